From an optimization exercise on the open Yosys and OpenROAD flow, aimed at small area, a short achievable clock period and few clock cycles per item; shortcuts taken in it are not production practice. Only simulation tests tie the RTL to the original design; equivalence was not proved. The runs stand in the order in which they began. Some may have run side by side, so a run need not build on the results above it, and the first need not be the original design. Some runs may be left out. An edit can pass the tests and still lose a function that they never use. No activity file was given, so power comes from the tool's default toggle rates.

==> design/flow/run.sh <==
#!/bin/bash
# synth_recipe.tcl (not shown) runs the flow's synth.tcl, then flattens the netlist and writes it again
# the make line also repeats each setting of config.mk as NAME=value (left out here)
make -C /OpenROAD-flow-scripts/flow DESIGN_CONFIG=/design/flow/config.mk WORK_HOME=/design/flow/orfs CLKGATE_MAP_FILE= SYNTH_SCRIPT=/design/flow/synth_recipe.tcl finish
==> design/flow/config.mk <==
export PLATFORM = sky130hd
export DESIGN_NAME = lru_key_value_cache
export DESIGN_NICKNAME = lru_key_value_cache
export VERILOG_FILES = /design/flow/design.v
export SDC_FILE = /design/flow/constraint.sdc
export NUM_CORES = 4
export LEC_CHECK = 0
export CAP_MARGIN = 20
export CORE_MARGIN = 2
export CORE_UTILIZATION = 40
export SLEW_MARGIN = 20
==> design/flow/constraint.sdc <==
create_clock -name core_clock -period 6.0 [get_ports {clk}]
set_input_delay 1.2000 -clock core_clock [delete_from_list [all_inputs] [get_ports {clk}]]
set_output_delay 1.2000 -clock core_clock [all_outputs]
set_load 0.01 [all_outputs]
==> design/flow/design.v <==
package lkv_pkg;
  localparam int MAX_ENTRIES_DEF = 16;
  localparam int KEY_BITS_DEF    = 16;
  localparam int VALUE_BITS_DEF  = 32;
  localparam int             CAP_BITS  = 5;
  localparam logic [CAP_BITS-1:0] CAP_RESET = 5'd16;
  typedef enum logic {
    CMD_GET = 1'b0,
    CMD_PUT = 1'b1
  } cmd_t;
  typedef enum logic [1:0] {
    ST_IDLE,
    ST_MATCH,
    ST_UPDATE,
    ST_REPLY
  } state_t;
  typedef struct packed {
    logic capture;
    logic lookup;
    logic update;
    logic reply;
  } ctl_cmd_t;
endpackage
module lkv_ram #(
  parameter int WIDTH = 32,
  parameter int DEPTH = 16
) (
  input  logic                     clk,
  input  logic                     we,
  input  logic [$clog2(DEPTH)-1:0] waddr,
  input  logic [WIDTH-1:0]         wdata,
  input  logic                     re,
  input  logic [$clog2(DEPTH)-1:0] raddr,
  output logic [WIDTH-1:0]         rdata
);
  logic [WIDTH-1:0] mem [DEPTH];
  always_ff @(posedge clk) begin
    if (we) begin
      mem[waddr] <= wdata;
    end
    if (re) begin
      rdata <= mem[raddr];
    end
  end
endmodule
module lkv_ctrl (
  input  logic              clk,
  input  logic              rst,
  input  logic              in_valid,
  output logic              in_ready,
  output logic              out_valid,
  input  logic              out_ready,
  output lkv_pkg::ctl_cmd_t cmd
);
  lkv_pkg::state_t state;
  lkv_pkg::state_t state_next;
  always_ff @(posedge clk) begin
    if (rst) begin
      state <= lkv_pkg::ST_IDLE;
    end else begin
      state <= state_next;
    end
  end
  always_comb begin
    state_next = state;
    cmd        = '0;
    in_ready   = 1'b0;
    unique case (state)
      lkv_pkg::ST_IDLE: begin
        in_ready = 1'b1;
        if (in_valid) begin
          cmd.capture = 1'b1;
          state_next  = lkv_pkg::ST_MATCH;
        end
      end
      lkv_pkg::ST_MATCH: begin
        cmd.lookup = 1'b1;
        state_next = lkv_pkg::ST_UPDATE;
      end
      lkv_pkg::ST_UPDATE: begin
        cmd.update = 1'b1;
        state_next = lkv_pkg::ST_REPLY;
      end
      lkv_pkg::ST_REPLY: begin
        if (!out_valid || out_ready) begin
          cmd.reply  = 1'b1;
          state_next = lkv_pkg::ST_IDLE;
        end
      end
      default: state_next = lkv_pkg::ST_IDLE;
    endcase
  end
  always_ff @(posedge clk) begin
    if (rst) begin
      out_valid <= 1'b0;
    end else if (cmd.reply) begin
      out_valid <= 1'b1;
    end else if (out_ready) begin
      out_valid <= 1'b0;
    end
  end
endmodule
module lkv_datapath #(
  parameter int MAX_ENTRIES = lkv_pkg::MAX_ENTRIES_DEF,
  parameter int KEY_BITS    = lkv_pkg::KEY_BITS_DEF,
  parameter int VALUE_BITS  = lkv_pkg::VALUE_BITS_DEF
) (
  input  logic                          clk,
  input  logic                          rst,
  input  logic                          cfg_write_en,
  input  logic [lkv_pkg::CAP_BITS-1:0]  cfg_write_data,
  input  lkv_pkg::ctl_cmd_t             cmd,
  input  lkv_pkg::cmd_t                 in_command,
  input  logic [KEY_BITS-1:0]           in_key,
  input  logic [VALUE_BITS-1:0]         in_value,
  output logic                          out_hit,
  output logic [VALUE_BITS-1:0]         out_read_value,
  output logic                          out_evicted,
  output logic [KEY_BITS-1:0]           out_evicted_key
);
  localparam int IW  = $clog2(MAX_ENTRIES);
  localparam int CW  = $clog2(MAX_ENTRIES + 1);
  localparam int CXW = (CW > lkv_pkg::CAP_BITS) ? CW : lkv_pkg::CAP_BITS;
  logic [lkv_pkg::CAP_BITS-1:0]   cap_reg;
  lkv_pkg::cmd_t                  cmd_q;
  logic [KEY_BITS-1:0]   key_q;
  logic [VALUE_BITS-1:0] val_q;
  logic                  slot_valid [MAX_ENTRIES];
  logic [KEY_BITS-1:0]   slot_key   [MAX_ENTRIES];
  logic [IW-1:0]         slot_rank  [MAX_ENTRIES];
  logic [CW-1:0]         used_count;
  logic                  match_any;
  logic [IW-1:0]         hit_idx;
  logic [IW-1:0]         hit_rank;
  logic [IW-1:0]         lru_idx;
  logic [IW-1:0]         free_idx;
  logic [CXW-1:0]        cap_ext;
  logic [CXW-1:0]        eff_cap;
  logic                  need_evict;
  logic                  hit_q;
  logic [IW-1:0]         hit_idx_q;
  logic [IW-1:0]         hit_rank_q;
  logic [IW-1:0]         lru_idx_q;
  logic [IW-1:0]         free_idx_q;
  logic                  evict_q;
  logic [IW-1:0]         target;
  logic                  is_put;
  logic                  put_miss;
  logic                  vram_we;
  logic [IW-1:0]         vram_waddr;
  logic [VALUE_BITS-1:0] vram_rdata;
  logic [KEY_BITS-1:0]   kram_rdata;
  always_ff @(posedge clk) begin
    if (rst) begin
      cap_reg <= lkv_pkg::CAP_RESET;
    end else if (cfg_write_en) begin
      cap_reg <= cfg_write_data;
    end
  end
  always_ff @(posedge clk) begin
    if (cmd.capture) begin
      cmd_q <= in_command;
      key_q <= in_key;
      val_q <= in_value;
    end
  end
  always_comb begin
    match_any = 1'b0;
    hit_idx   = '0;
    hit_rank  = '0;
    lru_idx   = '0;
    free_idx  = '0;
    for (int i = MAX_ENTRIES - 1; i >= 0; i--) begin
      if (slot_valid[i] && slot_key[i] == key_q) begin
        match_any = 1'b1;
        hit_idx   = IW'(i);
        hit_rank  = hit_rank | slot_rank[i];
      end
      if (slot_valid[i] && CW'(slot_rank[i]) == used_count - CW'(1)) begin
        lru_idx = IW'(i);
      end
      if (!slot_valid[i]) begin
        free_idx = IW'(i);
      end
    end
  end
  always_comb begin
    cap_ext = CXW'(cap_reg);
    if (cap_ext == '0) begin
      eff_cap = CXW'(1);
    end else if (cap_ext > CXW'(MAX_ENTRIES)) begin
      eff_cap = CXW'(MAX_ENTRIES);
    end else begin
      eff_cap = cap_ext;
    end
    need_evict = CXW'(used_count) >= eff_cap;
  end
  always_ff @(posedge clk) begin
    if (cmd.lookup) begin
      hit_q      <= match_any;
      hit_idx_q  <= hit_idx;
      hit_rank_q <= hit_rank;
      lru_idx_q  <= lru_idx;
      free_idx_q <= free_idx;
      evict_q    <= need_evict;
    end
  end
  assign is_put   = (cmd_q == lkv_pkg::CMD_PUT);
  assign put_miss = is_put && !hit_q;
  assign target   = evict_q ? lru_idx_q : free_idx_q;
  always_ff @(posedge clk) begin
    if (rst) begin
      for (int i = 0; i < MAX_ENTRIES; i++) begin
        slot_valid[i] <= 1'b0;
      end
      used_count <= '0;
    end else if (cmd.update && put_miss) begin
      slot_valid[target] <= 1'b1;
      if (!evict_q) begin
        used_count <= used_count + CW'(1);
      end
    end
  end
  always_ff @(posedge clk) begin
    if (cmd.update) begin
      for (int i = 0; i < MAX_ENTRIES; i++) begin
        if (hit_q) begin
          if (IW'(i) == hit_idx_q) begin
            slot_rank[i] <= '0;
          end else if (slot_valid[i] && slot_rank[i] < hit_rank_q) begin
            slot_rank[i] <= slot_rank[i] + IW'(1);
          end
        end else if (is_put) begin
          if (IW'(i) == target) begin
            slot_rank[i] <= '0;
            slot_key[i]  <= key_q;
          end else if (slot_valid[i]) begin
            slot_rank[i] <= slot_rank[i] + IW'(1);
          end
        end
      end
    end
  end
  assign vram_we    = cmd.update && is_put;
  assign vram_waddr = hit_q ? hit_idx_q : target;
  lkv_ram #(
    .WIDTH (VALUE_BITS),
    .DEPTH (MAX_ENTRIES)
  ) u_value_ram (
    .clk   (clk),
    .we    (vram_we),
    .waddr (vram_waddr),
    .wdata (val_q),
    .re    (cmd.update),
    .raddr (hit_idx_q),
    .rdata (vram_rdata)
  );
  lkv_ram #(
    .WIDTH (KEY_BITS),
    .DEPTH (MAX_ENTRIES)
  ) u_key_ram (
    .clk   (clk),
    .we    (cmd.update && put_miss),
    .waddr (target),
    .wdata (key_q),
    .re    (cmd.update),
    .raddr (lru_idx_q),
    .rdata (kram_rdata)
  );
  always_ff @(posedge clk) begin
    if (cmd.reply) begin
      out_hit         <= hit_q;
      out_read_value  <= (!is_put && hit_q) ? vram_rdata : '0;
      out_evicted     <= put_miss && evict_q;
      out_evicted_key <= (put_miss && evict_q) ? kram_rdata : '0;
    end
  end
endmodule
module lru_key_value_cache (
  input  logic                         clk,
  input  logic                         rst,
  input  logic                         cfg_write_en,
  input  logic [4:0]                   cfg_write_data,
  input  logic                         req_valid,
  output logic                         req_ready,
  input  logic                         req_command,
  input  logic [15:0]                  req_lookup_key,
  input  logic [31:0]                  req_write_value,
  output logic                         rsp_valid,
  input  logic                         rsp_ready,
  output logic                         rsp_hit,
  output logic [31:0]                  rsp_read_value,
  output logic                         rsp_evicted,
  output logic [15:0]                  rsp_evicted_key
);
  localparam int MAX_ENTRIES = lkv_pkg::MAX_ENTRIES_DEF;
  localparam int KEY_BITS    = lkv_pkg::KEY_BITS_DEF;
  localparam int VALUE_BITS  = lkv_pkg::VALUE_BITS_DEF;
  lkv_pkg::ctl_cmd_t cmd;
  lkv_ctrl u_ctrl (
    .clk       (clk),
    .rst       (rst),
    .in_valid  (req_valid),
    .in_ready  (req_ready),
    .out_valid (rsp_valid),
    .out_ready (rsp_ready),
    .cmd       (cmd)
  );
  lkv_datapath #(
    .MAX_ENTRIES (MAX_ENTRIES),
    .KEY_BITS    (KEY_BITS),
    .VALUE_BITS  (VALUE_BITS)
  ) u_datapath (
    .clk             (clk),
    .rst             (rst),
    .cfg_write_en    (cfg_write_en),
    .cfg_write_data  (cfg_write_data),
    .cmd             (cmd),
    .in_command      (lkv_pkg::cmd_t'(req_command)),
    .in_key          (req_lookup_key),
    .in_value        (req_write_value),
    .out_hit         (rsp_hit),
    .out_read_value  (rsp_read_value),
    .out_evicted     (rsp_evicted),
    .out_evicted_key (rsp_evicted_key)
  );
endmodule
==> run_results.csv, run 1 <==
group,metric,value,unit
status,status,"complete, no violations",
clock_tree,cts_buffer_depth,3,
sta,setup_viol,0,
final_layout,final_cell_mix,"edfxtp_1 (1253), mux4_2 (240), xnor2_1 (188)",
final_layout,nFillCells,10800,
setup_path,crit_path_end_kind,"register",
route,drcViolationCount,0,
synth,synth_top_flop_cell,"edfxtp_1",
final_layout,largestRegisters,"u_datapath.u_value_ram.mem: 512 flops, u_datapath.slot_key: 256 flops, u_datapath.u_key_ram.mem: 256 flops",
sta,hold_viol_final,0,
pwr,cellPowerDensity,384,nW/µm²
floorplan,fp.dieH,365,µm
clock_tree,cts_made_buffers,138,
route,drt_pass1_iterations,7,
clock_tree,cts_setup_buffers,0,
setup_path,crit_fanout,26,
floorplan,initial_core_util,0.403,
final_layout,ff_latch_area,38200,µm²
clock_tree,h-tree-depth,4,
setup_path,slowest_stage,"edfxtp_1",
grt,first_global_vias,27700,
clock_tree,clock_latency,770,ps
setup_path,worstPathArrival,4340,ps
pwr,leakage,19.2,nW
pwr,peakVddDrop,305,µV
placement,hpwl,73400,µm
synth,synth_nets,2939,
synth,avgSynthCellArea,18.6,µm²
sta,fmax,0.270,GHz
setup_path,path_depth,10,
grt,track_usage,0.190,
sta,skew,34.1,ps
synth,ys_seq_area_frac,0.731,
setup_path,path_cells,"buf_12, xor2_1, nor4_1, nand4_1, nor3_1, nor2_1, o31ai_1, a211oi_1, nor3_1, o31a_1",
min_path,hp-class,"reg -> reg",
clock_tree,cts_hold_buffers,0,
floorplan,core,130000,µm²
final_layout,final_nets,3164,
floorplan,die_w,365,µm
route,viasPerCell,5.45,
sta,setup_tns,0,ps
clock_tree,clock-sinks,1282,
setup_path,r2r_start,"u_datapath.key_q[7]",
synth,synth_warnings,6,
clock_tree,path_clk_slew,60,ps
floorplan,dieArea,134000,µm²
final_layout,largest_register_ff_count,512,
grt,grt_max_degree,85,
floorplan,row_count,132,
setup_path,r2r_end,"u_datapath.hit_idx_q[1]",
floorplan,ioPinCount,111,
setup_path,r2r_cells,10,
pwr,p_seq_frac,0.483,
sta,period_share,0.617,
setup_path,crit_type,"reg -> reg",
synth,syn_inst,2804,
placement,numPortBuffers,110,
min_path,worst_hold_path.num_cells,1,
setup_path,r2r_slack,2300,ps
sta,hold_slack,515,ps
sta,rsz0062_at_grt,"false",
synth,ys_ff_latch,1282,
clock_tree,cts_tree,"built",
setup_path,path_common_cell,"nor3_1",
min_path,holdCritStartpoint,"u_datapath.u_key_ram.rdata[12]",
pwr,clkPwrFrac,0.354,
sta,drv_slew,0,
pwr,total_power,23.2,mW
grt,antenna_found_initial,1,
sta,layout_min_cycle_time,3700,ps
sta,slew_headroom,0.232,
min_path,holdPathEnd,"u_datapath.out_evicted_key[12]",
pwr,switchingPower,6.16,mW
pwr,comb_power_share,0.163,
sta,tightest_slew,1140,ps
synth,synth_edf_count,1253,
route,drtIter0Drc,2549,
route,via_count,26500,
setup_path,worstPathRequired,6630,ps
final_layout,layout_commonest_cell,"edfxtp_1",
setup_path,cpPeakStageDelay,830,ps
setup_path,path_delay_family,"simple AND/OR/NAND/NOR gates",
clock_tree,cts-root-buf,"clkbuf_16",
placement,gp_congestion,0.906,
setup_path,crit_buf_inv,1,
synth,synth_cell_type_count,54,
route,antenna_left,0,
route,avgRoutedWirePerCell,25.6,µm
grt,grt_pass1_wl,185000,µm
final_layout,layout-drive-gt1-share,0.190,
final_layout,syn_to_final_growth,15.8,%
job,maxCapViolCount,0,
synth,synth_area,52300,µm²
clock_tree,ctsResizeCount,0,
setup_path,critPathLaunchType,"register",
final_layout,antenna_cells,0,
pwr,internal_power,17.1,mW
final_layout,multi_input_area,13600,µm²
route,routed_wl,125000,µm
pwr,swShare,0.265,
final_layout,regMostFlops,"u_datapath.u_value_ram.mem",
synth,ys_async_sr_fraction,0,
grt,grt_remaining_overflow,0,
[power by group through the flow]
stage	registers, mW	clock network [mW]	logic (mW)
global placement	11.4	0	3.76
global route	11.3	8.76	4.10
floorplan	11.3	0	2.46
detailed placement	11.4	0	3.83
finish	11.2	8.23	3.78
CTS	11.2	8.43	3.86
[cells by family after synthesis]
family          Yosys count  share of synthesized area
fa+ha+maj                76                     0.0182
simple gates            517                     0.0515
buf+inv                 162                     0.0128
mux                     252                      0.106
xor+xnor                359                     0.0609
flops                  1282                      0.731
compound gates          156                     0.0198
[metrics by stage]
| stage | setup slack, ps | instance area, µm² | instances | utilization |
|---|---|---|---|---|
| 2_1_floorplan | 1690 | 52300 | 2804 | - |
| 3_3_place_gp | 2340 | 56000 | 4626 | 0.432 |
| 3_5_place_dp | 2330 | 56100 | 4630 | 0.433 |
| 4_1_cts | 2320 | 60500 | 4873 | 0.466 |
| 5_1_grt | 2030 | 60500 | 4874 | 0.467 |
| 6_report | 2300 | 60500 | 4874 | 0.467 |
[how the worst max path moves through the flow]
| stage | from | end | slack (ps) |
|---|---|---|---|
| finish | u_datapath.key_q[7] | u_datapath.hit_idx_q[1] | 2300 |
| global route | u_datapath.key_q[7] | u_datapath.hit_idx_q[1] | 2030 |
| CTS | u_ctrl.state[0] | u_datapath.u_value_ram.mem[12][12] | 2320 |
| detailed placement | u_ctrl.state[0] | u_datapath.u_value_ram.mem[12][12] | 2330 |
| global placement | u_datapath.key_q[14] | u_datapath.hit_idx_q[1] | 2340 |
| floorplan | u_ctrl.state[0] | u_datapath.u_key_ram.mem[15][0] | 1690 |
[layout make-up]
cell class / count / share of cell area
timing repair buffer: 208 / 0.0325
multi-input combinational: 1360 / 0.225
sequential: 1282 / 0.631
tap: 1742 / 0.0360
clock buffer: 165 / 0.0603
inverter: 39 / 0.00242
clock inverter: 78 / 0.0121
[layer usage]
layer  part of all wire  track usage
met1               0.43        0.257
met2               0.49        0.313
met3              0.060       0.0373
met4              0.023       0.0550
met5                  0            0
[cell usage after synthesis, types with 4 or more instances]
cell / instances / share of area
or3_1: 4 / 0.00048
a22o_1: 17 / 0.0028
xnor2_1: 188 / 0.032
nor2_1: 184 / 0.013
o22ai_1: 17 / 0.0020
nor2b_1: 27 / 0.0032
nand3_1: 27 / 0.0026
or4_1: 5 / 0.00072
a221oi_1: 17 / 0.0028
edfxtp_1: 1253 / 0.72
mux4_2: 240 / 0.10
buf_2: 43 / 0.0041
nor4_2: 11 / 0.0026
nor3_1: 35 / 0.0034
inv_1: 37 / 0.0027
nand4_1: 61 / 0.0073
dfxtp_1: 29 / 0.011
nand2b_1: 22 / 0.0026
nand2_1: 44 / 0.0032
ha_1: 76 / 0.018
mux2i_1: 9 / 0.0017
and2_1: 51 / 0.0061
clkbuf_1: 68 / 0.0049
nor4_1: 29 / 0.0035
or2_2: 5 / 0.00060
o21ai_0: 24 / 0.0023
xor2_1: 169 / 0.028
a21oi_1: 39 / 0.0037
a21o_1: 17 / 0.0024
buf_1: 11 / 0.00079
Testbench counts, summed over its fixed seeds: cycles 32,008, items 8,000.
==> run 2: changes to the inputs <==
==> design/flow/design.v (replaced) <==
package lkv_pkg;
  localparam int MAX_ENTRIES_DEF = 16;
  localparam int KEY_BITS_DEF    = 16;
  localparam int VALUE_BITS_DEF  = 32;
  localparam int             CAP_BITS  = 5;
  localparam logic [CAP_BITS-1:0] CAP_RESET = 5'd16;
  typedef enum logic {
    CMD_GET = 1'b0,
    CMD_PUT = 1'b1
  } cmd_t;
  typedef enum logic [1:0] {
    ST_IDLE,
    ST_MATCH,
    ST_UPDATE,
    ST_REPLY
  } state_t;
  typedef struct packed {
    logic capture;
    logic lookup;
    logic update;
    logic reply;
  } ctl_cmd_t;
endpackage
module lru_key_value_cache (
  input  logic                         clk,
  input  logic                         rst,
  input  logic                         cfg_write_en,
  input  logic [4:0]                   cfg_write_data,
  input  logic                         req_valid,
  output logic                         req_ready,
  input  logic                         req_command,
  input  logic [15:0]                  req_lookup_key,
  input  logic [31:0]                  req_write_value,
  output logic                         rsp_valid,
  input  logic                         rsp_ready,
  output logic                         rsp_hit,
  output logic [31:0]                  rsp_read_value,
  output logic                         rsp_evicted,
  output logic [15:0]                  rsp_evicted_key
);
  localparam int N  = 16;
  localparam int KW = 16;
  localparam int VW = 32;
  logic          s_v;
  logic          s_put;
  logic [KW-1:0] s_key;
  logic [VW-1:0] s_val;
  logic [N-1:0]  vld;
  logic [KW-1:0] ekey [N];
  logic [VW-1:0] eval [N];
  logic [3:0]    lim_m1;
  logic          go;
  logic [N-1:0]  m;
  logic [N-1:0]  ge;
  logic          hit;
  logic          putmiss;
  logic          full;
  logic [N-1:0]  en;
  logic [VW-1:0] hv;
  logic [KW-1:0] lastkey;
  assign go        = s_v & (~rsp_valid | rsp_ready);
  assign req_ready = ~s_v | ~rsp_valid | rsp_ready;
  always_ff @(posedge clk) begin
    if (rst) begin
      s_v <= 1'b0;
    end else if (req_ready) begin
      s_v <= req_valid;
    end
  end
  always_ff @(posedge clk) begin
    if (req_ready) begin
      s_put <= req_command;
      s_key <= req_lookup_key;
      s_val <= req_write_value;
    end
  end
  always_ff @(posedge clk) begin
    if (rst) begin
      lim_m1 <= 4'd15;
    end else if (cfg_write_en) begin
      if (cfg_write_data == 5'd0) begin
        lim_m1 <= 4'd0;
      end else if (cfg_write_data > 5'd16) begin
        lim_m1 <= 4'd15;
      end else begin
        lim_m1 <= 4'(cfg_write_data - 5'd1);
      end
    end
  end
  always_comb begin
    for (int i = 0; i < N; i++) begin
      m[i] = vld[i] && (ekey[i] == s_key);
    end
    for (int i = 0; i < N; i++) begin
      ge[i] = |(m >> i);
    end
    hit     = ge[0];
    putmiss = s_put & ~hit;
    full    = vld[lim_m1];
    en[0]   = go & (hit | s_put);
    for (int i = 1; i < N; i++) begin
      en[i] = go & (ge[i] | putmiss);
    end
    hv      = '0;
    lastkey = '0;
    for (int i = 0; i < N; i++) begin
      hv = hv | ({VW{m[i]}} & eval[i]);
      if (i == N - 1) begin
        lastkey = lastkey | ({KW{vld[i]}} & ekey[i]);
      end else begin
        lastkey = lastkey | ({KW{vld[i] & ~vld[i+1]}} & ekey[i]);
      end
    end
  end
  always_ff @(posedge clk) begin
    if (en[0]) begin
      ekey[0] <= s_key;
      eval[0] <= s_put ? s_val : hv;
    end
    for (int i = 1; i < N; i++) begin
      if (en[i]) begin
        ekey[i] <= ekey[i-1];
        eval[i] <= eval[i-1];
      end
    end
  end
  always_ff @(posedge clk) begin
    if (rst) begin
      vld <= '0;
    end else if (go && putmiss && !full) begin
      vld <= {vld[N-2:0], 1'b1};
    end
  end
  always_ff @(posedge clk) begin
    if (rst) begin
      rsp_valid <= 1'b0;
    end else if (go) begin
      rsp_valid <= 1'b1;
    end else if (rsp_ready) begin
      rsp_valid <= 1'b0;
    end
  end
  always_ff @(posedge clk) begin
    if (go) begin
      rsp_hit         <= hit;
      rsp_read_value  <= s_put ? '0 : hv;
      rsp_evicted     <= putmiss & full;
      rsp_evicted_key <= (putmiss & full) ? lastkey : '0;
    end
  end
endmodule
==> run 2 against run 1 <==
Compared with the run above:
- still clean on timing, DRC and antenna
- die area decreased by 32%
- synthesized cell count fell by 25%
- register-to-register slack worse by 1300 ps
- cell count fell by 29%
- maximum frequency is 26% lower
- count of clock-buffer cells in the layout fell by 53
- critical path type unchanged
==> run_results.csv, run 2 <==
group,metric,value,unit
status,status,"complete, no violations",
sta,period_share,0.838,
synth,synth_edf_count,867,
synth,ys_ff_latch,889,
placement,place_area,37900,µm²
floorplan,dieArea,91200,µm²
final_layout,layout_commonest_cell,"edfxtp_1",
clock_tree,ctsResizeCount,0,
final_layout,largestRegisters,"eval: 512 flops, ekey: 256 flops",
synth,netlist.area_leader.share,0.733,
pwr,clkPwrFrac,0.438,
synth,synth_area,35500,µm²
sta,tightest_slew,1060,ps
route,viasPerCell,6.33,
placement,gp_congestion,1.02,
setup_path,path_cells,"xnor2_1, nand3_1, nor4_1, and3_2, buf_4, nor3_1, a21oi_4, buf_4",
synth,avgSynthCellArea,16.9,µm²
grt,first_global_vias,21800,
clock_tree,cts_tree,"built",
setup_path,cpPeakStageDelay,770,ps
sta,setup_tns,0,ps
floorplan,fp.dieH,302,µm
sta,drv_slew,0,
sta,fin_ws,971,ps
clock_tree,clock-sinks,889,
final_layout,syn_to_final_growth,15.6,%
final_layout,largest_register_ff_count,512,
final_layout,multi_input_area,8230,µm²
final_layout,antenna_cells,0,
synth,synth_top_area_cell,"edfxtp_1",
final_layout,ff_latch_area,26500,µm²
grt,grt_remaining_overflow,0,
clock_tree,cts_buffer_depth,3,
final_layout,regMostFlops,"eval",
grt,track_usage,0.257,
clock_tree,cts-root-buf,"clkbuf_16",
synth,ys_top_cells_by_count,"edfxtp_1 (867), xnor2_1 (232), a221oi_1 (149), a22o_1 (149), nor2_1 (110)",
pwr,cellPowerDensity,334,nW/µm²
setup_path,crit_fanout,35,
setup_path,critPathLaunchType,"register",
clock_tree,clock_latency,670,ps
placement,hpwl,72300,µm
route,via_count,22000,
route,routed_wl,119000,µm
setup_path,worstPathArrival,5320,ps
setup_path,path_common_cell,"buf_4",
final_layout,nFillCells,7465,
final_layout,final_nets,2292,
grt,grt_pass1_wl,166000,µm
sta,slew_headroom,0.290,
pwr,p_seq_frac,0.523,
synth,synth_warnings,3,
clock_tree,path_clk_slew,70,ps
clock_tree,cts_made_buffers,94,
final_layout,final_cell_mix,"edfxtp_1 (867), xnor2_1 (232), a22o_1 (149), a221oi_1 (149), clkdlybuf4s50_1 (110)",
synth,synth_top_flop_cell,"edfxtp_1",
synth,syn_inst,2100,
synth,yosysMostFrequentCell,"edfxtp_1",
synth,synth_cell_type_count,46,
setup_path,worstPathRequired,6290,ps
pwr,peakVddDrop,247,µV
setup_path,crit_buf_inv,2,
route,drcViolationCount,0,
setup_path,crit_type,"reg -> reg",
pwr,switchingPower,3.01,mW
floorplan,core,88200,µm²
floorplan,ioPinCount,111,
floorplan,row_count,109,
pwr,comb_power_share,0.039,
placement,numPortBuffers,110,
min_path,hp-class,"reg -> reg",
pwr,leakage,12.8,nW
clock_tree,h-tree-depth,3,
synth,ys_seq_area_frac,0.746,
floorplan,initial_core_util,0.402,
synth,synth_nets,2160,
sta,layout_min_cycle_time,5030,ps
clock_tree,cts_setup_buffers,0,
setup_path,path_delay_family,"simple AND/OR/NAND/NOR gates",
job,maxCapViolCount,0,
final_layout,layout-drive-gt1-share,0.109,
route,avgRoutedWirePerCell,34.2,µm
route,antenna_left,0,
final_layout,finish.instance_area,41100,µm²
clock_tree,cts_hold_buffers,0,
sta,setup_viol,0,
setup_path,r2r_slack,970,ps
sta,fmax,0.199,GHz
route,drt_pass1_iterations,6,
floorplan,die_w,302,µm
sta,rsz0062_at_grt,"false",
setup_path,crit_path_end_kind,"register",
placement,pre_cts_ws,1010,ps
pwr,internal_power,10.7,mW
route,drtIter0Drc,3207,
synth,ys_async_sr_fraction,0,
grt,antenna_found_initial,0,
pwr,swShare,0.219,
sta,hold_viol_final,0,
setup_path,slowest_stage,"edfxtp_1",
synth,synth.area.top_cells,"edfxtp_1 (73%), xnor2_1 (5.7%), a221oi_1 (3.7%), a22o_1 (3.7%), a22oi_1 (1.8%)",
sta,skew,40.4,ps
grt,grt_max_degree,65,
[run 2: changes by cell type in the layout (fill, tap and decap cells not counted), moves of 28 or more]
cell,previous run,this run
edfxtp_1,1253,867
xor2_1,169,24
a22oi_1,0,86
and2_1,50,0
mux4_2,240,5
inv_1,37,9
ha_1,75,1
and4_1,0,32
nand2_1,44,9
a22o_1,17,149
a221oi_1,17,149
nor2_1,163,105
clkbuf_16,141,95
xnor2_1,188,232
[run 2: power groups by stage]
stage / sequential (mW) / combinational, mW / clock, mW
2_1_floorplan: 7.21 / 0.316 / 0
3_3_place_gp: 7.29 / 0.534 / 0
3_5_place_dp: 7.29 / 0.531 / 0
4_1_cts: 7.17 / 0.534 / 6.07
5_1_grt: 7.18 / 0.557 / 6.30
6_report: 7.17 / 0.539 / 6.00
[run 2: worst paths after layout]
| check | from | cells past startpoint | to |
|---|---|---|---|
| min reg2reg | eval[8][18] | 0 | eval[9][18] |
| min | eval[8][18] | 0 | eval[9][18] |
| max reg2reg | s_key[1] | 8 | ekey[2][4] |
| max | s_key[1] | 8 | ekey[2][4] |
[run 2: routing by layer]
metal	vias to the layer above	track usage	wire length, µm
li1	8725	-	-
met1	11300	0.362	47300
met2	1693	0.394	53300
met3	289	0.0622	14100
met4	0	0.0814	3900
met5	-	0	0
[run 2: logic make-up after synthesis]
| logic type | share of synthesized area |
|---|---|
| muxes | 0.00740 |
| DFF | 0.746 |
| and+or+nand+nor | 0.0539 |
| adders and majority gates | 0.000352 |
| buffers and inverters | 0.0282 |
| xor gates and xnor gates | 0.0631 |
| AOI/OAI and AO/OA | 0.101 |
[run 2: cell type report]
class,instances,share of cell area
Sequential cell,889,0.645
Clock inverter,58,0.0170
Inverter,12,0.00113
Tap cell,1165,0.0355
Multi-Input combinational cell,1055,0.201
Timing Repair Buffer,180,0.0414
Clock buffer,112,0.0595
[run 2: metrics by stage]
stage / total power [mW] / utilization / std cells / hold WS [ps]
3_3_place_gp: 7.82 / 0.430 / 3301 / 428
5_1_grt: 14.0 / 0.465 / 3471 / 450
4_1_cts: 13.8 / 0.465 / 3471 / 442
3_5_place_dp: 7.82 / 0.430 / 3301 / 433
6_report: 13.7 / 0.465 / 3471 / 441
2_1_floorplan: 7.53 / - / 2100 / 426
Testbench counts for the RTL of run 2, summed over its fixed seeds: cycles 8,016, items 8,000.
==> run 3: changes to the inputs <==
--- a/design/flow/design.v
+++ b/design/flow/design.v
@@ -47,2 +47,3 @@
   logic [VW-1:0] s_val;
+  logic [4:0]    cnt;
   logic [N-1:0]  vld;
@@ -60,2 +61,3 @@
   logic [KW-1:0] lastkey;
+  logic          rd_q;
   assign go        = s_v & (~rsp_valid | rsp_ready);
@@ -91,2 +93,5 @@
     for (int i = 0; i < N; i++) begin
+      vld[i] = cnt > 5'(i);
+    end
+    for (int i = 0; i < N; i++) begin
       m[i] = vld[i] && (ekey[i] == s_key);
@@ -98,3 +103,3 @@
     putmiss = s_put & ~hit;
-    full    = vld[lim_m1];
+    full    = cnt > {1'b0, lim_m1};
     en[0]   = go & (hit | s_put);
@@ -128,5 +133,5 @@
     if (rst) begin
-      vld <= '0;
+      cnt <= '0;
     end else if (go && putmiss && !full) begin
-      vld <= {vld[N-2:0], 1'b1};
+      cnt <= cnt + 5'd1;
     end
@@ -142,6 +147,7 @@
   end
+  assign rsp_read_value = {VW{rd_q}} & eval[0];
   always_ff @(posedge clk) begin
     if (go) begin
+      rd_q            <= hit & ~s_put;
       rsp_hit         <= hit;
-      rsp_read_value  <= s_put ? '0 : hv;
       rsp_evicted     <= putmiss & full;
--- a/design/flow/config.mk
+++ b/design/flow/config.mk
@@ -10,2 +10,3 @@
 export CORE_UTILIZATION = 40
+export SETUP_SLACK_MARGIN = 3.2
 export SLEW_MARGIN = 20
==> run 3 against run 2 <==
Compared with the run above:
- synthesized cell count rose by 1.1%
- highest routed layer is now met5
- critical path type unchanged
- routed wire length is 17% higher
- maximum frequency grew 49%
- count of clock-buffer cells in the layout is 4 lower
- total power decreased by 1.3%
- cell area rose by 14%
- die area fell by 2.6%
==> run_results.csv, run 3 <==
group,metric,value,unit
final_layout,layout-drive-gt1-share,0.296,
setup_path,worstPathRequired,6380,ps
route,drt_pass1_iterations,14,
synth,synth_area,34600,µm²
clock_tree,path_clk_slew,60,ps
synth,synthSimpleGateAreaFrac,0.0613,
synth,avgSynthCellArea,16.3,µm²
synth,muxShareOfSynthArea,0.00883,
sta,setup_tns,0,ps
placement,gp_congestion,0.965,
pwr,total_power,13.5,mW
sta,hold_viol_final,0,
synth,ys_top_cells_by_count,"edfxtp_1 (836), xnor2_1 (173), a22oi_1 (169)",
final_layout,layout_commonest_cell,"edfxtp_1",
route,avgRoutedWirePerCell,36.4,µm
synth,ys_ff_latch,847,
clock_tree,clock_latency,700,ps
placement,numPortBuffers,110,
grt,grt_remaining_overflow,0,
floorplan,core,85400,µm²
route,routed_wl,138000,µm
sta,tightest_slew,1170,ps
sta,setup_viol,0,
route,via_count,24500,
grt,grt_max_degree,44,
route,drcViolationCount,0,
job,maxCapViolCount,0,
setup_path,r2r_end,"eval[4][23]",
synth,ys_seq_area_frac,0.732,
setup_path,crit_fanout,9,
synth,synth_compound_area_frac,0.104,
setup_path,crit_type,"reg -> reg",
sta,layout_min_cycle_time,3360,ps
final_layout,utilization,0.548,
grt,track_usage,0.293,
synth,synth_top_area_cell,"edfxtp_1",
clock_tree,cts-root-buf,"clkbuf_16",
synth,synth_fa_ha_area_frac,0.00362,
floorplan,dieArea,88800,µm²
setup_path,worstPathArrival,3740,ps
final_layout,final_cell_mix,"edfxtp_1 (836), a22oi_1 (167), xnor2_1 (143)",
pwr,cellPowerDensity,289,nW/µm²
setup_path,r2r_cells,16,
setup_path,crit_path_end,"eval[4][23]",
floorplan,initial_core_util,0.405,
sta,slew_headroom,0.216,
pwr,leakage,15.5,nW
grt,first_global_vias,24000,
clock_tree,h-tree-depth,3,
synth,synth.area.top_cells,"edfxtp_1 (73%), xnor2_1 (4.4%), a22oi_1 (3.7%), nand4_1 (2.2%), xor2_1 (2.1%)",
final_layout,regMostFlops,"eval",
synth,syn_inst,2124,
floorplan,fp.dieH,298,µm
synth,synth_cell_type_count,68,
final_layout,largest_register_ff_count,512,
synth,synth_xor_area_frac,0.0651,
clock_tree,cts_hold_buffers,0,
route,viasPerCell,6.45,
final_layout,largestRegisters,"eval: 512 flops, ekey: 256 flops, s_val: 32 flops",
route,drtIter0Drc,3999,
route,antenna_left,0,
sta,skew,41.4,ps
status,status,"complete, no violations",
clock_tree,cts_buffer_depth,3,
sta,fmax,0.297,GHz
synth,synth_top_flop_cell,"edfxtp_1",
setup_path,crit_path_end_kind,"register",
synth,synth_warnings,3,
clock_tree,cts_tree,"built",
setup_path,critPathLaunchType,"register",
synth,netlist.area_leader.share,0.726,
synth,synth_edf_count,836,
pwr,peakVddDrop,210,µV
clock_tree,cts_made_buffers,91,
setup_path,cp-startpoint,"s_key[8]",
placement,hpwl,72000,µm
synth,yosysMostFrequentCell,"edfxtp_1",
floorplan,ioPinCount,111,
setup_path,r2r_start,"s_key[8]",
grt,grt_pass1_wl,184000,µm
setup_path,r2r_slack,2640,ps
synth,ys_async_sr_fraction,0,
grt,antenna_found_initial,3,
clock_tree,clock-sinks,847,
final_layout,syn_to_final_growth,35.3,%
floorplan,die_w,298,µm
floorplan,row_count,107,
min_path,hp-class,"reg -> reg",
sta,rsz0062_at_grt,"true",
synth,synth_nets,2193,
sta,period_share,0.561,
sta,drv_slew,0,
final_layout,final_nets,2651,
synth,synth_comb_area_leader,"compound AO/OA/AOI/OAI gates",
run 3: logic make-up after synthesis:
logic type	Yosys count
flip-flops	847
AO/OA/AOI/OAI	461
AND/OR/NAND/NOR	360
XOR/XNOR	257
buffers and inverters	160
multiplexers	29
adder cells (fa/ha/maj)	10
run 3: final cells by class:
type / instances / area, µm²
diodes: 1 / 2.50
clock buffers: 108 / 2340
clock inverters: 58 / 661
fillers: 6675 / 38600
inverters: 38 / 146
multi-input cells: 1124 / 10000
flip-flops and latches: 847 / 25300
well taps: 1144 / 1430
repair buffers: 479 / 6820
repair inverters: 1 / 7.51
run 3: per-stage QoR:
step	setup WS, ps	cells	hold slack (ps)	instance area, µm²
after detailed placement	1240	3317	434	37500
final	2640	3800	434	46800
after CTS	2740	3732	441	45200
after global routing	2590	3799	453	46800
after floorplan	2630	2124	421	35000
after global placement	1240	3317	428	37500
run 3: worst min-delay path by stage:
stage | start | endpoint | slack [ps] | cells past startpoint
2_1_floorplan | s_key[14] | ekey[0][14] | 420 | 0
3_3_place_gp | eval[3][24] | eval[4][24] | 430 | 0
3_5_place_dp | eval[2][15] | eval[3][15] | 430 | 0
4_1_cts | eval[6][28] | eval[7][28] | 440 | 0
5_1_grt | eval[13][0] | eval[14][0] | 450 | 0
6_report | eval[5][24] | eval[6][24] | 430 | 0
run 3: critical path, stage by stage, from the launching register on:
cell	delay (ps)
edfxtp_1	460
buf_12	200
xnor2_4	210
nand4_1	120
or4_4	540
nor2_4	150
a2111oi_4	60
buf_4	190
buf_6	130
nand4_4	110
buf_4	120
buf_6	100
nor3_4	40
nor2_4	120
buf_12	200
buf_12	130
buf_16	140
run 3: report_power, final:
part	internal [mW]	total [mW]	switching, mW	leakage (nW)
registers	6.67	6.82	0.144	7.84
logic	0.457	1.00	0.545	6.27
clock network	3.18	5.71	2.54	1.44
total	10.3	13.5	3.23	15.5
run 3: timing repair:
item	CTS	global route
cloned	44	29
setup endpoints to repair	877	856
pin swaps	71	35
setup buffers	205	38
resized for setup	511	116
run 3: per-layer routing:
metal | part of all wire | track usage | vias to the layer above | routed length, µm
met1 | 0.36 | 0.390 | 12400 | 49400
met3 | 0.14 | 0.0715 | 431 | 18800
met4 | 0.060 | 0.141 | 2 | 8270
met5 | 0.00030 | 0 | - | 42
met2 | 0.45 | 0.453 | 2167 | 61900
li1 | - | - | 9560 | -
Testbench counts for the RTL of run 3, summed over its fixed seeds: cycles 8,016, items 8,000.
==> run 4: changes to the inputs <==
--- a/design/flow/config.mk
+++ b/design/flow/config.mk
@@ -7,2 +7,3 @@
 export LEC_CHECK = 0
+export ABC_CLOCK_PERIOD_IN_PS = 2800
 export CAP_MARGIN = 20
==> run 4 against run 3 <==
Compared with the run above:
- still clean on timing, DRC and antenna
- critical path depth is the same
- count of clock-buffer cells in the layout is the same
- synthesized cell count is the same
- clock skew is the same
- worst hold slack is the same
- area after synthesis is the same
- maximum frequency is the same
- cell area is the same
- clock power is essentially flat
- flip-flop and latch count is the same
- global-route usage is the same
- critical endpoint unchanged
- largest cell class unchanged
- largest power group unchanged
==> run_results.csv, run 4 <==
group,metric,value,unit
status,status,"complete, no violations",
grt,grt_pass1_wl,184000,µm
route,drcViolationCount,0,
final_layout,layout_commonest_cell,"edfxtp_1",
synth,synth_top_flop_cell,"edfxtp_1",
synth,synth_top_area_cell,"edfxtp_1",
job,maxCapViolCount,0,
setup_path,crit_path_end_kind,"register",
final_layout,largestRegisters,"eval: 512 flops, ekey: 256 flops, s_val: 32 flops",
synth,avgSynthCellArea,16.3,µm²
placement,place_area,37500,µm²
pwr,total_power,13.5,mW
pwr,p_seq_frac,0.504,
clock_tree,clock-sinks,847,
pwr,leakage,15.5,nW
synth,syn_inst,2124,
route,routed_wl,138000,µm
setup_path,worstPathRequired,6380,ps
pwr,swShare,0.238,
final_layout,syn_to_final_growth,35.3,%
sta,hold_viol_final,0,
synth,synth_edf_count,836,
pwr,clkPwrFrac,0.422,
synth,yosysMostFrequentCell,"edfxtp_1",
route,drtIter0Drc,3999,
floorplan,ioPinCount,111,
clock_tree,clock_latency,700,ps
route,avgRoutedWirePerCell,36.4,µm
clock_tree,cts-root-buf,"clkbuf_16",
sta,skew,41.4,ps
clock_tree,h-tree-depth,3,
synth,synth.area.top_cells,"edfxtp_1 (73%), xnor2_1 (4.4%), a22oi_1 (3.7%), nand4_1 (2.2%), xor2_1 (2.1%)",
pwr,comb_power_share,0.074,
setup_path,r2r_cells,16,
setup_path,worstPathArrival,3740,ps
floorplan,fp.dieH,298,µm
grt,first_global_vias,24000,
final_layout,layout-drive-gt1-share,0.296,
floorplan,row_count,107,
min_path,worst_hold_path.num_cells,0,
synth,ys_seq_area_frac,0.732,
grt,grt_remaining_overflow,0,
sta,fin_ws,2640,ps
sta,tightest_slew,1170,ps
placement,pre_cts_ws,1240,ps
route,antenna_left,0,
floorplan,dieArea,88800,µm²
final_layout,finish.instance_area,46800,µm²
placement,gp_congestion,0.965,
grt,track_usage,0.293,
synth,synth_cell_type_count,68,
floorplan,initial_core_util,0.405,
sta,drv_slew,0,
pwr,cellPowerDensity,289,nW/µm²
sta,period_share,0.561,
final_layout,final_cell_mix,"edfxtp_1 (836), a22oi_1 (167), xnor2_1 (143)",
setup_path,r2r_end,"eval[4][23]",
setup_path,critPathLaunchType,"register",
floorplan,die_w,298,µm
clock_tree,path_clk_slew,60,ps
synth,synth_warnings,3,
sta,fmax,0.297,GHz
synth,ys_top_cells_by_count,"edfxtp_1 (836), xnor2_1 (173), a22oi_1 (169)",
placement,numPortBuffers,110,
route,drt_pass1_iterations,14,
synth,ys_ff_latch,847,
synth,synth_area,34600,µm²
final_layout,utilization,0.548,
sta,setup_viol,0,
synth,synth_nets,2193,
min_path,holdCritStartpoint,"eval[5][24]",
min_path,hp-class,"reg -> reg",
placement,hpwl,72000,µm
setup_path,r2r_slack,2640,ps
pwr,peakVddDrop,210,µV
sta,setup_tns,0,ps
clock_tree,cts_buffer_depth,3,
final_layout,largest_register_ff_count,512,
grt,antenna_found_initial,3,
route,via_count,24500,
synth,ys_async_sr_fraction,0,
setup_path,r2r_start,"s_key[8]",
sta,rsz0062_at_grt,"true",
clock_tree,cts_hold_buffers,0,
final_layout,final_nets,2651,
final_layout,regMostFlops,"eval",
synth,netlist.area_leader.share,0.726,
setup_path,crit_fanout,9,
clock_tree,cts_made_buffers,91,
sta,slew_headroom,0.216,
sta,layout_min_cycle_time,3360,ps
floorplan,core,85400,µm²
route,viasPerCell,6.45,
min_path,holdPathEnd,"eval[6][24]",
pwr,internal_power,10.3,mW
setup_path,crit_type,"reg -> reg",
pwr,switchingPower,3.23,mW
grt,grt_max_degree,44,
clock_tree,cts_tree,"built",
==> run 4: cell counts after synthesis <==
Identical to the previous run, type by type.
==> run 4: timing repair <==
action | in CTS | in global routing
pin swaps | 71 | 35
endpoints found under the setup margin | 877 | 856
gates resized for setup | 511 | 116
endpoints found under the hold margin | 0 | 0
cloned | 44 | 29
setup buffers | 205 | 38
==> run 4: worst max-delay path by stage <==
| stage | from | endpoint | slack [ps] | cells past startpoint |
|---|---|---|---|---|
| after floorplan | cnt[0] | ekey[12][0] | 2630 | 11 |
| after global placement | cnt[4] | eval[13][1] | 1240 | 9 |
| after detailed placement | cnt[4] | eval[13][19] | 1240 | 9 |
| after CTS | s_key[11] | ekey[3][8] | 2740 | 17 |
| after global routing | s_key[2] | eval[4][23] | 2590 | 17 |
| final | s_key[8] | eval[4][23] | 2640 | 16 |
==> run 4: per-layer routing <==
layer | global-route usage | wire length (µm)
met4 | 0.141 | 8270
met2 | 0.453 | 61900
met3 | 0.0715 | 18800
met1 | 0.390 | 49400
met5 | 0 | 42
==> run 4: through the flow <==
stage	cells	hold slack (ps)
5_1_grt	3799	453
4_1_cts	3732	441
3_3_place_gp	3317	428
6_report	3800	434
3_5_place_dp	3317	434
2_1_floorplan	2124	421
==> run 4: kinds of logic (layout without fill, tap and decap cells) <==
| family | count (synthesis) | in the layout | synth area share |
|---|---|---|---|
| AOI/OAI and AO/OA | 461 | 464 | 0.104 |
| xor gates and xnor gates | 257 | 257 | 0.0651 |
| adders and majority gates | 10 | 10 | 0.00362 |
| buffers and inverters | 160 | 684 | 0.0249 |
| DFF | 847 | 847 | 0.732 |
| muxes | 29 | 29 | 0.00883 |
| other | 0 | 1 | 0 |
| and+or+nand+nor | 360 | 364 | 0.0613 |
==> run 4: worst max-delay path: stages (launching register included) <==
cell and delay, ps:
edfxtp_1 460, buf_12 200, xnor2_4 210, nand4_1 120, or4_4 540, nor2_4 150, a2111oi_4 60, buf_4 190
buf_6 130, nand4_4 110, buf_4 120, buf_6 100, nor3_4 40, nor2_4 120, buf_12 200, buf_12 130
buf_16 140
==> run 4: power by group through the flow <==
stage	Combinational (mW)	Clock, mW	Sequential (mW)
after floorplan	0.337	0	6.87
after detailed placement	0.559	0	6.96
after global routing	1.02	5.98	6.83
after CTS	0.874	5.75	6.81
final	1.00	5.71	6.82
after global placement	0.557	0	6.96
==> run 4: layout make-up <==
| class | instances | area (µm²) |
|---|---|---|
| Clock buffer | 108 | 2340 |
| Timing Repair inverter | 1 | 7.51 |
| Antenna cell | 1 | 2.50 |
| Inverter | 38 | 146 |
| Tap cell | 1144 | 1430 |
| Sequential cell | 847 | 25300 |
| Clock inverter | 58 | 661 |
| Timing Repair Buffer | 479 | 6820 |
| Fill cell | 6675 | 38600 |
| Multi-Input combinational cell | 1124 | 10000 |
==> run 5: changes to the inputs <==
--- a/design/flow/design.v
+++ b/design/flow/design.v
@@ -53,2 +53,6 @@
   logic          go;
+  logic [N-1:0]  mq;       
+  logic [N-1:0]  eq_old;   
+  logic          eq_prev;  
+  logic [N-1:0]  mq_d;
   logic [N-1:0]  m;
@@ -76,2 +80,3 @@
       s_val <= req_write_value;
+      mq    <= mq_d;
     end
@@ -96,3 +101,3 @@
     for (int i = 0; i < N; i++) begin
-      m[i] = vld[i] && (ekey[i] == s_key);
+      m[i] = vld[i] & mq[i];
     end
@@ -117,2 +122,12 @@
       end
+    end
+  end
+  always_comb begin
+    eq_prev = (req_lookup_key == s_key);
+    for (int i = 0; i < N; i++) begin
+      eq_old[i] = (req_lookup_key == ekey[i]);
+    end
+    mq_d[0] = en[0] ? eq_prev : eq_old[0];
+    for (int i = 1; i < N; i++) begin
+      mq_d[i] = en[i] ? eq_old[i-1] : eq_old[i];
     end
--- a/design/flow/config.mk
+++ b/design/flow/config.mk
@@ -7,3 +7,2 @@
 export LEC_CHECK = 0
-export ABC_CLOCK_PERIOD_IN_PS = 2800
 export CAP_MARGIN = 20
@@ -11,3 +10,3 @@
 export CORE_UTILIZATION = 40
-export SETUP_SLACK_MARGIN = 3.2
+export SETUP_SLACK_MARGIN = 3.0
 export SLEW_MARGIN = 20
==> run 5 against run 4 <==
Compared with the run above:
- still clean on timing, DRC and antenna
- first-iteration DRC count decreased by 14%
- combinational power decreased by 42%
- die area increased by 0.58%
- global-route usage decreased by 3.0 points
- flip-flop and latch count increased by 16
- routed wire length decreased by 12%
- area after synthesis increased by 0.59%
- critical path type is now reg -> out
==> run_results.csv, run 5 <==
group,metric,value,unit
setup_path,cpPeakStageDelay,550,ps
synth,synth_area,34800,µm²
sta,fmax,0.313,GHz
sta,hold_viol_final,0,
placement,numPortBuffers,110,
pwr,leakage,13.7,nW
clock_tree,cts_made_buffers,91,
status,status,"complete, no violations",
final_layout,final_cell_count_no_fill,3558,
synth,synth_warnings,3,
route,avgRoutedWirePerCell,34.1,µm
grt,first_global_vias,22400,
final_layout,final_nets,2401,
placement,pre_cts_ws,1380,ps
route,drt_pass1_iterations,6,
synth,syn_inst,2143,
clock_tree,cts_buffer_depth,3,
pwr,peakVddDrop,215,µV
setup_path,crit_path_end_kind,"output port",
clock_tree,cts-root-buf,"clkbuf_16",
route,drtIter0Drc,3459,
synth,ys_seq_area_frac,0.742,
final_layout,layout_commonest_cell,"edfxtp_1",
placement,gp_congestion,0.970,
setup_path,worstPathArrival,2000,ps
synth,yosysMostFrequentCell,"edfxtp_1",
setup_path,worstPathRequired,4800,ps
synth,synth_cell_type_count,58,
sta,skew,56.2,ps
route,antenna_left,0,
final_layout,final_cell_mix,"edfxtp_1 (852), xor2_1 (272), a22oi_1 (151)",
sta,fin_ws,2800,ps
sta,drv_slew,0,
route,routed_wl,121000,µm
final_layout,largest_register_ff_count,512,
clock_tree,clock_latency,660,ps
floorplan,initial_core_util,0.402,
clock_tree,cts_hold_buffers,0,
synth,synth_top_area_cell,"edfxtp_1",
final_layout,layout-drive-gt1-share,0.143,
synth,ys_async_sr_fraction,0,
synth,synth_edf_count,852,
synth,synth.area.top_cells,"edfxtp_1 (74%), xor2_1 (6.8%), a22oi_1 (3.3%), a222oi_1 (1.9%), nor4_1 (1.4%)",
grt,grt_pass1_wl,168000,µm
floorplan,fp.dieH,299,µm
clock_tree,h-tree-depth,3,
placement,placedCellCount,3332,
clock_tree,cts_tree,"built",
synth,ys_ff_latch,863,
setup_path,crit_type,"reg -> out",
final_layout,antenna_cells,0,
floorplan,row_count,108,
sta,hold_slack,430,ps
setup_path,crit_fanout,32,
min_path,hp-class,"reg -> reg",
grt,grt_remaining_overflow,0,
placement,hpwl,75200,µm
route,viasPerCell,6.32,
synth,ys_top_cells_by_count,"edfxtp_1 (852), xor2_1 (272), a22oi_1 (151)",
floorplan,dieArea,89400,µm²
sta,period_share,0.533,
setup_path,slowest_stage,"clkdlybuf4s50_1",
sta,setup_viol,0,
grt,track_usage,0.263,
synth,netlist.area_leader.share,0.735,
sta,rsz0062_at_grt,"true",
final_layout,syn_to_final_growth,19.5,%
final_layout,largestRegisters,"eval: 512 flops, ekey: 256 flops, s_val: 32 flops",
floorplan,core,86500,µm²
pwr,cellPowerDensity,319,nW/µm²
sta,layout_min_cycle_time,3200,ps
sta,slew_headroom,0.396,
clock_tree,path_clk_slew,60,ps
route,via_count,22500,
sta,setup_tns,0,ps
grt,grt_max_degree,50,
floorplan,ioPinCount,111,
synth,synth_top_flop_cell,"edfxtp_1",
synth,synth_nets,2212,
floorplan,die_w,299,µm
setup_path,path_cells,"buf_12, and2_1, clkdlybuf4s50_1",
pwr,total_power,13.3,mW
job,maxCapViolCount,0,
route,drcViolationCount,0,
grt,antenna_found_initial,0,
clock_tree,clock-sinks,863,
sta,tightest_slew,907,ps
synth,avgSynthCellArea,16.2,µm²
setup_path,critPathLaunchType,"register",
final_layout,regMostFlops,"eval",
run 5: layout make-up:
class | count | area [µm²]
clock buffer | 107 | 2360
clock inverter | 57 | 652
fill | 7269 | 44900
inverter | 24 | 136
multi-input combinational | 1127 | 8940
sequential | 863 | 25800
tap | 1155 | 1450
timing repair buffer | 224 | 2220
timing repair inverter | 1 | 5.00
run 5: stage by stage:
step           utilization  cell area (µm²)
3_3_place_gp         0.435            37600
6_report             0.481            41600
5_1_grt              0.481            41600
3_5_place_dp         0.435            37600
4_1_cts              0.476            41100
2_1_floorplan            -            35100
run 5: timing repair:
action,in CTS,in global routing
setup endpoints to repair,873,524
pin swaps,15,7
gates cloned,2,4
gates resized for setup,62,42
setup buffers,29,27
run 5: path summary, 6_finish.rpt:
path,startpoint,endpoint,slack (ps),cells after the start
worst max-delay path,rd_q,rsp_read_value[2],2800,3
worst max register to register,cnt[4],eval[5][4],2980,9
worst min register to register,eval[9][1],eval[10][1],430,0
worst min-delay path,eval[9][1],eval[10][1],430,0
run 5: critical path, delay by kind of cell, from the launching register on:
family	cells	cell delay (ps)
buffers and inverters	2	730
and+or+nand+nor	1	200
DFF	1	370
run 5: kinds of logic (layout without fill, tap and decap cells):
group                      after synthesis  in the layout  share of synthesized area
and+or+nand+nor                        363            363                     0.0564
buffers and inverters                  155            413                     0.0173
muxes                                   25             25                    0.00719
DFF                                    863            863                      0.742
xor gates and xnor gates               273            273                     0.0687
adders and majority gates               10             10                    0.00360
AOI/OAI and AO/OA                      454            456                      0.105
run 5: report_power, final:
| group | switching, mW | total, mW | internal [mW] |
|---|---|---|---|
| Sequential | 0.166 | 6.97 | 6.81 |
| Clock | 2.41 | 5.71 | 3.30 |
| Combinational | 0.372 | 0.580 | 0.208 |
run 5: layer usage:
metal,track usage,vias to the layer above,part of all wire
li1,-,9067,-
met1,0.341,11500,0.37
met2,0.435,1621,0.48
met3,0.0459,305,0.096
met4,0.118,0,0.050
met5,0,-,0
Testbench counts for the RTL of run 5, summed over its fixed seeds: cycles 8,016, items 8,000.
==> run 6: changes to the inputs <==
--- a/design/flow/config.mk
+++ b/design/flow/config.mk
@@ -10,3 +10,3 @@
 export CORE_UTILIZATION = 40
-export SETUP_SLACK_MARGIN = 3.0
+export SETUP_SLACK_MARGIN = 2.6
 export SLEW_MARGIN = 20
==> run 6 against run 5 <==
Compared with the run above:
- synthesized cell count stayed put
- critical path type is now in -> out
- sequential power hardly changed
- cell count is 0.73% lower
- routed wire length is 2.3% lower
- core utilization is 0.51 points lower
- worst hold slack better by 5.8 ps
- clock power hardly changed
- combinational power is 5.0% lower
- clock skew is 28 ps lower
==> run_results.csv, run 6 <==
group,metric,value,unit
synth,synth_cell_type_count,58,
sta,drv_slew,0,
floorplan,die_w,299,µm
clock_tree,h-tree-depth,3,
pwr,total_power,13.3,mW
clock_tree,cts_made_buffers,89,
synth,synth_top_flop_cell,"edfxtp_1",
route,via_count,22200,
clock_tree,clock-sinks,863,
final_layout,antenna_cells,0,
clock_tree,cts_hold_buffers,0,
grt,first_global_vias,22100,
final_layout,largest_register_ff_count,512,
pwr,leakage,13.5,nW
route,drcViolationCount,0,
route,avgRoutedWirePerCell,33.6,µm
sta,tightest_slew,995,ps
synth,synth_area,34800,µm²
sta,period_share,0.558,
floorplan,dieArea,89400,µm²
placement,hpwl,77300,µm
grt,grt_max_degree,50,
grt,antenna_found_initial,1,
min_path,hp-class,"reg -> reg",
sta,slew_headroom,0.337,
setup_path,worstPathArrival,2150,ps
job,maxCapViolCount,0,
sta,hold_slack,436,ps
pwr,peakVddDrop,256,µV
clock_tree,clock_latency,660,ps
synth,synth_nets,2212,
route,dr_wl_met2,56700,µm
sta,hold_viol_final,0,
grt,grt_pass1_wl,167000,µm
route,dr_wl_met3,11100,µm
synth,ys_seq_area_frac,0.742,
sta,setup_viol,0,
floorplan,core,86500,µm²
grt,grt_remaining_overflow,0,
clock_tree,cts_buffer_depth,3,
grt,track_usage,0.261,
placement,numPortBuffers,110,
sta,setup_tns,0,ps
placement,placedCellCount,3333,
floorplan,fp.dieH,299,µm
route,viasPerCell,6.29,
pwr,cellPowerDensity,322,nW/µm²
final_layout,final_nets,2376,
final_layout,final_cell_mix,"edfxtp_1 (852), xor2_1 (272), a22oi_1 (151)",
final_layout,regMostFlops,"eval",
final_layout,layout_commonest_cell,"edfxtp_1",
clock_tree,cts_tree,"built",
synth,avgSynthCellArea,16.2,µm²
synth,syn_inst,2143,
synth,synth.area.top_cells,"edfxtp_1 (74%), xor2_1 (6.8%), a22oi_1 (3.3%), a222oi_1 (1.9%), nor4_1 (1.4%)",
floorplan,initial_core_util,0.402,
placement,place_area,37600,µm²
final_layout,finish.instance_area,41100,µm²
setup_path,crit_path_end_kind,"output port",
sta,layout_min_cycle_time,3350,ps
route,drt_pass1_iterations,7,
route,antenna_left,0,
route,top_layer_used,"met5",
synth,synth_edf_count,852,
final_layout,multi_input_area,8930,µm²
final_layout,largestRegisters,"eval: 512 flops, ekey: 256 flops, s_val: 32 flops",
final_layout,layout-drive-gt1-share,0.133,
final_layout,final_cell_count_no_fill,3532,
synth,ys_async_sr_fraction,0,
synth,ys_ff_latch,863,
synth,netlist.area_leader.share,0.735,
sta,fmax,0.298,GHz
synth,yosysMostFrequentCell,"edfxtp_1",
setup_path,crit_type,"in -> out",
floorplan,ioPinCount,111,
clock_tree,path_clk_slew,60,ps
setup_path,crit_fanout,3,
status,status,"complete, no violations",
sta,rsz0062_at_grt,"false",
sta,skew,27.7,ps
synth,synth_warnings,3,
final_layout,nFillCells,7369,
final_layout,ff_latch_area,25800,µm²
route,routed_wl,119000,µm
placement,gp_congestion,1.01,
setup_path,critPathLaunchType,"input port",
synth,ys_top_cells_by_count,"edfxtp_1 (852), xor2_1 (272), a22oi_1 (151)",
clock_tree,cts-root-buf,"clkbuf_16",
setup_path,worstPathRequired,4800,ps
synth,synth_top_area_cell,"edfxtp_1",
route,wl_met1,44700,µm
floorplan,row_count,108,
final_layout,syn_to_final_growth,18.2,%
route,drtIter0Drc,3539,
run 6: cell count changes in the layout (fill, tap and decap cells not counted), sizes merged, moves of 2 or more:
cell / delta
clkinvlp: +3
clkdlybuf4s50: +8
clkbuf: -11
inv: +2
buf: -24
a21oi: +2
dlymetal6s2s: -6
run 6: repair_timing:
action	CTS	global route
resized for setup	36	14
pin swaps	11	3
endpoints found under the setup margin	844	252
gates cloned	6	1
setup buffers	25	6
run 6: path summary, 6_finish.rpt:
path                             startpoint           to  slack (ps)  cells past startpoint
worst max-delay path              rsp_ready    req_ready        2650                      4
worst min-delay path            eval[5][19]  eval[6][19]         440                      0
worst max register to register        s_put  eval[4][24]        2700                      6
worst min register to register  eval[5][19]  eval[6][19]         440                      0
run 6: cell type report:
| type | instances | share of cell area |
|---|---|---|
| inverter | 24 | 0.00277 |
| tap | 1155 | 0.0351 |
| clock inverter | 62 | 0.0175 |
| sequential | 863 | 0.628 |
| multi-input combinational | 1131 | 0.217 |
| timing repair buffer | 197 | 0.0443 |
| timing repair inverter | 1 | 0.000182 |
| clock buffer | 99 | 0.0556 |
run 6: kinds of logic (layout without fill, tap and decap cells):
| group | after synthesis | after routing | share of synthesized area |
|---|---|---|---|
| DFF | 863 | 863 | 0.742 |
| buffers and inverters | 155 | 383 | 0.0173 |
| adders and majority gates | 10 | 10 | 0.00360 |
| and+or+nand+nor | 363 | 363 | 0.0564 |
| muxes | 25 | 25 | 0.00719 |
| xor gates and xnor gates | 273 | 273 | 0.0687 |
| AOI/OAI and AO/OA | 454 | 460 | 0.105 |
run 6: critical path, cell delays in order:
cell and delay (ps):
clkdlybuf4s50_1 440, nor2b_4 180, nand2_4 150, buf_6 170
run 6: through the flow:
| step | utilization | worst slack, ps |
|---|---|---|
| after CTS | 0.474 | 2510 |
| after floorplan | - | 1940 |
| after global routing | 0.476 | 2610 |
| after detailed placement | 0.435 | 1320 |
| after global placement | 0.435 | 1420 |
| final | 0.476 | 2650 |
run 6: routing by layer:
metal / vias up / track usage
met5: - / 0
met4: 2 / 0.115
met3: 262 / 0.0408
met2: 1515 / 0.430
met1: 11400 / 0.343
li1: 9042 / -
run 6: report_power, final:
group | leakage, nW | internal (mW) | switching, mW
Sequential | 8.04 | 6.81 | 0.172
Clock | 1.47 | 3.33 | 2.40
Combinational | 3.95 | 0.193 | 0.358
Total | 13.5 | 10.3 | 2.93
==> run 7: changes to the inputs <==
--- a/design/flow/design.v
+++ b/design/flow/design.v
@@ -53,2 +53,12 @@
   logic          go;
+  logic          s_load;
+  logic          take;
+  logic          k_v;
+  logic          k_put;
+  logic [KW-1:0] k_key;
+  logic [VW-1:0] k_val;
+  logic [N-1:0]  kmq;
+  logic          k_eqp;
+  logic [N-1:0]  bq;       
+  logic          bq_prev;  
   logic [N-1:0]  mq;       
@@ -67,3 +77,5 @@
   assign go        = s_v & (~rsp_valid | rsp_ready);
-  assign req_ready = ~s_v | ~rsp_valid | rsp_ready;
+  assign s_load    = go | ~s_v;
+  assign take      = req_valid & ~k_v;
+  assign req_ready = ~k_v;
   always_ff @(posedge clk) begin
@@ -71,12 +83,30 @@
       s_v <= 1'b0;
-    end else if (req_ready) begin
-      s_v <= req_valid;
-    end
-  end
-  always_ff @(posedge clk) begin
-    if (req_ready) begin
-      s_put <= req_command;
-      s_key <= req_lookup_key;
-      s_val <= req_write_value;
+    end else if (s_load) begin
+      s_v <= k_v | take;
+    end
+  end
+  always_ff @(posedge clk) begin
+    if (s_load) begin
+      s_put <= k_v ? k_put : req_command;
+      s_key <= k_v ? k_key : req_lookup_key;
+      s_val <= k_v ? k_val : req_write_value;
       mq    <= mq_d;
+    end
+  end
+  always_ff @(posedge clk) begin
+    if (rst) begin
+      k_v <= 1'b0;
+    end else if (k_v) begin
+      k_v <= ~go;
+    end else begin
+      k_v <= take & ~s_load;
+    end
+  end
+  always_ff @(posedge clk) begin
+    if (~k_v) begin
+      k_put <= req_command;
+      k_key <= req_lookup_key;
+      k_val <= req_write_value;
+      kmq   <= eq_old;
+      k_eqp <= eq_prev;
     end
@@ -129,5 +159,7 @@
     end
-    mq_d[0] = en[0] ? eq_prev : eq_old[0];
+    bq      = k_v ? kmq : eq_old;
+    bq_prev = k_v ? k_eqp : eq_prev;
+    mq_d[0] = en[0] ? bq_prev : bq[0];
     for (int i = 1; i < N; i++) begin
-      mq_d[i] = en[i] ? eq_old[i-1] : eq_old[i];
+      mq_d[i] = en[i] ? bq[i-1] : bq[i];
     end
--- a/design/flow/config.mk
+++ b/design/flow/config.mk
@@ -10,3 +10,3 @@
 export CORE_UTILIZATION = 40
-export SETUP_SLACK_MARGIN = 2.6
+export SETUP_SLACK_MARGIN = 3.4
 export SLEW_MARGIN = 20
==> run 7 against run 6 <==
Compared with the run above:
- critical path depth rose by 1
- worst setup slack gained 190 ps
- sequential share of layout area is 8.3 points lower
- register-to-register slack better by 310 ps
- first-iteration DRC count grew 17%
- total power grew 12%
- critical path type is now reg -> out
- largest power group unchanged
==> run_results.csv, run 7 <==
group,metric,value,unit
synth,synth_nets,2362,
job,maxCapViolCount,0,
clock_tree,clock_latency,700,ps
pwr,leakage,17.2,nW
route,routed_wl,148000,µm
floorplan,dieArea,94600,µm²
synth,netlist.area_leader.share,0.694,
pwr,total_power,14.8,mW
synth,ys_seq_area_frac,0.737,
synth,synth_top_flop_cell,"edfxtp_1",
floorplan,die_w,308,µm
placement,numPortBuffers,110,
route,viasPerCell,6.52,
final_layout,layout-drive-gt1-share,0.289,
route,wl_met1,50300,µm
setup_path,r2r_start,"cnt[1]",
setup_path,critPathLaunchType,"register",
final_layout,syn_to_final_growth,35.4,%
grt,first_global_vias,25100,
floorplan,core,91500,µm²
sta,tightest_slew,976,ps
route,dr_wl_met3,18500,µm
final_layout,layout_commonest_cell,"edfxtp_1",
synth,synth_warnings,3,
clock_tree,clock-sinks,930,
floorplan,ioPinCount,111,
synth,synth_area,36800,µm²
route,drcViolationCount,0,
sta,setup_viol,0,
min_path,hp-class,"reg -> reg",
setup_path,crit_fanout,7,
final_layout,final_cell_mix,"edfxtp_1 (852), xor2_1 (268), a22oi_1 (122)",
sta,layout_min_cycle_time,3160,ps
final_layout,largest_register_ff_count,512,
setup_path,worstPathRequired,4800,ps
sta,slew_headroom,0.349,
route,antenna_left,0,
pwr,peakVddDrop,242,µV
route,avgRoutedWirePerCell,36.7,µm
route,drtIter0Drc,4136,
grt,grt_max_degree,64,
synth,ys_async_sr_fraction,0,
setup_path,crit_type,"reg -> out",
floorplan,fp.dieH,308,µm
grt,track_usage,0.288,
clock_tree,cts_made_buffers,96,
placement,place_area,40000,µm²
min_path,holdCritStartpoint,"eval[14][8]",
clock_tree,cts_tree,"built",
clock_tree,cts-root-buf,"clkbuf_16",
synth,avgSynthCellArea,16.1,µm²
min_path,holdPathEnd,"eval[15][8]",
clock_tree,h-tree-depth,3,
pwr,cellPowerDensity,296,nW/µm²
sta,period_share,0.527,
floorplan,row_count,111,
final_layout,regMostFlops,"eval",
floorplan,initial_core_util,0.403,
setup_path,r2r_end,"ekey[12][4]",
synth,syn_inst,2293,
synth,ys_top_cells_by_count,"edfxtp_1 (852), xor2_1 (272), a22oi_1 (122)",
min_path,worst_hold_path.num_cells,0,
synth,ys_ff_latch,930,
synth,synth_edf_count,852,
grt,antenna_found_initial,0,
final_layout,final_nets,2848,
route,top_layer_used,"met5",
sta,skew,47.9,ps
final_layout,largestRegisters,"eval: 512 flops, ekey: 256 flops",
sta,fmax,0.317,GHz
sta,rsz0062_at_grt,"true",
final_layout,finish.instance_area,49900,µm²
synth,synth_cell_type_count,56,
placement,hpwl,75300,µm
setup_path,worstPathArrival,1960,ps
clock_tree,cts_buffer_depth,3,
sta,drv_slew,0,
setup_path,crit_path_end_kind,"output port",
status,status,"complete, no violations",
synth,synth.area.top_cells,"edfxtp_1 (69%), xor2_1 (6.5%), dfxtp_1 (4.2%), a22oi_1 (2.5%), a221oi_1 (2.0%)",
route,via_count,26300,
placement,gp_congestion,0.964,
synth,synth_top_area_cell,"edfxtp_1",
grt,grt_pass1_wl,192000,µm
sta,setup_tns,0,ps
route,dr_wl_met2,67600,µm
sta,hold_viol_final,0,
setup_path,r2r_cells,15,
synth,yosysMostFrequentCell,"edfxtp_1",
route,drt_pass1_iterations,8,
grt,grt_remaining_overflow,0,
clock_tree,path_clk_slew,60,ps
setup_path,r2r_slack,3010,ps
run 7: cell types whose count changed after synthesis, sizes merged, moves of 29 or more:
| cell | delta |
|---|---|
| nand2 | -34 |
| dfxtp | +67 |
| a22oi | -29 |
| a221oi | +31 |
| mux2 | +51 |
| inv | +41 |
| a21oi | +45 |
run 7: worst max path at each step:
| stage | end | slack [ps] | cells past startpoint | from |
|---|---|---|---|---|
| 2_1_floorplan | mq[5] | 2700 | 11 | cnt[0] |
| 3_3_place_gp | eval[10][10] | 1750 | 10 | cnt[3] |
| 3_5_place_dp | eval[10][19] | 1590 | 10 | cnt[3] |
| 4_1_cts | rsp_read_value[14] | 2670 | 3 | rd_q |
| 5_1_grt | rsp_read_value[8] | 2810 | 5 | rd_q |
| 6_report | rsp_read_value[8] | 2840 | 5 | rd_q |
run 7: critical path, stage by stage (launching register included):
cell and delay (ps):
edfxtp_1 510, buf_12 200, clkbuf_16 160, buf_12 140, and2_4 140, buf_6 110
run 7: area by class of cell:
cell class,instances,area [µm²]
diodes,1,2.50
clock buffers,118,2490
clock inverters,55,528
fillers,6986,41600
inverters,65,258
multi-input cells,1173,10300
flip-flops and latches,930,27200
well taps,1186,1480
repair buffers,512,7640
repair inverters,1,7.51
run 7: repair_timing:
| action | in CTS | in global routing |
|---|---|---|
| gates resized for setup | 351 | 285 |
| setup buffers | 193 | 71 |
| endpoints found under the setup margin | 935 | 872 |
| hold buffers | 0 | 0 |
| pin swaps | 45 | 41 |
| gates cloned | 59 | 26 |
| hold endpoints to repair | 0 | 0 |
run 7: power by group:
part	leakage (nW)	switching [mW]	internal (mW)
clock	1.46	2.66	3.23
combinational	7.17	0.725	0.604
sequential	8.61	0.200	7.36
run 7: stage by stage:
| stage | utilization | setup slack (ps) | hold WS (ps) | cells |
|---|---|---|---|---|
| 3_5_place_dp | 0.437 | 1590 | 434 | 3518 |
| 6_report | 0.545 | 2840 | 433 | 4041 |
| 3_3_place_gp | 0.437 | 1750 | 430 | 3518 |
| 2_1_floorplan | - | 2700 | 425 | 2293 |
| 5_1_grt | 0.545 | 2810 | 451 | 4040 |
| 4_1_cts | 0.524 | 2670 | 446 | 3943 |
run 7: per-layer routing:
metal,track usage,vias to the layer above
met5,0,-
met4,0.153,2
met3,0.0617,607
met2,0.469,2348
met1,0.361,13200
li1,-,10200
run 7: logic make-up (layout without fill, tap and decap cells):
kind of cell	Yosys count	after routing	share of synthesized area
AO/OA/AOI/OAI	497	502	0.106
XOR/XNOR	276	276	0.0656
adder cells (fa/ha/maj)	10	10	0.00340
buffers and inverters	198	751	0.0205
flip-flops	930	930	0.737
multiplexers	74	74	0.0218
other	0	1	0
AND/OR/NAND/NOR	308	311	0.0455
Testbench counts for the RTL of run 7, summed over its fixed seeds: cycles 8,016, items 8,000.
==> run 8: changes to the inputs <==
==> design/flow/flow/run.sh (new file) <==
#!/bin/bash
set -e
echo 'export BUFFER_PORTS_ARGS = -buffer_cell sky130_fd_sc_hd__buf_4' >> "$FLOW_CONFIG"
bash standard.sh > standard.log 2>&1
==> design/flow/standard.sh (new file) <==
#!/bin/bash
# synth_recipe.tcl (not shown) runs the flow's synth.tcl, then flattens the netlist and writes it again
# the make line also repeats each setting of config.mk as NAME=value (left out here)
make -C /OpenROAD-flow-scripts/flow DESIGN_CONFIG=/design/flow/config.mk WORK_HOME=/design/flow/orfs CLKGATE_MAP_FILE= SYNTH_SCRIPT=/design/flow/synth_recipe.tcl "${@:-finish}"
--- a/design/flow/config.mk
+++ b/design/flow/config.mk
@@ -12 +12,2 @@
 export SLEW_MARGIN = 20
+export BUFFER_PORTS_ARGS = -buffer_cell sky130_fd_sc_hd__buf_4
removed: design/flow/run.sh
==> run 8 against run 7 <==
Compared with the run above:
- maximum frequency is 3.7% higher
- first-iteration DRC count is 4.1% lower
- synthesized cell count stayed put
- worst hold slack hardly changed
- worst setup slack better by 110 ps
- clock skew is 13 ps higher
- critical endpoint is now mq[7]
- register-to-register slack worse by 60 ps
- sequential power hardly changed
- non-clock buffer count is 64 lower
==> run_results.csv, run 8 <==
group,metric,value,unit
status,status,"complete, no violations",
placement,hpwl,73700,µm
pwr,cellPowerDensity,307,nW/µm²
synth,avgSynthCellArea,16.1,µm²
setup_path,crit_fanout,13,
route,viasPerCell,6.42,
synth,netlist.area_leader.share,0.694,
final_layout,final_cell_mix,"edfxtp_1 (852), xor2_1 (272), buf_4 (187)",
synth,synth_edf_count,852,
sta,drv_slew,0,
setup_path,critPathLaunchType,"register",
sta,setup_tns,0,ps
synth,ys_async_sr_fraction,0,
min_path,hp-class,"reg -> reg",
clock_tree,cts_hold_buffers,0,
floorplan,ioPinCount,111,
route,drt_pass1_iterations,6,
sta,skew,60.9,ps
setup_path,worstPathArrival,3570,ps
sta,tightest_slew,1090,ps
final_layout,layout-drive-gt1-share,0.275,
grt,grt_pass1_wl,187000,µm
final_layout,nFillCells,7170,
clock_tree,cts-root-buf,"clkbuf_16",
clock_tree,cts_buffer_depth,3,
grt,antenna_found_initial,1,
clock_tree,path_clk_slew,60,ps
sta,layout_min_cycle_time,3050,ps
setup_path,crit_path_end_kind,"register",
floorplan,core,91500,µm²
synth,ys_top_cells_by_count,"edfxtp_1 (852), xor2_1 (272), a22oi_1 (122)",
route,drcViolationCount,0,
sta,rsz0062_at_grt,"true",
clock_tree,clock-sinks,930,
synth,synth_area,36800,µm²
synth,synth_top_area_cell,"edfxtp_1",
synth,syn_inst,2293,
job,maxCapViolCount,0,
clock_tree,cts_tree,"built",
setup_path,path_cells,"buf_12, o21ai_2, o21ai_2, a2111oi_4, and3b_2, buf_6, a31oi_4, buf_6, a21oi_4, buf_8, buf_12, mux2i_1",
route,drtIter0Drc,3965,
synth,synth_nets,2362,
placement,numPortBuffers,110,
pwr,peakVddDrop,227,µV
setup_path,worstPathRequired,6520,ps
final_layout,largest_register_ff_count,512,
final_layout,syn_to_final_growth,31.6,%
sta,fin_ws,2950,ps
synth,synth_cell_type_count,56,
final_layout,layout_commonest_cell,"edfxtp_1",
route,routed_wl,139000,µm
synth,synth.area.top_cells,"edfxtp_1 (69%), xor2_1 (6.5%), dfxtp_1 (4.2%), a22oi_1 (2.5%), a221oi_1 (2.0%)",
synth,ys_ff_latch,930,
sta,fmax,0.328,GHz
grt,first_global_vias,25000,
grt,grt_max_degree,47,
clock_tree,h-tree-depth,3,
final_layout,largestRegisters,"eval: 512 flops, ekey: 256 flops",
sta,hold_viol_final,0,
setup_path,cpPeakStageDelay,430,ps
clock_tree,clock_latency,710,ps
route,avgRoutedWirePerCell,34.9,µm
route,antenna_left,0,
final_layout,regMostFlops,"eval",
floorplan,dieArea,94600,µm²
floorplan,die_w,308,µm
setup_path,r2r_slack,2950,ps
grt,grt_remaining_overflow,0,
placement,pre_cts_ws,1410,ps
final_layout,final_nets,2780,
route,via_count,25500,
sta,setup_viol,0,
synth,synth_warnings,3,
floorplan,row_count,111,
sta,slew_headroom,0.264,
floorplan,initial_core_util,0.403,
clock_tree,cts_made_buffers,96,
floorplan,fp.dieH,308,µm
sta,period_share,0.508,
placement,gp_congestion,0.932,
setup_path,crit_type,"reg -> reg",
synth,yosysMostFrequentCell,"edfxtp_1",
synth,ys_seq_area_frac,0.737,
setup_path,slowest_stage,"a2111oi_4",
pwr,leakage,16.8,nW
grt,track_usage,0.281,
synth,synth_top_flop_cell,"edfxtp_1",
-- run 8: cell counts after synthesis --
No cell type changed its count.
-- run 8: area by class of cell --
| cell class | instances | area (µm²) | area share |
|---|---|---|---|
| sequential | 930 | 27200 | 0.560 |
| multi-input combinational | 1169 | 9850 | 0.203 |
| timing repair buffer | 448 | 6530 | 0.135 |
| clock buffer | 127 | 2610 | 0.0538 |
| tap | 1186 | 1480 | 0.0306 |
| clock inverter | 49 | 572 | 0.0118 |
| inverter | 65 | 260 | 0.00537 |
| timing repair inverter | 1 | 5.00 | 0.000103 |
| antenna | 1 | 2.50 | 0.0000516 |
-- run 8: cells by family (layout without fill, tap and decap cells) --
family                     count (synthesis)  in the layout  synth area share
AOI/OAI and AO/OA                        497            500             0.106
DFF                                      930            930             0.737
adders and majority gates                 10             10           0.00340
and+or+nand+nor                          308            309            0.0455
muxes                                     74             74            0.0218
other                                      0              1                 0
xor gates and xnor gates                 276            276            0.0656
buffers and inverters                    198            690            0.0205
-- run 8: path summary, 6_finish.rpt --
kind | startpoint | end | cells after the start
worst max-delay path | cnt[0] | mq[7] | 12
worst min-delay path | eval[5][14] | eval[6][14] | 0
worst max register to register | cnt[0] | mq[7] | 12
worst min register to register | eval[5][14] | eval[6][14] | 0
-- run 8: layer usage --
metal | up-vias | routed length, µm | GRT usage
li1 | 10000 | - | -
met1 | 12900 | 48200 | 0.351
met2 | 2155 | 64700 | 0.453
met3 | 451 | 17200 | 0.0707
met4 | 0 | 8790 | 0.141
met5 | - | 0 | 0
-- run 8: repair_timing --
action                                  CTS  global route
gates resized for setup                 243           108
endpoints found under the setup margin  874           854
setup buffers                           173            47
pin swaps                                41            31
cloned                                   61            16
-- run 8: metrics by stage --
stage          utilization  hold slack (ps)  total power, mW  cell area [µm²]  instances
6_report             0.530              433             14.9            48500       3976
3_3_place_gp         0.432              429             8.39            39600       3502
3_5_place_dp         0.432              432             8.41            39600       3502
2_1_floorplan            -              425             8.01            37200       2293
5_1_grt              0.530              434             15.2            48500       3975
4_1_cts              0.514              431             14.8            47000       3912
-- run 8: critical path: cells and delay by family, from the launching register on --
family | cells | cell delay (ps)
flops | 1 | 390
buf+inv | 5 | 830
simple gates | 1 | 280
mux | 1 | 250
compound gates | 5 | 1140
-- run 8: where the power goes --
group | switching (mW) | total [mW] | internal (mW)
clock | 2.67 | 6.10 | 3.43
combinational | 0.669 | 1.23 | 0.559
sequential | 0.199 | 7.56 | 7.36
total | 3.53 | 14.9 | 11.4
==> run 9: changes to the inputs <==
--- a/design/flow/design.v
+++ b/design/flow/design.v
@@ -47,3 +47,2 @@
   logic [VW-1:0] s_val;
-  logic [4:0]    cnt;
   logic [N-1:0]  vld;
@@ -75,3 +74,2 @@
   logic [KW-1:0] lastkey;
-  logic          rd_q;
   assign go        = s_v & (~rsp_valid | rsp_ready);
@@ -128,5 +126,2 @@
     for (int i = 0; i < N; i++) begin
-      vld[i] = cnt > 5'(i);
-    end
-    for (int i = 0; i < N; i++) begin
       m[i] = vld[i] & mq[i];
@@ -138,3 +133,3 @@
     putmiss = s_put & ~hit;
-    full    = cnt > {1'b0, lim_m1};
+    full    = vld[lim_m1];
     en[0]   = go & (hit | s_put);
@@ -180,5 +175,5 @@
     if (rst) begin
-      cnt <= '0;
+      vld <= '0;
     end else if (go && putmiss && !full) begin
-      cnt <= cnt + 5'd1;
+      vld <= {vld[N-2:0], 1'b1};
     end
@@ -194,6 +189,5 @@
   end
-  assign rsp_read_value = {VW{rd_q}} & eval[0];
   always_ff @(posedge clk) begin
     if (go) begin
-      rd_q            <= hit & ~s_put;
+      rsp_read_value  <= s_put ? '0 : hv;
       rsp_hit         <= hit;
--- a/design/flow/config.mk
+++ b/design/flow/config.mk
@@ -10,4 +10,5 @@
 export CORE_UTILIZATION = 40
-export SETUP_SLACK_MARGIN = 3.4
+export SETUP_SLACK_MARGIN = 3.1
 export SLEW_MARGIN = 20
+export TNS_END_PERCENT = 10
 export BUFFER_PORTS_ARGS = -buffer_cell sky130_fd_sc_hd__buf_4
==> run 9 against run 8 <==
Compared with the run above:
- area after synthesis rose by 3.9%
- highest routed layer unchanged
- via count fell by 7.9%
- combinational power fell by 43%
- cell count fell by 3.5%
- global-route usage fell by 3.1 points
- still clean on timing, DRC and antenna
==> run_results.csv, run 9 <==
group,metric,value,unit
status,status,"complete, no violations",
sta,tightest_slew,1290,ps
sta,setup_viol,0,
route,viasPerCell,6.13,
final_layout,antenna_cells,0,
setup_path,crit_path_end,"req_ready",
route,drtIter0Drc,3193,
synth,avgSynthCellArea,16.3,µm²
final_layout,largest_register_ff_count,512,
clock_tree,h-tree-depth,3,
route,routed_wl,124000,µm
placement,gp_congestion,0.983,
floorplan,row_count,113,
clock_tree,cts_hold_buffers,0,
synth,synth_top_flop_cell,"edfxtp_1",
pwr,comb_power_share,0.046,
setup_path,worstPathArrival,1960,ps
placement,hpwl,76600,µm
final_layout,syn_to_final_growth,16.6,%
clock_tree,clock_latency,700,ps
floorplan,dieArea,98200,µm²
setup_path,crit_fanout,17,
grt,grt_max_degree,44,
synth,ys_seq_area_frac,0.739,
synth,ys_async_sr_fraction,0,
final_layout,finish.instance_area,44600,µm²
min_path,hp-class,"reg -> reg",
synth,yosysMostFrequentCell,"edfxtp_1",
placement,place_area,40700,µm²
sta,slew_headroom,0.135,
sta,period_share,0.526,
synth,ys_top_cells_by_count,"edfxtp_1 (883), xnor2_1 (240), a221oi_1 (133), a22o_1 (133), clkbuf_1 (114)",
final_layout,final_cell_mix,"edfxtp_1 (883), xnor2_1 (240), buf_4 (170)",
sta,layout_min_cycle_time,3160,ps
route,drcViolationCount,0,
synth,synth_warnings,3,
route,avgRoutedWirePerCell,32.3,µm
route,drt_pass1_iterations,6,
placement,pre_cts_ws,2090,ps
clock_tree,cts_buffer_depth,3,
synth,syn_inst,2342,
sta,hold_slack,434,ps
final_layout,regMostFlops,"eval",
sta,setup_tns,0,ps
sta,fmax,0.317,GHz
sta,skew,45.4,ps
sta,fin_ws,2840,ps
grt,first_global_vias,23600,
setup_path,worstPathRequired,4800,ps
route,antenna_left,0,
floorplan,die_w,313,µm
setup_path,cp-startpoint,"k_v",
pwr,internal_power,11.7,mW
clock_tree,cts_tree,"built",
grt,grt_pass1_wl,176000,µm
synth,synth_area,38300,µm²
placement,numPortBuffers,110,
synth,ys_ff_latch,972,
grt,grt_remaining_overflow,0,
grt,antenna_found_initial,0,
setup_path,r2r_cells,5,
final_layout,layout_commonest_cell,"edfxtp_1",
setup_path,crit_type,"reg -> out",
route,via_count,23500,
final_layout,largestRegisters,"eval: 512 flops, ekey: 256 flops",
pwr,cellPowerDensity,339,nW/µm²
floorplan,ioPinCount,111,
synth,synth.area.top_cells,"edfxtp_1 (69%), xnor2_1 (5.5%), dfxtp_1 (4.7%), a221oi_1 (3.0%), a22o_1 (3.0%)",
setup_path,crit_path_end_kind,"output port",
sta,hold_viol_final,0,
grt,track_usage,0.249,
synth,synth_cell_type_count,48,
clock_tree,cts_made_buffers,101,
synth,synth_edf_count,883,
pwr,swShare,0.225,
final_layout,layout-drive-gt1-share,0.177,
pwr,total_power,15.1,mW
sta,drv_slew,0,
job,maxCapViolCount,0,
setup_path,r2r_end,"eval[4][14]",
setup_path,critPathLaunchType,"register",
sta,rsz0062_at_grt,"true",
synth,synth_top_area_cell,"edfxtp_1",
pwr,leakage,14.8,nW
floorplan,core,94900,µm²
pwr,switchingPower,3.41,mW
floorplan,fp.dieH,313,µm
pwr,peakVddDrop,230,µV
setup_path,r2r_start,"vld[5]",
clock_tree,cts-root-buf,"clkbuf_16",
synth,synth_nets,2402,
clock_tree,clock-sinks,972,
clock_tree,path_clk_slew,60,ps
floorplan,initial_core_util,0.404,
synth,netlist.area_leader.share,0.693,
final_layout,final_nets,2545,
pwr,clkPwrFrac,0.433,
setup_path,r2r_slack,2890,ps
pwr,p_seq_frac,0.521,
==> run 9: final cells by class <==
cell class	instances	area, µm²
Clock buffer	132	2780
Fill cell	8026	50200
Clock inverter	58	722
Tap cell	1265	1580
Timing Repair Buffer	187	1560
Inverter	55	210
Multi-Input combinational cell	1168	9490
Sequential cell	972	28300
==> run 9: worst min path at each step <==
stage,from,to,cells after the start
floorplan,kmq[15],kmq[15],2
global placement,eval[8][6],eval[9][6],0
detailed placement,eval[6][29],eval[7][29],0
CTS,eval[14][12],eval[15][12],0
global route,eval[14][12],eval[15][12],0
finish,eval[8][2],eval[9][2],0
==> run 9: logic make-up (layout without fill, tap and decap cells) <==
logic type / Yosys count / in the layout / share of synthesized area
compound gates: 433 / 434 / 0.0918
buf+inv: 204 / 432 / 0.0208
xor+xnor: 272 / 272 / 0.0622
mux: 131 / 131 / 0.0372
flops: 972 / 972 / 0.739
simple gates: 329 / 330 / 0.0486
fa+ha+maj: 1 / 1 / 0.000327
==> run 9: worst max-delay path, stage by stage (launching register included) <==
cell and delay [ps]:
dfxtp_4 660, inv_2 360, buf_4 260
==> run 9: repair_timing <==
action                                  4_1_cts  5_1_grt
setup buffers                                13       20
gates resized for setup                      13       11
gates cloned                                  2        0
endpoints found under the setup margin      836      574
pin swaps                                     8        5
==> run 9: power by group through the flow <==
stage          combinational [mW]  clock [mW]  sequential [mW]
2_1_floorplan               0.405           0             7.93
3_3_place_gp                0.647           0             8.03
3_5_place_dp                0.658           0             8.03
4_1_cts                     0.686        6.64             7.89
5_1_grt                     0.736        6.91             7.91
6_report                    0.697        6.56             7.89
==> run 9: metrics by stage <==
stage / cells / util
finish: 3837 / 0.471
global route: 3837 / 0.471
CTS: 3817 / 0.468
detailed placement: 3612 / 0.429
global placement: 3610 / 0.429
floorplan: 2342 / -
==> run 9: layer usage <==
metal	track usage	part of all wire	vias up
met5	0	0	-
met4	0.122	0.054	0
met3	0.0473	0.089	341
met2	0.407	0.48	1596
met1	0.320	0.38	12000
li1	-	-	9547
Testbench counts for the RTL of run 9, summed over its fixed seeds: cycles 8,016, items 8,000.
==> run 10: changes to the inputs <==
--- a/design/flow/config.mk
+++ b/design/flow/config.mk
@@ -10,3 +10,3 @@
 export CORE_UTILIZATION = 40
-export SETUP_SLACK_MARGIN = 3.1
+export SETUP_SLACK_MARGIN = 3.3
 export SLEW_MARGIN = 20
==> run 10 against run 9 <==
Compared with the run above:
- worst setup slack improved by 160 ps
- non-clock buffer count up 4
- critical path depth increased by 4
- highest routed layer unchanged
- sequential share of layout area decreased by 0.14 points
- via count is 0.36% higher
- largest power group unchanged
- total power barely moved
- maximum frequency increased by 5.4%
==> run_results.csv, run 10 <==
group,metric,value,unit
route,via_count,23600,
final_layout,layout_commonest_cell,"edfxtp_1",
pwr,comb_power_share,0.047,
floorplan,row_count,113,
setup_path,path_cells,"buf_4, xnor2_1, nand4_1, nor4_1, mux2i_1, mux2i_1",
setup_path,slowest_stage,"nor4_1",
job,maxCapViolCount,0,
grt,first_global_vias,23700,
final_layout,final_cell_count_no_fill,3844,
setup_path,worstPathArrival,3530,ps
synth,ys_async_sr_fraction,0,
final_layout,multi_input_area,9540,µm²
final_layout,regMostFlops,"eval",
setup_path,cpPeakStageDelay,1080,ps
final_layout,ff_latch_area,28300,µm²
route,drt_pass1_iterations,5,
pwr,clkPwrFrac,0.432,
floorplan,fp.dieH,313,µm
setup_path,crit_fanout,18,
setup_path,r2r_slack,3200,ps
grt,track_usage,0.250,
pwr,cellPowerDensity,338,nW/µm²
grt,antenna_found_initial,0,
final_layout,antenna_cells,0,
pwr,switchingPower,3.39,mW
synth,synth_warnings,3,
synth,syn_inst,2342,
clock_tree,path_clk_slew,60,ps
sta,layout_min_cycle_time,3000,ps
setup_path,crit_buf_inv,1,
floorplan,initial_core_util,0.404,
setup_path,r2r_cells,6,
synth,synth_cell_type_count,48,
floorplan,core,94900,µm²
min_path,hp-class,"reg -> reg",
setup_path,path_common_cell,"mux2i_1",
grt,grt_max_degree,44,
min_path,holdCritStartpoint,"eval[8][2]",
synth,synth_xor_area_frac,0.0622,
synth,muxShareOfSynthArea,0.0372,
clock_tree,h-tree-depth,3,
setup_path,cp-startpoint,"req_lookup_key[14]",
sta,skew,44.5,ps
route,viasPerCell,6.14,
placement,placedCellCount,3612,
clock_tree,cts_hold_buffers,0,
pwr,p_seq_frac,0.521,
setup_path,crit_type,"in -> reg",
final_layout,final_nets,2552,
placement,place_area,40700,µm²
synth,yosysMostFrequentCell,"edfxtp_1",
route,drtIter0Drc,3380,
clock_tree,clock-sinks,972,
floorplan,die_w,313,µm
sta,setup_viol,0,
final_layout,syn_to_final_growth,16.9,%
floorplan,ioPinCount,111,
placement,hpwl,76600,µm
sta,hold_slack,437,ps
synth,synth_edf_count,883,
clock_tree,cts_buffer_depth,3,
status,status,"complete, no violations",
clock_tree,clock_latency,700,ps
pwr,leakage,14.8,nW
synth,netlist.area_leader.share,0.693,
sta,slew_headroom,0.136,
setup_path,crit_path_end,"mq[4]",
grt,grt_pass1_wl,177000,µm
final_layout,nFillCells,8026,
synth,synth_area,38300,µm²
synth,synth_compound_area_frac,0.0918,
pwr,swShare,0.224,
placement,numPortBuffers,110,
synth,ys_ff_latch,972,
setup_path,crit_path_end_kind,"register",
synth,synth.area.top_cells,"edfxtp_1 (69%), xnor2_1 (5.5%), dfxtp_1 (4.7%), a221oi_1 (3.0%), a22o_1 (3.0%)",
setup_path,critPathLaunchType,"input port",
sta,period_share,0.500,
grt,grt_remaining_overflow,0,
setup_path,r2r_end,"eval[14][13]",
floorplan,dieArea,98200,µm²
setup_path,path_depth,6,
setup_path,worstPathRequired,6530,ps
synth,synth_top_area_cell,"edfxtp_1",
route,routed_wl,125000,µm
setup_path,r2r_start,"mq[6]",
clock_tree,cts_tree,"built",
final_layout,utilization,0.472,
synth,synth_comb_area_leader,"compound AO/OA/AOI/OAI gates",
pwr,peakVddDrop,226,µV
sta,tightest_slew,1280,ps
synth,synth_fa_ha_area_frac,0.000327,
final_layout,largestRegisters,"eval: 512 flops, ekey: 256 flops",
sta,fmax,0.334,GHz
synth,ys_top_cells_by_count,"edfxtp_1 (883), xnor2_1 (240), a221oi_1 (133), a22o_1 (133), clkbuf_1 (114)",
placement,gp_congestion,0.983,
sta,setup_tns,0,ps
clock_tree,cts_made_buffers,101,
setup_path,path_delay_family,"simple AND/OR/NAND/NOR gates",
synth,ys_seq_area_frac,0.739,
route,antenna_left,0,
sta,rsz0062_at_grt,"true",
clock_tree,cts-root-buf,"clkbuf_16",
synth,avgSynthCellArea,16.3,µm²
route,drcViolationCount,0,
final_layout,finish.instance_area,44700,µm²
synth,synth_nets,2402,
route,avgRoutedWirePerCell,32.6,µm
synth,synthSimpleGateAreaFrac,0.0486,
final_layout,final_cell_mix,"edfxtp_1 (883), xnor2_1 (240), buf_4 (173)",
sta,drv_slew,0,
final_layout,largest_register_ff_count,512,
sta,hold_viol_final,0,
synth,synth_top_flop_cell,"edfxtp_1",
final_layout,layout-drive-gt1-share,0.180,
pwr,internal_power,11.7,mW
## run 10: cell counts after synthesis
Identical to the previous run, type by type.
## run 10: layout make-up
type,count,share of cell area
Clock inverter,58,0.0161
Inverter,55,0.00470
Multi-Input combinational cell,1170,0.213
Tap cell,1265,0.0354
Sequential cell,972,0.633
Timing Repair inverter,1,0.000112
Clock buffer,132,0.0621
Timing Repair Buffer,191,0.0359
## run 10: per-layer routing
layer  track usage  up-vias  routed length [µm]
met5             0        -                   0
met1         0.323    12100               47300
met2         0.410     1640               59400
met4         0.117        0                6840
met3        0.0466      344               11600
li1              -     9555                   -
## run 10: through the flow
| stage | worst slack, ps | power (mW) |
|---|---|---|
| after floorplan | 2840 | 8.34 |
| after global placement | 2080 | 8.67 |
| after detailed placement | 2090 | 8.69 |
| after CTS | 2950 | 15.2 |
| after global routing | 3020 | 15.6 |
| final | 3000 | 15.1 |
## run 10: how the worst min path moves through the flow
stage / to / slack, ps / depth (start not counted)
finish: eval[9][2] / 440 / 0
detailed placement: eval[7][29] / 430 / 0
global route: eval[15][12] / 450 / 0
CTS: eval[15][12] / 440 / 0
floorplan: kmq[15] / 420 / 2
global placement: eval[9][6] / 430 / 0
## run 10: logic make-up after synthesis
| logic type | count (synthesis) |
|---|---|
| flops | 972 |
| compound gates | 433 |
| simple gates | 329 |
| xor+xnor | 272 |
| buf+inv | 204 |
| mux | 131 |
| fa+ha+maj | 1 |
## run 10: timing repair
| action | CTS | global route |
|---|---|---|
| endpoints found under the setup margin | 895 | 701 |
| gates cloned | 3 | 2 |
| gates resized for setup | 24 | 7 |
| setup buffers | 26 | 11 |
| pin swaps | 18 | 4 |
## run 10: power by group through the flow
stage | Clock (mW) | Sequential [mW] | Combinational [mW]
6_report | 6.54 | 7.89 | 0.711
5_1_grt | 6.91 | 7.90 | 0.749
3_5_place_dp | 0 | 8.03 | 0.658
2_1_floorplan | 0 | 7.93 | 0.405
4_1_cts | 6.64 | 7.88 | 0.702
3_3_place_gp | 0 | 8.03 | 0.647
==> run 11: changes to the inputs <==
--- a/design/flow/design.v
+++ b/design/flow/design.v
@@ -63,7 +63,14 @@
   logic [N-1:0]  mq;       
+  logic [N-1:0]  gq;       
   logic [N-1:0]  eq_old;   
   logic          eq_prev;  
+  logic [N-1:0]  vb;       
+  logic [N-1:0]  vbx;      
+  logic [N-1:0]  gb;       
+  logic [N-1:0]  gbx;      
+  logic [N-1:0]  last;     
+  logic          ex;       
   logic [N-1:0]  mq_d;
-  logic [N-1:0]  m;
-  logic [N-1:0]  ge;
+  logic [N-1:0]  gq_d;
+  logic          rdy_q;
   logic          hit;
@@ -77,3 +84,3 @@
   assign take      = req_valid & ~k_v;
-  assign req_ready = ~k_v;
+  assign req_ready = rdy_q;
   always_ff @(posedge clk) begin
@@ -91,2 +98,3 @@
       mq    <= mq_d;
+      gq    <= gq_d;
     end
@@ -100,2 +108,11 @@
       k_v <= take & ~s_load;
+    end
+  end
+  always_ff @(posedge clk) begin
+    if (rst) begin
+      rdy_q <= 1'b1;
+    end else if (k_v) begin
+      rdy_q <= go;
+    end else begin
+      rdy_q <= ~(take & ~s_load);
     end
@@ -125,14 +142,12 @@
   always_comb begin
-    for (int i = 0; i < N; i++) begin
-      m[i] = vld[i] & mq[i];
-    end
-    for (int i = 0; i < N; i++) begin
-      ge[i] = |(m >> i);
-    end
-    hit     = ge[0];
+    hit     = gq[0];
     putmiss = s_put & ~hit;
     full    = vld[lim_m1];
+    ex      = putmiss & full;
     en[0]   = go & (hit | s_put);
     for (int i = 1; i < N; i++) begin
-      en[i] = go & (ge[i] | putmiss);
+      en[i] = go & (gq[i] | putmiss);
+    end
+    for (int i = 0; i < N; i++) begin
+      last[i] = (i == N - 1) ? vld[i] : (vld[i] & ~vld[i+1]);
     end
@@ -141,8 +156,4 @@
     for (int i = 0; i < N; i++) begin
-      hv = hv | ({VW{m[i]}} & eval[i]);
-      if (i == N - 1) begin
-        lastkey = lastkey | ({KW{vld[i]}} & ekey[i]);
-      end else begin
-        lastkey = lastkey | ({KW{vld[i] & ~vld[i+1]}} & ekey[i]);
-      end
+      hv      = hv | ({VW{mq[i]}} & eval[i]);
+      lastkey = lastkey | ({KW{last[i]}} & ekey[i]);
     end
@@ -156,5 +167,13 @@
     bq_prev = k_v ? k_eqp : eq_prev;
-    mq_d[0] = en[0] ? bq_prev : bq[0];
+    vb      = bq & vld;
+    vbx     = vb & ~({N{ex}} & last);
+    for (int i = 0; i < N; i++) begin
+      gb[i]  = |(vb >> i);
+      gbx[i] = |(vbx >> i);
+    end
+    mq_d[0] = en[0] ? bq_prev : vb[0];
+    gq_d[0] = en[0] ? (bq_prev | gbx[0]) : gb[0];
     for (int i = 1; i < N; i++) begin
-      mq_d[i] = en[i] ? bq[i-1] : bq[i];
+      mq_d[i] = en[i] ? vbx[i-1] : vb[i];
+      gq_d[i] = en[i] ? (gbx[i-1] & ~bq_prev) : gb[i];
     end
--- a/design/flow/config.mk
+++ b/design/flow/config.mk
@@ -10,3 +10,3 @@
 export CORE_UTILIZATION = 40
-export SETUP_SLACK_MARGIN = 3.3
+export SETUP_SLACK_MARGIN = 3.5
 export SLEW_MARGIN = 20
==> run 11 against run 10 <==
Compared with the run above:
- still clean on timing, DRC and antenna
- cell area increased by 6.0%
- cell count rose by 5.8%
- global-route usage grew 1.5 points
- worst hold slack improved by 4.0 ps
- sequential share of layout area shrank 2.5 points
- non-clock buffer count is 44 higher
- largest power group unchanged
==> run_results.csv, run 11 <==
group,metric,value,unit
status,status,"complete, no violations",
final_layout,multi_input_area,10900,µm²
grt,grt_max_degree,58,
floorplan,row_count,115,
clock_tree,cts_hold_buffers,0,
clock_tree,path_clk_slew,60,ps
pwr,p_seq_frac,0.511,
pwr,swShare,0.237,
pwr,internal_power,12.1,mW
placement,place_area,41700,µm²
synth,synth_edf_count,899,
sta,setup_tns,0,ps
synth,ys_async_sr_fraction,0,
setup_path,crit_fanout,18,
pwr,peakVddDrop,257,µV
setup_path,cpPeakStageDelay,360,ps
route,viasPerCell,6.30,
clock_tree,h-tree-depth,3,
pwr,cellPowerDensity,334,nW/µm²
synth,synth_nets,2554,
setup_path,path_delay_family,"compound AO/OA/AOI/OAI gates",
floorplan,die_w,318,µm
setup_path,path_depth,10,
synth,ys_ff_latch,989,
floorplan,dieArea,101000,µm²
setup_path,crit_type,"in -> reg",
grt,track_usage,0.266,
synth,ys_seq_area_frac,0.731,
final_layout,ff_latch_area,28800,µm²
setup_path,cp-startpoint,"req_lookup_key[14]",
job,maxCapViolCount,0,
setup_path,critPathLaunchType,"input port",
sta,skew,42.7,ps
final_layout,final_nets,2748,
sta,period_share,0.496,
sta,fmax,0.336,GHz
synth,yosysMostFrequentCell,"edfxtp_1",
synth,synth_top_flop_cell,"edfxtp_1",
final_layout,layout-drive-gt1-share,0.225,
setup_path,r2r_cells,6,
grt,grt_pass1_wl,193000,µm
clock_tree,clock_latency,710,ps
route,drcViolationCount,0,
final_layout,regMostFlops,"eval",
route,routed_wl,138000,µm
setup_path,crit_buf_inv,1,
synth,synth_warnings,3,
synth,synth_area,39400,µm²
setup_path,path_cells,"buf_6, xnor2_1, nand4_1, nor3_4, a32oi_2, a21bo_4, a211oi_4, nand4_4, o31a_2, a21bo_1",
sta,setup_viol,0,
setup_path,r2r_slack,3090,ps
route,drt_pass1_iterations,7,
floorplan,fp.dieH,318,µm
placement,hpwl,81900,µm
sta,hold_viol_final,0,
setup_path,crit_path_end_kind,"register",
setup_path,worstPathRequired,6440,ps
route,drtIter0Drc,3873,
min_path,hp-class,"reg -> reg",
clock_tree,cts_buffer_depth,3,
clock_tree,cts-root-buf,"clkbuf_16",
setup_path,crit_path_end,"gq[2]",
synth,synth.area.top_cells,"edfxtp_1 (69%), dfxtp_1 (4.6%), xor2_1 (4.4%), a22oi_1 (4.4%), a22o_1 (1.8%)",
setup_path,r2r_end,"rsp_evicted_key[13]",
placement,gp_congestion,0.974,
floorplan,initial_core_util,0.402,
sta,rsz0062_at_grt,"true",
sta,slew_headroom,0.188,
grt,antenna_found_initial,2,
final_layout,nFillCells,8284,
synth,avgSynthCellArea,15.8,µm²
final_layout,layout_commonest_cell,"edfxtp_1",
synth,synth_top_area_cell,"edfxtp_1",
setup_path,slowest_stage,"o31a_2",
pwr,comb_power_share,0.067,
synth,synth_cell_type_count,69,
route,antenna_left,0,
grt,first_global_vias,25600,
clock_tree,cts_tree,"built",
synth,netlist.area_leader.share,0.685,
setup_path,worstPathArrival,3410,ps
sta,layout_min_cycle_time,2980,ps
floorplan,core,98000,µm²
final_layout,final_cell_mix,"edfxtp_1 (899), a22oi_1 (232), buf_4 (194)",
setup_path,r2r_start,"vld[9]",
route,avgRoutedWirePerCell,33.9,µm
clock_tree,clock-sinks,989,
pwr,leakage,16.1,nW
sta,drv_slew,0,
final_layout,finish.instance_area,47400,µm²
grt,grt_remaining_overflow,0,
route,via_count,25600,
floorplan,ioPinCount,111,
sta,tightest_slew,1220,ps
pwr,switchingPower,3.75,mW
synth,ys_top_cells_by_count,"edfxtp_1 (899), a22oi_1 (232), xor2_1 (200)",
synth,syn_inst,2494,
clock_tree,cts_made_buffers,103,
final_layout,syn_to_final_growth,20.4,%
final_layout,largest_register_ff_count,512,
final_layout,largestRegisters,"eval: 512 flops, ekey: 256 flops",
pwr,total_power,15.8,mW
pwr,clkPwrFrac,0.421,
placement,numPortBuffers,110,
## run 11: stage by stage
step                      hold slack (ps)  std cells  setup slack (ps)   util
after floorplan                       424       2494              2680      -
after global placement                430       3803              1730  0.425
after detailed placement              433       3805              1770  0.425
after CTS                             435       4055              2910  0.481
after global routing                  450       4066              3030  0.484
final                                 441       4067              3020  0.484
## run 11: worst min path at each step
stage,start,to,slack (ps),cells after the start
global placement,eval[11][14],eval[12][14],430,0
global route,eval[2][23],eval[3][23],450,0
CTS,eval[2][23],eval[3][23],430,0
finish,eval[2][23],eval[3][23],440,0
detailed placement,eval[6][25],eval[7][25],430,0
floorplan,kmq[12],kmq[12],420,2
## run 11: repair_timing
| action | in CTS | in global routing |
|---|---|---|
| hold endpoints to repair | 0 | 0 |
| endpoints found under the setup margin | 724 | 663 |
| pin swaps | 28 | 5 |
| cloned | 7 | 4 |
| setup buffers | 47 | 6 |
| gates resized for setup | 230 | 45 |
## run 11: power groups by stage
| stage | combinational, mW | clock, mW | sequential, mW |
|---|---|---|---|
| 2_1_floorplan | 0.478 | 0 | 8.14 |
| 3_3_place_gp | 0.892 | 0 | 8.21 |
| 3_5_place_dp | 0.894 | 0 | 8.22 |
| 4_1_cts | 1.01 | 6.75 | 8.09 |
| 5_1_grt | 1.09 | 7.02 | 8.11 |
| 6_report | 1.06 | 6.67 | 8.09 |
## run 11: logic make-up after synthesis
family / count (synthesis) / share of synthesized area
muxes: 107 / 0.0307
AOI/OAI and AO/OA: 517 / 0.100
buffers and inverters: 206 / 0.0254
DFF: 989 / 0.731
adders and majority gates: 3 / 0.000826
and+or+nand+nor: 400 / 0.0514
xor gates and xnor gates: 272 / 0.0605
## run 11: area by class of cell
| type | instances | area share |
|---|---|---|
| inverters | 53 | 0.00633 |
| multi-input cells | 1302 | 0.229 |
| clock buffers | 132 | 0.0584 |
| well taps | 1287 | 0.0340 |
| repair inverters | 4 | 0.000475 |
| clock inverters | 64 | 0.0159 |
| repair buffers | 235 | 0.0478 |
| flip-flops and latches | 989 | 0.608 |
| diodes | 1 | 0.0000528 |
## run 11: metal layers
layer,vias to the layer above,global-route usage,wire (µm)
met1,13100,0.353,52800
met5,-,0,13
met2,1870,0.415,62800
li1,10200,-,-
met4,2,0.129,7480
met3,421,0.0568,14700
## run 11: worst register-to-register path: cells and delay by family, from the launching register on
kind	cells	cell delay [ps]
simple gates	2	1160
buf+inv	1	410
flops	1	480
compound gates	3	580
Testbench counts for the RTL of run 11, summed over its fixed seeds: cycles 8,016, items 8,000.
==> run 12: changes to the inputs <==
--- a/design/flow/config.mk
+++ b/design/flow/config.mk
@@ -10,3 +10,3 @@
 export CORE_UTILIZATION = 40
-export SETUP_SLACK_MARGIN = 3.5
+export SETUP_SLACK_MARGIN = 3.2
 export SLEW_MARGIN = 20
==> run 12 against run 11 <==
Compared with the run above:
- sequential power barely moved
- synthesized cell count is the same
- worst hold slack lost 14 ps
- count of clock-buffer cells in the layout increased by 4
- critical path type unchanged
==> run_results.csv, run 12 <==
group,metric,value,unit
route,routed_wl,134000,µm
route,drt_pass1_iterations,6,
status,status,"complete, no violations",
grt,grt_pass1_wl,191000,µm
synth,synth_top_area_cell,"edfxtp_1",
setup_path,critPathLaunchType,"input port",
clock_tree,path_clk_slew,60,ps
placement,gp_congestion,0.982,
route,via_count,25400,
sta,hold_slack,428,ps
clock_tree,clock_latency,730,ps
setup_path,worstPathArrival,3510,ps
job,maxCapViolCount,0,
synth,netlist.area_leader.share,0.685,
setup_path,slowest_stage,"nor4_1",
clock_tree,cts_made_buffers,102,
final_layout,finish.instance_area,47000,µm²
sta,fmax,0.325,GHz
sta,rsz0062_at_grt,"true",
min_path,hp-class,"reg -> reg",
clock_tree,clock-sinks,989,
pwr,peakVddDrop,226,µV
pwr,cellPowerDensity,331,nW/µm²
final_layout,multi_input_area,10500,µm²
final_layout,nFillCells,8337,
final_layout,regMostFlops,"eval",
final_layout,ff_latch_area,28800,µm²
final_layout,layout_commonest_cell,"edfxtp_1",
setup_path,crit_path_end_kind,"register",
setup_path,crit_fanout,13,
sta,drv_slew,0,
grt,first_global_vias,25600,
sta,skew,61.0,ps
final_layout,largestRegisters,"eval: 512 flops, ekey: 256 flops",
final_layout,final_cell_mix,"edfxtp_1 (899), a22oi_1 (232), buf_4 (212)",
setup_path,worstPathRequired,6430,ps
grt,grt_remaining_overflow,0,
placement,numPortBuffers,110,
final_layout,layout-drive-gt1-share,0.214,
placement,hpwl,78700,µm
synth,synth.area.top_cells,"edfxtp_1 (69%), dfxtp_1 (4.6%), xor2_1 (4.4%), a22oi_1 (4.4%), a22o_1 (1.8%)",
sta,slew_headroom,0.204,
sta,hold_viol_final,0,
sta,fin_ws,2920,ps
pwr,leakage,16.0,nW
synth,synth_warnings,3,
route,drcViolationCount,0,
placement,place_area,41600,µm²
synth,yosysMostFrequentCell,"edfxtp_1",
setup_path,crit_buf_inv,3,
synth,ys_seq_area_frac,0.731,
sta,period_share,0.514,
floorplan,dieArea,101000,µm²
synth,synth_cell_type_count,69,
sta,setup_viol,0,
grt,antenna_found_initial,1,
floorplan,row_count,115,
floorplan,die_w,318,µm
final_layout,antenna_cells,0,
clock_tree,cts_tree,"built",
sta,tightest_slew,1190,ps
clock_tree,cts_buffer_depth,3,
floorplan,core,98000,µm²
floorplan,ioPinCount,111,
route,avgRoutedWirePerCell,33.0,µm
synth,synth_top_flop_cell,"edfxtp_1",
synth,ys_async_sr_fraction,0,
placement,pre_cts_ws,1470,ps
synth,avgSynthCellArea,15.8,µm²
synth,syn_inst,2494,
synth,ys_ff_latch,989,
pwr,total_power,15.5,mW
route,drtIter0Drc,3382,
final_layout,largest_register_ff_count,512,
final_layout,final_nets,2757,
synth,synth_area,39400,µm²
setup_path,crit_type,"in -> reg",
synth,ys_top_cells_by_count,"edfxtp_1 (899), a22oi_1 (232), xor2_1 (200)",
route,antenna_left,0,
clock_tree,h-tree-depth,3,
sta,setup_tns,0,ps
synth,synth_nets,2554,
floorplan,fp.dieH,318,µm
clock_tree,cts-root-buf,"clkbuf_16",
setup_path,path_delay_family,"simple AND/OR/NAND/NOR gates",
sta,layout_min_cycle_time,3080,ps
setup_path,cpPeakStageDelay,710,ps
floorplan,initial_core_util,0.402,
grt,track_usage,0.262,
grt,grt_max_degree,53,
final_layout,syn_to_final_growth,19.2,%
setup_path,path_cells,"buf_16, xor2_1, nor4_1, nand4_1, nor2_1, a21oi_1, buf_4, inv_1, a31o_2, o21ai_1",
route,viasPerCell,6.24,
synth,synth_edf_count,899,
==> run 12: cell families (layout without fill, tap and decap cells) <==
family	Yosys count	in the layout	share of synthesized area
multiplexers	107	107	0.0307
AO/OA/AOI/OAI	517	518	0.100
AND/OR/NAND/NOR	400	401	0.0514
buffers and inverters	206	495	0.0254
flip-flops	989	989	0.731
adder cells (fa/ha/maj)	3	3	0.000826
XOR/XNOR	272	272	0.0605
==> run 12: path summary, 6_finish.rpt <==
kind	start	slack, ps	cells past startpoint	endpoint
hold / removal	eval[13][30]	430	0	eval[14][30]
setup / recovery	req_lookup_key[10]	2920	10	gq[7]
setup reg to reg	s_put	3060	5	ekey[9][13]
hold reg to reg	eval[13][30]	430	0	eval[14][30]
==> run 12: where the power goes <==
| group | switching, mW | total, mW | internal [mW] |
|---|---|---|---|
| Sequential | 0.209 | 8.09 | 7.88 |
| Clock | 2.81 | 6.44 | 3.63 |
| Combinational | 0.689 | 1.02 | 0.331 |
==> run 12: area by class of cell <==
cell class                      instances  share of cell area
Multi-Input combinational cell       1301               0.225
Tap cell                             1287              0.0343
Inverter                               53             0.00552
Clock inverter                         56              0.0138
Sequential cell                       989               0.614
Timing Repair inverter                  3            0.000320
Timing Repair Buffer                  247              0.0495
Clock buffer                          136              0.0584
==> run 12: stage by stage <==
| step | util | std cells |
|---|---|---|
| floorplan | - | 2494 |
| detailed placement | 0.425 | 3804 |
| global placement | 0.425 | 3804 |
| CTS | 0.479 | 4070 |
| finish | 0.479 | 4072 |
| global route | 0.479 | 4072 |
==> run 12: per-layer routing <==
metal,share of wire,global-route usage,up-vias
li1,-,-,10200
met1,0.38,0.353,12900
met2,0.45,0.409,1903
met3,0.12,0.0637,406
met4,0.047,0.110,2
met5,0.000089,0,-
==> run 12: timing repair <==
item,in CTS,in global routing
setup buffers,65,2
pin swaps,28,0
endpoints found under the setup margin,715,350
resized for setup,213,6
hold buffers,0,0
hold endpoints to repair,0,0
cloned,9,0
==> run 13: changes to the inputs <==
==> design/flow/design.v: back to that of run 5 <==
==> run 13 against run 12 <==
Compared with the run above:
- die area shrank 12%
- register-to-register slack lost 240 ps
- cell area shrank 11%
- synthesized cell count shrank 14%
- highest routed layer unchanged
- global-route usage grew 0.27 points
- largest power group unchanged
- total power shrank 16%
- worst hold slack gained 12 ps
- sequential power shrank 14%
==> run_results.csv, run 13 <==
group,metric,value,unit
status,status,"complete, no violations",
setup_path,crit_fanout,5,
pwr,total_power,13.0,mW
synth,synth_area,34800,µm²
grt,first_global_vias,22800,
route,viasPerCell,6.37,
synth,synth.area.top_cells,"edfxtp_1 (74%), xor2_1 (6.8%), a22oi_1 (3.3%), a222oi_1 (1.9%), nor4_1 (1.4%)",
synth,ys_seq_area_frac,0.742,
placement,pre_cts_ws,1440,ps
clock_tree,path_clk_slew,60,ps
synth,ys_top_cells_by_count,"edfxtp_1 (852), xor2_1 (272), a22oi_1 (151)",
synth,syn_inst,2143,
route,dr_wl_met2,56200,µm
placement,numPortBuffers,110,
sta,layout_min_cycle_time,3180,ps
final_layout,layout-drive-gt1-share,0.203,
floorplan,row_count,108,
final_layout,utilization,0.484,
clock_tree,clock_latency,670,ps
synth,synth_nets,2212,
synth,synth_warnings,3,
setup_path,r2r_cells,9,
sta,slew_headroom,0.142,
pwr,peakVddDrop,376,µV
final_layout,final_nets,2462,
floorplan,ioPinCount,111,
grt,grt_max_degree,50,
final_layout,final_cell_mix,"edfxtp_1 (852), xor2_1 (272), buf_4 (233)",
job,maxCapViolCount,0,
setup_path,r2r_end,"rsp_evicted_key[2]",
floorplan,initial_core_util,0.402,
synth,synth_top_flop_cell,"edfxtp_1",
floorplan,core,86500,µm²
synth,avgSynthCellArea,16.2,µm²
sta,fin_ws,2820,ps
clock_tree,cts_buffer_depth,3,
sta,hold_viol_final,0,
final_layout,layout_commonest_cell,"edfxtp_1",
sta,hold_slack,440,ps
final_layout,nFillCells,7343,
final_layout,syn_to_final_growth,20.4,%
setup_path,critPathLaunchType,"register",
pwr,cellPowerDensity,311,nW/µm²
floorplan,die_w,299,µm
synth,yosysMostFrequentCell,"edfxtp_1",
clock_tree,h-tree-depth,3,
pwr,clkPwrFrac,0.419,
final_layout,regMostFlops,"eval",
sta,fmax,0.314,GHz
final_layout,largestRegisters,"eval: 512 flops, ekey: 256 flops, s_val: 32 flops",
setup_path,crit_path_end_kind,"register",
setup_path,r2r_start,"cnt[0]",
final_layout,antenna_cells,0,
synth,ys_async_sr_fraction,0,
sta,rsz0062_at_grt,"true",
grt,antenna_found_initial,1,
route,drtIter0Drc,3629,
setup_path,worstPathArrival,3590,ps
pwr,leakage,14.1,nW
route,avgRoutedWirePerCell,33.8,µm
sta,setup_tns,0,ps
setup_path,crit_type,"reg -> reg",
route,routed_wl,122000,µm
clock_tree,cts_tree,"built",
min_path,holdPathEnd,"eval[15][20]",
sta,period_share,0.530,
synth,ys_ff_latch,863,
synth,synth_edf_count,852,
setup_path,worstPathRequired,6410,ps
clock_tree,cts_made_buffers,89,
grt,track_usage,0.265,
route,antenna_left,0,
placement,gp_congestion,1.02,
sta,skew,31.5,ps
clock_tree,cts-root-buf,"clkbuf_16",
pwr,switchingPower,2.91,mW
clock_tree,cts_hold_buffers,0,
min_path,holdCritStartpoint,"eval[14][20]",
pwr,p_seq_frac,0.534,
final_layout,largest_register_ff_count,512,
floorplan,dieArea,89400,µm²
route,drt_pass1_iterations,8,
synth,synth_top_area_cell,"edfxtp_1",
sta,drv_slew,0,
route,dr_wl_met3,13800,µm
route,drcViolationCount,0,
clock_tree,clock-sinks,863,
sta,setup_viol,0,
grt,grt_remaining_overflow,0,
pwr,internal_power,10.1,mW
placement,hpwl,72500,µm
synth,synth_cell_type_count,58,
synth,netlist.area_leader.share,0.735,
pwr,comb_power_share,0.047,
pwr,swShare,0.223,
route,wl_met1,45000,µm
min_path,worst_hold_path.num_cells,0,
grt,grt_pass1_wl,169000,µm
setup_path,r2r_slack,2820,ps
min_path,hp-class,"reg -> reg",
sta,tightest_slew,1290,ps
route,via_count,23000,
floorplan,fp.dieH,299,µm
route,top_layer_used,"met5",
run 13: cell count changes after synthesis, sizes merged, moves of 31 or more:
cell | before | now
nor2 | 116 | 26
a22oi | 232 | 151
dfxtp | 90 | 11
xor2 | 200 | 272
xnor2 | 72 | 1
a222oi | 0 | 67
buf | 61 | 8
mux2 | 51 | 0
edfxtp | 899 | 852
a22o | 81 | 35
and2 | 2 | 37
o21ai | 58 | 23
nor4 | 43 | 77
clkbuf | 92 | 123
run 13: cells by family (layout without fill, tap and decap cells):
logic type | after synthesis | after routing | synth area share
xor gates and xnor gates | 273 | 273 | 0.0687
buffers and inverters | 155 | 466 | 0.0173
and+or+nand+nor | 363 | 367 | 0.0564
muxes | 25 | 25 | 0.00719
adders and majority gates | 10 | 10 | 0.00360
DFF | 863 | 863 | 0.742
AOI/OAI and AO/OA | 454 | 458 | 0.105
run 13: how the worst max path moves through the flow:
| stage | startpoint | endpoint | slack (ps) |
|---|---|---|---|
| finish | cnt[0] | rsp_evicted_key[2] | 2820 |
| global route | cnt[0] | rsp_evicted_key[2] | 2890 |
| detailed placement | cnt[2] | eval[15][13] | 1440 |
| CTS | rsp_ready | req_ready | 2970 |
| global placement | cnt[0] | eval[13][30] | 1530 |
| floorplan | cnt[1] | mq[15] | 1940 |
run 13: cell type report:
cell class	instances	area, µm²	share of cell area
multi-input combinational	1133	9120	0.218
inverter	24	113	0.00269
tap	1155	1450	0.0345
clock buffer	106	2330	0.0557
timing repair inverter	2	11.3	0.000269
sequential	863	25800	0.616
clock inverter	54	497	0.0119
timing repair buffer	280	2550	0.0609
run 13: worst max-delay path, stage by stage (launching register included):
cell and delay [ps]:
dfxtp_4 390, buf_12 140, ha_4 170, nand3b_1 120, nor2_2 50, buf_6 150
a222oi_1 1060, nand4_1 330, a221oi_4 390, a21oi_2 120
run 13: timing repair:
item / in CTS / in global routing
setup buffers: 71 / 33
endpoints found under the setup margin: 873 / 845
pin swaps: 22 / 13
gates resized for setup: 97 / 35
cloned: 10 / 7
run 13: stage by stage:
step / area [µm²] / std cells
final: 41900 / 3617
after global routing: 41900 / 3617
after CTS: 41400 / 3577
after detailed placement: 37400 / 3336
after global placement: 37400 / 3336
after floorplan: 35000 / 2143
run 13: routing by layer:
metal | GRT usage | vias to the layer above
met4 | 0.132 | 2
met1 | 0.351 | 11700
met5 | 0 | -
li1 | - | 9212
met3 | 0.0599 | 323
met2 | 0.414 | 1782
run 13: power by group through the flow:
stage                     sequential (mW)  clock, mW  combinational [mW]
after global routing                 6.97       5.77               0.638
after CTS                            6.96       5.52               0.583
after global placement               7.08          0               0.519
after floorplan                      7.01          0               0.295
after detailed placement             7.09          0               0.527
final                                6.97       5.47               0.613
Testbench counts for the RTL of run 13, summed over its fixed seeds: cycles 8,016, items 8,000.
==> run 14: changes to the inputs <==
--- a/design/flow/config.mk
+++ b/design/flow/config.mk
@@ -10,5 +10,4 @@
 export CORE_UTILIZATION = 40
-export SETUP_SLACK_MARGIN = 3.2
+export SETUP_SLACK_MARGIN = 3.0
 export SLEW_MARGIN = 20
-export TNS_END_PERCENT = 10
 export BUFFER_PORTS_ARGS = -buffer_cell sky130_fd_sc_hd__buf_4
==> run 14 against run 13 <==
Compared with the run above:
- still clean
- cell area fell by 0.48%
- total power is 3.3% higher
- worst setup slack gained 130 ps
- cell count is 1.0% lower
- critical path type unchanged
- highest routed layer unchanged
==> run_results.csv, run 14 <==
group,metric,value,unit
pwr,peakVddDrop,268,µV
setup_path,crit_type,"reg -> reg",
route,drcViolationCount,0,
pwr,switchingPower,3.02,mW
synth,synth_area,34800,µm²
grt,first_global_vias,23000,
grt,antenna_found_initial,1,
sta,setup_viol,0,
clock_tree,path_clk_slew,60,ps
sta,hold_viol_final,0,
setup_path,worstPathArrival,3320,ps
clock_tree,cts_buffer_depth,3,
job,maxCapViolCount,0,
route,routed_wl,122000,µm
setup_path,path_cells,"inv_4, ha_4, nand2b_1, o21ai_0, a221oi_4, nor3b_4, buf_4, buf_6, a21oi_2",
setup_path,critPathLaunchType,"register",
synth,ys_async_sr_fraction,0,
pwr,swShare,0.224,
final_layout,utilization,0.482,
status,status,"complete, no violations",
pwr,clkPwrFrac,0.439,
placement,numPortBuffers,110,
final_layout,antenna_cells,0,
floorplan,core,86500,µm²
grt,grt_pass1_wl,170000,µm
clock_tree,cts_hold_buffers,0,
sta,rsz0062_at_grt,"true",
pwr,total_power,13.5,mW
setup_path,crit_buf_inv,3,
floorplan,dieArea,89400,µm²
pwr,p_seq_frac,0.517,
grt,grt_remaining_overflow,0,
clock_tree,h-tree-depth,3,
setup_path,r2r_slack,2950,ps
min_path,hp-class,"reg -> reg",
final_layout,final_cell_mix,"edfxtp_1 (852), xor2_1 (272), buf_4 (198)",
final_layout,final_nets,2419,
synth,synth_edf_count,852,
synth,yosysMostFrequentCell,"edfxtp_1",
pwr,comb_power_share,0.044,
synth,synth.area.top_cells,"edfxtp_1 (74%), xor2_1 (6.8%), a22oi_1 (3.3%), a222oi_1 (1.9%), nor4_1 (1.4%)",
setup_path,slowest_stage,"a21oi_2",
sta,period_share,0.508,
floorplan,row_count,108,
final_layout,largestRegisters,"eval: 512 flops, ekey: 256 flops, s_val: 32 flops",
clock_tree,cts-root-buf,"clkbuf_16",
synth,synth_top_area_cell,"edfxtp_1",
synth,synth_cell_type_count,58,
setup_path,worstPathRequired,6270,ps
setup_path,crit_path_end_kind,"register",
grt,track_usage,0.266,
floorplan,initial_core_util,0.402,
sta,layout_min_cycle_time,3050,ps
route,antenna_left,0,
route,drtIter0Drc,3854,
synth,avgSynthCellArea,16.2,µm²
placement,gp_congestion,1.05,
sta,fmax,0.328,GHz
pwr,leakage,13.9,nW
route,drt_pass1_iterations,10,
clock_tree,clock-sinks,863,
clock_tree,clock_latency,680,ps
synth,ys_top_cells_by_count,"edfxtp_1 (852), xor2_1 (272), a22oi_1 (151)",
synth,synth_nets,2212,
sta,skew,41.3,ps
setup_path,r2r_cells,9,
sta,setup_tns,0,ps
floorplan,die_w,299,µm
synth,syn_inst,2143,
pwr,cellPowerDensity,323,nW/µm²
clock_tree,cts_made_buffers,89,
sta,drv_slew,0,
min_path,holdPathEnd,"eval[5][29]",
clock_tree,cts_tree,"built",
sta,hold_slack,414,ps
final_layout,largest_register_ff_count,512,
final_layout,layout_commonest_cell,"edfxtp_1",
route,viasPerCell,6.43,
grt,grt_max_degree,37,
route,avgRoutedWirePerCell,34.0,µm
placement,placedCellCount,3331,
setup_path,r2r_start,"cnt[1]",
setup_path,r2r_end,"eval[4][25]",
setup_path,cpPeakStageDelay,670,ps
setup_path,crit_fanout,12,
pwr,internal_power,10.5,mW
synth,netlist.area_leader.share,0.735,
synth,ys_seq_area_frac,0.742,
final_layout,layout-drive-gt1-share,0.192,
floorplan,fp.dieH,299,µm
min_path,holdCritStartpoint,"eval[4][29]",
final_layout,final_cell_count_no_fill,3580,
floorplan,ioPinCount,111,
sta,slew_headroom,0.298,
final_layout,syn_to_final_growth,19.8,%
synth,synth_warnings,3,
min_path,worst_hold_path.num_cells,0,
setup_path,path_delay_family,"compound AO/OA/AOI/OAI gates",
synth,ys_ff_latch,863,
sta,tightest_slew,1050,ps
synth,synth_top_flop_cell,"edfxtp_1",
final_layout,regMostFlops,"eval",
placement,hpwl,72900,µm
route,via_count,23000,
[run 14: through the flow]
stage	area, µm²	worst slack (ps)
6_report	41700	2950
5_1_grt	41700	2910
4_1_cts	41300	2960
3_5_place_dp	37400	1370
3_3_place_gp	37400	1520
2_1_floorplan	35100	1940
[run 14: worst max path at each step]
stage            from            to  slack [ps]  cells after the start
2_1_floorplan  cnt[1]        mq[15]        1940                     13
3_3_place_gp   cnt[0]  eval[10][11]        1520                      8
3_5_place_dp   cnt[0]  eval[10][10]        1370                      8
4_1_cts        cnt[2]  eval[13][21]        2960                     10
5_1_grt        cnt[0]         mq[3]        2910                     10
6_report       cnt[1]   eval[4][25]        2950                      9
[run 14: worst register-to-register path, cell delays in order (launching register included)]
cell and delay, ps:
dfxtp_4 450, inv_4 70, ha_4 180, nand2b_1 170
o21ai_0 400, a221oi_4 160, nor3b_4 190, buf_4 180
buf_6 170, a21oi_2 670
[run 14: what timing repair did]
| action | CTS | global route |
|---|---|---|
| setup endpoints to repair | 841 | 579 |
| pin swaps | 18 | 1 |
| cloned | 11 | 1 |
| gates resized for setup | 65 | 25 |
| setup buffers | 48 | 23 |
[run 14: cell type report]
class,count,area (µm²)
Clock buffer,102,2350
Clock inverter,64,774
Fill cell,7326,44800
Inverter,24,124
Multi-Input combinational cell,1133,9020
Sequential cell,863,25800
Tap cell,1155,1450
Timing Repair Buffer,237,2150
Timing Repair inverter,2,11.3
[run 14: kinds of logic after synthesis]
kind of cell    after synthesis  share of synthesized area
compound gates              454                      0.105
xor+xnor                    273                     0.0687
fa+ha+maj                    10                    0.00360
buf+inv                     155                     0.0173
flops                       863                      0.742
mux                          25                    0.00719
simple gates                363                     0.0564
[run 14: power by group through the flow]
stage | Combinational, mW | Sequential (mW) | Clock (mW)
after floorplan | 0.297 | 7.01 | 0
after global placement | 0.509 | 7.09 | 0
after detailed placement | 0.517 | 7.09 | 0
after CTS | 0.570 | 6.97 | 5.97
after global routing | 0.621 | 6.98 | 6.21
final | 0.595 | 6.97 | 5.92
[run 14: per-layer routing]
layer / part of all wire / track usage
met3: 0.12 / 0.0625
met4: 0.055 / 0.131
met2: 0.46 / 0.416
met5: 0.000058 / 0
met1: 0.37 / 0.349
==> run 15: changes to the inputs <==
--- a/design/flow/design.v
+++ b/design/flow/design.v
@@ -43,2 +43,11 @@
   localparam int VW = 32;
+  logic          k_v;
+  logic          k_put;
+  logic [KW-1:0] k_key;
+  logic [VW-1:0] k_val;
+  logic          rdy_q;    
+  logic          a_v;
+  logic          a_put;
+  logic [KW-1:0] a_key;
+  logic [VW-1:0] a_val;
   logic          s_v;
@@ -47,3 +56,4 @@
   logic [VW-1:0] s_val;
-  logic [4:0]    cnt;
+  logic [N-1:0]  mq;       
+  logic [N-1:0]  gq;       
   logic [N-1:0]  vld;
@@ -53,8 +63,14 @@
   logic          go;
-  logic [N-1:0]  mq;       
+  logic          s_load;
+  logic          a_load;
+  logic          take;
   logic [N-1:0]  eq_old;   
   logic          eq_prev;  
+  logic [N-1:0]  vb;       
+  logic [N-1:0]  vbx;      
+  logic [N-1:0]  gb;       
+  logic [N-1:0]  gbx;      
+  logic [N-1:0]  last;     
   logic [N-1:0]  mq_d;
-  logic [N-1:0]  m;
-  logic [N-1:0]  ge;
+  logic [N-1:0]  gq_d;
   logic          hit;
@@ -62,2 +78,3 @@
   logic          full;
+  logic          ex;       
   logic [N-1:0]  en;
@@ -65,5 +82,40 @@
   logic [KW-1:0] lastkey;
-  logic          rd_q;
   assign go        = s_v & (~rsp_valid | rsp_ready);
-  assign req_ready = ~s_v | ~rsp_valid | rsp_ready;
+  assign s_load    = go | ~s_v;
+  assign a_load    = s_load | ~a_v;
+  assign take      = req_valid & ~k_v;
+  assign req_ready = rdy_q;
+  always_ff @(posedge clk) begin
+    if (rst) begin
+      k_v   <= 1'b0;
+      rdy_q <= 1'b1;
+    end else if (k_v) begin
+      k_v   <= ~a_load;
+      rdy_q <= a_load;
+    end else begin
+      k_v   <= take & ~a_load;
+      rdy_q <= ~(take & ~a_load);
+    end
+  end
+  always_ff @(posedge clk) begin
+    if (~k_v) begin
+      k_put <= req_command;
+      k_key <= req_lookup_key;
+      k_val <= req_write_value;
+    end
+  end
+  always_ff @(posedge clk) begin
+    if (rst) begin
+      a_v <= 1'b0;
+    end else if (a_load) begin
+      a_v <= k_v | take;
+    end
+  end
+  always_ff @(posedge clk) begin
+    if (a_load) begin
+      a_put <= k_v ? k_put : req_command;
+      a_key <= k_v ? k_key : req_lookup_key;
+      a_val <= k_v ? k_val : req_write_value;
+    end
+  end
   always_ff @(posedge clk) begin
@@ -71,12 +123,13 @@
       s_v <= 1'b0;
-    end else if (req_ready) begin
-      s_v <= req_valid;
-    end
-  end
-  always_ff @(posedge clk) begin
-    if (req_ready) begin
-      s_put <= req_command;
-      s_key <= req_lookup_key;
-      s_val <= req_write_value;
+    end else if (s_load) begin
+      s_v <= a_v;
+    end
+  end
+  always_ff @(posedge clk) begin
+    if (s_load) begin
+      s_put <= a_put;
+      s_key <= a_key;
+      s_val <= a_val;
       mq    <= mq_d;
+      gq    <= gq_d;
     end
@@ -97,17 +150,12 @@
   always_comb begin
-    for (int i = 0; i < N; i++) begin
-      vld[i] = cnt > 5'(i);
-    end
-    for (int i = 0; i < N; i++) begin
-      m[i] = vld[i] & mq[i];
-    end
-    for (int i = 0; i < N; i++) begin
-      ge[i] = |(m >> i);
-    end
-    hit     = ge[0];
+    hit     = gq[0];
     putmiss = s_put & ~hit;
-    full    = cnt > {1'b0, lim_m1};
+    full    = vld[lim_m1];
+    ex      = putmiss & full;
     en[0]   = go & (hit | s_put);
     for (int i = 1; i < N; i++) begin
-      en[i] = go & (ge[i] | putmiss);
+      en[i] = go & (gq[i] | putmiss);
+    end
+    for (int i = 0; i < N; i++) begin
+      last[i] = (i == N - 1) ? vld[i] : (vld[i] & ~vld[i+1]);
     end
@@ -116,8 +164,4 @@
     for (int i = 0; i < N; i++) begin
-      hv = hv | ({VW{m[i]}} & eval[i]);
-      if (i == N - 1) begin
-        lastkey = lastkey | ({KW{vld[i]}} & ekey[i]);
-      end else begin
-        lastkey = lastkey | ({KW{vld[i] & ~vld[i+1]}} & ekey[i]);
-      end
+      hv      = hv | ({VW{mq[i]}} & eval[i]);
+      lastkey = lastkey | ({KW{last[i]}} & ekey[i]);
     end
@@ -125,9 +169,17 @@
   always_comb begin
-    eq_prev = (req_lookup_key == s_key);
-    for (int i = 0; i < N; i++) begin
-      eq_old[i] = (req_lookup_key == ekey[i]);
-    end
-    mq_d[0] = en[0] ? eq_prev : eq_old[0];
+    eq_prev = (a_key == s_key);
+    for (int i = 0; i < N; i++) begin
+      eq_old[i] = (a_key == ekey[i]);
+    end
+    vb  = eq_old & vld;
+    vbx = vb & ~({N{ex}} & last);
+    for (int i = 0; i < N; i++) begin
+      gb[i]  = |(vb >> i);
+      gbx[i] = |(vbx >> i);
+    end
+    mq_d[0] = en[0] ? eq_prev : vb[0];
+    gq_d[0] = en[0] ? (eq_prev | gbx[0]) : gb[0];
     for (int i = 1; i < N; i++) begin
-      mq_d[i] = en[i] ? eq_old[i-1] : eq_old[i];
+      mq_d[i] = en[i] ? vbx[i-1] : vb[i];
+      gq_d[i] = en[i] ? (gbx[i-1] & ~eq_prev) : gb[i];
     end
@@ -148,5 +200,5 @@
     if (rst) begin
-      cnt <= '0;
+      vld <= '0;
     end else if (go && putmiss && !full) begin
-      cnt <= cnt + 5'd1;
+      vld <= {vld[N-2:0], 1'b1};
     end
@@ -162,9 +214,8 @@
   end
-  assign rsp_read_value = {VW{rd_q}} & eval[0];
   always_ff @(posedge clk) begin
     if (go) begin
-      rd_q            <= hit & ~s_put;
+      rsp_read_value  <= s_put ? '0 : hv;
       rsp_hit         <= hit;
-      rsp_evicted     <= putmiss & full;
-      rsp_evicted_key <= (putmiss & full) ? lastkey : '0;
+      rsp_evicted     <= ex;
+      rsp_evicted_key <= ex ? lastkey : '0;
     end
--- a/design/flow/config.mk
+++ b/design/flow/config.mk
@@ -10,4 +10,5 @@
 export CORE_UTILIZATION = 40
-export SETUP_SLACK_MARGIN = 3.0
+export SETUP_SLACK_MARGIN = 3.4
 export SLEW_MARGIN = 20
+export TNS_END_PERCENT = 10
 export BUFFER_PORTS_ARGS = -buffer_cell sky130_fd_sc_hd__buf_4
==> run 15 against run 14 <==
Compared with the run above:
- combinational power hardly changed
- clock skew grew 7.4 ps
- sequential power grew 15%
- maximum frequency increased by 6.2%
- via count is 9.5% higher
- sequential share of layout area up 0.83 points
- critical endpoint is now eval[5][6]
- global-route usage down 1.8 points
- critical path depth is 4 lower
- count of clock-buffer cells in the layout rose by 24
- still clean
- non-clock buffer count increased by 29
- cell count increased by 14%
- synthesized cell count rose by 15%
==> run_results.csv, run 15 <==
group,metric,value,unit
synth,syn_inst,2458,
setup_path,crit_path_end_kind,"register",
pwr,leakage,15.9,nW
route,drcViolationCount,0,
synth,synth.area.top_cells,"edfxtp_1 (71%), xnor2_1 (4.1%), a22oi_1 (3.7%), dfxtp_1 (3.7%), a221oi_1 (2.1%)",
final_layout,final_cell_mix,"edfxtp_1 (948), buf_4 (229), a22oi_1 (197)",
pwr,cellPowerDensity,325,nW/µm²
sta,rsz0062_at_grt,"true",
sta,period_share,0.478,
setup_path,path_cells,"buf_4, nor2b_4, nor2b_4, o21a_2, buf_4",
sta,setup_tns,0,ps
final_layout,final_nets,2760,
sta,hold_viol_final,0,
clock_tree,clock-sinks,1022,
synth,synth_edf_count,948,
synth,ys_seq_area_frac,0.745,
placement,hpwl,80700,µm
synth,ys_async_sr_fraction,0,
floorplan,core,99900,µm²
floorplan,row_count,116,
synth,avgSynthCellArea,16.3,µm²
route,antenna_left,0,
grt,grt_max_degree,82,
synth,synth_area,40200,µm²
clock_tree,path_clk_slew,60,ps
status,status,"complete, no violations",
final_layout,regMostFlops,"eval",
setup_path,worstPathRequired,6320,ps
synth,yosysMostFrequentCell,"edfxtp_1",
sta,layout_min_cycle_time,2870,ps
synth,synth_cell_type_count,64,
sta,drv_slew,0,
setup_path,worstPathArrival,3180,ps
floorplan,dieArea,103000,µm²
final_layout,finish.instance_area,47700,µm²
placement,gp_congestion,0.969,
final_layout,ff_latch_area,30000,µm²
clock_tree,cts-root-buf,"clkbuf_16",
route,avgRoutedWirePerCell,31.8,µm
final_layout,largestRegisters,"eval: 512 flops, ekey: 256 flops",
min_path,hp-class,"reg -> reg",
synth,ys_top_cells_by_count,"edfxtp_1 (948), a22oi_1 (198), xnor2_1 (187)",
floorplan,die_w,321,µm
grt,grt_pass1_wl,184000,µm
floorplan,ioPinCount,111,
route,via_count,25200,
sta,fmax,0.348,GHz
setup_path,crit_fanout,32,
clock_tree,cts_tree,"built",
synth,netlist.area_leader.share,0.709,
final_layout,nFillCells,8452,
sta,skew,48.7,ps
setup_path,path_delay_family,"buffers and inverters",
floorplan,initial_core_util,0.402,
placement,numPortBuffers,110,
setup_path,cpPeakStageDelay,720,ps
final_layout,layout_commonest_cell,"edfxtp_1",
route,drtIter0Drc,3607,
route,viasPerCell,6.17,
clock_tree,cts_buffer_depth,3,
route,drt_pass1_iterations,8,
synth,synth_nets,2518,
setup_path,crit_type,"in -> reg",
setup_path,crit_buf_inv,2,
setup_path,slowest_stage,"o21a_2",
sta,setup_viol,0,
sta,tightest_slew,922,ps
grt,first_global_vias,25100,
sta,slew_headroom,0.385,
clock_tree,cts_made_buffers,104,
setup_path,critPathLaunchType,"input port",
grt,grt_remaining_overflow,0,
grt,antenna_found_initial,3,
job,maxCapViolCount,0,
final_layout,syn_to_final_growth,18.9,%
sta,hold_slack,411,ps
route,routed_wl,130000,µm
final_layout,layout-drive-gt1-share,0.212,
synth,synth_top_flop_cell,"edfxtp_1",
clock_tree,h-tree-depth,3,
synth,synth_warnings,3,
synth,synth_top_area_cell,"edfxtp_1",
clock_tree,clock_latency,700,ps
floorplan,fp.dieH,321,µm
placement,place_area,42800,µm²
grt,track_usage,0.248,
final_layout,multi_input_area,9860,µm²
pwr,peakVddDrop,239,µV
synth,ys_ff_latch,1022,
final_layout,largest_register_ff_count,512,
## run 15: cell count changes in the layout (fill, tap and decap cells not counted), sizes merged, moves of 63 or more
cell    previous run  this run
xnor2              1       187
dfxtp             11        74
nor2              26        93
edfxtp           852       948
xor2             272        82
a222oi            67         0
## run 15: path summary, 6_finish.rpt
check             startpoint         end  slack (ps)  cells after the start
setup / recovery   rsp_ready  eval[5][6]        3130                      5
hold / removal     a_val[29]   s_val[29]         410                      0
setup reg to reg   a_key[10]       gq[0]        3150                     11
hold reg to reg    a_val[29]   s_val[29]         410                      0
## run 15: routing by layer
metal  GRT usage  wire length [µm]
met1       0.361             54100
met2       0.359             55500
met3      0.0646             15800
met4      0.0836              4400
met5     0.00473                93
## run 15: area by class of cell
cell class	instances	area share
Sequential cell	1022	0.628
Multi-Input combinational cell	1245	0.206
Clock buffer	126	0.0573
Timing Repair Buffer	266	0.0497
Tap cell	1298	0.0340
Clock inverter	70	0.0189
Inverter	57	0.00532
Timing Repair inverter	4	0.000576
Antenna cell	1	0.0000524
## run 15: kinds of logic after synthesis
| kind of cell | Yosys count | synth area share |
|---|---|---|
| AO/OA/AOI/OAI | 494 | 0.0967 |
| XOR/XNOR | 269 | 0.0586 |
| adder cells (fa/ha/maj) | 1 | 0.000311 |
| buffers and inverters | 194 | 0.0212 |
| flip-flops | 1022 | 0.745 |
| multiplexers | 113 | 0.0298 |
| AND/OR/NAND/NOR | 365 | 0.0477 |
## run 15: where the power goes
part	internal [mW]	total, mW	leakage, nW	switching, mW
sequential	7.90	8.01	9.48	0.106
clock	4.01	6.89	1.76	2.88
combinational	0.228	0.595	4.69	0.366
total	12.1	15.5	15.9	3.36
## run 15: through the flow
step	std cells	setup WS (ps)	power [mW]	util
6_report	4089	3130	15.5	0.478
5_1_grt	4088	3060	15.9	0.478
4_1_cts	4080	3030	15.5	0.477
3_5_place_dp	3806	2030	8.66	0.428
3_3_place_gp	3801	2040	8.65	0.427
2_1_floorplan	2458	2820	8.41	-
## run 15: what timing repair did
| action | in CTS | in global routing |
|---|---|---|
| hold buffers | 0 | 0 |
| pin swaps | 37 | 7 |
| resized for setup | 105 | 12 |
| gates cloned | 8 | 3 |
| setup buffers | 70 | 3 |
| setup endpoints to repair | 562 | 463 |
Testbench counts for the RTL of run 15, summed over its fixed seeds: cycles 8,024, items 8,000.
==> run 16: changes to the inputs <==
==> design/flow/design.v: back to that of run 5 <==
--- a/design/flow/config.mk
+++ b/design/flow/config.mk
@@ -9,6 +9,5 @@
 export CORE_MARGIN = 2
-export CORE_UTILIZATION = 40
-export SETUP_SLACK_MARGIN = 3.4
+export CORE_UTILIZATION = 60
+export SETUP_SLACK_MARGIN = 3.0
 export SLEW_MARGIN = 20
-export TNS_END_PERCENT = 10
 export BUFFER_PORTS_ARGS = -buffer_cell sky130_fd_sc_hd__buf_4
==> run 16 against run 15 <==
Compared with the run above:
- flip-flop and latch count down 159
- sequential power decreased by 13%
- cell area shrank 15%
- synthesized cell count is 13% lower
- first-iteration DRC count up 8.9%
- worst setup slack got worse by 140 ps
- critical endpoint is now eval[13][20]
- highest routed layer is now met4
==> run_results.csv, run 16 <==
group,metric,value,unit
synth,synth.area.top_cells,"edfxtp_1 (74%), xor2_1 (6.8%), a22oi_1 (3.3%), a222oi_1 (1.9%), nor4_1 (1.4%)",
route,avgRoutedWirePerCell,37.5,µm
setup_path,crit_type,"reg -> reg",
setup_path,crit_buf_inv,4,
min_path,hp-class,"reg -> reg",
grt,track_usage,0.397,
sta,layout_min_cycle_time,3010,ps
setup_path,r2r_slack,2990,ps
setup_path,worstPathArrival,3360,ps
floorplan,core,57500,µm²
synth,ys_async_sr_fraction,0,
setup_path,crit_fanout,22,
synth,ys_seq_area_frac,0.742,
route,antenna_left,0,
route,routed_wl,119000,µm
setup_path,cpPeakStageDelay,440,ps
synth,synth_top_area_cell,"edfxtp_1",
synth,synth_top_flop_cell,"edfxtp_1",
placement,place_area,36900,µm²
synth,synth_area,34800,µm²
grt,grt_max_degree,50,
synth,avgSynthCellArea,16.2,µm²
clock_tree,path_clk_slew,70,ps
floorplan,die_w,245,µm
final_layout,regMostFlops,"eval",
setup_path,worstPathRequired,6350,ps
pwr,peakVddDrop,260,µV
synth,yosysMostFrequentCell,"edfxtp_1",
sta,setup_viol,0,
clock_tree,cts_made_buffers,87,
floorplan,ioPinCount,111,
synth,synth_compound_area_frac,0.105,
sta,drv_slew,0,
min_path,holdPathEnd,"eval[8][13]",
synth,synth_edf_count,852,
synth,synth_nets,2212,
pwr,total_power,13.0,mW
synth,ys_top_cells_by_count,"edfxtp_1 (852), xor2_1 (272), a22oi_1 (151)",
floorplan,dieArea,59900,µm²
floorplan,row_count,88,
clock_tree,cts_hold_buffers,0,
grt,antenna_found_initial,2,
final_layout,syn_to_final_growth,17.1,%
synth,synth_comb_area_leader,"compound AO/OA/AOI/OAI gates",
pwr,cellPowerDensity,319,nW/µm²
status,status,"complete, no violations",
sta,rsz0062_at_grt,"true",
setup_path,path_common_cell,"buf_4",
min_path,holdCritStartpoint,"eval[7][13]",
sta,period_share,0.501,
synth,synth_xor_area_frac,0.0687,
setup_path,r2r_start,"cnt[3]",
final_layout,largest_register_ff_count,512,
final_layout,final_cell_mix,"edfxtp_1 (852), xor2_1 (272), buf_4 (193)",
grt,grt_pass1_wl,166000,µm
sta,fmax,0.332,GHz
setup_path,path_cells,"or3_4, o21a_2, nor4_4, buf_4, buf_4, and4b_4, a221oi_4, bufinv_8, bufbuf_16",
setup_path,crit_path_end_kind,"register",
synth,synth_warnings,3,
route,drtIter0Drc,3927,
clock_tree,cts_tree,"built",
setup_path,slowest_stage,"dfxtp_4",
route,drcViolationCount,0,
sta,setup_tns,0,ps
route,drt_pass1_iterations,9,
sta,hold_viol_final,0,
synth,synth_fa_ha_area_frac,0.00360,
final_layout,finish.instance_area,40700,µm²
final_layout,largestRegisters,"eval: 512 flops, ekey: 256 flops, s_val: 32 flops",
route,viasPerCell,7.28,
setup_path,path_delay_family,"simple AND/OR/NAND/NOR gates",
route,via_count,23100,
placement,hpwl,70900,µm
min_path,worst_hold_path.num_cells,0,
setup_path,r2r_end,"eval[13][20]",
final_layout,layout_commonest_cell,"edfxtp_1",
floorplan,fp.dieH,245,µm
final_layout,layout-drive-gt1-share,0.179,
sta,hold_slack,443,ps
placement,gp_congestion,1.03,
sta,slew_headroom,0.235,
placement,numPortBuffers,110,
synth,syn_inst,2143,
synth,synth_cell_type_count,58,
synth,synthSimpleGateAreaFrac,0.0564,
grt,first_global_vias,22500,
sta,skew,17.6,ps
clock_tree,clock_latency,650,ps
clock_tree,cts_buffer_depth,3,
final_layout,utilization,0.709,
clock_tree,h-tree-depth,3,
pwr,leakage,13.7,nW
setup_path,critPathLaunchType,"register",
final_layout,final_nets,2402,
synth,netlist.area_leader.share,0.735,
setup_path,r2r_cells,9,
job,maxCapViolCount,0,
grt,grt_remaining_overflow,0,
floorplan,initial_core_util,0.605,
synth,ys_ff_latch,863,
clock_tree,cts-root-buf,"clkbuf_16",
sta,tightest_slew,1150,ps
synth,muxShareOfSynthArea,0.00719,
clock_tree,clock-sinks,863,
[run 16: repair_timing]
item	in CTS	in global routing
setup buffers	44	12
resized for setup	57	22
endpoints found under the setup margin	841	426
pin swaps	15	2
cloned	10	2
[run 16: kinds of logic (layout without fill, tap and decap cells)]
kind of cell,count (synthesis),in the layout
DFF,863,863
buffers and inverters,155,409
muxes,25,25
AOI/OAI and AO/OA,454,459
xor gates and xnor gates,273,273
and+or+nand+nor,363,364
other,0,2
adders and majority gates,10,10
[run 16: area by class of cell]
type,instances,area (µm²)
sequential,863,25800
tap,765,957
antenna,2,5.00
timing repair buffer,224,2020
timing repair inverter,2,11.3
fill,3749,16700
clock inverter,49,502
inverter,24,110
multi-input combinational,1131,8980
clock buffer,110,2320
[run 16: power by group]
part           switching, mW  internal, mW  leakage (nW)
sequential             0.162          6.81          8.04
combinational          0.389         0.201          4.30
clock                   2.34          3.10          1.37
[run 16: worst max-delay path by stage]
stage,startpoint,to,slack (ps),cells past startpoint
after floorplan,cnt[1],mq[15],1940,13
after global placement,cnt[0],eval[0][0],1600,9
after detailed placement,cnt[0],eval[0][4],1530,9
after CTS,cnt[1],eval[12][18],3000,9
after global routing,cnt[3],rsp_evicted_key[13],2920,8
final,cnt[3],eval[13][20],2990,9
[run 16: metal layers]
layer / global-route usage / part of all wire / vias to the layer above
li1: - / - / 9094
met1: 0.510 / 0.34 / 11500
met2: 0.625 / 0.47 / 2030
met3: 0.0734 / 0.12 / 450
met4: 0.258 / 0.078 / 0
met5: 0 / 0 / -
[run 16: through the flow]
step,std cells,worst slack (ps)
global route,3168,2920
detailed placement,2941,1530
finish,3170,2990
CTS,3154,3000
global placement,2941,1600
floorplan,2143,1940
[run 16: worst register-to-register path: stages, from the launching register on]
cell	delay, ps
dfxtp_4	440
or3_4	440
o21a_2	250
nor4_4	320
buf_4	170
buf_4	100
and4b_4	290
a221oi_4	110
bufinv_8	260
bufbuf_16	310
Testbench counts for the RTL of run 16, summed over its fixed seeds: cycles 8,016, items 8,000.
==> run 17: changes to the inputs <==
--- a/design/flow/design.v
+++ b/design/flow/design.v
@@ -47,3 +47,2 @@
   logic [VW-1:0] s_val;
-  logic [4:0]    cnt;
   logic [N-1:0]  vld;
@@ -57,2 +56,3 @@
   logic [N-1:0]  mq_d;
+  logic [N-1:0]  vld_nx;
   logic [N-1:0]  m;
@@ -98,6 +98,3 @@
     for (int i = 0; i < N; i++) begin
-      vld[i] = cnt > 5'(i);
-    end
-    for (int i = 0; i < N; i++) begin
-      m[i] = vld[i] & mq[i];
+      m[i] = mq[i];
     end
@@ -108,3 +105,3 @@
     putmiss = s_put & ~hit;
-    full    = cnt > {1'b0, lim_m1};
+    full    = vld[lim_m1];
     en[0]   = go & (hit | s_put);
@@ -129,5 +126,6 @@
     end
-    mq_d[0] = en[0] ? eq_prev : eq_old[0];
+    vld_nx  = (go && putmiss && !full) ? {vld[N-2:0], 1'b1} : vld;
+    mq_d[0] = (en[0] ? eq_prev : eq_old[0]) & vld_nx[0];
     for (int i = 1; i < N; i++) begin
-      mq_d[i] = en[i] ? eq_old[i-1] : eq_old[i];
+      mq_d[i] = (en[i] ? eq_old[i-1] : eq_old[i]) & vld_nx[i];
     end
@@ -148,5 +146,5 @@
     if (rst) begin
-      cnt <= '0;
+      vld <= '0;
     end else if (go && putmiss && !full) begin
-      cnt <= cnt + 5'd1;
+      vld <= {vld[N-2:0], 1'b1};
     end
--- a/design/flow/config.mk
+++ b/design/flow/config.mk
@@ -9,3 +9,3 @@
 export CORE_MARGIN = 2
-export CORE_UTILIZATION = 60
+export CORE_UTILIZATION = 40
 export SETUP_SLACK_MARGIN = 3.0
==> run 17 against run 16 <==
Compared with the run above:
- global-route usage is 14 points lower
- core utilization is 24 points lower
- combinational power is 31% higher
- clock power is 6.3% higher
- area after synthesis is 0.86% higher
- total power is 5.7% higher
- sequential power is 3.2% higher
- cell area is 0.59% higher
- largest cell class unchanged
==> run_results.csv, run 17 <==
group,metric,value,unit
status,status,"complete, no violations",
setup_path,critPathLaunchType,"register",
final_layout,final_nets,2405,
route,antenna_left,0,
floorplan,core,86900,µm²
clock_tree,path_clk_slew,70,ps
setup_path,path_cells,"buf_4, nor4_4, nand4_1, buf_4, a21oi_4, buf_6, mux2i_1, a21oi_1",
setup_path,r2r_slack,3000,ps
synth,synth_area,35100,µm²
pwr,cellPowerDensity,335,nW/µm²
clock_tree,clock_latency,660,ps
final_layout,utilization,0.472,
setup_path,worstPathRequired,6400,ps
synth,ys_ff_latch,874,
floorplan,dieArea,90100,µm²
synth,ys_async_sr_fraction,0,
setup_path,path_common_cell,"buf_4",
grt,antenna_found_initial,0,
sta,slew_headroom,0.222,
final_layout,finish.instance_area,41000,µm²
route,drtIter0Drc,3281,
synth,synth_cell_type_count,43,
route,avgRoutedWirePerCell,33.0,µm
placement,place_area,37400,µm²
floorplan,initial_core_util,0.404,
min_path,worst_hold_path.num_cells,0,
pwr,peakVddDrop,242,µV
floorplan,ioPinCount,111,
setup_path,r2r_cells,8,
floorplan,die_w,300,µm
clock_tree,cts_tree,"built",
final_layout,regMostFlops,"eval",
setup_path,crit_fanout,34,
sta,hold_viol_final,0,
pwr,leakage,13.0,nW
setup_path,r2r_start,"mq[8]",
clock_tree,cts_buffer_depth,3,
job,maxCapViolCount,0,
synth,avgSynthCellArea,16.0,µm²
clock_tree,h-tree-depth,3,
synth,synth.area.top_cells,"edfxtp_1 (73%), xnor2_1 (6.8%), a22oi_1 (5.8%), nand4_1 (2.2%), a221oi_1 (1.4%)",
grt,grt_pass1_wl,168000,µm
sta,setup_tns,0,ps
sta,setup_viol,0,
setup_path,worstPathArrival,3400,ps
route,routed_wl,118000,µm
route,via_count,22700,
floorplan,row_count,108,
min_path,holdCritStartpoint,"s_key[0]",
clock_tree,cts_made_buffers,90,
synth,synth_warnings,3,
sta,drv_slew,0,
setup_path,crit_type,"reg -> reg",
sta,fmax,0.333,GHz
synth,synth_nets,2253,
grt,grt_max_degree,61,
final_layout,largestRegisters,"eval: 512 flops, ekey: 256 flops, s_val: 32 flops",
placement,gp_congestion,0.947,
route,viasPerCell,6.35,
final_layout,layout_commonest_cell,"edfxtp_1",
setup_path,cpPeakStageDelay,550,ps
synth,syn_inst,2193,
setup_path,slowest_stage,"nor4_4",
synth,ys_top_cells_by_count,"edfxtp_1 (852), xnor2_1 (272), a22oi_1 (269)",
grt,first_global_vias,22600,
synth,ys_seq_area_frac,0.742,
route,drt_pass1_iterations,5,
grt,track_usage,0.259,
final_layout,layout-drive-gt1-share,0.166,
synth,synth_edf_count,852,
setup_path,crit_path_end_kind,"register",
sta,rsz0062_at_grt,"true",
clock_tree,cts-root-buf,"clkbuf_16",
grt,grt_remaining_overflow,0,
setup_path,cp-startpoint,"mq[8]",
sta,layout_min_cycle_time,3000,ps
final_layout,antenna_cells,0,
sta,skew,56.1,ps
clock_tree,clock-sinks,874,
route,drcViolationCount,0,
placement,hpwl,72900,µm
final_layout,final_cell_mix,"edfxtp_1 (852), xnor2_1 (272), a22oi_1 (269)",
synth,synth_top_flop_cell,"edfxtp_1",
min_path,hp-class,"reg -> reg",
final_layout,largest_register_ff_count,512,
final_layout,syn_to_final_growth,16.7,%
clock_tree,cts_hold_buffers,0,
synth,yosysMostFrequentCell,"edfxtp_1",
synth,netlist.area_leader.share,0.729,
pwr,total_power,13.7,mW
sta,period_share,0.501,
floorplan,fp.dieH,300,µm
sta,tightest_slew,1160,ps
synth,synth_top_area_cell,"edfxtp_1",
sta,hold_slack,423,ps
placement,numPortBuffers,110,
-- run 17: cell count changes in the layout (fill, tap and decap cells not counted), sizes merged, moves of 23 or more --
| cell | change |
|---|---|
| xor2 | -272 |
| nand2 | -65 |
| xnor2 | +271 |
| nand4 | +87 |
| nand3 | -23 |
| a22o | +23 |
| a21oi | +37 |
| a222oi | -67 |
| nor4 | -54 |
| a22oi | +118 |
-- run 17: final cells by class --
type	instances	area, µm²
fill	7356	45900
sequential	874	26000
inverter	35	131
clock buffer	113	2360
timing repair buffer	202	1570
tap	1155	1450
clock inverter	53	646
multi-input combinational	1142	8790
-- run 17: path summary, 6_finish.rpt --
path | to
hold / removal | ekey[0][0]
hold reg to reg | ekey[0][0]
setup reg to reg | mq[12]
setup / recovery | mq[12]
-- run 17: cells by family (layout without fill, tap and decap cells) --
| kind of cell | count (synthesis) | count (layout) | share of synthesized area |
|---|---|---|---|
| AO/OA/AOI/OAI | 513 | 518 | 0.106 |
| XOR/XNOR | 272 | 272 | 0.0679 |
| adder cells (fa/ha/maj) | 1 | 1 | 0.000356 |
| buffers and inverters | 184 | 403 | 0.0206 |
| flip-flops | 874 | 874 | 0.742 |
| multiplexers | 29 | 29 | 0.0101 |
| AND/OR/NAND/NOR | 320 | 322 | 0.0536 |
-- run 17: through the flow --
stage / std cells / setup slack (ps)
finish: 3574 / 3000
global route: 3574 / 2990
CTS: 3572 / 3010
detailed placement: 3359 / 2150
global placement: 3359 / 2240
floorplan: 2193 / 2820
-- run 17: layer usage --
layer	up-vias	GRT usage	wire length, µm
met5	-	0	0
met4	0	0.108	5670
met3	326	0.0624	13500
met2	1808	0.406	54500
met1	11500	0.345	44300
li1	9090	-	-
-- run 17: power breakdown --
part / switching [mW] / internal [mW] / leakage [nW] / total (mW)
clock: 2.44 / 3.33 / 1.45 / 5.77
combinational: 0.510 / 0.261 / 3.40 / 0.771
sequential: 0.209 / 6.98 / 8.12 / 7.19
-- run 17: worst max-delay path: cells and delay by family, from the launching register on --
kind | cells | cell delay [ps]
simple gates | 2 | 770
mux | 1 | 140
buf+inv | 3 | 870
flops | 1 | 350
compound gates | 2 | 600
-- run 17: repair_timing --
action	in CTS	in global routing
resized for setup	22	11
setup buffers	40	2
pin swaps	17	1
endpoints found under the setup margin	626	33
cloned	7	0
Testbench counts for the RTL of run 17, summed over its fixed seeds: cycles 8,016, items 8,000.
==> run 18: changes to the inputs <==
--- a/design/flow/config.mk
+++ b/design/flow/config.mk
@@ -9,3 +9,3 @@
 export CORE_MARGIN = 2
-export CORE_UTILIZATION = 40
+export CORE_UTILIZATION = 60
 export SETUP_SLACK_MARGIN = 3.0
==> run 18 against run 17 <==
Compared with the run above:
- core utilization is 22 points higher
- worst setup slack better by 29 ps
- total power down 2.4%
- sequential share of layout area increased by 1.2 points
- global-route usage rose by 12 points
- cell count decreased by 11%
- clock power decreased by 5.4%
- critical path type is now in -> out
==> run_results.csv, run 18 <==
group,metric,value,unit
pwr,leakage,12.8,nW
setup_path,r2r_start,"mq[11]",
synth,syn_inst,2193,
synth,synth_top_flop_cell,"edfxtp_1",
route,drcViolationCount,0,
sta,drv_slew,0,
pwr,cellPowerDensity,334,nW/µm²
min_path,holdPathEnd,"eval[4][28]",
clock_tree,cts_hold_buffers,0,
grt,met1_usage,0.502,
grt,grt_use_met3,0.0754,
route,viasPerCell,7.12,
route,drt_pass1_iterations,7,
setup_path,worstPathArrival,1770,ps
grt,antenna_found_initial,0,
final_layout,layout_commonest_cell,"edfxtp_1",
route,avgRoutedWirePerCell,36.1,µm
placement,hpwl,71100,µm
setup_path,crit_path_end_kind,"output port",
grt,gr-max-usage-layer,"met2",
synth,synth.area.top_cells,"edfxtp_1 (73%), xnor2_1 (6.8%), a22oi_1 (5.8%), nand4_1 (2.2%), a221oi_1 (1.4%)",
synth,synth_edf_count,852,
placement,numPortBuffers,110,
pwr,p_seq_frac,0.536,
final_layout,largestRegisters,"eval: 512 flops, ekey: 256 flops, s_val: 32 flops",
synth,ys_top_cells_by_count,"edfxtp_1 (852), xnor2_1 (272), a22oi_1 (269)",
route,via_count,22500,
floorplan,die_w,246,µm
pwr,internal_power,10.3,mW
setup_path,path_delay_family,"buffers and inverters",
final_layout,regMostFlops,"eval",
setup_path,r2r_cells,4,
status,status,"complete, no violations",
pwr,comb_power_share,0.057,
sta,skew,28.6,ps
clock_tree,cts_tree,"built",
min_path,hp-class,"reg -> reg",
floorplan,core,57800,µm²
synth,synth_warnings,3,
final_layout,syn_to_final_growth,14.5,%
final_layout,antenna_cells,0,
clock_tree,h-tree-depth,3,
grt,track_usage,0.382,
synth,yosysMostFrequentCell,"edfxtp_1",
route,routed_wl,114000,µm
clock_tree,cts_buffer_depth,3,
sta,period_share,0.496,
clock_tree,path_clk_slew,60,ps
setup_path,r2r_slack,3060,ps
sta,hold_viol_final,0,
synth,avgSynthCellArea,16.0,µm²
placement,gp_congestion,0.988,
sta,tightest_slew,1170,ps
floorplan,initial_core_util,0.607,
sta,setup_tns,0,ps
min_path,holdCritStartpoint,"eval[3][28]",
clock_tree,clock-sinks,874,
final_layout,final_cell_count_no_fill,3164,
placement,placedCellCount,2972,
route,antenna_left,0,
final_layout,layout-drive-gt1-share,0.158,
setup_path,crit_type,"in -> out",
sta,setup_viol,0,
synth,ys_ff_latch,874,
setup_path,r2r_end,"ekey[4][2]",
grt,grt_max_degree,50,
pwr,peakVddDrop,330,µV
clock_tree,clock_latency,660,ps
synth,synth_top_area_cell,"edfxtp_1",
pwr,switchingPower,3.06,mW
setup_path,crit_fanout,2,
synth,ys_async_sr_fraction,0,
sta,rsz0062_at_grt,"true",
synth,synth_nets,2253,
pwr,clkPwrFrac,0.407,
grt,grt.met2_usage,0.596,
sta,layout_min_cycle_time,2970,ps
setup_path,worstPathRequired,4800,ps
floorplan,dieArea,60400,µm²
setup_path,path_cells,"buf_4, nor2b_4, nand2_8, buf_6",
synth,synth_cell_type_count,43,
floorplan,ioPinCount,111,
final_layout,final_cell_mix,"edfxtp_1 (852), xnor2_1 (272), a22oi_1 (269)",
grt,grt_pass1_wl,161000,µm
final_layout,largest_register_ff_count,512,
pwr,swShare,0.228,
clock_tree,cts_made_buffers,87,
setup_path,critPathLaunchType,"input port",
sta,fmax,0.336,GHz
floorplan,row_count,88,
grt,grt_remaining_overflow,0,
setup_path,slowest_stage,"nor2b_4",
setup_path,cpPeakStageDelay,170,ps
synth,synth_area,35100,µm²
synth,netlist.area_leader.share,0.729,
final_layout,nFillCells,3885,
final_layout,final_nets,2388,
route,drtIter0Drc,3205,
job,maxCapViolCount,0,
min_path,worst_hold_path.num_cells,0,
sta,slew_headroom,0.214,
grt,first_global_vias,22200,
clock_tree,cts-root-buf,"clkbuf_16",
setup_path,crit_buf_inv,2,
synth,ys_seq_area_frac,0.742,
floorplan,fp.dieH,246,µm
-- run 18: cell counts after synthesis --
No cell type changed its count.
-- run 18: power by group through the flow --
| stage | clock network (mW) | registers (mW) | logic, mW |
|---|---|---|---|
| final | 5.46 | 7.19 | 0.760 |
| after CTS | 5.50 | 7.18 | 0.749 |
| after global routing | 5.72 | 7.20 | 0.790 |
| after global placement | 0 | 7.30 | 0.705 |
| after floorplan | 0 | 7.21 | 0.435 |
| after detailed placement | 0 | 7.31 | 0.716 |
-- run 18: per-stage QoR --
stage          hold slack [ps]  total power [mW]  setup WS (ps)  utilization  cell area [µm²]
2_1_floorplan              426              7.64           2820            -            35400
3_3_place_gp               428              8.01           2200        0.639            37000
3_5_place_dp               434              8.02           2220        0.640            37000
4_1_cts                    426              13.4           3000        0.694            40100
5_1_grt                    446              13.7           2960        0.695            40200
6_report                   428              13.4           3030        0.695            40200
-- run 18: routing by layer --
| metal | vias to the layer above | wire length [µm] |
|---|---|---|
| li1 | 9039 | - |
| met1 | 11200 | 40300 |
| met2 | 1936 | 53100 |
| met3 | 373 | 13000 |
| met4 | 0 | 7980 |
| met5 | - | 0 |
-- run 18: area by class of cell --
class                   count  area [µm²]  share of cell area
well taps                 765         957              0.0238
inverters                  35         131             0.00327
multi-input cells        1139        8720               0.217
repair buffers            191        1520              0.0378
clock buffers             115        2380              0.0594
flip-flops and latches    874       26000               0.648
clock inverters            45         443              0.0110
-- run 18: kinds of logic after synthesis --
group	synth area share
adders and majority gates	0.000356
and+or+nand+nor	0.0536
DFF	0.742
muxes	0.0101
AOI/OAI and AO/OA	0.106
buffers and inverters	0.0206
xor gates and xnor gates	0.0679
-- run 18: worst max-delay path by stage --
stage	from	endpoint	slack, ps	cells after the start
6_report	rsp_ready	req_ready	3030	4
5_1_grt	req_lookup_key[2]	mq[12]	2960	6
4_1_cts	mq[0]	eval[5][18]	3000	5
3_5_place_dp	rsp_ready	mq[7]	2220	7
3_3_place_gp	rsp_ready	mq[7]	2200	7
2_1_floorplan	rsp_ready	mq[1]	2820	6
-- run 18: what timing repair did --
action,CTS,global route
endpoints found under the setup margin,542,113
resized for setup,20,7
setup buffers,24,4
pin swaps,13,2
gates cloned,4,0
-- run 18: worst register-to-register path: stages (launching register included) --
cell and delay [ps]:
edfxtp_1 850, nor3_1 200, and3_2 420, a21oi_4 480, buf_6 520
==> run 19: changes to the inputs <==
--- a/design/flow/config.mk
+++ b/design/flow/config.mk
@@ -9,4 +9,4 @@
 export CORE_MARGIN = 2
-export CORE_UTILIZATION = 60
-export SETUP_SLACK_MARGIN = 3.0
+export CORE_UTILIZATION = 70
+export SETUP_SLACK_MARGIN = 3.2
 export SLEW_MARGIN = 20
==> run 19 against run 18 <==
Compared with the run above:
- sequential power hardly changed
- cell area is 1.4% higher
- routed wire length is 8.2% higher
- clock skew is 4.5 ps lower
- combinational power is about 10% higher
- via count is 8.2% higher
- global-route usage is 9.2 points higher
- total power is 0.77% higher
- non-clock buffer count is 30 higher
- cell count is 1.8% lower
- first-iteration DRC count is 47% higher
==> run_results.csv, run 19 <==
group,metric,value,unit
final_layout,nFillCells,2491,
final_layout,final_nets,2423,
synth,synth_top_flop_cell,"edfxtp_1",
clock_tree,clock_latency,650,ps
clock_tree,h-tree-depth,3,
synth,synth_edf_count,852,
pwr,cellPowerDensity,332,nW/µm²
grt,first_global_vias,23900,
floorplan,dieArea,51900,µm²
synth,synth_nets,2253,
pwr,total_power,13.5,mW
sta,setup_tns,0,ps
pwr,leakage,13.1,nW
setup_path,worstPathRequired,4800,ps
setup_path,crit_fanout,2,
status,status,"complete, no violations",
grt,grt_max_degree,61,
floorplan,fp.dieH,228,µm
placement,pre_cts_ws,2060,ps
route,drt_pass1_iterations,9,
sta,slew_headroom,0.202,
grt,grt_remaining_overflow,0,
sta,fmax,0.332,GHz
synth,synth_xor_area_frac,0.0679,
synth,synth_comb_area_leader,"compound AO/OA/AOI/OAI gates",
setup_path,crit_type,"in -> out",
sta,rsz0062_at_grt,"true",
clock_tree,clock-sinks,874,
clock_tree,cts_made_buffers,86,
synth,yosysMostFrequentCell,"edfxtp_1",
grt,antenna_found_initial,3,
pwr,clkPwrFrac,0.404,
synth,syn_inst,2193,
sta,setup_viol,0,
placement,hpwl,71700,µm
synth,muxShareOfSynthArea,0.0101,
route,antenna_left,0,
pwr,internal_power,10.4,mW
setup_path,critPathLaunchType,"input port",
final_layout,syn_to_final_growth,16.1,%
route,drcViolationCount,0,
pwr,swShare,0.232,
clock_tree,path_clk_slew,60,ps
setup_path,crit_path_end_kind,"output port",
synth,synth_cell_type_count,43,
grt,track_usage,0.474,
final_layout,largest_register_ff_count,512,
sta,skew,24.0,ps
synth,avgSynthCellArea,16.0,µm²
final_layout,ff_latch_area,26000,µm²
sta,drv_slew,0,
placement,numPortBuffers,110,
route,viasPerCell,7.84,
final_layout,multi_input_area,8960,µm²
final_layout,largestRegisters,"eval: 512 flops, ekey: 256 flops, s_val: 32 flops",
synth,synthSimpleGateAreaFrac,0.0536,
synth,synth_fa_ha_area_frac,0.000357,
floorplan,row_count,82,
floorplan,initial_core_util,0.704,
floorplan,ioPinCount,111,
floorplan,die_w,228,µm
final_layout,layout-drive-gt1-share,0.186,
final_layout,final_cell_mix,"edfxtp_1 (852), xnor2_1 (272), a22oi_1 (269)",
synth,synth_warnings,3,
floorplan,core,49900,µm²
synth,ys_seq_area_frac,0.742,
pwr,peakVddDrop,289,µV
clock_tree,cts_hold_buffers,0,
sta,hold_viol_final,0,
final_layout,regMostFlops,"eval",
route,routed_wl,124000,µm
synth,ys_ff_latch,874,
synth,synth_area,35100,µm²
sta,hold_slack,451,ps
route,avgRoutedWirePerCell,39.8,µm
pwr,comb_power_share,0.062,
sta,tightest_slew,1190,ps
sta,period_share,0.501,
synth,ys_async_sr_fraction,0,
pwr,switchingPower,3.13,mW
clock_tree,cts_tree,"built",
synth,synth_compound_area_frac,0.106,
synth,synth_top_area_cell,"edfxtp_1",
grt,grt_pass1_wl,172000,µm
pwr,p_seq_frac,0.534,
min_path,hp-class,"reg -> reg",
clock_tree,cts-root-buf,"clkbuf_16",
sta,layout_min_cycle_time,3010,ps
clock_tree,cts_buffer_depth,3,
setup_path,worstPathArrival,1810,ps
placement,gp_congestion,1.07,
synth,ys_top_cells_by_count,"edfxtp_1 (852), xnor2_1 (272), a22oi_1 (269)",
route,via_count,24400,
route,drtIter0Drc,4699,
synth,netlist.area_leader.share,0.729,
job,maxCapViolCount,0,
final_layout,layout_commonest_cell,"edfxtp_1",
sta,fin_ws,2990,ps
synth,synth.area.top_cells,"edfxtp_1 (73%), xnor2_1 (6.8%), a22oi_1 (5.8%), nand4_1 (2.2%), a221oi_1 (1.4%)",
==> run 19: cell counts after synthesis <==
Identical to the previous run, type by type.
==> run 19: area by class of cell <==
cell class / instances / share of cell area
clock inverter: 55 / 0.0118
antenna: 1 / 0.0000614
timing repair buffer: 221 / 0.0486
clock buffer: 104 / 0.0568
tap: 672 / 0.0206
multi-input combinational: 1145 / 0.220
inverter: 35 / 0.00322
sequential: 874 / 0.639
==> run 19: cells by family (layout without fill, tap and decap cells) <==
group / Yosys count / count (layout)
xor+xnor: 272 / 272
compound gates: 513 / 521
simple gates: 320 / 322
flops: 874 / 874
mux: 29 / 29
buf+inv: 184 / 415
other cells: 0 / 1
fa+ha+maj: 1 / 1
==> run 19: power groups by stage <==
stage	Clock [mW]	Sequential, mW	Combinational (mW)
2_1_floorplan	0	7.21	0.436
3_3_place_gp	0	7.31	0.667
3_5_place_dp	0	7.32	0.687
4_1_cts	5.39	7.19	0.790
5_1_grt	5.64	7.22	0.856
6_report	5.46	7.21	0.839
==> run 19: metrics by stage <==
step                      area, µm²   util  std cells
after global routing          40700  0.817       3106
after floorplan               35400      -       2193
final                         40700  0.817       3107
after detailed placement      36800  0.738       2874
after global placement        36800  0.738       2874
after CTS                     40600  0.813       3096
==> run 19: per-layer routing <==
metal,GRT usage,vias to the layer above,share of wire
met4,0.369,2,0.11
met2,0.729,2913,0.45
met5,0,-,0.00013
met3,0.116,773,0.15
met1,0.587,11500,0.30
li1,-,9132,-
==> run 19: timing repair <==
action	4_1_cts	5_1_grt
setup buffers	50	10
gates cloned	13	0
endpoints found under the setup margin	834	250
pin swaps	23	4
resized for setup	94	29
==> run 19: worst paths after layout <==
kind / startpoint / end / slack [ps] / cells past startpoint
max reg2reg: mq[14] / eval[15][7] / 3120 / 6
max: rsp_ready / req_ready / 2990 / 4
min reg2reg: eval[4][1] / eval[5][1] / 450 / 0
min: eval[4][1] / eval[5][1] / 450 / 0
==> run 19: worst max-delay path, stage by stage <==
cell and delay, ps:
buf_8 100, nor2b_4 170, nand2_8 130, buf_6 190
==> run 20: changes to the inputs <==
--- a/design/flow/config.mk
+++ b/design/flow/config.mk
@@ -9,4 +9,6 @@
 export CORE_MARGIN = 2
-export CORE_UTILIZATION = 70
-export SETUP_SLACK_MARGIN = 3.2
+export CORE_UTILIZATION = 60
+export CTS_BUF_LIST = sky130_fd_sc_hd__clkbuf_8
+export CTS_CLUSTER_SIZE = 30
+export SETUP_SLACK_MARGIN = 3.0
 export SLEW_MARGIN = 20
==> run 20 against run 19 <==
Compared with the run above:
- clock power is 15% lower
- sequential power is essentially flat
- highest routed layer is now met4
- die area increased by 16%
- routed wire length shrank 6.9%
- largest cell class unchanged
==> run_results.csv, run 20 <==
group,metric,value,unit
status,status,"complete, no violations",
clock_tree,cts-root-buf,"clkbuf_8",
floorplan,initial_core_util,0.607,
job,maxCapViolCount,0,
grt,track_usage,0.387,
clock_tree,path_clk_slew,60,ps
clock_tree,clock_latency,800,ps
placement,numPortBuffers,110,
sta,rsz0062_at_grt,"true",
setup_path,r2r_end,"eval[15][12]",
sta,tightest_slew,1200,ps
route,via_count,22900,
route,routed_wl,115000,µm
final_layout,multi_input_area,8730,µm²
route,drtIter0Drc,3288,
synth,synth_top_area_cell,"edfxtp_1",
setup_path,crit_buf_inv,2,
final_layout,utilization,0.689,
pwr,p_seq_frac,0.570,
min_path,holdCritStartpoint,"eval[2][7]",
route,avgRoutedWirePerCell,35.5,µm
clock_tree,clock-sinks,874,
pwr,leakage,12.9,nW
clock_tree,cts_buffer_depth,3,
grt,grt_pass1_wl,162000,µm
grt,first_global_vias,22900,
setup_path,path_cells,"buf_4, or4_1, nor2_1, a41oi_1, nor2_4, buf_4",
sta,setup_viol,0,
grt,grt_max_degree,50,
floorplan,ioPinCount,111,
grt,grt_remaining_overflow,0,
clock_tree,cts_hold_buffers,0,
route,viasPerCell,7.04,
synth,yosysMostFrequentCell,"edfxtp_1",
final_layout,final_nets,2444,
pwr,peakVddDrop,214,µV
clock_tree,h-tree-depth,4,
synth,synth_edf_count,852,
synth,synth.area.top_cells,"edfxtp_1 (73%), xnor2_1 (6.8%), a22oi_1 (5.8%), nand4_1 (2.2%), a221oi_1 (1.4%)",
pwr,switchingPower,3.06,mW
floorplan,dieArea,60400,µm²
route,drt_pass1_iterations,7,
final_layout,final_cell_mix,"edfxtp_1 (852), xnor2_1 (272), a22oi_1 (269)",
synth,ys_top_cells_by_count,"edfxtp_1 (852), xnor2_1 (272), a22oi_1 (269)",
min_path,worst_hold_path.num_cells,0,
min_path,hp-class,"reg -> reg",
setup_path,worstPathRequired,6440,ps
synth,ys_ff_latch,874,
clock_tree,cts_made_buffers,141,
setup_path,critPathLaunchType,"register",
synth,synth_warnings,3,
pwr,internal_power,9.55,mW
setup_path,crit_type,"reg -> reg",
sta,fmax,0.332,GHz
setup_path,r2r_cells,6,
pwr,comb_power_share,0.061,
final_layout,nFillCells,3941,
final_layout,regMostFlops,"eval",
route,drcViolationCount,0,
grt,antenna_found_initial,1,
synth,synth_top_flop_cell,"edfxtp_1",
setup_path,crit_fanout,36,
floorplan,fp.dieH,246,µm
setup_path,r2r_slack,2990,ps
sta,period_share,0.502,
final_layout,syn_to_final_growth,13.5,%
route,antenna_left,0,
final_layout,largestRegisters,"eval: 512 flops, ekey: 256 flops, s_val: 32 flops",
final_layout,ff_latch_area,26000,µm²
min_path,holdPathEnd,"eval[3][7]",
final_layout,layout-drive-gt1-share,0.169,
pwr,clkPwrFrac,0.369,
synth,avgSynthCellArea,16.0,µm²
final_layout,largest_register_ff_count,512,
sta,hold_slack,440,ps
floorplan,row_count,88,
sta,layout_min_cycle_time,3010,ps
sta,hold_viol_final,0,
setup_path,slowest_stage,"or4_1",
synth,ys_seq_area_frac,0.742,
setup_path,path_delay_family,"simple AND/OR/NAND/NOR gates",
setup_path,cpPeakStageDelay,630,ps
placement,hpwl,71100,µm
sta,slew_headroom,0.195,
setup_path,path_common_cell,"buf_4",
floorplan,core,57800,µm²
setup_path,r2r_start,"mq[14]",
placement,gp_congestion,0.988,
pwr,cellPowerDensity,317,nW/µm²
sta,skew,30.9,ps
setup_path,crit_path_end_kind,"register",
clock_tree,cts_tree,"built",
final_layout,layout_commonest_cell,"edfxtp_1",
setup_path,worstPathArrival,3450,ps
synth,synth_area,35100,µm²
synth,synth_cell_type_count,43,
pwr,swShare,0.243,
sta,drv_slew,0,
synth,syn_inst,2193,
synth,ys_async_sr_fraction,0,
synth,synth_nets,2253,
synth,netlist.area_leader.share,0.729,
floorplan,die_w,246,µm
sta,setup_tns,0,ps
[run 20: cell families (layout without fill, tap and decap cells)]
group / after synthesis / after routing / synth area share
simple gates: 320 / 322 / 0.0536
compound gates: 513 / 515 / 0.106
mux: 29 / 29 / 0.0101
buf+inv: 184 / 467 / 0.0206
xor+xnor: 272 / 272 / 0.0679
fa+ha+maj: 1 / 1 / 0.000356
other cells: 0 / 2 / 0
flops: 874 / 874 / 0.742
[run 20: metrics by stage]
stage	instances	total power, mW	worst slack [ps]	cell area [µm²]
finish	3247	12.6	2990	39800
global route	3247	13.0	2930	39800
CTS	3239	12.6	2990	39700
detailed placement	2972	8.02	2220	37000
global placement	2971	8.01	2200	37000
floorplan	2193	7.64	2820	35400
[run 20: timing repair]
item                       in CTS  in global routing
cloned                          4                  0
setup endpoints to repair     545                143
setup buffers                  24                  6
pin swaps                      12                  4
gates resized for setup        22                  4
[run 20: how the worst max path moves through the flow]
stage                    from           end  slack, ps  cells past startpoint
floorplan           rsp_ready         mq[1]       2820                      6
global placement    rsp_ready         mq[7]       2200                      7
detailed placement  rsp_ready         mq[7]       2220                      7
CTS                    mq[12]  eval[15][12]       2990                      5
global route           mq[14]  eval[15][16]       2930                      6
finish                 mq[14]  eval[15][12]       2990                      6
[run 20: per-layer routing]
metal,track usage,up-vias,part of all wire
li1,-,9159,-
met1,0.502,11300,0.35
met2,0.593,1964,0.46
met3,0.0863,396,0.12
met4,0.252,0,0.070
met5,0,-,0
[run 20: layout make-up]
class / instances / area share
Sequential cell: 874 / 0.653
Multi-Input combinational cell: 1139 / 0.219
Clock buffer: 144 / 0.0498
Timing Repair Buffer: 193 / 0.0386
Tap cell: 765 / 0.0240
Clock inverter: 95 / 0.0115
Inverter: 35 / 0.00330
Antenna cell: 2 / 0.000126
[run 20: power by group through the flow]
stage | combinational [mW] | sequential [mW] | clock, mW
finish | 0.766 | 7.19 | 4.65
global placement | 0.705 | 7.30 | 0
CTS | 0.749 | 7.18 | 4.68
detailed placement | 0.716 | 7.31 | 0
global route | 0.794 | 7.20 | 4.97
floorplan | 0.435 | 7.21 | 0
==> run 21: changes to the inputs <==
--- a/design/flow/config.mk
+++ b/design/flow/config.mk
@@ -7,2 +7,3 @@
 export LEC_CHECK = 0
+export ABC_AREA = 1
 export CAP_MARGIN = 20
@@ -10,4 +11,2 @@
 export CORE_UTILIZATION = 60
-export CTS_BUF_LIST = sky130_fd_sc_hd__clkbuf_8
-export CTS_CLUSTER_SIZE = 30
 export SETUP_SLACK_MARGIN = 3.0
==> run 21 against run 20 <==
Compared with the run above:
- non-clock buffer count is 2 lower
- count of clock-buffer cells in the layout is 36 lower
- critical path depth is 1 higher
- die area is 4.0% higher
- flip-flop and latch count stayed put
- register-to-register slack better by 40 ps
- synthesized cell count is 33% higher
- clock skew is 6.9 ps lower
- routed wire length is 1.6% higher
- first-iteration DRC count is 3.8% lower
- sequential power is 4.7% higher
- worst setup slack better by 35 ps
==> run_results.csv, run 21 <==
group,metric,value,unit
min_path,holdPathEnd,"eval[6][7]",
setup_path,path_cells,"buf_4, nor2_4, nand2_2, nor2_4, nand3_4, buf_12, a31oi_2",
synth,synth_cell_type_count,48,
pwr,p_seq_frac,0.515,
route,antenna_left,0,
sta,rsz0062_at_grt,"false",
synth,syn_inst,2918,
setup_path,crit_fanout,34,
status,status,"complete, no violations",
clock_tree,cts_made_buffers,89,
setup_path,path_delay_family,"compound AO/OA/AOI/OAI gates",
grt,grt_pass1_wl,167000,µm
synth,synth_nets,2978,
floorplan,ioPinCount,111,
synth,synth_area,36500,µm²
synth,synth_top_area_cell,"edfxtp_1",
synth,ys_ff_latch,874,
final_layout,largest_register_ff_count,512,
setup_path,worstPathRequired,6260,ps
min_path,holdCritStartpoint,"eval[5][7]",
pwr,leakage,14.9,nW
synth,netlist.area_leader.share,0.700,
setup_path,cpPeakStageDelay,990,ps
final_layout,final_nets,3142,
placement,hpwl,73000,µm
synth,yosysMostFrequentCell,"edfxtp_1",
setup_path,r2r_cells,7,
pwr,switchingPower,3.72,mW
setup_path,crit_path_end_kind,"register",
final_layout,nFillCells,4270,
route,drt_pass1_iterations,8,
sta,drv_slew,0,
final_layout,final_cell_count_no_fill,3937,
sta,hold_viol_final,0,
clock_tree,cts_hold_buffers,0,
clock_tree,cts-root-buf,"clkbuf_16",
synth,ys_async_sr_fraction,0,
sta,fin_ws,3020,ps
floorplan,core,60200,µm²
route,drtIter0Drc,3162,
floorplan,initial_core_util,0.606,
setup_path,path_common_cell,"nor2_4",
sta,hold_slack,443,ps
placement,placedCellCount,3723,
setup_path,slowest_stage,"a31oi_2",
final_layout,largestRegisters,"eval: 512 flops, ekey: 256 flops, s_val: 32 flops",
pwr,clkPwrFrac,0.386,
placement,numPortBuffers,110,
clock_tree,path_clk_slew,60,ps
sta,tightest_slew,1250,ps
min_path,worst_hold_path.num_cells,0,
final_layout,final_cell_mix,"edfxtp_1 (852), nand2_1 (758), xnor2_1 (192)",
route,viasPerCell,6.42,
sta,layout_min_cycle_time,2980,ps
synth,synth.area.top_cells,"edfxtp_1 (70%), nand2_1 (7.9%), xnor2_1 (4.6%), inv_1 (1.8%), nand3_1 (1.7%)",
job,maxCapViolCount,0,
setup_path,r2r_slack,3020,ps
synth,ys_seq_area_frac,0.713,
route,drcViolationCount,0,
final_layout,layout-drive-gt1-share,0.127,
setup_path,r2r_start,"mq[12]",
pwr,cellPowerDensity,351,nW/µm²
clock_tree,clock_latency,660,ps
setup_path,r2r_end,"eval[10][13]",
setup_path,worstPathArrival,3240,ps
floorplan,row_count,90,
clock_tree,cts_buffer_depth,3,
clock_tree,h-tree-depth,3,
synth,synth_edf_count,852,
sta,period_share,0.496,
route,avgRoutedWirePerCell,29.7,µm
final_layout,regMostFlops,"eval",
pwr,swShare,0.254,
pwr,comb_power_share,0.099,
grt,first_global_vias,24500,
pwr,peakVddDrop,338,µV
sta,fmax,0.336,GHz
grt,grt_max_degree,51,
clock_tree,cts_tree,"built",
floorplan,die_w,251,µm
setup_path,crit_type,"reg -> reg",
setup_path,critPathLaunchType,"register",
setup_path,crit_buf_inv,2,
pwr,total_power,14.6,mW
final_layout,syn_to_final_growth,14.0,%
sta,slew_headroom,0.165,
synth,synth_warnings,3,
min_path,hp-class,"reg -> reg",
route,routed_wl,117000,µm
sta,setup_tns,0,ps
grt,antenna_found_initial,0,
synth,synth_top_flop_cell,"edfxtp_1",
pwr,internal_power,10.9,mW
grt,track_usage,0.370,
route,via_count,25300,
floorplan,dieArea,62900,µm²
placement,gp_congestion,0.987,
placement,pre_cts_ws,1740,ps
synth,avgSynthCellArea,12.5,µm²
floorplan,fp.dieH,251,µm
grt,grt_remaining_overflow,0,
final_layout,layout_commonest_cell,"edfxtp_1",
sta,setup_viol,0,
sta,skew,24.0,ps
clock_tree,clock-sinks,874,
synth,ys_top_cells_by_count,"edfxtp_1 (852), nand2_1 (765), xnor2_1 (192)",
## run 21: logic make-up after synthesis
family | share of synthesized area
AO/OA/AOI/OAI | 0.0545
flip-flops | 0.713
buffers and inverters | 0.0361
AND/OR/NAND/NOR | 0.144
XOR/XNOR | 0.0523
adder cells (fa/ha/maj) | 0.000343
## run 21: what timing repair did
action	4_1_cts	5_1_grt
gates cloned	9	5
gates resized for setup	14	15
setup buffers	18	17
setup endpoints to repair	595	280
pin swaps	0	7
## run 21: worst reg2reg max path, stage by stage (launching register included)
cell      delay, ps
edfxtp_1        360
buf_4           330
nor2_4          210
nand2_2          90
nor2_4          300
nand3_4         120
buf_12          170
a31oi_2        1000
## run 21: final cells by class
class                           count  area, µm²  area share
Tap cell                          782        978      0.0235
Timing Repair inverter              8       60.1     0.00144
Timing Repair Buffer              191       1540      0.0371
Inverter                          182        721      0.0173
Clock inverter                     55        558      0.0134
Multi-Input combinational cell   1736       9380       0.225
Antenna cell                        1       2.50   0.0000601
Clock buffer                      108       2360      0.0567
Sequential cell                   874      26000       0.625
## run 21: power groups by stage
stage / Clock, mW / Sequential, mW / Combinational, mW
after floorplan: 0 / 7.51 / 0.808
after global placement: 0 / 7.63 / 1.29
after detailed placement: 0 / 7.64 / 1.31
after CTS: 5.69 / 7.52 / 1.36
after global routing: 5.90 / 7.56 / 1.52
final: 5.65 / 7.53 / 1.45
## run 21: routing by layer
metal,vias up,GRT usage,part of all wire
met5,-,0,0
met4,0,0.207,0.067
met3,346,0.0657,0.10
met2,1781,0.593,0.47
met1,12400,0.484,0.36
li1,10700,-,-
## run 21: metrics by stage
step | util | instance area [µm²]
final | 0.691 | 41600
after global routing | 0.691 | 41600
after CTS | 0.686 | 41400
after detailed placement | 0.634 | 38200
after global placement | 0.633 | 38200
after floorplan | - | 36600
## run 21: worst max path at each step
stage,from,cells after the start,end
final,mq[12],7,eval[10][13]
after global routing,rd_q,4,rsp_read_value[10]
after detailed placement,rsp_ready,9,eval[1][6]
after floorplan,rsp_ready,7,mq[9]
after global placement,rsp_ready,8,eval[11][31]
after CTS,mq[10],7,eval[10][11]
==> run 22: changes to the inputs <==
--- a/design/flow/design.v
+++ b/design/flow/design.v
@@ -65,5 +65,12 @@
   logic [KW-1:0] lastkey;
-  logic          rd_q;
+  logic          free_q;
   assign go        = s_v & (~rsp_valid | rsp_ready);
-  assign req_ready = ~s_v | ~rsp_valid | rsp_ready;
+  assign req_ready = free_q | rsp_ready;
+  always_ff @(posedge clk) begin
+    if (rst) begin
+      free_q <= 1'b1;
+    end else begin
+      free_q <= ~(req_ready ? req_valid : s_v) | ~(go | (rsp_valid & ~rsp_ready));
+    end
+  end
   always_ff @(posedge clk) begin
@@ -160,6 +167,5 @@
   end
-  assign rsp_read_value = {VW{rd_q}} & eval[0];
   always_ff @(posedge clk) begin
     if (go) begin
-      rd_q            <= hit & ~s_put;
+      rsp_read_value  <= s_put ? '0 : hv;
       rsp_hit         <= hit;
--- a/design/flow/config.mk
+++ b/design/flow/config.mk
@@ -7,3 +7,2 @@
 export LEC_CHECK = 0
-export ABC_AREA = 1
 export CAP_MARGIN = 20
@@ -11,3 +10,3 @@
 export CORE_UTILIZATION = 60
-export SETUP_SLACK_MARGIN = 3.0
+export SETUP_SLACK_MARGIN = 3.2
 export SLEW_MARGIN = 20
==> run 22 against run 21 <==
Compared with the run above:
- combinational power fell by about 30%
- count of clock-buffer cells in the layout fell by 1
- first-iteration DRC count fell by 4.3%
- critical path type unchanged
- worst hold slack got worse by 15 ps
- cell area rose by 2.3%
- clock power rose by 2%
- via count fell by 7.9%
- synthesized cell count fell by 22%
- routed wire length fell by 0.73%
==> run_results.csv, run 22 <==
group,metric,value,unit
sta,setup_viol,0,
setup_path,path_delay_family,"simple AND/OR/NAND/NOR gates",
setup_path,r2r_start,"mq[5]",
floorplan,core,60200,µm²
synth,netlist.area_leader.share,0.726,
setup_path,worstPathArrival,3200,ps
sta,layout_min_cycle_time,2890,ps
clock_tree,cts_buffer_depth,3,
sta,hold_slack,428,ps
grt,grt_pass1_wl,164000,µm
sta,tightest_slew,1070,ps
synth,synth_top_flop_cell,"edfxtp_1",
final_layout,nFillCells,3967,
route,dr_wl_met2,55000,µm
route,wl_met1,42400,µm
synth,ys_async_sr_fraction,0,
setup_path,crit_buf_inv,2,
sta,skew,24.6,ps
setup_path,cp-startpoint,"mq[5]",
sta,hold_viol_final,0,
synth,synth_edf_count,883,
floorplan,row_count,90,
synth,syn_inst,2277,
synth,synth_area,36500,µm²
route,dr_wl_met3,11900,µm
floorplan,dieArea,62900,µm²
clock_tree,h-tree-depth,3,
final_layout,layout_commonest_cell,"edfxtp_1",
route,top_layer_used,"met4",
route,drt_pass1_iterations,6,
synth,ys_seq_area_frac,0.739,
clock_tree,clock-sinks,906,
final_layout,ff_latch_area,27000,µm²
final_layout,final_cell_mix,"edfxtp_1 (883), a22oi_1 (254), xnor2_1 (240)",
floorplan,ioPinCount,111,
setup_path,worstPathRequired,6310,ps
clock_tree,cts-root-buf,"clkbuf_16",
setup_path,path_cells,"buf_12, or4_4, nor4_1, o21a_4, buf_12",
route,avgRoutedWirePerCell,34.8,µm
placement,hpwl,71500,µm
floorplan,initial_core_util,0.606,
route,antenna_left,0,
final_layout,syn_to_final_growth,16.5,%
route,drcViolationCount,0,
setup_path,crit_fanout,37,
synth,ys_ff_latch,906,
placement,placedCellCount,3083,
clock_tree,path_clk_slew,70,ps
setup_path,slowest_stage,"or4_4",
clock_tree,clock_latency,660,ps
sta,rsz0062_at_grt,"true",
pwr,total_power,14.3,mW
min_path,holdCritStartpoint,"eval[14][25]",
sta,period_share,0.481,
sta,slew_headroom,0.280,
grt,grt_max_degree,49,
setup_path,path_common_cell,"buf_12",
route,routed_wl,116000,µm
route,drtIter0Drc,3025,
final_layout,final_nets,2548,
sta,fmax,0.347,GHz
setup_path,critPathLaunchType,"register",
job,maxCapViolCount,0,
grt,first_global_vias,22900,
final_layout,largest_register_ff_count,512,
final_layout,utilization,0.707,
setup_path,crit_path_end_kind,"register",
grt,grt_remaining_overflow,0,
pwr,leakage,14.1,nW
placement,gp_congestion,0.988,
floorplan,die_w,251,µm
min_path,hp-class,"reg -> reg",
pwr,peakVddDrop,257,µV
final_layout,multi_input_area,9140,µm²
clock_tree,cts_tree,"built",
route,via_count,23300,
setup_path,cpPeakStageDelay,590,ps
final_layout,layout-drive-gt1-share,0.185,
grt,track_usage,0.369,
final_layout,largestRegisters,"eval: 512 flops, ekey: 256 flops",
synth,yosysMostFrequentCell,"edfxtp_1",
clock_tree,cts_made_buffers,89,
sta,setup_tns,0,ps
status,status,"complete, no violations",
final_layout,final_cell_count_no_fill,3342,
synth,ys_top_cells_by_count,"edfxtp_1 (883), a22oi_1 (254), xnor2_1 (240)",
synth,synth_warnings,3,
route,viasPerCell,6.96,
floorplan,fp.dieH,251,µm
synth,avgSynthCellArea,16.0,µm²
grt,antenna_found_initial,1,
setup_path,crit_type,"reg -> reg",
pwr,cellPowerDensity,336,nW/µm²
synth,synth_nets,2337,
synth,synth_top_area_cell,"edfxtp_1",
synth,synth_cell_type_count,63,
clock_tree,cts_hold_buffers,0,
synth,synth.area.top_cells,"edfxtp_1 (73%), xnor2_1 (5.8%), a22oi_1 (5.2%), nand4_1 (1.6%), a221oi_1 (1.6%)",
placement,numPortBuffers,110,
final_layout,regMostFlops,"eval",
sta,drv_slew,0,
==> run 22: changes by cell type after synthesis, sizes merged, moves of 40 or more <==
cell,previous run,this run
nor2,163,93
nand3,132,66
a21oi,76,36
mux2i,0,48
nand2,773,43
a22oi,0,255
xnor2,192,240
inv,179,45
==> run 22: stage by stage <==
step	instance area, µm²	setup WS [ps]
6_report	42600	3110
4_1_cts	42200	3130
3_3_place_gp	38400	1490
2_1_floorplan	36700	2370
3_5_place_dp	38400	1420
5_1_grt	42600	3120
==> run 22: worst reg2reg max path, stage by stage, from the launching register on <==
cell and delay (ps):
edfxtp_1 560, buf_12 260, or4_4 610, nor4_1 420, o21a_4 340, buf_12 320
==> run 22: final cells by class <==
class | count | share of cell area
Sequential cell | 906 | 0.634
Multi-Input combinational cell | 1181 | 0.215
Clock buffer | 107 | 0.0554
Timing Repair Buffer | 263 | 0.0538
Tap cell | 782 | 0.0230
Clock inverter | 54 | 0.0148
Inverter | 45 | 0.00423
Timing Repair inverter | 2 | 0.000294
Antenna cell | 2 | 0.000118
==> run 22: kinds of logic (layout without fill, tap and decap cells) <==
kind of cell    Yosys count  after routing  share of synthesized area
simple gates            386            388                     0.0566
buf+inv                 194            471                     0.0231
other cells               0              2                          0
xor+xnor                272            272                     0.0652
mux                      52             52                     0.0150
flops                   906            906                      0.739
compound gates          466            468                      0.101
fa+ha+maj                 1              1                   0.000342
==> run 22: worst paths after layout <==
| check | to | slack [ps] | cells after the start |
|---|---|---|---|
| worst max-delay path | ekey[13][5] | 3110 | 5 |
| worst min-delay path | eval[15][25] | 430 | 0 |
| worst max register to register | ekey[13][5] | 3110 | 5 |
| worst min register to register | eval[15][25] | 430 | 0 |
==> run 22: timing repair <==
action,4_1_cts,5_1_grt
setup endpoints to repair,850,408
pin swaps,21,9
setup buffers,56,31
resized for setup,50,13
cloned,6,3
==> run 22: metal layers <==
layer  up-vias  track usage
met5         -            0
met4         0        0.205
met3       334       0.0611
met2      1739        0.590
met1     11700        0.489
li1       9470            -
==> run 22: power breakdown <==
group	switching, mW	internal (mW)	total (mW)
clock	2.44	3.33	5.78
combinational	0.665	0.355	1.02
sequential	0.211	7.30	7.51
Testbench counts for the RTL of run 22, summed over its fixed seeds: cycles 8,016, items 8,000.
==> run 23: changes to the inputs <==
--- a/design/flow/design.v
+++ b/design/flow/design.v
@@ -65,12 +65,5 @@
   logic [KW-1:0] lastkey;
-  logic          free_q;
+  logic          rd_q;
   assign go        = s_v & (~rsp_valid | rsp_ready);
-  assign req_ready = free_q | rsp_ready;
-  always_ff @(posedge clk) begin
-    if (rst) begin
-      free_q <= 1'b1;
-    end else begin
-      free_q <= ~(req_ready ? req_valid : s_v) | ~(go | (rsp_valid & ~rsp_ready));
-    end
-  end
+  assign req_ready = ~s_v | ~rsp_valid | rsp_ready;
   always_ff @(posedge clk) begin
@@ -167,5 +160,6 @@
   end
+  assign rsp_read_value = {VW{rd_q}} & eval[0];
   always_ff @(posedge clk) begin
     if (go) begin
-      rsp_read_value  <= s_put ? '0 : hv;
+      rd_q            <= hit & ~s_put;
       rsp_hit         <= hit;
--- a/design/flow/config.mk
+++ b/design/flow/config.mk
@@ -7,7 +7,7 @@
 export LEC_CHECK = 0
-export CAP_MARGIN = 20
+export CAP_MARGIN = 5
 export CORE_MARGIN = 2
 export CORE_UTILIZATION = 60
-export SETUP_SLACK_MARGIN = 3.2
-export SLEW_MARGIN = 20
+export SETUP_SLACK_MARGIN = 3.0
+export SLEW_MARGIN = 5
 export BUFFER_PORTS_ARGS = -buffer_cell sky130_fd_sc_hd__buf_4
==> run 23 against run 22 <==
Compared with the run above:
- still clean
- global-route usage rose by 1.5 points
- area after synthesis fell by 3.9%
- sequential share of layout area rose by 1.4 points
- flip-flop and latch count fell by 32
- via count fell by 2.8%
- routed wire length fell by 1.1%
- critical path type unchanged
- critical endpoint is now eval[7][3]
==> run_results.csv, run 23 <==
group,metric,value,unit
status,status,"complete, no violations",
synth,syn_inst,2193,
clock_tree,cts_tree,"built",
route,routed_wl,115000,µm
final_layout,final_nets,2391,
job,maxCapViolCount,0,
synth,synth_area,35100,µm²
route,drt_pass1_iterations,5,
sta,hold_viol_final,0,
clock_tree,cts_hold_buffers,0,
route,drtIter0Drc,3243,
setup_path,worstPathArrival,3290,ps
synth,synth_cell_type_count,43,
placement,hpwl,71100,µm
setup_path,cp-startpoint,"mq[3]",
final_layout,finish.instance_area,40200,µm²
grt,grt_max_degree,50,
setup_path,r2r_end,"eval[7][3]",
sta,fin_ws,2960,ps
setup_path,r2r_start,"mq[3]",
sta,period_share,0.507,
pwr,internal_power,10.4,mW
synth,synth_edf_count,852,
placement,pre_cts_ws,2210,ps
sta,slew_headroom,0.223,
floorplan,fp.dieH,246,µm
placement,gp_congestion,0.988,
setup_path,r2r_cells,5,
clock_tree,cts-root-buf,"clkbuf_16",
final_layout,final_cell_mix,"edfxtp_1 (852), xnor2_1 (272), a22oi_1 (269)",
sta,setup_viol,0,
final_layout,largest_register_ff_count,512,
setup_path,slowest_stage,"a31oi_2",
sta,drv_slew,0,
floorplan,die_w,246,µm
sta,rsz0062_at_grt,"false",
synth,netlist.area_leader.share,0.729,
synth,ys_top_cells_by_count,"edfxtp_1 (852), xnor2_1 (272), a22oi_1 (269)",
route,drcViolationCount,0,
setup_path,path_cells,"buf_4, nor3_4, buf_4, nand3_2, a31oi_2",
setup_path,crit_path_end,"eval[7][3]",
setup_path,path_common_cell,"buf_4",
clock_tree,h-tree-depth,3,
synth,synth_warnings,3,
route,viasPerCell,7.14,
clock_tree,cts_made_buffers,86,
floorplan,ioPinCount,111,
pwr,p_seq_frac,0.534,
clock_tree,cts_buffer_depth,3,
setup_path,crit_fanout,35,
route,avgRoutedWirePerCell,36.3,µm
placement,place_area,37000,µm²
pwr,clkPwrFrac,0.409,
sta,fmax,0.329,GHz
synth,ys_ff_latch,874,
final_layout,largestRegisters,"eval: 512 flops, ekey: 256 flops, s_val: 32 flops",
synth,synth_top_area_cell,"edfxtp_1",
floorplan,dieArea,60400,µm²
floorplan,core,57800,µm²
pwr,cellPowerDensity,335,nW/µm²
setup_path,crit_path_end_kind,"register",
pwr,switchingPower,3.03,mW
synth,avgSynthCellArea,16.0,µm²
route,via_count,22600,
grt,track_usage,0.384,
final_layout,layout_commonest_cell,"edfxtp_1",
floorplan,initial_core_util,0.607,
floorplan,row_count,88,
pwr,total_power,13.5,mW
min_path,hp-class,"reg -> reg",
sta,setup_tns,0,ps
pwr,swShare,0.225,
synth,yosysMostFrequentCell,"edfxtp_1",
final_layout,regMostFlops,"eval",
sta,tightest_slew,1160,ps
setup_path,worstPathRequired,6250,ps
pwr,peakVddDrop,285,µV
sta,skew,28.5,ps
pwr,leakage,12.8,nW
route,antenna_left,0,
clock_tree,path_clk_slew,60,ps
setup_path,cpPeakStageDelay,1010,ps
synth,synth_top_flop_cell,"edfxtp_1",
clock_tree,clock-sinks,874,
clock_tree,clock_latency,650,ps
setup_path,critPathLaunchType,"register",
setup_path,crit_type,"reg -> reg",
final_layout,antenna_cells,0,
grt,antenna_found_initial,0,
grt,grt_pass1_wl,162000,µm
synth,ys_seq_area_frac,0.742,
synth,synth.area.top_cells,"edfxtp_1 (73%), xnor2_1 (6.8%), a22oi_1 (5.8%), nand4_1 (2.2%), a221oi_1 (1.4%)",
pwr,comb_power_share,0.057,
placement,numPortBuffers,110,
grt,first_global_vias,22500,
grt,grt_remaining_overflow,0,
synth,synth_nets,2253,
setup_path,r2r_slack,2960,ps
final_layout,layout-drive-gt1-share,0.160,
synth,ys_async_sr_fraction,0,
final_layout,syn_to_final_growth,14.6,%
min_path,holdCritStartpoint,"eval[12][23]",
sta,layout_min_cycle_time,3040,ps
run 23: power groups by stage:
| stage | Combinational [mW] | Clock (mW) | Sequential, mW |
|---|---|---|---|
| final | 0.767 | 5.50 | 7.19 |
| after global routing | 0.796 | 5.75 | 7.20 |
| after CTS | 0.755 | 5.52 | 7.18 |
| after detailed placement | 0.715 | 0 | 7.31 |
| after global placement | 0.705 | 0 | 7.30 |
| after floorplan | 0.435 | 0 | 7.21 |
run 23: cell type report:
| cell class | instances | area [µm²] |
|---|---|---|
| sequential | 874 | 26000 |
| clock buffer | 114 | 2340 |
| inverter | 35 | 131 |
| timing repair buffer | 194 | 1510 |
| fill | 3822 | 17600 |
| tap | 765 | 957 |
| clock inverter | 44 | 495 |
| multi-input combinational | 1140 | 8740 |
run 23: how the worst min path moves through the flow:
| stage | end | slack (ps) | cells after the start |
|---|---|---|---|
| final | eval[13][23] | 450 | 0 |
| after global placement | eval[4][16] | 430 | 0 |
| after global routing | eval[4][27] | 450 | 0 |
| after CTS | eval[4][28] | 440 | 0 |
| after floorplan | eval[9][17] | 430 | 0 |
| after detailed placement | eval[6][28] | 430 | 0 |
run 23: logic make-up (layout without fill, tap and decap cells):
| kind of cell | count (synthesis) | after routing | share of synthesized area |
|---|---|---|---|
| AO/OA/AOI/OAI | 513 | 516 | 0.106 |
| XOR/XNOR | 272 | 272 | 0.0679 |
| adder cells (fa/ha/maj) | 1 | 1 | 0.000356 |
| buffers and inverters | 184 | 387 | 0.0206 |
| flip-flops | 874 | 874 | 0.742 |
| multiplexers | 29 | 29 | 0.0101 |
| AND/OR/NAND/NOR | 320 | 322 | 0.0536 |
run 23: worst max-delay path: cells and delay by family (launching register included):
kind	cells	cell delay (ps)
AOI/OAI and AO/OA	1	1010
and+or+nand+nor	2	660
buffers and inverters	2	570
DFF	1	360
run 23: what timing repair did:
item | in CTS | in global routing
gates cloned | 5 | 0
setup buffers | 28 | 4
resized for setup | 20 | 5
endpoints found under the hold margin | 0 | 0
endpoints found under the setup margin | 584 | 110
pin swaps | 16 | 1
run 23: layer usage:
layer / global-route usage / wire length (µm) / up-vias
met4: 0.230 / 8250 / 0
met1: 0.497 / 40400 / 11300
met3: 0.0845 / 13100 / 393
met5: 0 / 0 / -
met2: 0.599 / 53200 / 1926
li1: - / - / 9038
run 23: per-stage QoR:
stage          cells  hold WS, ps   util
2_1_floorplan   2193          426      -
3_3_place_gp    2971          428  0.639
3_5_place_dp    2971          434  0.639
4_1_cts         3162          442  0.695
5_1_grt         3166          453  0.695
6_report        3166          447  0.695
Testbench counts for the RTL of run 23, summed over its fixed seeds: cycles 8,016, items 8,000.
==> run 24: changes to the inputs <==
--- a/design/flow/config.mk
+++ b/design/flow/config.mk
@@ -7,7 +7,8 @@
 export LEC_CHECK = 0
-export CAP_MARGIN = 5
+export CAP_MARGIN = 20
 export CORE_MARGIN = 2
 export CORE_UTILIZATION = 60
+export PLACE_DENSITY = 0.72
 export SETUP_SLACK_MARGIN = 3.0
-export SLEW_MARGIN = 5
+export SLEW_MARGIN = 20
 export BUFFER_PORTS_ARGS = -buffer_cell sky130_fd_sc_hd__buf_4
==> run 24 against run 23 <==
Compared with the run above:
- routed wire length down 0.88%
- flip-flop and latch count unchanged
- non-clock buffer count up 7
- cell area up 0.32%
- critical path type is now in -> out
- largest power group unchanged
==> run_results.csv, run 24 <==
group,metric,value,unit
status,status,"complete, no violations",
sta,tightest_slew,1190,ps
final_layout,syn_to_final_growth,14.9,%
route,drtIter0Drc,3763,
setup_path,worstPathRequired,4800,ps
pwr,p_seq_frac,0.537,
route,top_layer_used,"met5",
floorplan,ioPinCount,111,
setup_path,path_cells,"buf_6, nor2b_4, nand2_8, buf_6",
clock_tree,cts_buffer_depth,3,
setup_path,worstPathArrival,1800,ps
setup_path,r2r_cells,4,
setup_path,crit_buf_inv,2,
synth,ys_top_cells_by_count,"edfxtp_1 (852), xnor2_1 (272), a22oi_1 (269)",
route,dr_wl_met2,52700,µm
min_path,hp-class,"reg -> reg",
final_layout,regMostFlops,"eval",
job,maxCapViolCount,0,
grt,grt_pass1_wl,161000,µm
pwr,switchingPower,3.04,mW
route,via_count,23000,
setup_path,crit_fanout,5,
route,drt_pass1_iterations,6,
route,routed_wl,114000,µm
floorplan,core,57800,µm²
synth,synth_cell_type_count,43,
placement,hpwl,70500,µm
synth,synth.area.top_cells,"edfxtp_1 (73%), xnor2_1 (6.8%), a22oi_1 (5.8%), nand4_1 (2.2%), a221oi_1 (1.4%)",
sta,drv_slew,0,
clock_tree,cts_made_buffers,88,
clock_tree,cts_tree,"built",
clock_tree,clock_latency,660,ps
synth,ys_ff_latch,874,
route,viasPerCell,7.24,
floorplan,row_count,88,
route,wl_met1,39100,µm
setup_path,path_depth,4,
route,dr_wl_met3,13500,µm
sta,setup_tns,0,ps
synth,netlist.area_leader.share,0.729,
final_layout,layout-drive-gt1-share,0.163,
sta,hold_viol_final,0,
synth,avgSynthCellArea,16.0,µm²
synth,yosysMostFrequentCell,"edfxtp_1",
setup_path,cpPeakStageDelay,190,ps
synth,synth_top_area_cell,"edfxtp_1",
sta,fmax,0.334,GHz
synth,synth_edf_count,852,
synth,synth_warnings,3,
synth,synth_top_flop_cell,"edfxtp_1",
synth,synth_nets,2253,
setup_path,path_delay_family,"simple AND/OR/NAND/NOR gates",
synth,ys_async_sr_fraction,0,
sta,rsz0062_at_grt,"true",
grt,track_usage,0.380,
final_layout,layout_commonest_cell,"edfxtp_1",
pwr,leakage,12.9,nW
clock_tree,h-tree-depth,3,
floorplan,initial_core_util,0.607,
grt,grt_max_degree,61,
placement,numPortBuffers,110,
pwr,clkPwrFrac,0.406,
pwr,peakVddDrop,293,µV
final_layout,final_nets,2403,
sta,layout_min_cycle_time,3000,ps
clock_tree,cts_hold_buffers,0,
final_layout,largestRegisters,"eval: 512 flops, ekey: 256 flops, s_val: 32 flops",
floorplan,fp.dieH,246,µm
setup_path,path_common_cell,"buf_6",
final_layout,final_cell_mix,"edfxtp_1 (852), xnor2_1 (272), a22oi_1 (269)",
floorplan,dieArea,60400,µm²
setup_path,crit_type,"in -> out",
pwr,comb_power_share,0.057,
final_layout,largest_register_ff_count,512,
sta,setup_viol,0,
route,antenna_left,0,
placement,placedCellCount,2969,
final_layout,final_cell_count_no_fill,3176,
synth,syn_inst,2193,
grt,antenna_found_initial,2,
min_path,worst_hold_path.num_cells,0,
setup_path,critPathLaunchType,"input port",
grt,first_global_vias,22500,
grt,grt_remaining_overflow,0,
pwr,swShare,0.227,
placement,gp_congestion,1.09,
sta,slew_headroom,0.204,
clock_tree,cts-root-buf,"clkbuf_16",
setup_path,crit_path_end_kind,"output port",
route,avgRoutedWirePerCell,35.9,µm
pwr,cellPowerDensity,332,nW/µm²
synth,synth_area,35100,µm²
setup_path,slowest_stage,"nor2b_4",
clock_tree,path_clk_slew,60,ps
clock_tree,clock-sinks,874,
floorplan,die_w,246,µm
synth,ys_seq_area_frac,0.742,
final_layout,antenna_cells,0,
pwr,internal_power,10.4,mW
sta,period_share,0.500,
sta,skew,24.8,ps
route,drcViolationCount,0,
==> run 24: cell counts after synthesis <==
No cell type changed its count.
==> run 24: cells by family after synthesis <==
family,count (synthesis),share of synthesized area
buf+inv,184,0.0206
flops,874,0.742
compound gates,513,0.106
simple gates,320,0.0536
xor+xnor,272,0.0679
fa+ha+maj,1,0.000356
mux,29,0.0101
==> run 24: worst paths after layout <==
check / slack (ps) / startpoint / endpoint
setup / recovery: 3000 / rsp_ready / req_ready
setup reg to reg: 3040 / mq[0] / ekey[3][5]
hold / removal: 430 / eval[13][0] / eval[14][0]
hold reg to reg: 430 / eval[13][0] / eval[14][0]
==> run 24: cell type report <==
type / count / area [µm²]
Sequential cell: 874 / 26000
Fill cell: 3832 / 17500
Multi-Input combinational cell: 1143 / 8780
Clock buffer: 111 / 2370
Timing Repair Buffer: 201 / 1620
Tap cell: 765 / 957
Clock inverter: 47 / 445
Inverter: 35 / 131
==> run 24: worst register-to-register path, delay by kind of cell (launching register included) <==
family	cells	cell delay (ps)
compound gates	1	1040
buf+inv	1	310
flops	1	370
simple gates	2	860
==> run 24: routing by layer <==
metal  vias to the layer above  track usage
met4                         2        0.236
met3                       439       0.0889
met1                     11400        0.485
met5                         -            0
met2                      2070        0.593
li1                       9089            -
==> run 24: per-stage QoR <==
step / area (µm²) / hold slack [ps] / total power, mW / setup WS (ps) / utilization
after floorplan: 35400 / 426 / 7.64 / 2820 / -
after global placement: 36900 / 430 / 7.98 / 2270 / 0.639
after detailed placement: 37000 / 434 / 8.00 / 2300 / 0.640
after CTS: 40200 / 434 / 13.4 / 2610 / 0.695
after global routing: 40300 / 455 / 13.7 / 2980 / 0.698
final: 40300 / 432 / 13.4 / 3000 / 0.698
==> run 24: power groups by stage <==
stage,Sequential [mW],Combinational [mW],Clock (mW)
4_1_cts,7.19,0.736,5.47
2_1_floorplan,7.21,0.435,0
5_1_grt,7.21,0.793,5.70
3_3_place_gp,7.31,0.668,0
3_5_place_dp,7.32,0.688,0
6_report,7.20,0.760,5.44
==> run 24: repair_timing <==
item | CTS | global route
pin swaps | 18 | 4
setup buffers | 30 | 11
resized for setup | 11 | 12
setup endpoints to repair | 678 | 208
gates cloned | 7 | 1
==> run 25: changes to the inputs <==
--- a/design/flow/design.v
+++ b/design/flow/design.v
@@ -66,4 +66,12 @@
   logic          rd_q;
+  logic          free_q;
   assign go        = s_v & (~rsp_valid | rsp_ready);
-  assign req_ready = ~s_v | ~rsp_valid | rsp_ready;
+  assign req_ready = free_q | rsp_ready;
+  always_ff @(posedge clk) begin
+    if (rst) begin
+      free_q <= 1'b1;
+    end else begin
+      free_q <= ~(req_ready ? req_valid : s_v) | ~(go | (rsp_valid & ~rsp_ready));
+    end
+  end
   always_ff @(posedge clk) begin
--- a/design/flow/config.mk
+++ b/design/flow/config.mk
@@ -10,3 +10,2 @@
 export CORE_UTILIZATION = 60
-export PLACE_DENSITY = 0.72
 export SETUP_SLACK_MARGIN = 3.0
==> run 25 against run 24 <==
Compared with the run above:
- still clean on timing, DRC and antenna
- synthesized cell count unchanged
- clock skew increased by 0.51 ps
- area after synthesis decreased by 0.12%
- critical path depth decreased by 1
- register-to-register slack about the same
- sequential share of layout area increased by 0.072 points
- maximum frequency increased by 0.58%
- die area decreased by 0.12%
- worst setup slack improved by 17 ps
- clock power increased by 2%
==> run_results.csv, run 25 <==
group,metric,value,unit
synth,ys_seq_area_frac,0.743,
job,maxCapViolCount,0,
route,dr_wl_met2,53000,µm
min_path,worst_hold_path.num_cells,0,
sta,layout_min_cycle_time,2980,ps
synth,ys_async_sr_fraction,0,
clock_tree,cts_made_buffers,88,
sta,slew_headroom,0.258,
placement,pre_cts_ws,2180,ps
floorplan,ioPinCount,111,
grt,grt_max_degree,56,
final_layout,final_cell_mix,"edfxtp_1 (852), a22oi_1 (283), xnor2_1 (264)",
final_layout,final_nets,2408,
clock_tree,path_clk_slew,60,ps
pwr,total_power,13.7,mW
synth,ys_ff_latch,875,
synth,synth_top_area_cell,"edfxtp_1",
setup_path,crit_type,"in -> out",
synth,synth.area.top_cells,"edfxtp_1 (73%), xnor2_1 (6.6%), a22oi_1 (6.1%), nand4_1 (2.0%), clkbuf_1 (1.4%)",
sta,setup_viol,0,
final_layout,layout-drive-gt1-share,0.156,
status,status,"complete, no violations",
synth,synth_nets,2253,
sta,drv_slew,0,
sta,tightest_slew,1110,ps
clock_tree,cts_buffer_depth,3,
setup_path,worstPathArrival,1780,ps
floorplan,fp.dieH,246,µm
floorplan,row_count,88,
clock_tree,cts-root-buf,"clkbuf_16",
synth,ys_top_cells_by_count,"edfxtp_1 (852), a22oi_1 (283), xnor2_1 (264)",
synth,synth_top_flop_cell,"edfxtp_1",
setup_path,critPathLaunchType,"input port",
route,via_count,22500,
pwr,leakage,13.2,nW
floorplan,core,57700,µm²
sta,fin_ws,3020,ps
setup_path,crit_fanout,4,
synth,synth_cell_type_count,45,
synth,synth_edf_count,852,
route,drt_pass1_iterations,5,
placement,placedCellCount,2987,
grt,first_global_vias,22600,
route,avgRoutedWirePerCell,35.9,µm
placement,gp_congestion,1.02,
route,drtIter0Drc,3116,
route,top_layer_used,"met5",
grt,grt_pass1_wl,162000,µm
clock_tree,h-tree-depth,3,
route,drcViolationCount,0,
pwr,cellPowerDensity,339,nW/µm²
grt,track_usage,0.382,
synth,yosysMostFrequentCell,"edfxtp_1",
synth,synth_warnings,3,
sta,period_share,0.497,
floorplan,die_w,246,µm
clock_tree,clock-sinks,875,
final_layout,utilization,0.699,
sta,setup_tns,0,ps
final_layout,layout_commonest_cell,"edfxtp_1",
clock_tree,cts_hold_buffers,0,
clock_tree,cts_tree,"built",
floorplan,initial_core_util,0.607,
synth,netlist.area_leader.share,0.730,
sta,rsz0062_at_grt,"true",
grt,grt_remaining_overflow,0,
min_path,hp-class,"reg -> reg",
final_layout,final_cell_count_no_fill,3182,
sta,hold_viol_final,0,
route,routed_wl,114000,µm
setup_path,worstPathRequired,4800,ps
route,dr_wl_met3,12800,µm
clock_tree,clock_latency,650,ps
sta,skew,25.3,ps
synth,avgSynthCellArea,16.0,µm²
setup_path,crit_path_end_kind,"output port",
final_layout,regMostFlops,"eval",
synth,syn_inst,2193,
pwr,peakVddDrop,301,µV
route,antenna_left,0,
final_layout,largestRegisters,"eval: 512 flops, ekey: 256 flops, s_val: 32 flops",
final_layout,antenna_cells,0,
placement,hpwl,68400,µm
placement,numPortBuffers,110,
grt,antenna_found_initial,1,
final_layout,syn_to_final_growth,15.0,%
floorplan,dieArea,60400,µm²
sta,fmax,0.335,GHz
route,wl_met1,40200,µm
setup_path,r2r_cells,5,
route,viasPerCell,7.08,
final_layout,largest_register_ff_count,512,
synth,synth_area,35000,µm²
==> run 25: final cells by class <==
class,count,area [µm²]
Clock inverter,52,519
Tap cell,765,957
Timing Repair inverter,1,7.51
Clock buffer,107,2320
Multi-Input combinational cell,1138,8650
Sequential cell,875,26000
Inverter,40,161
Fill cell,3875,17400
Timing Repair Buffer,204,1650
==> run 25: worst paths after layout <==
kind                              startpoint           end  slack (ps)
worst max-delay path               rsp_ready     req_ready        3020
worst min-delay path            eval[10][14]  eval[11][14]         430
worst max register to register         mq[7]  eval[12][22]        3040
worst min register to register  eval[10][14]  eval[11][14]         430
==> run 25: report_power, final <==
| group | internal [mW] | leakage (nW) | switching [mW] |
|---|---|---|---|
| registers | 7.04 | 8.12 | 0.225 |
| clock network | 3.19 | 1.41 | 2.35 |
| logic | 0.295 | 3.67 | 0.581 |
| total | 10.5 | 13.2 | 3.16 |
==> run 25: metal layers <==
metal | vias to the layer above | GRT usage
li1 | 9013 | -
met1 | 11200 | 0.490
met2 | 1851 | 0.600
met3 | 414 | 0.0828
met4 | 2 | 0.235
met5 | - | 0
==> run 25: kinds of logic after synthesis <==
family	synth area share
buffers and inverters	0.0206
multiplexers	0.0141
flip-flops	0.743
XOR/XNOR	0.0680
AO/OA/AOI/OAI	0.0966
adder cells (fa/ha/maj)	0.000357
AND/OR/NAND/NOR	0.0572
==> run 25: timing repair <==
action / CTS / global route
setup buffers: 21 / 10
pin swaps: 9 / 3
resized for setup: 18 / 1
endpoints found under the hold margin: 0 / 0
setup endpoints to repair: 473 / 198
gates cloned: 5 / 0
==> run 25: stage by stage <==
| step | hold WS [ps] | instance area, µm² |
|---|---|---|
| after floorplan | 426 | 35400 |
| after global placement | 430 | 37000 |
| after detailed placement | 436 | 37100 |
| after CTS | 435 | 40200 |
| after global routing | 445 | 40300 |
| final | 430 | 40300 |
==> run 25: critical path, stage by stage <==
cell and delay [ps]:
buf_6 120, or2_4 300, buf_6 140
Testbench counts for the RTL of run 25, summed over its fixed seeds: cycles 8,016, items 8,000.
==> run 26: changes to the inputs <==
--- a/design/flow/config.mk
+++ b/design/flow/config.mk
@@ -10,3 +10,3 @@
 export CORE_UTILIZATION = 60
-export SETUP_SLACK_MARGIN = 3.0
+export SETUP_SLACK_MARGIN = 3.15
 export SLEW_MARGIN = 20
==> run 26 against run 25 <==
Compared with the run above:
- still clean on timing, DRC and antenna
- synthesized cell count stayed put
- flip-flop and latch count stayed put
- first-iteration DRC count is 6.8% higher
- via count is 0.12% higher
- cell count is 0.16% lower
- routed wire length is 0.10% higher
- maximum frequency is 0.94% higher
- register-to-register slack better by 130 ps
- highest routed layer is now met4
==> run_results.csv, run 26 <==
group,metric,value,unit
status,status,"complete, no violations",
floorplan,row_count,88,
grt,grt_pass1_wl,161000,µm
sta,setup_tns,0,ps
sta,skew,20.8,ps
final_layout,antenna_cells,0,
job,maxCapViolCount,0,
clock_tree,cts_made_buffers,87,
final_layout,syn_to_final_growth,15.4,%
synth,ys_async_sr_fraction,0,
final_layout,regMostFlops,"eval",
pwr,leakage,13.2,nW
route,drt_pass1_iterations,5,
setup_path,r2r_end,"mq[7]",
pwr,total_power,13.8,mW
grt,grt_use_met3,0.0658,
min_path,holdPathEnd,"eval[13][24]",
final_layout,layout_commonest_cell,"edfxtp_1",
final_layout,final_nets,2398,
setup_path,r2r_slack,3170,ps
clock_tree,clock-sinks,875,
route,viasPerCell,7.10,
setup_path,crit_type,"in -> out",
min_path,hp-class,"reg -> reg",
synth,synth.area.top_cells,"edfxtp_1 (73%), xnor2_1 (6.6%), a22oi_1 (6.1%), nand4_1 (2.0%), clkbuf_1 (1.4%)",
grt,antenna_found_initial,0,
sta,layout_min_cycle_time,2950,ps
pwr,peakVddDrop,374,µV
clock_tree,cts-root-buf,"clkbuf_16",
setup_path,crit_fanout,2,
setup_path,path_cells,"buf_6, or2_4, buf_6",
setup_path,r2r_cells,8,
pwr,cellPowerDensity,341,nW/µm²
sta,hold_slack,437,ps
setup_path,slowest_stage,"or2_4",
placement,gp_congestion,0.968,
sta,fmax,0.339,GHz
setup_path,worstPathArrival,1750,ps
route,avgRoutedWirePerCell,36.0,µm
grt,met1_usage,0.518,
final_layout,layout-drive-gt1-share,0.159,
min_path,worst_hold_path.num_cells,0,
clock_tree,cts_buffer_depth,3,
sta,slew_headroom,0.212,
sta,setup_viol,0,
grt,grt.met2_usage,0.592,
placement,placedCellCount,2982,
setup_path,critPathLaunchType,"input port",
sta,rsz0062_at_grt,"true",
synth,yosysMostFrequentCell,"edfxtp_1",
route,drtIter0Drc,3329,
setup_path,path_common_cell,"buf_6",
min_path,holdCritStartpoint,"eval[12][24]",
grt,grt_remaining_overflow,0,
synth,ys_top_cells_by_count,"edfxtp_1 (852), a22oi_1 (283), xnor2_1 (264)",
clock_tree,path_clk_slew,60,ps
route,via_count,22500,
sta,hold_viol_final,0,
sta,tightest_slew,1170,ps
synth,avgSynthCellArea,16.0,µm²
synth,synth_nets,2253,
synth,synth_edf_count,852,
grt,first_global_vias,22400,
setup_path,worstPathRequired,4800,ps
final_layout,largest_register_ff_count,512,
synth,synth_area,35000,µm²
synth,ys_ff_latch,875,
grt,track_usage,0.382,
synth,synth_cell_type_count,45,
final_layout,largestRegisters,"eval: 512 flops, ekey: 256 flops, s_val: 32 flops",
synth,syn_inst,2193,
synth,synth_warnings,3,
placement,hpwl,69100,µm
sta,period_share,0.492,
floorplan,fp.dieH,246,µm
clock_tree,clock_latency,650,ps
route,antenna_left,0,
setup_path,crit_path_end_kind,"output port",
synth,synth_top_flop_cell,"edfxtp_1",
final_layout,final_cell_mix,"edfxtp_1 (852), a22oi_1 (283), xnor2_1 (264)",
setup_path,cpPeakStageDelay,310,ps
synth,synth_top_area_cell,"edfxtp_1",
floorplan,initial_core_util,0.607,
route,routed_wl,114000,µm
clock_tree,cts_tree,"built",
floorplan,dieArea,60400,µm²
final_layout,utilization,0.701,
floorplan,die_w,246,µm
placement,numPortBuffers,110,
floorplan,ioPinCount,111,
final_layout,final_cell_count_no_fill,3177,
floorplan,core,57700,µm²
route,drcViolationCount,0,
setup_path,r2r_start,"mq[4]",
sta,drv_slew,0,
grt,gr-max-usage-layer,"met2",
synth,netlist.area_leader.share,0.730,
grt,grt_max_degree,56,
synth,ys_seq_area_frac,0.743,
clock_tree,h-tree-depth,3,
-- run 26: cell counts after synthesis --
Identical to the previous run, type by type.
-- run 26: per-stage QoR --
| stage | instance area, µm² | worst slack, ps |
|---|---|---|
| 4_1_cts | 40400 | 3050 |
| 6_report | 40400 | 3050 |
| 5_1_grt | 40400 | 3050 |
| 3_5_place_dp | 37000 | 1470 |
| 3_3_place_gp | 37000 | 1570 |
| 2_1_floorplan | 35400 | 2800 |
-- run 26: final cells by class --
type	instances	area [µm²]
Sequential cell	875	26000
Fill cell	3824	17300
Multi-Input combinational cell	1134	8670
Clock buffer	109	2430
Timing Repair Buffer	198	1650
Tap cell	765	957
Clock inverter	54	527
Inverter	40	161
Timing Repair inverter	2	12.5
-- run 26: power by group --
| part | internal, mW | leakage (nW) | switching [mW] |
|---|---|---|---|
| logic | 0.294 | 3.62 | 0.583 |
| clock network | 3.24 | 1.44 | 2.41 |
| registers | 7.04 | 8.12 | 0.222 |
-- run 26: cell families (layout without fill, tap and decap cells) --
kind of cell | Yosys count | in the layout | synth area share
multiplexers | 42 | 42 | 0.0141
flip-flops | 875 | 875 | 0.743
AND/OR/NAND/NOR | 370 | 370 | 0.0572
AO/OA/AOI/OAI | 449 | 449 | 0.0966
XOR/XNOR | 272 | 272 | 0.0680
adder cells (fa/ha/maj) | 1 | 1 | 0.000357
buffers and inverters | 184 | 403 | 0.0206
-- run 26: worst max path at each step --
stage | startpoint | endpoint
after global routing | rsp_ready | req_ready
after global placement | rsp_ready | ekey[0][4]
final | rsp_ready | req_ready
after CTS | rsp_ready | req_ready
after detailed placement | rsp_ready | ekey[0][2]
after floorplan | rsp_ready | mq[1]
-- run 26: routing by layer --
metal / vias to the layer above / wire length, µm
li1: 8996 / -
met1: 11300 / 42000
met2: 1850 / 52900
met3: 353 / 12200
met4: 0 / 7360
met5: - / 0
-- run 26: worst max-delay path: cells and delay by family --
kind          cells  cell delay [ps]
simple gates      1              310
buf+inv           2              240
-- run 26: what timing repair did --
item / in CTS / in global routing
setup endpoints to repair: 602 / 43
hold buffers: 0 / 0
resized for setup: 35 / 14
pin swaps: 13 / 1
setup buffers: 29 / 1
cloned: 2 / 0

## afterwards: timing with drivers on the ports
How much do the figures lean on ideal ports? The routed layouts below were timed once more, with nothing changed but the port constraints.
Step 1: set_driving_cell puts a clkbuf_16 on clk and a buf_2 on each other input, an assumption about the parent block.
Step 2 times the ports against the registers' clock, not the clock port: input delays grow and output delays shrink by t, the midpoint of the rising clock arrivals with the driver on.
Three values: no drivers, after step 1, after step 2; two values: the first two.
run	t (ns)	slack for setup (ns)	hold slack, ns	latest minus earliest clock arrival (ns)	cell pins on the clock port's net
run 1	0.825	2.296 / 2.296 / 2.296	0.515 / 0.515 / 0.515	0.038 / 0.038	1
run 2	0.714	0.971 / 0.971 / 0.971	0.441 / 0.441 / 0.441	0.040 / 0.041	1
run 3	0.746	2.636 / 2.636 / 2.475	0.434 / 0.434 / 0.434	0.042 / 0.043	1
run 4	0.746	2.636 / 2.636 / 2.475	0.434 / 0.434 / 0.434	0.042 / 0.043	1
run 5	0.697	2.802 / 2.740 / 2.357	0.430 / 0.430 / 0.430	0.059 / 0.059	1
run 6	0.707	2.649 / 2.626 / 2.272	0.436 / 0.436 / 0.436	0.029 / 0.028	1
run 7	0.750	2.841 / 2.768 / 2.496	0.433 / 0.433 / 0.433	0.049 / 0.049	1
run 8	0.744	2.953 / 2.953 / 2.517	0.433 / 0.433 / 0.433	0.061 / 0.061	1
run 9	0.744	2.841 / 2.779 / 2.284	0.434 / 0.434 / 0.434	0.045 / 0.046	1
run 10	0.742	3.002 / 3.040 / 2.298	0.437 / 0.437 / 0.437	0.046 / 0.046	1
run 11	0.755	3.025 / 2.837 / 2.082	0.441 / 0.441 / 0.441	0.046 / 0.046	1
run 12	0.772	2.919 / 2.855 / 2.083	0.428 / 0.428 / 0.428	0.064 / 0.063	1
run 13	0.716	2.819 / 2.819 / 2.329	0.440 / 0.440 / 0.440	0.034 / 0.033	1
run 14	0.724	2.953 / 2.953 / 2.343	0.414 / 0.414 / 0.414	0.042 / 0.043	1
run 15	0.748	3.130 / 3.155 / 2.423	0.411 / 0.411 / 0.411	0.049 / 0.049	1
run 16	0.704	2.991 / 2.991 / 2.379	0.443 / 0.443 / 0.443	0.018 / 0.019	1
run 17	0.700	2.996 / 2.990 / 2.473	0.423 / 0.423 / 0.423	0.060 / 0.060	1
run 18	0.708	3.025 / 3.002 / 2.428	0.428 / 0.428 / 0.428	0.030 / 0.030	1
run 19	0.703	2.991 / 2.930 / 2.526	0.451 / 0.451 / 0.451	0.026 / 0.026	1
run 20	0.849	2.990 / 2.953 / 2.348	0.440 / 0.440 / 0.440	0.032 / 0.032	1
run 21	0.719	3.025 / 3.023 / 2.478	0.443 / 0.443 / 0.443	0.025 / 0.026	1
run 22	0.712	3.115 / 3.081 / 2.527	0.428 / 0.428 / 0.428	0.025 / 0.025	1
run 23	0.694	2.959 / 2.959 / 2.317	0.447 / 0.447 / 0.447	0.029 / 0.028	1
run 24	0.703	3.002 / 2.971 / 2.616	0.432 / 0.432 / 0.432	0.026 / 0.026	1
run 25	0.704	3.019 / 2.986 / 2.392	0.430 / 0.430 / 0.430	0.031 / 0.031	1
run 26	0.704	3.047 / 3.016 / 2.403	0.437 / 0.437 / 0.437	0.024 / 0.024	1
After both steps setup and hold are still met in every run listed. The setup slack of run 11, which loses most, moves by -0.188 ns with the drivers and by -0.943 ns with both steps.
